What follows belongs to an exercise in optimizing a design on an open flow for small area, a short achievable clock period and few clock cycles per item; a production flow would make more cautious choices. Where RTL was checked, it was by simulation tests only, not by an equivalence proof against the original. Runs are listed by start time; runs that overlapped did not see each other's results, and the first one shown may already differ from the original design. Some runs may be left out. An edit can pass the tests and still lose a function that they never use. The RTL of runs 3 and 15 to 20 was laid out without a check of its function. No activity file was given, so power comes from the tool's default toggle rates.

**design/flow/design.v**
```verilog
module sig_accumulator #(
   parameter int               DATA_W      = 1459,
   parameter int               SIG_W       = 32,
   parameter int               NUM_SAMPLES = 256,
   parameter logic [SIG_W-1:0] SEED        = '0,
   localparam int              CHUNKS      = (DATA_W + SIG_W - 1) / SIG_W,
   localparam int              CNT_W       = $clog2(NUM_SAMPLES + 1)
) (
   input  logic                 clk,
   input  logic                 rst_n,
   input  logic                 start,
   input  logic                 in_valid,
   input  logic [DATA_W-1:0]    in_data,
   output logic                 in_ready,
   output logic [SIG_W-1:0]     sig,
   output logic                 sig_valid,
   output logic                 busy,
   output logic [CNT_W-1:0]     sample_cnt
);
   localparam int HOLD_W = CHUNKS * SIG_W;
   localparam logic [CNT_W-1:0] CNT_LAST = CNT_W'(NUM_SAMPLES - 1);
   logic              busy_q, valid_q;
   logic [CNT_W-1:0]  cnt_q;
   logic [SIG_W-1:0]  sig_q;
   logic [HOLD_W-1:0] pad;
   logic [SIG_W-1:0]  base;
   logic [SIG_W-1:0]  folded;
   logic              xfer;
   assign pad = HOLD_W'(in_data);
   always_comb begin
      for (int j = 0; j < SIG_W; j++)
         base[j] = sig_q[(j - CHUNKS % SIG_W + SIG_W) % SIG_W];
   end
   always_comb begin
      for (int j = 0; j < SIG_W; j++) begin
         logic [CHUNKS:0] terms;
         for (int c = 0; c < CHUNKS; c++)
            terms[c] = pad[c*SIG_W + (j - (CHUNKS - 1 - c) % SIG_W + SIG_W) % SIG_W];
         terms[CHUNKS] = base[j];
         folded[j] = ^terms;
      end
   end
   assign xfer = busy_q && in_valid;
   always_ff @(posedge clk) begin
      if (!rst_n) begin
         busy_q  <= 1'b0;
         valid_q <= 1'b0;
         cnt_q   <= '0;
         sig_q   <= '0;
      end else if (!busy_q) begin
         if (start) begin
            busy_q  <= 1'b1;
            valid_q <= 1'b0;
            cnt_q   <= '0;
            sig_q   <= SEED;
         end
      end else if (in_valid) begin
         sig_q <= folded;
         cnt_q <= cnt_q + 1'b1;
         if (cnt_q == CNT_LAST) begin
            busy_q  <= 1'b0;
            valid_q <= 1'b1;
         end
      end
   end
   assign in_ready   = busy_q;
   assign busy       = busy_q;
   assign sig_valid  = valid_q;
   assign sig        = sig_q;
   assign sample_cnt = cnt_q;
endmodule
```
**design/flow/run.sh**
```bash
#!/bin/bash
# synth_recipe.tcl (not shown) runs the flow's synth.tcl, then flattens the netlist and writes it again
# the make line also repeats each setting of config.mk as NAME=value (left out here)
make -C /OpenROAD-flow-scripts/flow DESIGN_CONFIG=/design/flow/config.mk WORK_HOME=/design/flow/orfs CLKGATE_MAP_FILE= SYNTH_SCRIPT=/design/flow/synth_recipe.tcl finish
```
**design/flow/constraint.sdc**
```tcl
create_clock -name core_clock -period 5.0 [get_ports {clk}]
set_input_delay 1.0000 -clock core_clock [delete_from_list [all_inputs] [get_ports {clk}]]
set_output_delay 1.0000 -clock core_clock [all_outputs]
set_load 0.01 [all_outputs]
```
**design/flow/config.mk**
```make
export PLATFORM = sky130hd
export DESIGN_NAME = sig_accumulator
export DESIGN_NICKNAME = sig_accumulator
export VERILOG_FILES = /design/flow/design.v
export SDC_FILE = /design/flow/constraint.sdc
export NUM_CORES = 4
export LEC_CHECK = 0
export CAP_MARGIN = 20
export CORE_AREA = 5 5 415 415
export DIE_AREA = 0 0 420 420
export SLEW_MARGIN = 20
```
==> impl_metrics.json, run 1 <==
{
  "async_reset_ff_frac": 0,
  "met2RoutedLength_um": 69600,
  "power_mw": 7.76,
  "drt-initial-drc-count": 674,
  "ys_types": 22,
  "grt_setup_unrepaired": "false",
  "clock_path_buffers": 2,
  "power.share.switching": 0.417,
  "final.setup_skew_ns": 0.0158,
  "number_of_warnings_reported_in_the_yosys_synthesis_log": 1,
  "clockRootBuffer": "clkbuf_16",
  "critical_path_arrival_ns": 3.53,
  "grt_antenna_before_repair": 133,
  "final_hold_viol_count": 0,
  "power.static_leakage_nw": 10.3,
  "timing.critical_path.to_type": "flip-flop",
  "drcViolationCount": 0,
  "die-area_mm2": 0.176,
  "layout.cell_area.non_filler_mm2": 0.0326,
  "cts.reportedPaths.clkPinSlew_ns": 0.12,
  "yosys_register_bits": 43,
  "numClockSinks": 43,
  "layout_min_cycle_time_ns": 3.23,
  "timing.final.crit_share": 0.647,
  "combinationalPowerShare": 0.859,
  "critPathLaunchType": "input port",
  "seq_power_share": 0.078,
  "power_per_cell_area_mw_per_mm2": 238,
  "critical_path_peak_fanout": 1,
  "maximum_number_of_pins_on_one_net_before_global_route_repair": 33,
  "first_global_vias": 17677,
  "max-vdd-ir-drop_mv": 0.139,
  "initial_core_util": 0.0859,
  "synth-main-ff-cell": "dfxtp_1",
  "grt_use_total": 0.156,
  "gr_ovfl_total": 0,
  "i_o_pin_count": 1507,
  "cts.repair_timing.setup_buffer_count": 0,
  "postSynthCellCount": 1588,
  "cts.hold.buffers_added": 0,
  "routed_via_density": 3.10,
  "placement_rows": 150,
  "drt-wirelength-per-cell_um": 27.4,
  "syn_area_per_cell_um2": 9.05,
  "hold_path.class": "flip-flop to flip-flop",
  "dpl.hpwl_um": 139000,
  "placed_cells_incl_taps": 5308,
  "numPortBuffers": 1506,
  "synthesized_nets": 3053,
  "detailed_routing_wirelength_on_met1_um": 57400,
  "instances_no_fill": 5348,
  "area_growth_syn_to_layout_pct": 127,
  "internal_power_mw": 4.53,
  "top_achievable_clock_speed_ghz": 0.309,
  "cts_tree": "done",
  "die_width_um": 420,
  "timing.final.setup_violations": 0,
  "placeableCoreArea_mm2": 0.167,
  "p_sw_mw": 3.24,
  "drive_above_1_share": 0.00900,
  "worst-slew-pin-transition_ns": 1.16,
  "fin_tns_setup_ns": 0,
  "ctsHtreeMaxLevel": 2,
  "clock_power_share": 0.063,
  "grt_pass1_wl_um": 177000,
  "timing_max_transition_violations_final": 0,
  "nets": 4576,
  "outcome": "no timing/DRC/antenna violations",
  "detailroute.wirelength.met3_um": 16000,
  "worst-setup-path-type": "input port to flip-flop",
  "synthesis.area_mm2": 0.0144,
  "synth_sequential_area_ratio": 0.0599,
  "floorplan.die.height_um": 420,
  "fillers": 18639,
  "multiInputGateArea_mm2": 0.0135,
  "antenna_left": 0,
  "placed_cell_area_mm2": 0.0323,
  "slew_headroom": 0.218,
  "ctsResizeCount": 0,
  "drt_first_pass_iters": 5,
  "via_count": 16585,
  "route.top_layer_used": "met5",
  "critPathRequiredTime_ns": 5.30,
  "clock_latency_ns": 0.37,
  "gpl.final_weighted_congestion": 0.921,
  "synth_enable_flop_cells": 0,
  "layout.area.seq_um2": 861,
  "drv_cap": 0,
  "wl_um": 147000,
  "cts_made_buffers": 5
}
-- placed cells by master, fill, tap and decap left out, drive strengths merged --
| master | Yosys | layout |
|---|---|---|
| a21oi | 5 | 5 |
| ha | 2 | 2 |
| nor2 | 11 | 11 |
| a211oi | 1 | 1 |
| a22oi | 2 | 2 |
| buf | 1 | 17 |
| nand3 | 1 | 1 |
| or3 | 2 | 2 |
| and2 | 1 | 1 |
| dfxtp | 43 | 43 |
| clkinvlp | 0 | 2 |
| nor3 | 1 | 1 |
| xnor3 | 32 | 32 |
| clkbuf | 6 | 5 |
| diode | 0 | 32 |
| clkdlybuf4s50 | 0 | 1506 |
| nand2b | 2 | 2 |
| nand2 | 37 | 37 |
| and3 | 1 | 1 |
| xor2 | 181 | 181 |
| nand4 | 3 | 3 |
| inv | 3 | 4 |
| o21ai | 35 | 35 |
| xnor2 | 1218 | 1218 |
-- synthesized netlist by cell type, types with 2 or more instances --
cell,n,area (µm²)
xnor2_1,1218,10700
xor2_1,181,1590
dfxtp_1,43,861
nand2_1,37,139
o21ai_1,32,160
xnor3_1,32,721
nor2_1,11,41.3
clkbuf_1,6,22.5
a21oi_1,5,25.0
inv_1,3,11.3
nand4_1,3,18.8
o21ai_0,3,15.0
a22oi_1,2,15.0
ha_1,2,25.0
nand2b_1,2,12.5
or3_1,2,12.5
-- registers in the layout, indices dropped and copies added (netlist names) --
name     count
sig_q       32
cnt_q        9
busy_q       1
valid_q      1
-- power groups by stage --
stage	sequential (mW)	combinational (mW)	clock, mW
floorplan	0.553	3.85	0
global placement	0.632	6.82	0
detailed placement	0.634	6.81	0
CTS	0.626	6.85	0.545
global route	0.627	7.11	0.539
finish	0.605	6.67	0.490
-- logic make-up after synthesis --
kind of cell,after synthesis,share of synthesized area
xor gates and xnor gates,1431,0.903
and+or+nand+nor,59,0.0172
buffers and inverters,10,0.00287
adders and majority gates,2,0.00174
AOI/OAI and AO/OA,43,0.0155
DFF,43,0.0599
-- through the flow --
step / hold slack, ns / setup slack, ns / utilization
CTS: 0.490 / 1.67 / 0.194
global placement: 0.467 / 1.22 / 0.193
floorplan: 0.493 / 2.84 / -
finish: 0.487 / 1.77 / 0.195
detailed placement: 0.473 / 1.24 / 0.193
global route: 0.504 / 1.66 / 0.194
-- metal layers --
layer	track usage	up-vias
li1	-	7943
met1	0.184	7431
met2	0.263	889
met3	0.0650	224
met4	0.0332	98
met5	0	-
-- critical path: stages --
cell	delay, ns
clkdlybuf4s50_1	0.47
xor2_1	0.75
xnor2_1	0.24
xnor2_1	0.33
xnor2_1	0.22
xnor3_1	0.38
o21ai_1	0.12
-- final timing paths --
path                                from                      to  slack (ns)  cells after the start
setup / recovery            in_data[648]   sig_q[1]$_SDFFE_PN0P_        1.77                      7
hold / removal     sig_q[2]$_SDFFE_PN0P_   sig_q[2]$_SDFFE_PN0P_        0.49                      2
setup reg to reg  sig_q[12]$_SDFFE_PN0P_  sig_q[26]$_SDFFE_PN0P_        2.60                      6
hold reg to reg    sig_q[2]$_SDFFE_PN0P_   sig_q[2]$_SDFFE_PN0P_        0.49                      2
-- area by class of cell --
cell class	instances	share of cell area
antenna	32	0.00246
clock buffer	5	0.00384
clock inverter	3	0.000730
inverter	3	0.000346
multi-input combinational	1535	0.414
sequential	43	0.0264
tap	2204	0.0847
timing repair buffer	1523	0.467
Testbench counts, summed over its fixed seeds: cycles 6,176, items 6,144.
==> run 2: changes to the inputs <==
==> design/flow/flow/run.sh (new file) <==
#!/bin/bash
# The standard layout (standard.sh), with two placement settings:
#  - port buffers are sky130_fd_sc_hd__buf_1 (the default pick is a delay cell);
#  - the in_data pins that feed one signature bit, and that bit's sig pin, are placed as one
#    group on the die's edge, so each bit's XOR tree sits next to its pins.
# Every tool's output goes to the ORFS logs under orfs/logs and to run.log here.
set -euo pipefail
cd "$(dirname "$0")/.."

DW=1459; SW=32; CH=$(( (DW + SW - 1) / SW ))
groups=""
for ((j = 0; j < SW; j++)); do
  g=""
  for ((c = 0; c < CH; c++)); do
    k=$(( ((j - (CH - 1 - c)) % SW + SW) % SW ))
    b=$(( c * SW + k ))
    if (( b < DW )); then g+="in_data[$b] "; fi
  done
  g+="sig[$j]"
  groups+=" -group_pins {$g}"
done

export BUFFER_PORTS_ARGS="-buffer_cell sky130_fd_sc_hd__buf_1"
export PLACE_PINS_ARGS="${PIN_SPACING_ARGS:-}$groups"
if [[ -f flow/pins.env ]]; then source flow/pins.env; fi
export PLACE_PINS_ARGS="${PIN_SPACING_ARGS:-}$groups"

bash standard.sh > run.log 2>&1
==> design/flow/standard.sh (new file) <==
#!/bin/bash
# synth_recipe.tcl (not shown) runs the flow's synth.tcl, then flattens the netlist and writes it again
# the make line also repeats each setting of config.mk as NAME=value (left out here)
make -C /OpenROAD-flow-scripts/flow DESIGN_CONFIG=/design/flow/config.mk WORK_HOME=/design/flow/orfs CLKGATE_MAP_FILE= SYNTH_SCRIPT=/design/flow/synth_recipe.tcl "${@:-finish}"
removed: design/flow/run.sh
==> impl_metrics.json, run 2 <==
{
  "yosys_register_bits": 43,
  "number_of_warnings_reported_in_the_yosys_synthesis_log": 1,
  "synthesized_nets": 3053,
  "async_reset_ff_frac": 0,
  "muxShareOfSynthArea": 0,
  "synth_enable_flop_cells": 0,
  "synth_top_area_cell": "xnor2_1",
  "post_synthesis_simple_gate_area_fraction": 0.0172,
  "floorplan.die.height_um": 420,
  "netlist_top_cells_count": "xnor2_1, xor2_1, dfxtp_1",
  "haltStage": "I/O pin placement",
  "synth_sequential_area_ratio": 0.0599,
  "error": "[ERROR PPL-0039] Assigned 1415 pins out of 1507 IO pins.",
  "synth_top_area_frac": 0.742,
  "placement_rows": 150,
  "synth_compound_area_frac": 0.0155,
  "outcome": "aborted with a tool error",
  "synthXorXnorAreaFrac": 0.903,
  "initial_core_util": 0.0859,
  "synth-main-ff-cell": "dfxtp_1",
  "synth-adder-area-share": 0.00174,
  "synth_comb_area_leader": "XOR/XNOR gates",
  "synthTopCellsByArea": "xnor2_1, xor2_1, dfxtp_1",
  "synthesis.area_mm2": 0.0144,
  "die_width_um": 420,
  "synth_most_common_cell": "xnor2_1",
  "ys_types": 22,
  "syn_area_per_cell_um2": 9.05,
  "postSynthCellCount": 1588
}
[run 2: cell counts after synthesis]
Identical to the previous run, type by type.
[run 2: logic make-up after synthesis]
| family | count (synthesis) |
|---|---|
| AO/OA/AOI/OAI | 43 |
| XOR/XNOR | 1431 |
| adder cells (fa/ha/maj) | 2 |
| buffers and inverters | 10 |
| flip-flops | 43 |
| AND/OR/NAND/NOR | 59 |
==> run 3: changes to the inputs <==
==> design/flow/design.v (replaced) <==
module sig_accumulator #(
   parameter int               DATA_W      = 1459,
   parameter int               SIG_W       = 32,
   parameter int               NUM_SAMPLES = 256,
   parameter logic [SIG_W-1:0] SEED        = '0,
   localparam int              CHUNKS      = (DATA_W + SIG_W - 1) / SIG_W,
   localparam int              CNT_W       = $clog2(NUM_SAMPLES + 1)
) (
   input  logic                 clk,
   input  logic                 rst_n,
   input  logic                 start,
   input  logic                 in_valid,
   input  logic [DATA_W-1:0]    in_data,
   output logic                 in_ready,
   output logic [SIG_W-1:0]     sig,
   output logic                 sig_valid,
   output logic                 busy,
   output logic [CNT_W-1:0]     sample_cnt
);
   localparam int HOLD_W = CHUNKS * SIG_W;
   localparam int NPART  = 2;                               
   localparam int PART_C = (CHUNKS + NPART - 1) / NPART;    
   localparam logic [CNT_W-1:0] CNT_LAST = CNT_W'(NUM_SAMPLES - 1);
   logic              busy_q, rdy_q, valid_q, take_q, last_q;
   logic [CNT_W-1:0]  cnt_q;
   logic [SIG_W-1:0]  acc_q;      
   logic [SIG_W-1:0]  sig_q;      
   logic [HOLD_W-1:0] pad;
   logic [SIG_W-1:0]  part_d [NPART];
   logic [SIG_W-1:0]  part_q [NPART];
   logic [SIG_W-1:0]  folded;
   logic              xfer, xfer_last;
   assign pad = HOLD_W'(in_data);
   always_comb begin
      for (int p = 0; p < NPART; p++) begin
         for (int j = 0; j < SIG_W; j++) begin
            logic [PART_C-1:0] terms;
            terms = '0;
            for (int i = 0; i < PART_C; i++) begin
               if (p * PART_C + i < CHUNKS)
                  terms[i] = pad[(p * PART_C + i) * SIG_W
                                 + (j - (CHUNKS - 1 - (p * PART_C + i)) % SIG_W + SIG_W) % SIG_W];
            end
            part_d[p][j] = ^terms;
         end
      end
   end
   always_ff @(posedge clk) begin
      for (int p = 0; p < NPART; p++)
         part_q[p] <= part_d[p];
   end
   always_comb begin
      for (int j = 0; j < SIG_W; j++) begin
         logic b;
         b = acc_q[(j - CHUNKS % SIG_W + SIG_W) % SIG_W];
         for (int p = 0; p < NPART; p++)
            b = b ^ part_q[p][j];
         folded[j] = b;
      end
   end
   assign xfer      = rdy_q && in_valid;
   assign xfer_last = xfer && (cnt_q == CNT_LAST);
   always_ff @(posedge clk) begin
      if (!rst_n) begin
         busy_q  <= 1'b0;
         rdy_q   <= 1'b0;
         valid_q <= 1'b0;
         take_q  <= 1'b0;
         last_q  <= 1'b0;
      end else begin
         take_q <= xfer;
         last_q <= xfer_last;
         if (!busy_q) begin
            if (start) begin
               busy_q  <= 1'b1;
               rdy_q   <= 1'b1;
               valid_q <= 1'b0;
            end
         end else begin
            if (xfer_last) rdy_q <= 1'b0;
            if (last_q) begin
               busy_q  <= 1'b0;
               valid_q <= 1'b1;
            end
         end
      end
   end
   always_ff @(posedge clk) begin
      if (!busy_q) begin
         acc_q <= SEED;
         if (start) cnt_q <= '0;
      end else begin
         if (xfer) cnt_q <= cnt_q + 1'b1;
         if (take_q) acc_q <= folded;
      end
      if (last_q) sig_q <= folded;
   end
   assign in_ready   = rdy_q;
   assign busy       = busy_q;
   assign sig_valid  = valid_q;
   assign sig        = sig_q;
   assign sample_cnt = cnt_q;
endmodule
--- a/design/flow/flow/run.sh
+++ b/design/flow/flow/run.sh
@@ -5,3 +5,3 @@
 #    group on the die's edge, so each bit's XOR tree sits next to its pins.
-# Every tool's output goes to the ORFS logs under orfs/logs and to run.log here.
+# ORFS writes each step's full log under orfs/logs; make's own output goes to run.log here.
 set -euo pipefail
@@ -23,5 +23,3 @@
 export BUFFER_PORTS_ARGS="-buffer_cell sky130_fd_sc_hd__buf_1"
-export PLACE_PINS_ARGS="${PIN_SPACING_ARGS:-}$groups"
-if [[ -f flow/pins.env ]]; then source flow/pins.env; fi
-export PLACE_PINS_ARGS="${PIN_SPACING_ARGS:-}$groups"
+export PLACE_PINS_ARGS="${groups# }"
 
--- a/design/flow/config.mk
+++ b/design/flow/config.mk
@@ -8,4 +8,7 @@
 export CAP_MARGIN = 20
-export CORE_AREA = 5 5 415 415
-export DIE_AREA = 0 0 420 420
+export CORE_AREA = 5 5 515 515
+export CTS_CLUSTER_DIAMETER = 50
+export CTS_CLUSTER_SIZE = 10
+export DIE_AREA = 0 0 520 520
+export SETUP_SLACK_MARGIN = 3.0
 export SLEW_MARGIN = 20
==> impl_metrics.json, run 3 <==
{
  "registers.top_by_ff_count": "part_q",
  "yosys_register_bits": 142,
  "postSynthCellCount": 1650,
  "grt_pass1_wl_um": 86200,
  "first_global_vias": 15890,
  "synth_most_common_cell": "xnor2_1",
  "ctsHtreeMaxLevel": 4,
  "hold_path.class": "flip-flop to flip-flop",
  "grt_use_total": 0.0431,
  "drcViolationCount": 0,
  "drive_above_1_share": 0.0300,
  "synthesis.area_mm2": 0.0172,
  "final_hold_viol_count": 0,
  "ys_types": 22,
  "synth_top_area_cell": "xnor2_1",
  "clockRootBuffer": "clkbuf_16",
  "path_depth": 1,
  "placeableCoreArea_mm2": 0.259,
  "outcome": "no timing/DRC/antenna violations",
  "gr_ovfl_total": 0,
  "placement.setup.worst_slack_ns": 2.81,
  "power.share.switching": 0.374,
  "critical_path_arrival_ns": 1.17,
  "async_reset_ff_frac": 0,
  "synth-main-ff-cell": "dfxtp_1",
  "clock_path_buffers": 2,
  "synth_sequential_area_ratio": 0.190,
  "antenna_left": 0,
  "synthTopCellsByArea": "xnor2_1, dfxtp_1, xor2_1",
  "final_critical_path_setup_slack_ns": 2.83,
  "depth_of_the_worst_register_to_register_path": 4,
  "worst-setup-path-type": "flip-flop to primary output",
  "top_achievable_clock_speed_ghz": 0.462,
  "i_o_pin_count": 1507,
  "instances_no_fill": 6604,
  "synthesized_nets": 3115,
  "cts.hold.buffers_added": 0,
  "clock_latency_ns": 0.54,
  "internal_power_mw": 4.87,
  "worst_hold_slack_after_final_layout_ns": 0.537,
  "nets": 4648,
  "die-area_mm2": 0.270,
  "numPortBuffers": 1506,
  "worstPathCellList": "buf_8",
  "area_growth_syn_to_layout_pct": 63.3,
  "initial_core_util": 0.0662,
  "depth_of_the_worst_hold_timing_path": 2,
  "placement_rows": 187,
  "grt_antenna_before_repair": 6,
  "clock_power_share": 0.190,
  "critPathRequiredTime_ns": 4.00,
  "post-route-util": 0.108,
  "critPathMaxStageDelay_ns": 0.43,
  "slowest_stage_cell_crit_path": "edfxtp_1",
  "maximum_number_of_pins_on_one_net_before_global_route_repair": 35,
  "fillers": 30072,
  "numClockSinks": 142,
  "final.setup_skew_ns": 0.0200,
  "slew_headroom": 0.331,
  "cts.reportedPaths.clkPinSlew_ns": 0.08,
  "routed_via_density": 2.34,
  "grt_setup_unrepaired": "true",
  "dpl.hpwl_um": 52500,
  "seq_power_share": 0.225,
  "power.static_leakage_nw": 7.85,
  "commonest_non_fill_non_tap_cells_in_the_layout": "buf_1, xnor2_1, xor2_1, dfxtp_1, xnor3_1",
  "power_mw": 7.77,
  "placed_cells_incl_taps": 6552,
  "wl_um": 61900,
  "synth_top_area_frac": 0.590,
  "p_sw_mw": 2.90,
  "drt-wirelength-per-cell_um": 9.38,
  "via_count": 15458,
  "worst-slew-pin-transition_ns": 0.996,
  "timing_max_transition_violations_final": 0,
  "max_reg_flops": 64,
  "drv_cap": 0,
  "gpl.final_weighted_congestion": 0.711,
  "fin_tns_setup_ns": 0,
  "drt-initial-drc-count": 191,
  "die_width_um": 520,
  "cp_num_buf_inv": 1,
  "placed_cell_area_mm2": 0.0271,
  "power_per_cell_area_mw_per_mm2": 277,
  "syn_area_per_cell_um2": 10.4,
  "timing.final.setup_violations": 0,
  "number_of_warnings_reported_in_the_yosys_synthesis_log": 3,
  "critical_path.top_delay_family": "flip-flops",
  "timing.final.crit_share": 0.433,
  "cts_tree": "done",
  "critPathLaunchType": "flip-flop",
  "layout.cell_area.non_filler_mm2": 0.0280,
  "max-vdd-ir-drop_mv": 0.298,
  "combinationalPowerShare": 0.585,
  "critical_path_peak_fanout": 2,
  "cts_made_buffers": 17,
  "timing.critical_path.to_type": "primary output",
  "netlist_top_cells_count": "xnor2_1, xor2_1, dfxtp_1",
  "layout_commonest_cell": "buf_1",
  "layout_min_cycle_time_ns": 2.17,
  "largest_registers": "part_q (64), acc_q (32), sig_q (32)",
  "drt_first_pass_iters": 4,
  "synth_enable_flop_cells": 41,
  "floorplan.die.height_um": 520
}
-- run 3: cell types whose count changed after synthesis, moves of 10 or more --
cell	change
nor2b_1	+35
dfxtp_1	+58
edfxtp_1	+41
xnor3_1	+32
nand2_1	-33
mux2i_1	+32
xnor2_1	-63
nor2_1	-10
o21ai_1	-32
-- run 3: worst min-delay path, delay by kind of cell (launching register included) --
kind	cells	cell delay [ns]
DFF	1	0.32
muxes	1	0.12
and+or+nand+nor	1	0.05
-- run 3: kinds of logic after synthesis --
kind of cell / Yosys count / share of synthesized area
xor+xnor: 1399 / 0.765
flops: 142 / 0.190
simple gates: 57 / 0.0196
mux: 32 / 0.0187
buf+inv: 10 / 0.00241
compound gates: 8 / 0.00292
fa+ha+maj: 2 / 0.00146
-- run 3: what timing repair did --
item                                    in CTS  in global routing
setup buffers                               11                  3
gates resized for setup                     89                 12
cloned                                       0                  0
endpoints found under the hold margin        0                  0
endpoints found under the setup margin      44                 44
-- run 3: worst paths after layout --
check | end | slack, ns | from
setup / recovery | sample_cnt[8] | 2.83 | cnt_q[8]$_SDFFCE_PN0P_
hold / removal | acc_q[30]$_SDFFE_PN0P_ | 0.54 | acc_q[30]$_SDFFE_PN0P_
setup reg to reg | acc_q[12]$_SDFFE_PN0P_ | 3.29 | part_q[0][12]$_DFF_P_
hold reg to reg | acc_q[30]$_SDFFE_PN0P_ | 0.54 | acc_q[30]$_SDFFE_PN0P_
-- run 3: cell type report --
class                   instances  area (µm²)  area share
well taps                    3402        4260       0.152
inverters                       1        3.75    0.000134
flip-flops and latches        142        3270       0.117
multi-input cells            1498       13900       0.495
clock buffers                  17         425      0.0152
clock inverters                15         129     0.00460
diodes                          6        15.0    0.000536
repair buffers               1523        6060       0.216
-- run 3: power by group through the flow --
stage	combinational [mW]	clock (mW)	sequential (mW)
3_3_place_gp	4.68	0	1.81
5_1_grt	5.06	1.69	1.79
3_5_place_dp	4.72	0	1.80
6_report	4.55	1.48	1.75
2_1_floorplan	3.22	0	1.75
4_1_cts	4.79	1.70	1.76
-- run 3: per-layer routing --
metal	GRT usage	routed length (µm)	part of all wire	vias to the layer above
met5	0	0	0	-
met3	0.0171	6710	0.11	35
met2	0.0796	32600	0.53	717
li1	-	-	-	8216
met4	0.0126	776	0.013	0
met1	0.0447	21900	0.35	6490
==> run 4: changes to the inputs <==
--- a/design/flow/design.v
+++ b/design/flow/design.v
@@ -20,9 +20,8 @@
    localparam int HOLD_W = CHUNKS * SIG_W;
-   localparam int NPART  = 2;                               
+   localparam int NPART  = 1;                               
    localparam int PART_C = (CHUNKS + NPART - 1) / NPART;    
    localparam logic [CNT_W-1:0] CNT_LAST = CNT_W'(NUM_SAMPLES - 1);
-   logic              busy_q, rdy_q, valid_q, take_q, last_q;
+   logic              busy_q, rdy_q, valid_q, first_q, take_q, last_q;
    logic [CNT_W-1:0]  cnt_q;
-   logic [SIG_W-1:0]  acc_q;      
-   logic [SIG_W-1:0]  sig_q;      
+   logic [SIG_W-1:0]  sig_q;
    logic [HOLD_W-1:0] pad;
@@ -54,3 +53,3 @@
          logic b;
-         b = acc_q[(j - CHUNKS % SIG_W + SIG_W) % SIG_W];
+         b = first_q ? SEED[j] : sig_q[(j - CHUNKS % SIG_W + SIG_W) % SIG_W];
          for (int p = 0; p < NPART; p++)
@@ -89,3 +88,3 @@
       if (!busy_q) begin
-         acc_q <= SEED;
+         first_q <= 1'b1;
          if (start) cnt_q <= '0;
@@ -93,5 +92,7 @@
          if (xfer) cnt_q <= cnt_q + 1'b1;
-         if (take_q) acc_q <= folded;
+         if (take_q) begin
+            first_q <= 1'b0;
+            sig_q   <= folded;
+         end
       end
-      if (last_q) sig_q <= folded;
    end
--- a/design/flow/flow/run.sh
+++ b/design/flow/flow/run.sh
@@ -19,3 +19,2 @@
   g+="sig[$j]"
-  groups+=" -group_pins {$g}"
 done
@@ -23,3 +22,2 @@
 export BUFFER_PORTS_ARGS="-buffer_cell sky130_fd_sc_hd__buf_1"
-export PLACE_PINS_ARGS="${groups# }"
 
--- a/design/flow/config.mk
+++ b/design/flow/config.mk
@@ -8,6 +8,6 @@
 export CAP_MARGIN = 20
-export CORE_AREA = 5 5 515 515
+export CORE_AREA = 5 5 415 415
 export CTS_CLUSTER_DIAMETER = 50
 export CTS_CLUSTER_SIZE = 10
-export DIE_AREA = 0 0 520 520
+export DIE_AREA = 0 0 420 420
 export SETUP_SLACK_MARGIN = 3.0
==> impl_metrics.json, run 4 <==
{
  "outcome": "no timing/DRC/antenna violations",
  "fin_tns_setup_ns": 0,
  "netlist_top_cells_count": "xnor2_1, xor2_1, edfxtp_1",
  "grt_pass1_wl_um": 168000,
  "drive_above_1_share": 0.147,
  "critical_path.reg2reg.endpoint": "rdy_q$_SDFFE_PN0P_",
  "largest_registers": "part_q (32), sig_q (32), cnt_q (9)",
  "synthesized_nets": 3049,
  "placement_rows": 150,
  "i_o_pin_count": 1507,
  "synthTopCellsByArea": "xnor2_1, xor2_1, edfxtp_1",
  "worst-slew-pin-transition_ns": 0.852,
  "top_achievable_clock_speed_ghz": 0.461,
  "synthesis.area_mm2": 0.0153,
  "cts.reportedPaths.clkPinSlew_ns": 0.09,
  "synth_top_area_cell": "xnor2_1",
  "numClockSinks": 79,
  "depth_of_the_worst_register_to_register_path": 10,
  "critical_path_arrival_ns": 2.47,
  "die-area_mm2": 0.176,
  "drv_cap": 0,
  "fillers": 18906,
  "layout_min_cycle_time_ns": 2.17,
  "layout_commonest_cell": "buf_1",
  "nets": 4609,
  "async_reset_ff_frac": 0,
  "hold_path_startpoint": "last_q$_SDFF_PN0_",
  "depth_of_the_worst_hold_timing_path": 1,
  "drt_first_pass_iters": 5,
  "grt_antenna_before_repair": 155,
  "worstPathCellList": "buf_1, xnor2_4, xnor2_1, xnor2_4, xnor2_2, xnor3_1",
  "grt_setup_unrepaired": "true",
  "maximum_number_of_pins_on_one_net_before_global_route_repair": 33,
  "power.static_leakage_nw": 8.86,
  "hold_path_end": "busy_q$_SDFF_PN0_",
  "drt-wirelength-per-cell_um": 26.2,
  "post-route-util": 0.167,
  "gpl.final_weighted_congestion": 0.942,
  "synth_most_common_cell": "xnor2_1",
  "multiInputGateArea_mm2": 0.0161,
  "worst_hold_slack_after_final_layout_ns": 0.441,
  "ctsHtreeMaxLevel": 3,
  "timing.final.crit_share": 0.434,
  "clockRootBuffer": "clkbuf_16",
  "synth_top_area_frac": 0.681,
  "postSynthCellCount": 1584,
  "ys_types": 19,
  "crit-reg2reg-launch": "cnt_q[1]$_SDFFCE_PN0P_",
  "dpl.hpwl_um": 131000,
  "cpMostUsedCell": "xnor2_4",
  "cts_tree": "done",
  "cts.hold.buffers_added": 0,
  "timing.critical_path.to_type": "flip-flop",
  "placeableCoreArea_mm2": 0.167,
  "final_hold_viol_count": 0,
  "placement.setup.worst_slack_ns": 1.36,
  "antenna_left": 0,
  "power_per_cell_area_mw_per_mm2": 272,
  "yosys_register_bits": 79,
  "via_count": 17516,
  "wl_um": 142000,
  "synth-main-ff-cell": "edfxtp_1",
  "synth_enable_flop_cells": 41,
  "numPortBuffers": 1506,
  "first_global_vias": 17828,
  "critical_path_peak_fanout": 1,
  "synth_sequential_area_ratio": 0.130,
  "routed_via_density": 3.24,
  "floorplan.die.height_um": 420,
  "initial_core_util": 0.0917,
  "slew_headroom": 0.432,
  "final.setup_skew_ns": 0.0219,
  "gr_ovfl_total": 0,
  "clock_latency_ns": 0.43,
  "critPathLaunchType": "input port",
  "max-vdd-ir-drop_mv": 0.150,
  "power_mw": 7.63,
  "clock_path_buffers": 2,
  "critPathRequiredTime_ns": 5.30,
  "commonest_non_fill_non_tap_cells_in_the_layout": "buf_1, xnor2_1, xor2_1, xnor2_2, buf_6",
  "worst-setup-path-type": "input port to flip-flop",
  "timing.final.setup_violations": 0,
  "layout.area.seq_mm2": 0.00200,
  "slowest_stage_cell_crit_path": "xnor2_4",
  "critPathMaxStageDelay_ns": 0.35,
  "grt_use_total": 0.150,
  "timing.reg2reg.setup_slack_ns": 3.12,
  "cts_made_buffers": 9,
  "final_critical_path_setup_slack_ns": 2.83,
  "number_of_warnings_reported_in_the_yosys_synthesis_log": 3,
  "drcViolationCount": 0,
  "area_growth_syn_to_layout_pct": 82.6,
  "syn_area_per_cell_um2": 9.68,
  "drt-initial-drc-count": 1000,
  "hold_path.class": "flip-flop to flip-flop",
  "timing_max_transition_violations_final": 0,
  "die_width_um": 420
}
==> run 4: cell types whose count changed in the layout (fill, tap and decap cells not counted), moves of 49 or more <==
cell,previous run,this run
buf_1,1462,1376
xnor2_1,1155,963
xnor2_4,0,57
dfxtp_1,96,35
xnor2_2,0,173
diode_2,6,55
==> run 4: layout make-up <==
type | count | share of cell area
repair buffers | 1553 | 0.240
clock inverters | 7 | 0.00313
clock buffers | 9 | 0.00804
flip-flops and latches | 79 | 0.0714
well taps | 2204 | 0.0985
inverters | 2 | 0.000357
diodes | 55 | 0.00492
multi-input cells | 1499 | 0.574
==> run 4: critical path, delay by kind of cell <==
| family | cells | cell delay (ns) |
|---|---|---|
| buffers and inverters | 1 | 0.15 |
| XOR/XNOR | 5 | 1.31 |
==> run 4: metrics by stage <==
stage,cell area [µm²],cells
final,28000,5408
after CTS,26300,5343
after detailed placement,23800,5297
after global placement,23800,5295
after floorplan,15300,1584
after global routing,27900,5383
==> run 4: worst max-delay path by stage <==
stage | startpoint | end | slack [ns] | depth (start not counted)
CTS | sig_q[20]$_DFFE_PP_ | sig[20] | 2.79 | 1
detailed placement | in_data[701] | part_q[0][21]$_DFF_P_ | 1.36 | 6
global route | sig_q[14]$_DFFE_PP_ | sig[14] | 2.79 | 2
global placement | in_data[701] | part_q[0][21]$_DFF_P_ | 1.40 | 6
finish | in_data[310] | part_q[0][26]$_DFF_P_ | 2.83 | 6
floorplan | in_data[831] | part_q[0][19]$_DFF_P_ | 2.91 | 5
==> run 4: where the power goes <==
part | internal (mW) | switching [mW]
Sequential | 0.931 | 0.165
Combinational | 3.16 | 2.49
Clock | 0.404 | 0.481
==> run 4: repair_timing <==
| action | CTS | global route |
|---|---|---|
| endpoints found under the setup margin | 107 | 72 |
| gates resized for setup | 343 | 298 |
| pin swaps | 116 | 186 |
| setup buffers | 30 | 10 |
==> run 4: routing by layer <==
layer  GRT usage  vias to the layer above  wire length [µm]
met1       0.167                     8102             53100
li1            -                     8005                 -
met3      0.0717                      272             16200
met5     0.00278                        -               517
met2       0.244                     1059             65800
met4      0.0606                       78              6200
==> run 4: cells by family after synthesis <==
logic type	after synthesis	synth area share
AOI/OAI and AO/OA	5	0.00179
adders and majority gates	2	0.00163
buffers and inverters	6	0.00147
xor gates and xnor gates	1433	0.847
and+or+nand+nor	59	0.0179
DFF	79	0.130
Testbench counts for the RTL of run 4, summed over its fixed seeds: cycles 6,200, items 6,144.
==> run 5: changes to the inputs <==
--- a/design/flow/flow/run.sh
+++ b/design/flow/flow/run.sh
@@ -19,2 +19,3 @@
   g+="sig[$j]"
+  groups+=" -group_pins {$g}"
 done
@@ -22,2 +23,3 @@
 export BUFFER_PORTS_ARGS="-buffer_cell sky130_fd_sc_hd__buf_1"
+export PLACE_PINS_ARGS="${groups# }"
 
--- a/design/flow/config.mk
+++ b/design/flow/config.mk
@@ -8,6 +8,6 @@
 export CAP_MARGIN = 20
-export CORE_AREA = 5 5 415 415
+export CORE_AREA = 5 5 515 515
 export CTS_CLUSTER_DIAMETER = 50
 export CTS_CLUSTER_SIZE = 10
-export DIE_AREA = 0 0 420 420
+export DIE_AREA = 0 0 520 520
 export SETUP_SLACK_MARGIN = 3.0
==> impl_metrics.json, run 5 <==
{
  "worstPathCellList": "buf_6",
  "layout_min_cycle_time_ns": 2.08,
  "placed_cells_incl_taps": 6493,
  "cts.hold.buffers_added": 0,
  "number_of_warnings_reported_in_the_yosys_synthesis_log": 3,
  "critPathRequiredTime_ns": 4.00,
  "die-area_mm2": 0.270,
  "placeableCoreArea_mm2": 0.259,
  "hold_path_startpoint": "last_q$_SDFF_PN0_",
  "placement_rows": 187,
  "synth-main-ff-cell": "edfxtp_1",
  "depth_of_the_worst_register_to_register_path": 9,
  "via_count": 15005,
  "yosys_register_bits": 79,
  "power_per_cell_area_mw_per_mm2": 236,
  "worst-slew-pin-transition_ns": 0.745,
  "gpl.final_weighted_congestion": 0.707,
  "largest_registers": "part_q (32), sig_q (32), cnt_q (9)",
  "commonest_non_fill_non_tap_cells_in_the_layout": "buf_1, xnor2_1, xor2_1, buf_4, edfxtp_1",
  "outcome": "no timing/DRC/antenna violations",
  "synth_top_area_frac": 0.681,
  "routed_via_density": 2.29,
  "critical_path_peak_fanout": 2,
  "layout_commonest_cell": "buf_1",
  "drt_first_pass_iters": 4,
  "timing.reg2reg.setup_slack_ns": 3.17,
  "nets": 4616,
  "synthesized_nets": 3049,
  "ctsHtreeMaxLevel": 3,
  "critPathMaxStageDelay_ns": 0.46,
  "clock_path_buffers": 2,
  "first_global_vias": 15576,
  "final_critical_path_setup_slack_ns": 2.92,
  "grt-busiest-layer": "met2",
  "hold_path_end": "busy_q$_SDFF_PN0_",
  "area_growth_syn_to_layout_pct": 71.0,
  "cts.reportedPaths.clkPinSlew_ns": 0.09,
  "global_route.usage.met1": 0.0400,
  "depth_of_the_worst_hold_timing_path": 1,
  "i_o_pin_count": 1507,
  "grt_util_met3": 0.00927,
  "drt-wirelength-per-cell_um": 9.14,
  "drv_cap": 0,
  "cts_made_buffers": 9,
  "power_mw": 6.20,
  "max-vdd-ir-drop_mv": 0.203,
  "numClockSinks": 79,
  "final.setup_skew_ns": 0.0260,
  "hold_path.class": "flip-flop to flip-flop",
  "floorplan.die.height_um": 520,
  "synth_sequential_area_ratio": 0.130,
  "critical_path_arrival_ns": 1.08,
  "timing.final.crit_share": 0.417,
  "antenna_left": 0,
  "drcViolationCount": 0,
  "synth_enable_flop_cells": 41,
  "cts_tree": "done",
  "ys_types": 19,
  "grt_setup_unrepaired": "true",
  "worst_hold_slack_after_final_layout_ns": 0.449,
  "synthesis.area_mm2": 0.0153,
  "grt_pass1_wl_um": 82400,
  "critical_path.top_delay_family": "flip-flops",
  "syn_area_per_cell_um2": 9.68,
  "instances_no_fill": 6561,
  "timing_max_transition_violations_final": 0,
  "crit-reg2reg-launch": "cnt_q[5]$_SDFFCE_PN0P_",
  "timing.critical_path.to_type": "primary output",
  "initial_core_util": 0.0591,
  "wl_um": 60000,
  "async_reset_ff_frac": 0,
  "drt-initial-drc-count": 129,
  "slew_headroom": 0.503,
  "slowest_stage_cell_crit_path": "edfxtp_1",
  "worst-setup-path-type": "flip-flop to primary output",
  "power.static_leakage_nw": 7.06,
  "maximum_number_of_pins_on_one_net_before_global_route_repair": 23,
  "numPortBuffers": 1506,
  "netlist_top_cells_count": "xnor2_1, xor2_1, edfxtp_1",
  "gr_ovfl_total": 0,
  "dpl.hpwl_um": 53400,
  "grt_use_total": 0.0411,
  "gr-usage-met2": 0.0846,
  "layout.cell_area.non_filler_mm2": 0.0262,
  "critical_path.reg2reg.endpoint": "rdy_q$_SDFFE_PN0P_",
  "post-route-util": 0.101,
  "postSynthCellCount": 1584,
  "die_width_um": 520,
  "drive_above_1_share": 0.0387,
  "critPathLaunchType": "flip-flop",
  "synthTopCellsByArea": "xnor2_1, xor2_1, edfxtp_1",
  "timing.final.setup_violations": 0,
  "synth_top_area_cell": "xnor2_1",
  "synth_most_common_cell": "xnor2_1",
  "grt_antenna_before_repair": 13,
  "final_hold_viol_count": 0,
  "placement.setup.worst_slack_ns": 2.59,
  "cp_num_buf_inv": 1,
  "placed_cell_area_mm2": 0.0253,
  "top_achievable_clock_speed_ghz": 0.480,
  "clock_latency_ns": 0.44,
  "fin_tns_setup_ns": 0,
  "clockRootBuffer": "clkbuf_16"
}
## run 5: changes by cell type in the layout (fill, tap and decap cells not counted), sizes merged
cell      change
clkbuf       -34
clkinv        +2
clkinvlp      +2
buf          +42
inv           -4
bufinv        -1
diode        -52
## run 5: worst register-to-register path, cell delays in order (launching register included)
cell	delay, ns
edfxtp_1	0.43
buf_6	0.13
and3_1	0.17
and3_4	0.19
and3_4	0.19
ha_4	0.23
nand2_1	0.09
nand2_1	0.06
o21ai_0	0.06
and2_1	0.15
## run 5: what timing repair did
item | CTS | global route
pin swaps | 0 | 1
setup endpoints to repair | 87 | 45
setup buffers | 36 | 13
resized for setup | 99 | 17
## run 5: routing by layer
layer / vias up / share of wire
li1: 7982 / -
met5: - / 0
met3: 33 / 0.084
met2: 722 / 0.57
met4: 0 / 0.014
met1: 6268 / 0.33
## run 5: cells by family (layout without fill, tap and decap cells)
family	Yosys count	count (layout)	synth area share
xor+xnor	1433	1433	0.847
other cells	0	3	0
compound gates	5	5	0.00179
fa+ha+maj	2	2	0.00163
flops	79	79	0.130
simple gates	59	59	0.0179
buf+inv	6	1578	0.00147
## run 5: area by class of cell
class | count | area, µm²
fillers | 30213 | 233000
repair buffers | 1560 | 6310
inverters | 2 | 12.5
clock buffers | 10 | 229
diodes | 3 | 7.51
multi-input cells | 1499 | 13400
flip-flops and latches | 79 | 2000
well taps | 3402 | 4260
clock inverters | 6 | 46.3
## run 5: worst max-delay path by stage
| stage | start | to | slack [ns] | depth (start not counted) |
|---|---|---|---|---|
| 6_report | sig_q[16]$_DFFE_PP_ | sig[16] | 2.92 | 1 |
| 5_1_grt | sig_q[16]$_DFFE_PP_ | sig[16] | 2.79 | 1 |
| 4_1_cts | busy_q$_SDFF_PN0_ | busy | 2.69 | 1 |
| 3_5_place_dp | busy_q$_SDFF_PN0_ | busy | 2.59 | 1 |
| 3_3_place_gp | cnt_q[2]$_SDFFCE_PN0P_ | cnt_q[5]$_SDFFCE_PN0P_ | 1.78 | 4 |
| 2_1_floorplan | in_data[831] | part_q[0][19]$_DFF_P_ | 2.91 | 5 |
## run 5: report_power, final
| part | total (mW) | switching (mW) | internal (mW) | leakage (nW) |
|---|---|---|---|---|
| Combinational | 4.27 | 1.55 | 2.72 | 6.23 |
| Sequential | 1.11 | 0.183 | 0.930 | 0.699 |
| Clock | 0.814 | 0.471 | 0.343 | 0.129 |
==> run 6: changes to the inputs <==
--- a/design/flow/design.v
+++ b/design/flow/design.v
@@ -23,5 +23,6 @@
    localparam logic [CNT_W-1:0] CNT_LAST = CNT_W'(NUM_SAMPLES - 1);
-   logic              busy_q, rdy_q, valid_q, first_q, take_q, last_q;
+   logic              busy_q, rdy_q, valid_q, first_q, take_q, last_q, done_q;
    logic [CNT_W-1:0]  cnt_q;
-   logic [SIG_W-1:0]  sig_q;
+   logic [SIG_W-1:0]  acc_q;      
+   logic [SIG_W-1:0]  sig_q;      
    logic [HOLD_W-1:0] pad;
@@ -53,3 +54,3 @@
          logic b;
-         b = first_q ? SEED[j] : sig_q[(j - CHUNKS % SIG_W + SIG_W) % SIG_W];
+         b = first_q ? SEED[j] : acc_q[(j - CHUNKS % SIG_W + SIG_W) % SIG_W];
          for (int p = 0; p < NPART; p++)
@@ -71,2 +72,3 @@
          last_q <= xfer_last;
+         done_q <= last_q;
          if (!busy_q) begin
@@ -79,3 +81,3 @@
             if (xfer_last) rdy_q <= 1'b0;
-            if (last_q) begin
+            if (done_q) begin
                busy_q  <= 1'b0;
@@ -89,10 +91,9 @@
          first_q <= 1'b1;
-         if (start) cnt_q <= '0;
-      end else begin
-         if (xfer) cnt_q <= cnt_q + 1'b1;
-         if (take_q) begin
-            first_q <= 1'b0;
-            sig_q   <= folded;
-         end
+      end else if (take_q) begin
+         first_q <= 1'b0;
+         acc_q   <= folded;
       end
+      if (!busy_q && start) cnt_q <= '0;
+      else                  cnt_q <= cnt_q + CNT_W'(xfer);
+      sig_q <= acc_q;
    end
--- a/design/flow/flow/run.sh
+++ b/design/flow/flow/run.sh
@@ -23,2 +23,3 @@
 export BUFFER_PORTS_ARGS="-buffer_cell sky130_fd_sc_hd__buf_1"
+export CTS_BUF_DISTANCE=100
 export PLACE_PINS_ARGS="${groups# }"
==> impl_metrics.json, run 6 <==
{
  "hold_path.class": "flip-flop to flip-flop",
  "power_per_cell_area_mw_per_mm2": 250,
  "max-vdd-ir-drop_mv": 0.142,
  "drt-initial-drc-count": 166,
  "drcViolationCount": 0,
  "synthesis.area_mm2": 0.0159,
  "number_of_warnings_reported_in_the_yosys_synthesis_log": 3,
  "initial_core_util": 0.0614,
  "synth_most_common_cell": "xnor2_1",
  "drt_first_pass_iters": 4,
  "via_count": 15114,
  "wl_um": 56400,
  "clockRootBuffer": "clkbuf_16",
  "grt_antenna_before_repair": 6,
  "final_hold_viol_count": 0,
  "first_global_vias": 15444,
  "worst-slew-pin-transition_ns": 0.704,
  "placeableCoreArea_mm2": 0.259,
  "largest_registers": "acc_q (32), part_q (32), sig_q (32)",
  "grt_pass1_wl_um": 78300,
  "gr_ovfl_total": 0,
  "synth_sequential_area_ratio": 0.162,
  "async_reset_ff_frac": 0,
  "fillers": 30162,
  "slew_headroom": 0.530,
  "dpl.hpwl_um": 49700,
  "critPathLaunchType": "flip-flop",
  "cp_num_buf_inv": 1,
  "layout.cell_area.non_filler_mm2": 0.0268,
  "drt-wirelength-per-cell_um": 8.59,
  "area_growth_syn_to_layout_pct": 68.3,
  "timing.final.setup_violations": 0,
  "drv_cap": 0,
  "ys_types": 26,
  "yosys_register_bits": 112,
  "synth-main-ff-cell": "dfxtp_1",
  "power.static_leakage_nw": 7.23,
  "final.setup_skew_ns": 0.0349,
  "ctsHtreeMaxLevel": 3,
  "cts.reportedPaths.clkPinSlew_ns": 0.12,
  "clock_path_buffers": 4,
  "netlist_top_cells_count": "xnor2_1, xor2_1, dfxtp_1",
  "layout.area.seq_mm2": 0.00264,
  "numPortBuffers": 1506,
  "nets": 4623,
  "postSynthCellCount": 1623,
  "outcome": "no timing/DRC/antenna violations",
  "die-area_mm2": 0.270,
  "synth_top_area_cell": "xnor2_1",
  "multiInputGateArea_mm2": 0.0133,
  "worstPathCellList": "buf_12",
  "synth_top_area_frac": 0.655,
  "critical_path.top_delay_family": "flip-flops",
  "grt_use_total": 0.0377,
  "syn_area_per_cell_um2": 9.81,
  "critical_path_peak_fanout": 2,
  "slowest_stage_cell_crit_path": "dfxtp_4",
  "grt_setup_unrepaired": "true",
  "numClockSinks": 112,
  "critPathMaxStageDelay_ns": 0.37,
  "commonest_non_fill_non_tap_cells_in_the_layout": "buf_1, xnor2_1, xor2_1, dfxtp_1",
  "placement_rows": 187,
  "floorplan.die.height_um": 520,
  "clock_latency_ns": 0.59,
  "timing.critical_path.to_type": "primary output",
  "worst-setup-path-type": "flip-flop to primary output",
  "i_o_pin_count": 1507,
  "timing.final.crit_share": 0.427,
  "layout_min_cycle_time_ns": 2.13,
  "cts_tree": "done",
  "synthTopCellsByArea": "xnor2_1, xor2_1, dfxtp_1",
  "critPathRequiredTime_ns": 4.00,
  "layout_commonest_cell": "buf_1",
  "fin_tns_setup_ns": 0,
  "critical_path_arrival_ns": 1.13,
  "top_achievable_clock_speed_ghz": 0.469,
  "cts_made_buffers": 15,
  "antenna_left": 0,
  "cts.hold.buffers_added": 0,
  "die_width_um": 520,
  "timing_max_transition_violations_final": 0,
  "placed_cell_area_mm2": 0.0259,
  "synthesized_nets": 3088,
  "maximum_number_of_pins_on_one_net_before_global_route_repair": 26,
  "synth_enable_flop_cells": 33,
  "routed_via_density": 2.30,
  "drive_above_1_share": 0.0386,
  "power_mw": 6.69,
  "gpl.final_weighted_congestion": 0.707
}
==> run 6: cell families after synthesis <==
| kind of cell | count (synthesis) | synth area share |
|---|---|---|
| xor gates and xnor gates | 1430 | 0.814 |
| DFF | 112 | 0.162 |
| and+or+nand+nor | 59 | 0.0167 |
| AOI/OAI and AO/OA | 12 | 0.00432 |
| buffers and inverters | 8 | 0.00189 |
| adders and majority gates | 2 | 0.00157 |
==> run 6: path summary, 6_finish.rpt <==
| path | startpoint | end | slack (ns) | cells past startpoint |
|---|---|---|---|---|
| min | acc_q[11]$_DFFE_PP_ | sig_q[11]$_DFF_P_ | 0.36 | 0 |
| max reg2reg | busy_q$_SDFF_PN0_ | acc_q[24]$_DFFE_PP_ | 3.26 | 3 |
| min reg2reg | acc_q[11]$_DFFE_PP_ | sig_q[11]$_DFF_P_ | 0.36 | 0 |
| max | cnt_q[7]$_SDFF_PP0_ | sample_cnt[7] | 2.87 | 1 |
==> run 6: what timing repair did <==
item / in CTS / in global routing
gates cloned: 0 / 0
resized for setup: 132 / 10
endpoints found under the setup margin: 65 / 44
pin swaps: 0 / 0
setup buffers: 12 / 2
==> run 6: metal layers <==
metal / GRT usage / wire length (µm) / up-vias
met3: 0.00794 / 4760 / 49
met5: 0 / 0 / -
met4: 0.0110 / 1040 / 0
li1: - / - / 8033
met2: 0.0770 / 31500 / 727
met1: 0.0375 / 19100 / 6305
==> run 6: where the power goes <==
part	switching, mW	internal (mW)
logic	1.50	2.71
clock network	0.555	0.634
registers	0.113	1.18
total	2.17	4.52
==> run 6: layout make-up <==
type / count / share of cell area
Multi-Input combinational cell: 1503 / 0.498
Timing Repair Buffer: 1522 / 0.227
Tap cell: 3402 / 0.159
Sequential cell: 112 / 0.0983
Clock buffer: 16 / 0.0149
Clock inverter: 3 / 0.00187
Inverter: 4 / 0.000747
Antenna cell: 5 / 0.000467
==> run 6: per-stage QoR <==
stage	instances	hold slack, ns	setup slack (ns)	util
detailed placement	6529	0.353	2.65	0.0998
finish	6567	0.357	2.87	0.103
CTS	6560	0.357	2.78	0.103
global route	6564	0.369	2.79	0.103
global placement	6529	0.355	2.68	0.0998
floorplan	1623	0.348	2.91	-
Testbench counts for the RTL of run 6, summed over its fixed seeds: cycles 6,224, items 6,144.
==> run 7: changes to the inputs <==
--- a/design/flow/flow/run.sh
+++ b/design/flow/flow/run.sh
@@ -23,3 +23,3 @@
 export BUFFER_PORTS_ARGS="-buffer_cell sky130_fd_sc_hd__buf_1"
-export CTS_BUF_DISTANCE=100
+export CTS_BUF_DISTANCE=150
 export PLACE_PINS_ARGS="${groups# }"
==> impl_metrics.json, run 7 <==
{
  "async_reset_ff_frac": 0,
  "timing_max_transition_violations_final": 0,
  "clock_latency_ns": 0.50,
  "depth_of_the_worst_register_to_register_path": 3,
  "wl_um": 56500,
  "clockRootBuffer": "clkbuf_16",
  "number_of_warnings_reported_in_the_yosys_synthesis_log": 3,
  "ctsHtreeMaxLevel": 3,
  "commonest_non_fill_non_tap_cells_in_the_layout": "buf_1, xnor2_1, xor2_1, dfxtp_1, nand2_1",
  "slew_headroom": 0.529,
  "first_global_vias": 15430,
  "final_hold_viol_count": 0,
  "fillers": 30169,
  "timing.final.setup_violations": 0,
  "syn_area_per_cell_um2": 9.81,
  "via_count": 15095,
  "layout_commonest_cell": "buf_1",
  "layout.area.seq_mm2": 0.00263,
  "critical_path.top_delay_family": "flip-flops",
  "post-route-util": 0.103,
  "drt_first_pass_iters": 4,
  "postSynthCellCount": 1623,
  "hold_path_startpoint": "acc_q[11]$_DFFE_PP_",
  "fin_tns_setup_ns": 0,
  "multiInputGateArea_mm2": 0.0133,
  "placeableCoreArea_mm2": 0.259,
  "die_width_um": 520,
  "ys_types": 26,
  "grt_use_total": 0.0376,
  "gr_ovfl_total": 0,
  "drcViolationCount": 0,
  "numPortBuffers": 1506,
  "top_achievable_clock_speed_ghz": 0.489,
  "timing.final.crit_share": 0.409,
  "cts_made_buffers": 13,
  "timing.critical_path.to_type": "primary output",
  "cts.hold.buffers_added": 0,
  "drt-initial-drc-count": 169,
  "crit-reg2reg-launch": "busy_q$_SDFF_PN0_",
  "max-vdd-ir-drop_mv": 0.142,
  "drive_above_1_share": 0.0367,
  "cts_tree": "done",
  "grt_pass1_wl_um": 78400,
  "synth_top_area_cell": "xnor2_1",
  "cts.reportedPaths.clkPinSlew_ns": 0.12,
  "outcome": "no timing/DRC/antenna violations",
  "dpl.hpwl_um": 49700,
  "largest_registers": "acc_q (32), part_q (32), sig_q (32)",
  "critical_path_peak_fanout": 2,
  "routed_via_density": 2.30,
  "power_per_cell_area_mw_per_mm2": 248,
  "internal_power_mw": 4.45,
  "seq_power_share": 0.196,
  "synthTopCellsByArea": "xnor2_1, xor2_1, dfxtp_1",
  "synth-main-ff-cell": "dfxtp_1",
  "synth_enable_flop_cells": 33,
  "area_growth_syn_to_layout_pct": 67.8,
  "p_sw_mw": 2.17,
  "drt-wirelength-per-cell_um": 8.61,
  "synth_sequential_area_ratio": 0.162,
  "synth_top_area_frac": 0.655,
  "critical_path.reg2reg.endpoint": "acc_q[24]$_DFFE_PP_",
  "slowest_stage_cell_crit_path": "dfxtp_4",
  "yosys_register_bits": 112,
  "critPathRequiredTime_ns": 4.00,
  "grt_setup_unrepaired": "true",
  "hold_path_end": "sig_q[11]$_DFF_P_",
  "synth_most_common_cell": "xnor2_1",
  "power.share.switching": 0.328,
  "layout_min_cycle_time_ns": 2.04,
  "netlist_top_cells_count": "xnor2_1, xor2_1, dfxtp_1",
  "numClockSinks": 112,
  "final.setup_skew_ns": 0.0418,
  "timing.reg2reg.setup_slack_ns": 3.25,
  "critPathLaunchType": "flip-flop",
  "floorplan.die.height_um": 520,
  "power.static_leakage_nw": 7.20,
  "grt_antenna_before_repair": 6,
  "synthesis.area_mm2": 0.0159,
  "critical_path_arrival_ns": 1.04,
  "antenna_left": 0,
  "die-area_mm2": 0.270,
  "initial_core_util": 0.0614,
  "worst-setup-path-type": "flip-flop to primary output",
  "maximum_number_of_pins_on_one_net_before_global_route_repair": 26,
  "critPathMaxStageDelay_ns": 0.37,
  "i_o_pin_count": 1507,
  "worst-slew-pin-transition_ns": 0.705,
  "clock_power_share": 0.169,
  "drv_cap": 0,
  "gpl.final_weighted_congestion": 0.707,
  "nets": 4621,
  "hold_path.class": "flip-flop to flip-flop",
  "placement_rows": 187,
  "synthesized_nets": 3088,
  "combinationalPowerShare": 0.636,
  "depth_of_the_worst_hold_timing_path": 0,
  "clock_path_buffers": 3,
  "cp_num_buf_inv": 1,
  "worstPathCellList": "buf_12"
}
## run 7: kinds of logic after synthesis
family / synth area share
AO/OA/AOI/OAI: 0.00432
XOR/XNOR: 0.814
buffers and inverters: 0.00189
AND/OR/NAND/NOR: 0.0167
flip-flops: 0.162
adder cells (fa/ha/maj): 0.00157
## run 7: layout make-up
| cell class | count | area share |
|---|---|---|
| repair buffers | 1522 | 0.227 |
| well taps | 3402 | 0.159 |
| diodes | 4 | 0.000374 |
| inverters | 4 | 0.000749 |
| clock buffers | 14 | 0.0131 |
| flip-flops and latches | 112 | 0.0984 |
| clock inverters | 3 | 0.00187 |
| multi-input cells | 1503 | 0.499 |
## run 7: worst max-delay path by stage
stage                             start                    end  cells after the start  slack [ns]
finish              cnt_q[7]$_SDFF_PP0_          sample_cnt[7]                      1        2.96
CTS                 cnt_q[8]$_SDFF_PP0_          sample_cnt[8]                      1        2.86
detailed placement         in_data[367]  part_q[0][17]$_DFF_P_                      6        2.65
floorplan                  in_data[831]  part_q[0][19]$_DFF_P_                      5        2.91
global placement          in_data[1380]   part_q[0][6]$_DFF_P_                      6        2.68
global route        cnt_q[7]$_SDFF_PP0_          sample_cnt[7]                      1        2.87
## run 7: repair_timing
item                                    in CTS  in global routing
cloned                                       0                  0
gates resized for setup                    128                  7
setup buffers                               12                  2
endpoints found under the setup margin      66                 33
## run 7: stage by stage
| stage | power [mW] | hold WS [ns] | std cells | cell area, µm² | setup slack, ns |
|---|---|---|---|---|---|
| after floorplan | 4.64 | 0.348 | 1623 | 15900 | 2.91 |
| after global placement | 5.53 | 0.355 | 6529 | 25900 | 2.68 |
| after detailed placement | 5.57 | 0.353 | 6529 | 25900 | 2.65 |
| after CTS | 6.89 | 0.357 | 6558 | 26700 | 2.86 |
| after global routing | 7.20 | 0.369 | 6562 | 26700 | 2.87 |
| final | 6.62 | 0.363 | 6564 | 26700 | 2.96 |
## run 7: power groups by stage
stage / clock network [mW] / logic [mW] / registers [mW]
finish: 1.12 / 4.21 / 1.30
global placement: 0 / 4.18 / 1.35
CTS: 1.28 / 4.30 / 1.32
global route: 1.27 / 4.61 / 1.32
detailed placement: 0 / 4.23 / 1.34
floorplan: 0 / 3.38 / 1.26
## run 7: metal layers
metal / part of all wire / track usage / wire length (µm) / up-vias
met2: 0.56 / 0.0770 / 31500 / 722
met4: 0.020 / 0.0104 / 1130 / 0
met5: 0 / 0 / 0 / -
li1: - / - / - / 8030
met3: 0.084 / 0.00765 / 4740 / 48
met1: 0.34 / 0.0375 / 19200 / 6295
==> run 8: changes to the inputs <==
--- a/design/flow/flow/run.sh
+++ b/design/flow/flow/run.sh
@@ -23,4 +23,5 @@
 export BUFFER_PORTS_ARGS="-buffer_cell sky130_fd_sc_hd__buf_1"
-export CTS_BUF_DISTANCE=150
-export PLACE_PINS_ARGS="${groups# }"
+# The clock pin is placed by flow/pre_io.tcl at the middle of the left edge.
+export PRE_IO_PLACEMENT_TCL="$PWD/flow/pre_io.tcl"
+export PLACE_PINS_ARGS="-min_distance 0.68 -exclude left:$(( 380 / 2 - 5 ))-$(( 380 / 2 + 5 ))${groups}"
 
==> design/flow/flow/pre_io.tcl (new file) <==
# Place the clock pin first, at the middle of the left edge on a met3 track, and keep the
# other pins a few microns away from it: the clock net is routed with wider spacing than
# the signal pins are placed at.
set block [ord::get_db_block]
set die [$block getDieArea]
set dbu [$block getDefUnits]
set ymid [expr {($die yMax) / 2.0 / $dbu}]
set k [expr {int(($ymid - 0.34) / 0.68)}]
set y [expr {0.34 + 0.68 * $k}]
place_pin -pin_name clk -layer met3 -location [list 0 $y] -force_to_die_boundary
--- a/design/flow/config.mk
+++ b/design/flow/config.mk
@@ -8,6 +8,4 @@
 export CAP_MARGIN = 20
-export CORE_AREA = 5 5 515 515
-export CTS_CLUSTER_DIAMETER = 50
-export CTS_CLUSTER_SIZE = 10
-export DIE_AREA = 0 0 520 520
+export CORE_AREA = 5 5 375 375
+export DIE_AREA = 0 0 380 380
 export SETUP_SLACK_MARGIN = 3.0
==> impl_metrics.json, run 8 <==
{
  "synth_enable_flop_cells": 33,
  "outcome": "aborted with a tool error",
  "floorplan.die.height_um": 380,
  "synth-main-ff-cell": "dfxtp_1",
  "synth_top_area_cell": "xnor2_1",
  "initial_core_util": 0.117,
  "synthTopCellsByArea": "xnor2_1, xor2_1, dfxtp_1",
  "synthesis.area_mm2": 0.0159,
  "synth_most_common_cell": "xnor2_1",
  "number_of_warnings_reported_in_the_yosys_synthesis_log": 3,
  "synth_sequential_area_ratio": 0.162,
  "die_width_um": 380,
  "placement_rows": 135,
  "postSynthCellCount": 1623,
  "haltStage": "I/O pin placement",
  "yosys_register_bits": 112,
  "synth_top_area_frac": 0.655,
  "error": "Error: io_placement.tcl, 21 invalid bareword \"yMax\"",
  "synthesized_nets": 3088,
  "ys_types": 26,
  "syn_area_per_cell_um2": 9.81,
  "async_reset_ff_frac": 0,
  "netlist_top_cells_count": "xnor2_1, xor2_1, dfxtp_1"
}
run 8: kinds of logic after synthesis:
| kind of cell | Yosys count | share of synthesized area |
|---|---|---|
| xor gates and xnor gates | 1430 | 0.814 |
| DFF | 112 | 0.162 |
| and+or+nand+nor | 59 | 0.0167 |
| AOI/OAI and AO/OA | 12 | 0.00432 |
| buffers and inverters | 8 | 0.00189 |
| adders and majority gates | 2 | 0.00157 |
==> run 9: changes to the inputs <==
--- a/design/flow/flow/run.sh
+++ b/design/flow/flow/run.sh
@@ -25,3 +25,3 @@
 export PRE_IO_PLACEMENT_TCL="$PWD/flow/pre_io.tcl"
-export PLACE_PINS_ARGS="-min_distance 0.68 -exclude left:$(( 380 / 2 - 5 ))-$(( 380 / 2 + 5 ))${groups}"
+export PLACE_PINS_ARGS="-min_distance 0.68 -exclude left:$(( 340 / 2 - 5 ))-$(( 340 / 2 + 5 ))${groups}"
 
--- a/design/flow/config.mk
+++ b/design/flow/config.mk
@@ -8,4 +8,4 @@
 export CAP_MARGIN = 20
-export CORE_AREA = 5 5 375 375
-export DIE_AREA = 0 0 380 380
+export CORE_AREA = 5 5 335 335
+export DIE_AREA = 0 0 340 340
 export SETUP_SLACK_MARGIN = 3.0
==> impl_metrics.json, run 9 <==
{
  "outcome": "aborted with a tool error",
  "haltStage": "I/O pin placement",
  "error": "Error: io_placement.tcl, 21 invalid bareword \"yMax\"",
  "synthTopCellsByArea": "xnor2_1, xor2_1, dfxtp_1",
  "async_reset_ff_frac": 0,
  "synthesis.area_mm2": 0.0159,
  "number_of_warnings_reported_in_the_yosys_synthesis_log": 3,
  "postSynthCellCount": 1623,
  "netlist_top_cells_count": "xnor2_1, xor2_1, dfxtp_1",
  "synth_sequential_area_ratio": 0.162,
  "syn_area_per_cell_um2": 9.81,
  "placement_rows": 121,
  "die_width_um": 340,
  "ys_types": 26,
  "synth_most_common_cell": "xnor2_1",
  "synth-main-ff-cell": "dfxtp_1",
  "synth_top_area_frac": 0.655,
  "synth_top_area_cell": "xnor2_1",
  "synth_enable_flop_cells": 33,
  "synthesized_nets": 3088,
  "yosys_register_bits": 112,
  "floorplan.die.height_um": 340,
  "initial_core_util": 0.147
}
run 9: cell counts after synthesis:
No cell type changed its count.
run 9: cell families after synthesis:
kind of cell               count (synthesis)  share of synthesized area
xor gates and xnor gates                1430                      0.814
DFF                                      112                      0.162
and+or+nand+nor                           59                     0.0167
AOI/OAI and AO/OA                         12                    0.00432
buffers and inverters                      8                    0.00189
adders and majority gates                  2                    0.00157
==> run 10: changes to the inputs <==
--- a/design/flow/flow/run.sh
+++ b/design/flow/flow/run.sh
@@ -25,3 +25,3 @@
 export PRE_IO_PLACEMENT_TCL="$PWD/flow/pre_io.tcl"
-export PLACE_PINS_ARGS="-min_distance 0.68 -exclude left:$(( 340 / 2 - 5 ))-$(( 340 / 2 + 5 ))${groups}"
+export PLACE_PINS_ARGS="-min_distance 0.68 -exclude left:$(( 380 / 2 - 5 ))-$(( 380 / 2 + 5 ))${groups}"
 
--- a/design/flow/flow/pre_io.tcl
+++ b/design/flow/flow/pre_io.tcl
@@ -6,3 +6,3 @@
 set dbu [$block getDefUnits]
-set ymid [expr {($die yMax) / 2.0 / $dbu}]
+set ymid [expr {[$die yMax] / 2.0 / $dbu}]
 set k [expr {int(($ymid - 0.34) / 0.68)}]
--- a/design/flow/config.mk
+++ b/design/flow/config.mk
@@ -8,4 +8,4 @@
 export CAP_MARGIN = 20
-export CORE_AREA = 5 5 335 335
-export DIE_AREA = 0 0 340 340
+export CORE_AREA = 5 5 375 375
+export DIE_AREA = 0 0 380 380
 export SETUP_SLACK_MARGIN = 3.0
==> impl_metrics.json, run 10 <==
{
  "outcome": "no timing/DRC/antenna violations",
  "first_global_vias": 16694,
  "slowest_stage_cell_crit_path": "dfxtp_4",
  "critPathRequiredTime_ns": 4.00,
  "initial_core_util": 0.117,
  "critical_path_peak_fanout": 2,
  "postSynthCellCount": 1623,
  "critPathMaxStageDelay_ns": 0.37,
  "cts.hold.buffers_added": 0,
  "cts_made_buffers": 9,
  "synthTopCellsByArea": "xnor2_1, xor2_1, dfxtp_1",
  "layout.area.seq_mm2": 0.00261,
  "grt_setup_unrepaired": "true",
  "ctsHtreeMaxLevel": 3,
  "clockRootBuffer": "clkbuf_16",
  "global_route.usage.met1": 0.0844,
  "top_achievable_clock_speed_ghz": 0.511,
  "drv_cap": 0,
  "drive_above_1_share": 0.0304,
  "yosys_register_bits": 112,
  "timing_max_transition_violations_final": 0,
  "placement_rows": 135,
  "largest_registers": "acc_q (32), part_q (32), sig_q (32)",
  "placed_cells_incl_taps": 4907,
  "gr-usage-met2": 0.122,
  "area_growth_syn_to_layout_pct": 53.5,
  "ys_types": 26,
  "grt-busiest-layer": "met2",
  "via_count": 15385,
  "grt_use_total": 0.0711,
  "timing.critical_path.to_type": "primary output",
  "maximum_number_of_pins_on_one_net_before_global_route_repair": 33,
  "numPortBuffers": 1506,
  "timing.final.setup_violations": 0,
  "worst-setup-path-type": "flip-flop to primary output",
  "power_mw": 6.40,
  "nets": 4613,
  "i_o_pin_count": 1507,
  "max-vdd-ir-drop_mv": 0.154,
  "synth_sequential_area_ratio": 0.162,
  "critPathLaunchType": "flip-flop",
  "cts.reportedPaths.clkPinSlew_ns": 0.13,
  "instances_no_fill": 4936,
  "power_per_cell_area_mw_per_mm2": 262,
  "synth_top_area_frac": 0.655,
  "syn_area_per_cell_um2": 9.81,
  "layout_min_cycle_time_ns": 1.96,
  "number_of_warnings_reported_in_the_yosys_synthesis_log": 3,
  "clock_path_buffers": 2,
  "die-area_mm2": 0.144,
  "netlist_top_cells_count": "xnor2_1, xor2_1, dfxtp_1",
  "synth_top_area_cell": "xnor2_1",
  "clock_latency_ns": 0.45,
  "final_hold_viol_count": 0,
  "grt_antenna_before_repair": 5,
  "grt_util_met3": 0.0288,
  "floorplan.die.height_um": 380,
  "multiInputGateArea_mm2": 0.0133,
  "final.setup_skew_ns": 0.0293,
  "drcViolationCount": 0,
  "slew_headroom": 0.464,
  "synth_enable_flop_cells": 33,
  "commonest_non_fill_non_tap_cells_in_the_layout": "buf_1, xnor2_1, xor2_1, dfxtp_1, nand2_1",
  "fillers": 15254,
  "placeableCoreArea_mm2": 0.136,
  "synthesized_nets": 3088,
  "gr_ovfl_total": 0,
  "cp_num_buf_inv": 1,
  "dpl.hpwl_um": 48100,
  "synthesis.area_mm2": 0.0159,
  "drt-wirelength-per-cell_um": 11.0,
  "critical_path_arrival_ns": 0.96,
  "antenna_left": 0,
  "drt-initial-drc-count": 333,
  "worst-slew-pin-transition_ns": 0.804,
  "async_reset_ff_frac": 0,
  "power.static_leakage_nw": 7.10,
  "hold_path.class": "flip-flop to flip-flop",
  "numClockSinks": 112,
  "synth-main-ff-cell": "dfxtp_1",
  "layout_commonest_cell": "buf_1",
  "synth_most_common_cell": "xnor2_1",
  "critical_path.top_delay_family": "flip-flops",
  "cts_tree": "done",
  "gpl.final_weighted_congestion": 0.924,
  "drt_first_pass_iters": 4,
  "wl_um": 54500,
  "die_width_um": 380,
  "fin_tns_setup_ns": 0,
  "timing.final.crit_share": 0.391,
  "routed_via_density": 3.12,
  "worstPathCellList": "buf_12",
  "grt_pass1_wl_um": 82400
}
==> run 10: what timing repair did <==
action / in CTS / in global routing
setup endpoints to repair: 44 / 11
setup buffers: 10 / 1
resized for setup: 95 / 7
pin swaps: 0 / 0
==> run 10: metrics by stage <==
stage                     hold WS [ns]  cell area [µm²]  setup WS, ns   util
after global routing             0.364            24400          2.93  0.180
after floorplan                  0.348            15900          2.91      -
after detailed placement         0.357            23800          2.66  0.175
after global placement           0.358            23800          2.64  0.175
final                            0.355            24400          3.04  0.180
after CTS                        0.348            24400          2.92  0.180
==> run 10: path summary, 6_finish.rpt <==
check                       startpoint                   to  slack [ns]  depth (start not counted)
setup / recovery   cnt_q[4]$_SDFF_PP0_        sample_cnt[4]        3.04                          1
hold / removal     acc_q[26]$_DFFE_PP_    sig_q[26]$_DFF_P_        0.35                          0
setup reg to reg  first_q$_SDFFE_PN1P_  acc_q[28]$_DFFE_PP_        3.26                          4
hold reg to reg    acc_q[26]$_DFFE_PP_    sig_q[26]$_DFF_P_        0.35                          0
==> run 10: logic make-up after synthesis <==
logic type	share of synthesized area
AOI/OAI and AO/OA	0.00432
xor gates and xnor gates	0.814
adders and majority gates	0.00157
buffers and inverters	0.00189
DFF	0.162
and+or+nand+nor	0.0167
==> run 10: area by class of cell <==
type / instances / share of cell area
Multi-Input combinational cell: 1503 / 0.546
Sequential cell: 112 / 0.107
Antenna cell: 2 / 0.000205
Timing Repair Buffer: 1518 / 0.242
Tap cell: 1781 / 0.0912
Clock inverter: 7 / 0.00384
Inverter: 4 / 0.000665
Clock buffer: 9 / 0.00921
==> run 10: report_power, final <==
group | internal [mW] | leakage [nW] | switching [mW] | total (mW)
clock network | 0.371 | 0.154 | 0.548 | 0.919
registers | 1.18 | 0.969 | 0.0977 | 1.28
logic | 2.70 | 5.98 | 1.51 | 4.20
total | 4.25 | 7.10 | 2.15 | 6.40
==> run 10: routing by layer <==
metal | part of all wire | vias to the layer above
met4 | 0.0095 | 0
li1 | - | 8023
met1 | 0.40 | 6505
met2 | 0.48 | 834
met3 | 0.11 | 23
met5 | 0 | -
==> run 11: changes to the inputs <==
--- a/design/flow/flow/run.sh
+++ b/design/flow/flow/run.sh
@@ -25,3 +25,3 @@
 export PRE_IO_PLACEMENT_TCL="$PWD/flow/pre_io.tcl"
-export PLACE_PINS_ARGS="-min_distance 0.68 -exclude left:$(( 380 / 2 - 5 ))-$(( 380 / 2 + 5 ))${groups}"
+export PLACE_PINS_ARGS="-min_distance 0.68 -exclude left:$(( 340 / 2 - 5 ))-$(( 340 / 2 + 5 ))${groups}"
 
--- a/design/flow/config.mk
+++ b/design/flow/config.mk
@@ -8,4 +8,4 @@
 export CAP_MARGIN = 20
-export CORE_AREA = 5 5 375 375
-export DIE_AREA = 0 0 380 380
+export CORE_AREA = 5 5 335 335
+export DIE_AREA = 0 0 340 340
 export SETUP_SLACK_MARGIN = 3.0
==> impl_metrics.json, run 11 <==
{
  "grt_antenna_before_repair": 4,
  "synth_sequential_area_ratio": 0.162,
  "clock_latency_ns": 0.41,
  "critPathRequiredTime_ns": 5.26,
  "synth_enable_flop_cells": 33,
  "drive_above_1_share": 0.0194,
  "power_per_cell_area_mw_per_mm2": 265,
  "timing.final.setup_violations": 0,
  "cts.reportedPaths.clkPinSlew_ns": 0.08,
  "slew_headroom": 0.513,
  "layout_min_cycle_time_ns": 1.96,
  "initial_core_util": 0.147,
  "depth_of_the_worst_register_to_register_path": 4,
  "fin_tns_setup_ns": 0,
  "nets": 4607,
  "async_reset_ff_frac": 0,
  "drcViolationCount": 0,
  "top_achievable_clock_speed_ghz": 0.510,
  "cts_made_buffers": 9,
  "outcome": "no timing/DRC/antenna violations",
  "cts_tree": "done",
  "first_global_vias": 16085,
  "i_o_pin_count": 1507,
  "number_of_warnings_reported_in_the_yosys_synthesis_log": 3,
  "synthesized_nets": 3088,
  "multiInputGateArea_mm2": 0.0134,
  "numClockSinks": 112,
  "grt_pass1_wl_um": 77500,
  "critPathLaunchType": "input port",
  "instances_no_fill": 4561,
  "postSynthCellCount": 1623,
  "insertedDiodeCount": 0,
  "routed_via_density": 3.36,
  "maximum_number_of_pins_on_one_net_before_global_route_repair": 33,
  "syn_area_per_cell_um2": 9.81,
  "timing_max_transition_violations_final": 0,
  "die_width_um": 340,
  "synth_top_area_cell": "xnor2_1",
  "via_count": 15324,
  "critical_path.reg2reg.endpoint": "acc_q[2]$_DFFE_PP_",
  "timing.final.crit_share": 0.392,
  "placeableCoreArea_mm2": 0.109,
  "synth_most_common_cell": "xnor2_1",
  "gpl.final_weighted_congestion": 0.861,
  "max-vdd-ir-drop_mv": 0.153,
  "synthesis.area_mm2": 0.0159,
  "placed_cells_incl_taps": 4540,
  "synth-main-ff-cell": "dfxtp_1",
  "synth_top_area_frac": 0.655,
  "layout.area.seq_mm2": 0.00260,
  "clock_path_buffers": 2,
  "placement.setup.worst_slack_ns": 2.62,
  "critical_path_arrival_ns": 2.22,
  "final.setup_skew_ns": 0.0202,
  "ys_types": 26,
  "clockRootBuffer": "clkbuf_16",
  "worst-setup-path-type": "input port to flip-flop",
  "drt-wirelength-per-cell_um": 11.5,
  "gr_ovfl_total": 0,
  "worst-slew-pin-transition_ns": 0.730,
  "ctsHtreeMaxLevel": 3,
  "floorplan.die.height_um": 340,
  "drv_cap": 0,
  "timing.reg2reg.setup_slack_ns": 3.29,
  "timing.critical_path.to_type": "flip-flop",
  "fillers": 12012,
  "numPortBuffers": 1506,
  "grt_use_total": 0.0823,
  "largest_registers": "acc_q (32), part_q (32), sig_q (32)",
  "hold_path.class": "flip-flop to flip-flop",
  "final_hold_viol_count": 0,
  "yosys_register_bits": 112,
  "die-area_mm2": 0.116,
  "depth_of_the_worst_hold_timing_path": 0,
  "wl_um": 52300,
  "antenna_left": 0,
  "drt-initial-drc-count": 303,
  "critical_path_peak_fanout": 1,
  "layout_commonest_cell": "buf_1",
  "final_critical_path_setup_slack_ns": 3.04,
  "drt_first_pass_iters": 4,
  "commonest_non_fill_non_tap_cells_in_the_layout": "buf_1, xnor2_1, xor2_1, dfxtp_1, nand2_1",
  "hold_path_startpoint": "acc_q[0]$_DFFE_PP_",
  "hold_path_end": "sig_q[0]$_DFF_P_",
  "worstSetupStartpoint": "in_data[489]",
  "netlist_top_cells_count": "xnor2_1, xor2_1, dfxtp_1",
  "power.static_leakage_nw": 6.99,
  "dpl.hpwl_um": 47300,
  "cts.hold.buffers_added": 0,
  "crit-reg2reg-launch": "first_q$_SDFFE_PN1P_",
  "placement_rows": 121,
  "grt_setup_unrepaired": "true",
  "area_growth_syn_to_layout_pct": 49.3,
  "synthTopCellsByArea": "xnor2_1, xor2_1, dfxtp_1"
}
-- run 11: worst max path at each step --
| stage | endpoint | slack (ns) | cells past startpoint |
|---|---|---|---|
| floorplan | part_q[0][19]$_DFF_P_ | 2.91 | 5 |
| global placement | part_q[0][7]$_DFF_P_ | 2.63 | 6 |
| detailed placement | part_q[0][7]$_DFF_P_ | 2.62 | 6 |
| CTS | in_ready | 2.89 | 1 |
| global route | in_ready | 2.97 | 1 |
| finish | part_q[0][7]$_DFF_P_ | 3.04 | 6 |
-- run 11: worst max-delay path, stage by stage --
cell and delay (ns):
buf_1 0.09, xor2_1 0.17, xnor2_1 0.20, xnor2_1 0.16, xnor2_1 0.15, xnor3_1 0.46
-- run 11: logic make-up after synthesis --
kind of cell / synth area share
XOR/XNOR: 0.814
adder cells (fa/ha/maj): 0.00157
buffers and inverters: 0.00189
AND/OR/NAND/NOR: 0.0167
flip-flops: 0.162
AO/OA/AOI/OAI: 0.00432
-- run 11: layout make-up --
class / instances / area share
multi-input cells: 1503 / 0.561
flip-flops and latches: 112 / 0.109
repair buffers: 1512 / 0.242
clock inverters: 7 / 0.00342
inverters: 4 / 0.000631
well taps: 1414 / 0.0744
clock buffers: 9 / 0.00947
-- run 11: layer usage --
layer | GRT usage | up-vias | wire, µm
li1 | - | 8008 | -
met1 | 0.0975 | 6353 | 20400
met4 | 0.0132 | 2 | 512
met5 | 0 | - | 13
met3 | 0.0414 | 44 | 8010
met2 | 0.136 | 917 | 23300
-- run 11: what timing repair did --
action                                  4_1_cts  5_1_grt
endpoints found under the hold margin         0        0
resized for setup                            33       12
endpoints found under the setup margin       20       12
pin swaps                                     0        3
setup buffers                                 2        3
-- run 11: metrics by stage --
stage	instance area (µm²)	util	hold WS, ns	power [mW]
6_report	23800	0.219	0.372	6.29
5_1_grt	23800	0.219	0.386	6.83
4_1_cts	23700	0.219	0.376	6.47
3_5_place_dp	23400	0.215	0.355	5.55
3_3_place_gp	23400	0.215	0.354	5.50
2_1_floorplan	15900	-	0.348	4.64
-- run 11: report_power, final --
| part | internal, mW | total (mW) | switching, mW |
|---|---|---|---|
| combinational | 2.69 | 4.22 | 1.52 |
| sequential | 1.18 | 1.27 | 0.0875 |
| clock | 0.360 | 0.806 | 0.446 |
| total | 4.24 | 6.29 | 2.06 |
==> run 12: changes to the inputs <==
--- a/design/flow/config.mk
+++ b/design/flow/config.mk
@@ -10,3 +10,3 @@
 export DIE_AREA = 0 0 340 340
-export SETUP_SLACK_MARGIN = 3.0
+export SETUP_SLACK_MARGIN = 3.3
 export SLEW_MARGIN = 20
==> impl_metrics.json, run 12 <==
{
  "critical_path_arrival_ns": 2.21,
  "number_of_warnings_reported_in_the_yosys_synthesis_log": 3,
  "worstPathCellList": "buf_1, xor2_1, xnor2_1, xnor2_1, xnor2_1, xnor3_1",
  "timing.final.crit_share": 0.383,
  "hold_path_end": "sig_q[16]$_DFF_P_",
  "cp_num_buf_inv": 1,
  "slew_headroom": 0.537,
  "depth_of_the_worst_hold_timing_path": 0,
  "power.share.switching": 0.328,
  "critical_path_peak_fanout": 1,
  "grt_use_total": 0.0819,
  "placement.setup.worst_slack_ns": 2.67,
  "fin_tns_setup_ns": 0,
  "grt_antenna_before_repair": 4,
  "ctsHtreeMaxLevel": 3,
  "syn_area_per_cell_um2": 9.81,
  "clock_latency_ns": 0.41,
  "final_critical_path_setup_slack_ns": 3.08,
  "hold_path_startpoint": "acc_q[16]$_DFFE_PP_",
  "routed_via_density": 3.38,
  "synth_sequential_area_ratio": 0.162,
  "cpMostUsedCell": "xnor2_1",
  "clockRootBuffer": "clkbuf_16",
  "die-area_mm2": 0.116,
  "wl_um": 52700,
  "internal_power_mw": 4.27,
  "power.static_leakage_nw": 7.43,
  "multiInputGateArea_mm2": 0.0137,
  "drcViolationCount": 0,
  "maximum_number_of_pins_on_one_net_before_global_route_repair": 33,
  "first_global_vias": 15992,
  "gpl.final_weighted_congestion": 0.900,
  "area_growth_syn_to_layout_pct": 54.5,
  "antenna_left": 0,
  "die_width_um": 340,
  "drt_first_pass_iters": 5,
  "postSynthCellCount": 1623,
  "layout_min_cycle_time_ns": 1.92,
  "drive_above_1_share": 0.0593,
  "synth-main-ff-cell": "dfxtp_1",
  "hold_path.class": "flip-flop to flip-flop",
  "outcome": "no timing/DRC/antenna violations",
  "p_sw_mw": 2.09,
  "critical_path.top_delay_family": "XOR/XNOR gates",
  "layout.area.seq_mm2": 0.00264,
  "timing_max_transition_violations_final": 0,
  "worst-setup-path-type": "input port to flip-flop",
  "power_mw": 6.35,
  "combinationalPowerShare": 0.669,
  "drv_cap": 0,
  "cts.reportedPaths.clkPinSlew_ns": 0.10,
  "drt-initial-drc-count": 298,
  "synth_top_area_cell": "xnor2_1",
  "synth_most_common_cell": "xnor2_1",
  "final.setup_skew_ns": 0.0131,
  "async_reset_ff_frac": 0,
  "synthesis.area_mm2": 0.0159,
  "nets": 4616,
  "slowest_stage_cell_crit_path": "xnor3_1",
  "placement_rows": 121,
  "layout_commonest_cell": "buf_1",
  "timing.critical_path.to_type": "flip-flop",
  "worst-slew-pin-transition_ns": 0.694,
  "max-vdd-ir-drop_mv": 0.144,
  "netlist_top_cells_count": "xnor2_1, xor2_1, dfxtp_1",
  "synthTopCellsByArea": "xnor2_1, xor2_1, dfxtp_1",
  "via_count": 15472,
  "yosys_register_bits": 112,
  "drt-wirelength-per-cell_um": 11.5,
  "critPathLaunchType": "input port",
  "largest_registers": "acc_q (32), part_q (32), sig_q (32)",
  "numPortBuffers": 1506,
  "i_o_pin_count": 1507,
  "crit-reg2reg-launch": "cnt_q[3]$_SDFF_PP0_",
  "clock_power_share": 0.132,
  "post-route-util": 0.227,
  "commonest_non_fill_non_tap_cells_in_the_layout": "buf_1, xnor2_1, xor2_1, buf_6, dfxtp_1",
  "initial_core_util": 0.147,
  "power_per_cell_area_mw_per_mm2": 258,
  "grt_pass1_wl_um": 77300,
  "critPathRequiredTime_ns": 5.30,
  "cts.hold.buffers_added": 0,
  "floorplan.die.height_um": 340,
  "numClockSinks": 112,
  "depth_of_the_worst_register_to_register_path": 6,
  "cts_tree": "done",
  "cts_made_buffers": 9,
  "top_achievable_clock_speed_ghz": 0.522,
  "placeableCoreArea_mm2": 0.109,
  "synth_enable_flop_cells": 33,
  "grt_setup_unrepaired": "true",
  "synthesized_nets": 3088,
  "ys_types": 26,
  "dpl.hpwl_um": 46600,
  "timing.reg2reg.setup_slack_ns": 3.45,
  "clock_path_buffers": 2,
  "final_hold_viol_count": 0,
  "synth_top_area_frac": 0.655,
  "fillers": 11899,
  "seq_power_share": 0.199,
  "gr_ovfl_total": 0,
  "critPathMaxStageDelay_ns": 0.42,
  "timing.final.setup_violations": 0,
  "critical_path.reg2reg.endpoint": "rdy_q$_SDFFE_PN0P_",
  "path_depth": 6
}
-- run 12: cell counts after synthesis --
No cell type changed its count.
-- run 12: how the worst max path moves through the flow --
stage | from | end | slack, ns
after floorplan | in_data[831] | part_q[0][19]$_DFF_P_ | 2.91
after global placement | in_data[723] | part_q[0][10]$_DFF_P_ | 2.67
after detailed placement | in_data[178] | part_q[0][26]$_DFF_P_ | 2.67
after CTS | busy_q$_SDFF_PN0_ | busy | 3.03
after global routing | busy_q$_SDFF_PN0_ | busy | 3.04
final | in_data[807] | part_q[0][27]$_DFF_P_ | 3.08
-- run 12: layout make-up --
class | instances | share of cell area
Multi-Input combinational cell | 1503 | 0.557
Timing Repair Buffer | 1521 | 0.250
Sequential cell | 112 | 0.107
Tap cell | 1414 | 0.0719
Clock buffer | 9 | 0.00915
Clock inverter | 7 | 0.00381
Inverter | 4 | 0.000814
Antenna cell | 4 | 0.000407
-- run 12: what timing repair did --
| action | CTS | global route |
|---|---|---|
| pin swaps | 118 | 153 |
| resized for setup | 153 | 73 |
| endpoints found under the hold margin | 0 | 0 |
| setup buffers | 11 | 2 |
| setup endpoints to repair | 83 | 80 |
-- run 12: cell families after synthesis --
logic type,Yosys count,synth area share
xor gates and xnor gates,1430,0.814
DFF,112,0.162
and+or+nand+nor,59,0.0167
AOI/OAI and AO/OA,12,0.00432
buffers and inverters,8,0.00189
adders and majority gates,2,0.00157
-- run 12: worst register-to-register path, cell delays in order, from the launching register on --
cell     delay (ns)
dfxtp_4        0.37
buf_4          0.14
nand4_1        0.13
or2_2          0.33
nor3_2         0.23
o22ai_1        0.10
and2_1         0.15
-- run 12: through the flow --
step / area (µm²) / hold slack (ns) / cells
after detailed placement: 23400 / 0.355 / 4541
after global placement: 23400 / 0.352 / 4541
after global routing: 24600 / 0.387 / 4570
after CTS: 24300 / 0.381 / 4568
after floorplan: 16000 / 0.348 / 1623
final: 24600 / 0.376 / 4574
-- run 12: power by group through the flow --
stage / logic, mW / registers [mW] / clock network, mW
floorplan: 3.38 / 1.27 / 0
global placement: 4.18 / 1.29 / 0
detailed placement: 4.22 / 1.29 / 0
CTS: 4.30 / 1.27 / 0.931
global route: 4.64 / 1.28 / 0.944
finish: 4.25 / 1.26 / 0.837
-- run 12: layer usage --
layer	track usage	part of all wire
met5	0	0.00017
met4	0.0159	0.012
met3	0.0370	0.14
met2	0.135	0.45
met1	0.0987	0.40
==> run 13: changes to the inputs <==
--- a/design/flow/config.mk
+++ b/design/flow/config.mk
@@ -10,3 +10,2 @@
 export DIE_AREA = 0 0 340 340
-export SETUP_SLACK_MARGIN = 3.3
 export SLEW_MARGIN = 20
==> impl_metrics.json, run 13 <==
{
  "synthesized_nets": 3088,
  "critical_path_peak_fanout": 6,
  "seq_power_share": 0.201,
  "slowest_stage_cell_crit_path": "buf_1",
  "largest_registers": "acc_q (32), part_q (32), sig_q (32)",
  "synth_compound_area_frac": 0.00432,
  "gr_ovfl_total": 0,
  "synth_top_area_frac": 0.655,
  "synthXorXnorAreaFrac": 0.814,
  "fin_tns_setup_ns": 0,
  "placeableCoreArea_mm2": 0.109,
  "power_mw": 6.30,
  "area_growth_syn_to_layout_pct": 48.6,
  "fillers": 12030,
  "synth_enable_flop_cells": 33,
  "maximum_number_of_pins_on_one_net_before_global_route_repair": 33,
  "async_reset_ff_frac": 0,
  "slew_headroom": 0.484,
  "p_sw_mw": 2.06,
  "worstPathCellList": "buf_1",
  "syn_area_per_cell_um2": 9.81,
  "worst-setup-path-type": "flip-flop to primary output",
  "top_achievable_clock_speed_ghz": 0.403,
  "cp_num_buf_inv": 1,
  "post_synthesis_simple_gate_area_fraction": 0.0167,
  "postSynthCellCount": 1623,
  "clock_latency_ns": 0.41,
  "critical_path_arrival_ns": 1.48,
  "wl_um": 52900,
  "dpl.hpwl_um": 47500,
  "power_per_cell_area_mw_per_mm2": 266,
  "drt_first_pass_iters": 4,
  "synth_sequential_area_ratio": 0.162,
  "die-area_mm2": 0.116,
  "die_width_um": 340,
  "layout.area.seq_mm2": 0.00257,
  "i_o_pin_count": 1507,
  "cts.reportedPaths.clkPinSlew_ns": 0.10,
  "power.share.switching": 0.327,
  "muxShareOfSynthArea": 0,
  "cts_tree": "done",
  "nets": 4602,
  "critPathLaunchType": "flip-flop",
  "first_global_vias": 15896,
  "number_of_warnings_reported_in_the_yosys_synthesis_log": 3,
  "drt-initial-drc-count": 347,
  "drcViolationCount": 0,
  "crit-reg2reg-launch": "first_q$_SDFFE_PN1P_",
  "worst-slew-pin-transition_ns": 0.777,
  "layout_commonest_cell": "buf_1",
  "grt_use_total": 0.0828,
  "drive_above_1_share": 0.00637,
  "post-route-util": 0.218,
  "ys_types": 26,
  "placement_rows": 121,
  "numClockSinks": 112,
  "cts_made_buffers": 9,
  "commonest_non_fill_non_tap_cells_in_the_layout": "buf_1, xnor2_1, xor2_1, dfxtp_1, nand2_1",
  "timing.final.setup_violations": 0,
  "layout_min_cycle_time_ns": 2.48,
  "combinationalPowerShare": 0.665,
  "timing.reg2reg.setup_slack_ns": 3.32,
  "grt_setup_unrepaired": "false",
  "floorplan.die.height_um": 340,
  "ctsResizeCount": 0,
  "worst_hold_slack_after_final_layout_ns": 0.378,
  "numPortBuffers": 1506,
  "depth_of_the_worst_register_to_register_path": 4,
  "critical_path.reg2reg.endpoint": "acc_q[19]$_DFFE_PP_",
  "critPathMaxStageDelay_ns": 0.62,
  "synth-main-ff-cell": "dfxtp_1",
  "multiInputGateArea_mm2": 0.0133,
  "synth_most_common_cell": "xnor2_1",
  "timing_max_transition_violations_final": 0,
  "synth_comb_area_leader": "XOR/XNOR gates",
  "hold_path.class": "flip-flop to flip-flop",
  "max-vdd-ir-drop_mv": 0.142,
  "antenna_left": 0,
  "drt-wirelength-per-cell_um": 11.6,
  "clock_path_buffers": 2,
  "clock_power_share": 0.133,
  "synthTopCellsByArea": "xnor2_1, xor2_1, dfxtp_1",
  "hold_path_end": "sig_q[1]$_DFF_P_",
  "power.static_leakage_nw": 6.88,
  "critical_path.top_delay_family": "buffers and inverters",
  "synth-adder-area-share": 0.00157,
  "routed_via_density": 3.37,
  "grt_antenna_before_repair": 3,
  "clockRootBuffer": "clkbuf_16",
  "outcome": "no timing/DRC/antenna violations",
  "via_count": 15344,
  "placement.setup.worst_slack_ns": 2.66,
  "initial_core_util": 0.147,
  "synth_top_area_cell": "xnor2_1",
  "grt_pass1_wl_um": 77800,
  "timing.critical_path.to_type": "primary output",
  "insertedDiodeCount": 0,
  "internal_power_mw": 4.24,
  "hold_path_startpoint": "acc_q[1]$_DFFE_PP_",
  "drv_cap": 0,
  "yosys_register_bits": 112,
  "final_critical_path_setup_slack_ns": 2.52,
  "cts.hold.buffers_added": 0,
  "final.setup_skew_ns": 0.00910,
  "critPathRequiredTime_ns": 4.00,
  "depth_of_the_worst_hold_timing_path": 0,
  "synthesis.area_mm2": 0.0159,
  "final_hold_viol_count": 0,
  "timing.final.crit_share": 0.496,
  "cts.repair_timing.setup_buffer_count": 0,
  "ctsHtreeMaxLevel": 3,
  "netlist_top_cells_count": "xnor2_1, xor2_1, dfxtp_1",
  "gpl.final_weighted_congestion": 0.904
}
## run 13: cell counts after synthesis
No cell type changed its count.
## run 13: layout make-up
type	instances	area share
timing repair buffer	1507	0.240
sequential	112	0.109
tap	1414	0.0747
clock inverter	7	0.00396
clock buffer	9	0.00951
multi-input combinational	1503	0.563
inverter	4	0.000634
## run 13: power by group through the flow
stage,clock network (mW),logic (mW),registers [mW]
6_report,0.840,4.19,1.27
5_1_grt,0.944,4.58,1.28
4_1_cts,0.920,4.26,1.27
3_5_place_dp,0,4.22,1.29
3_3_place_gp,0,4.18,1.29
2_1_floorplan,0,3.38,1.26
## run 13: cells by family after synthesis
| family | count (synthesis) |
|---|---|
| AOI/OAI and AO/OA | 12 |
| xor gates and xnor gates | 1430 |
| adders and majority gates | 2 |
| buffers and inverters | 8 |
| DFF | 112 |
| and+or+nand+nor | 59 |
## run 13: worst max-delay path by stage
| stage | start | end | slack, ns | cells after the start |
|---|---|---|---|---|
| 2_1_floorplan | in_data[1406] | part_q[0][0]$_DFF_P_ | 2.89 | 5 |
| 3_3_place_gp | in_data[1402] | part_q[0][28]$_DFF_P_ | 2.67 | 6 |
| 3_5_place_dp | in_data[1382] | part_q[0][8]$_DFF_P_ | 2.66 | 6 |
| 4_1_cts | cnt_q[3]$_SDFF_PP0_ | sample_cnt[3] | 2.46 | 1 |
| 5_1_grt | cnt_q[4]$_SDFF_PP0_ | sample_cnt[4] | 2.45 | 1 |
| 6_report | cnt_q[3]$_SDFF_PP0_ | sample_cnt[3] | 2.52 | 1 |
## run 13: stage by stage
step | instances | area, µm²
2_1_floorplan | 1623 | 15900
3_3_place_gp | 4540 | 23400
3_5_place_dp | 4540 | 23400
4_1_cts | 4556 | 23700
5_1_grt | 4556 | 23700
6_report | 4556 | 23700
## run 13: metal layers
| layer | share of wire | track usage |
|---|---|---|
| met5 | 0 | 0 |
| met4 | 0.0089 | 0.0139 |
| met3 | 0.14 | 0.0351 |
| met2 | 0.45 | 0.136 |
| met1 | 0.41 | 0.103 |
==> run 14: changes to the inputs <==
--- a/design/flow/config.mk
+++ b/design/flow/config.mk
@@ -10,2 +10,3 @@
 export DIE_AREA = 0 0 340 340
+export SETUP_SLACK_MARGIN = 2.8
 export SLEW_MARGIN = 20
==> impl_metrics.json, run 14 <==
{
  "placed_cell_area_mm2": 0.0234,
  "synth_most_common_cell": "xnor2_1",
  "synth_sequential_area_ratio": 0.162,
  "gr_ovfl_total": 0,
  "wl_um": 52900,
  "timing_max_transition_violations_final": 0,
  "largest_registers": "acc_q (32), part_q (32), sig_q (32)",
  "maximum_number_of_pins_on_one_net_before_global_route_repair": 33,
  "hold_path.class": "flip-flop to flip-flop",
  "grt_antenna_before_repair": 3,
  "via_count": 15322,
  "timing.critical_path.to_type": "primary output",
  "placeableCoreArea_mm2": 0.109,
  "commonest_non_fill_non_tap_cells_in_the_layout": "buf_1, xnor2_1, xor2_1, dfxtp_1, nand2_1",
  "syn_area_per_cell_um2": 9.81,
  "cts.repair_timing.setup_buffer_count": 0,
  "fin_tns_setup_ns": 0,
  "timing.final.crit_share": 0.421,
  "drive_above_1_share": 0.00796,
  "synth-main-ff-cell": "dfxtp_1",
  "critPathRequiredTime_ns": 4.00,
  "grt_pass1_wl_um": 77800,
  "clockRootBuffer": "clkbuf_16",
  "cts_tree": "done",
  "ctsHtreeMaxLevel": 3,
  "fillers": 12031,
  "i_o_pin_count": 1507,
  "critical_path_peak_fanout": 6,
  "synth_top_area_frac": 0.655,
  "synth_enable_flop_cells": 33,
  "slowest_stage_cell_crit_path": "dfxtp_1",
  "synthesis.area_mm2": 0.0159,
  "worstPathCellList": "buf_1",
  "numPortBuffers": 1506,
  "synth_top_area_cell": "xnor2_1",
  "power.static_leakage_nw": 6.89,
  "drt-wirelength-per-cell_um": 11.6,
  "nets": 4602,
  "antenna_left": 0,
  "cts.reportedPaths.clkPinSlew_ns": 0.10,
  "first_global_vias": 15896,
  "die-area_mm2": 0.116,
  "worst-slew-pin-transition_ns": 0.726,
  "max-vdd-ir-drop_mv": 0.142,
  "final_hold_viol_count": 0,
  "insertedDiodeCount": 0,
  "placement_rows": 121,
  "gpl.final_weighted_congestion": 0.904,
  "ys_types": 26,
  "critical_path_arrival_ns": 1.10,
  "top_achievable_clock_speed_ghz": 0.475,
  "numClockSinks": 112,
  "netlist_top_cells_count": "xnor2_1, xor2_1, dfxtp_1",
  "postSynthCellCount": 1623,
  "drt-initial-drc-count": 353,
  "critPathLaunchType": "flip-flop",
  "slew_headroom": 0.516,
  "power_per_cell_area_mw_per_mm2": 266,
  "area_growth_syn_to_layout_pct": 48.7,
  "drt_first_pass_iters": 4,
  "die_width_um": 340,
  "cts.hold.buffers_added": 0,
  "synthTopCellsByArea": "xnor2_1, xor2_1, dfxtp_1",
  "grt_setup_unrepaired": "false",
  "worst_hold_slack_after_final_layout_ns": 0.378,
  "yosys_register_bits": 112,
  "drv_cap": 0,
  "clock_path_buffers": 2,
  "dpl.hpwl_um": 47500,
  "timing.final.setup_violations": 0,
  "synthesized_nets": 3088,
  "cp_num_buf_inv": 1,
  "critPathMaxStageDelay_ns": 0.46,
  "drcViolationCount": 0,
  "outcome": "no timing/DRC/antenna violations",
  "critical_path.top_delay_family": "flip-flops",
  "layout.cell_area.non_filler_mm2": 0.0237,
  "worst-setup-path-type": "flip-flop to primary output",
  "layout_commonest_cell": "buf_1",
  "layout_min_cycle_time_ns": 2.10,
  "final.setup_skew_ns": 0.00815,
  "initial_core_util": 0.147,
  "floorplan.die.height_um": 340,
  "clock_latency_ns": 0.41,
  "grt_use_total": 0.0828,
  "async_reset_ff_frac": 0,
  "cts_made_buffers": 9,
  "routed_via_density": 3.36,
  "number_of_warnings_reported_in_the_yosys_synthesis_log": 3
}
[run 14: cell counts after synthesis]
Identical to the previous run, type by type.
[run 14: cell type report]
| cell class | count | area (µm²) | share of cell area |
|---|---|---|---|
| clock inverters | 7 | 93.8 | 0.00396 |
| well taps | 1414 | 1770 | 0.0747 |
| flip-flops and latches | 112 | 2570 | 0.109 |
| inverters | 4 | 15.0 | 0.000634 |
| clock buffers | 9 | 225 | 0.00951 |
| repair buffers | 1507 | 5680 | 0.240 |
| multi-input cells | 1503 | 13300 | 0.563 |
[run 14: logic make-up after synthesis]
logic type                 after synthesis  share of synthesized area
xor gates and xnor gates              1430                      0.814
DFF                                    112                      0.162
and+or+nand+nor                         59                     0.0167
AOI/OAI and AO/OA                       12                    0.00432
buffers and inverters                    8                    0.00189
adders and majority gates                2                    0.00157
[run 14: path summary, 6_finish.rpt]
path,start,slack [ns],cells past startpoint,endpoint
worst min-delay path,acc_q[1]$_DFFE_PP_,0.38,0,sig_q[1]$_DFF_P_
worst max register to register,first_q$_SDFFE_PN1P_,3.30,4,acc_q[19]$_DFFE_PP_
worst min register to register,acc_q[1]$_DFFE_PP_,0.38,0,sig_q[1]$_DFF_P_
worst max-delay path,cnt_q[2]$_SDFF_PP0_,2.90,1,sample_cnt[2]
[run 14: metrics by stage]
step | power, mW | utilization | instances | setup WS, ns
after floorplan | 4.64 | - | 1623 | 2.89
after global placement | 5.47 | 0.215 | 4540 | 2.67
after detailed placement | 5.51 | 0.215 | 4540 | 2.66
after CTS | 6.46 | 0.218 | 4556 | 2.81
after global routing | 6.81 | 0.218 | 4556 | 2.81
final | 6.29 | 0.218 | 4556 | 2.90
[run 14: routing by layer]
metal  routed length (µm)  global-route usage
met5                    0                   0
met4                  470              0.0139
met3                 7290              0.0351
met2                23600               0.136
met1                21500               0.103
[run 14: power breakdown]
part | internal, mW | switching (mW)
Clock | 0.369 | 0.468
Sequential | 1.18 | 0.0834
Combinational | 2.69 | 1.50
[run 14: repair_timing]
action	CTS	global route
endpoints found under the setup margin	3	2
pin swaps	0	0
gates resized for setup	6	2
==> run 15: changes to the inputs <==
--- a/design/flow/design.v
+++ b/design/flow/design.v
@@ -20,3 +20,3 @@
    localparam int HOLD_W = CHUNKS * SIG_W;
-   localparam int NPART  = 1;                               
+   localparam int NPART  = 2;                               
    localparam int PART_C = (CHUNKS + NPART - 1) / NPART;    
--- a/design/flow/config.mk
+++ b/design/flow/config.mk
@@ -10,3 +10,3 @@
 export DIE_AREA = 0 0 340 340
-export SETUP_SLACK_MARGIN = 2.8
+export SETUP_SLACK_MARGIN = 3.2
 export SLEW_MARGIN = 20
==> impl_metrics.json, run 15 <==
{
  "clockRootBuffer": "clkbuf_16",
  "post-route-util": 0.249,
  "antenna_left": 0,
  "wl_um": 54600,
  "synth-main-ff-cell": "dfxtp_1",
  "fin_tns_setup_ns": 0,
  "p_sw_mw": 2.29,
  "async_reset_ff_frac": 0,
  "worstPathCellList": "buf_6",
  "grt_setup_unrepaired": "true",
  "worst-slew-pin-transition_ns": 0.856,
  "cp_num_buf_inv": 1,
  "grt_pass1_wl_um": 81700,
  "maximum_number_of_pins_on_one_net_before_global_route_repair": 34,
  "critical_path_peak_fanout": 2,
  "placement_rows": 121,
  "instances_no_fill": 4580,
  "numClockSinks": 144,
  "max_reg_flops": 64,
  "syn_area_per_cell_um2": 10.4,
  "timing.critical_path.to_type": "primary output",
  "drive_above_1_share": 0.117,
  "cts_tree": "done",
  "worst_hold_slack_after_final_layout_ns": 0.362,
  "critPathRequiredTime_ns": 4.00,
  "synth_top_area_cell": "xnor2_1",
  "via_count": 15667,
  "power_mw": 7.27,
  "i_o_pin_count": 1507,
  "synth_sequential_area_ratio": 0.191,
  "area_growth_syn_to_layout_pct": 61.0,
  "initial_core_util": 0.155,
  "timing.final.crit_share": 0.392,
  "netlist_top_cells_count": "xnor2_1, xor2_1, dfxtp_1",
  "worst-setup-path-type": "flip-flop to primary output",
  "clock_power_share": 0.185,
  "numPortBuffers": 1506,
  "fillers": 11729,
  "combinationalPowerShare": 0.575,
  "gpl.final_weighted_congestion": 0.875,
  "synthesis.area_mm2": 0.0168,
  "ys_types": 23,
  "commonest_non_fill_non_tap_cells_in_the_layout": "buf_1, xnor2_1, xnor2_2, xor2_1, dfxtp_1",
  "dpl.hpwl_um": 48800,
  "critPathLaunchType": "flip-flop",
  "clock_path_buffers": 2,
  "power.static_leakage_nw": 9.16,
  "postSynthCellCount": 1618,
  "grt_use_total": 0.0878,
  "placed_cell_area_mm2": 0.0260,
  "yosys_register_bits": 144,
  "number_of_warnings_reported_in_the_yosys_synthesis_log": 3,
  "power.share.switching": 0.314,
  "drt-initial-drc-count": 345,
  "largest_registers": "part_q (64), acc_q (32), sig_q (32)",
  "routed_via_density": 3.42,
  "synthesized_nets": 3083,
  "power_per_cell_area_mw_per_mm2": 269,
  "final_hold_viol_count": 0,
  "die_width_um": 340,
  "final_critical_path_setup_slack_ns": 3.04,
  "ctsHtreeMaxLevel": 4,
  "internal_power_mw": 4.99,
  "max-vdd-ir-drop_mv": 0.217,
  "layout_commonest_cell": "buf_1",
  "drv_cap": 0,
  "drt-wirelength-per-cell_um": 11.9,
  "floorplan.die.height_um": 340,
  "synth_top_area_frac": 0.601,
  "grt_antenna_before_repair": 6,
  "critical_path_arrival_ns": 0.96,
  "drcViolationCount": 0,
  "final.setup_skew_ns": 0.0139,
  "slowest_stage_cell_crit_path": "dfxtp_4",
  "registers.top_by_ff_count": "part_q",
  "nets": 4616,
  "critPathMaxStageDelay_ns": 0.35,
  "layout_min_cycle_time_ns": 1.96,
  "first_global_vias": 16508,
  "synth_most_common_cell": "xnor2_1",
  "placement.setup.worst_slack_ns": 2.82,
  "cts_made_buffers": 17,
  "critical_path.top_delay_family": "flip-flops",
  "clock_latency_ns": 0.48,
  "timing.reg2reg.setup_slack_ns": 3.47,
  "synthTopCellsByArea": "xnor2_1, dfxtp_1, xor2_1",
  "placed_cells_incl_taps": 4534,
  "top_achievable_clock_speed_ghz": 0.510,
  "drt_first_pass_iters": 4,
  "placeableCoreArea_mm2": 0.109,
  "hold_path.class": "flip-flop to flip-flop",
  "timing.final.setup_violations": 0,
  "die-area_mm2": 0.116,
  "slew_headroom": 0.425,
  "cts.reportedPaths.clkPinSlew_ns": 0.07,
  "layout.cell_area.non_filler_mm2": 0.0270,
  "outcome": "no timing/DRC/antenna violations",
  "seq_power_share": 0.240,
  "timing_max_transition_violations_final": 0,
  "synth_enable_flop_cells": 33,
  "gr_ovfl_total": 0
}
## run 15: final cells by class
type	count	area [µm²]	share of cell area
sequential	144	3280	0.121
clock buffer	17	425	0.0157
clock inverter	15	160	0.00592
timing repair buffer	1518	6070	0.224
antenna	2	5.00	0.000185
tap	1414	1770	0.0654
inverter	1	3.75	0.000139
multi-input combinational	1469	15300	0.567
## run 15: final timing paths
path / cells past startpoint / from / endpoint
setup / recovery: 1 / cnt_q[0]$_SDFF_PP0_ / sample_cnt[0]
hold / removal: 0 / acc_q[17]$_DFFE_PP_ / sig_q[17]$_DFF_P_
setup reg to reg: 2 / first_q$_SDFFE_PN1P_ / acc_q[31]$_DFFE_PP_
hold reg to reg: 0 / acc_q[17]$_DFFE_PP_ / sig_q[17]$_DFF_P_
## run 15: kinds of logic (layout without fill, tap and decap cells)
logic type | after synthesis | count (layout) | share of synthesized area
AND/OR/NAND/NOR | 59 | 59 | 0.0204
flip-flops | 144 | 144 | 0.191
other | 0 | 2 | 0
XOR/XNOR | 1402 | 1402 | 0.784
adder cells (fa/ha/maj) | 2 | 2 | 0.00149
buffers and inverters | 5 | 1551 | 0.00112
AO/OA/AOI/OAI | 6 | 6 | 0.00201
## run 15: worst register-to-register path: stages, from the launching register on
cell     delay [ns]
dfxtp_4        0.75
nor2b_1        0.32
xnor2_1        0.20
## run 15: repair_timing
action | 4_1_cts | 5_1_grt
setup buffers | 11 | 1
resized for setup | 151 | 10
hold buffers | 0 | 0
endpoints found under the setup margin | 45 | 44
hold endpoints to repair | 0 | 0
## run 15: per-layer routing
layer | routed length (µm) | vias to the layer above | GRT usage
met5 | 15 | - | 0
met4 | 709 | 2 | 0.0200
met3 | 8370 | 58 | 0.0487
met2 | 23900 | 946 | 0.139
met1 | 21700 | 6602 | 0.104
li1 | - | 8059 | -
## run 15: power by group through the flow
| stage | clock (mW) | combinational [mW] | sequential (mW) |
|---|---|---|---|
| finish | 1.34 | 4.18 | 1.75 |
| global route | 1.48 | 4.55 | 1.78 |
| CTS | 1.45 | 4.25 | 1.75 |
| detailed placement | 0 | 4.18 | 1.77 |
| global placement | 0 | 4.14 | 1.78 |
| floorplan | 0 | 3.24 | 1.75 |
==> run 16: changes to the inputs <==
--- a/design/flow/config.mk
+++ b/design/flow/config.mk
@@ -10,3 +10,3 @@
 export DIE_AREA = 0 0 340 340
-export SETUP_SLACK_MARGIN = 3.2
+export SETUP_SLACK_MARGIN = 3.0
 export SLEW_MARGIN = 20
==> impl_metrics.json, run 16 <==
{
  "combinationalPowerShare": 0.561,
  "clockRootBuffer": "clkbuf_16",
  "slowest_stage_cell_crit_path": "dfxtp_4",
  "power.static_leakage_nw": 7.87,
  "synth_most_common_cell": "xnor2_1",
  "hold_path.class": "flip-flop to flip-flop",
  "synth_top_area_cell": "xnor2_1",
  "clock_latency_ns": 0.48,
  "cts_made_buffers": 17,
  "synth_enable_flop_cells": 33,
  "worstPathCellList": "buf_6",
  "numClockSinks": 144,
  "outcome": "no timing/DRC/antenna violations",
  "synthXorXnorAreaFrac": 0.784,
  "power_per_cell_area_mw_per_mm2": 279,
  "fin_tns_setup_ns": 0,
  "cp_num_buf_inv": 1,
  "timing_max_transition_violations_final": 0,
  "synth_sequential_area_ratio": 0.191,
  "drt-wirelength-per-cell_um": 11.6,
  "cts.reportedPaths.clkPinSlew_ns": 0.08,
  "post-route-util": 0.233,
  "antenna_left": 0,
  "max_reg_flops": 64,
  "grt-busiest-layer": "met2",
  "registers.top_by_ff_count": "part_q",
  "worst-setup-path-type": "flip-flop to primary output",
  "gr-usage-met2": 0.137,
  "critical_path.top_delay_family": "flip-flops",
  "top_achievable_clock_speed_ghz": 0.512,
  "critical_path_peak_fanout": 2,
  "power.share.switching": 0.314,
  "grt_use_total": 0.0847,
  "synthesized_nets": 3083,
  "floorplan.die.height_um": 340,
  "global_route.usage.met1": 0.101,
  "cts.hold.buffers_added": 0,
  "critPathLaunchType": "flip-flop",
  "placeableCoreArea_mm2": 0.109,
  "yosys_register_bits": 144,
  "synthesis.area_mm2": 0.0168,
  "synth-main-ff-cell": "dfxtp_1",
  "netlist_top_cells_count": "xnor2_1, xor2_1, dfxtp_1",
  "timing.final.setup_violations": 0,
  "critical_path_arrival_ns": 0.95,
  "cts_tree": "done",
  "placement_rows": 121,
  "async_reset_ff_frac": 0,
  "synth_compound_area_frac": 0.00201,
  "gpl.final_weighted_congestion": 0.916,
  "final.setup_skew_ns": 0.0101,
  "clock_path_buffers": 2,
  "fillers": 11822,
  "via_count": 15535,
  "drcViolationCount": 0,
  "nets": 4617,
  "gr_ovfl_total": 0,
  "area_growth_syn_to_layout_pct": 50.6,
  "maximum_number_of_pins_on_one_net_before_global_route_repair": 34,
  "timing.final.crit_share": 0.391,
  "synth-adder-area-share": 0.00149,
  "syn_area_per_cell_um2": 10.4,
  "final_critical_path_setup_slack_ns": 3.05,
  "initial_core_util": 0.155,
  "internal_power_mw": 4.84,
  "routed_via_density": 3.39,
  "die_width_um": 340,
  "worstSetupStartpoint": "cnt_q[7]$_SDFF_PP0_",
  "post_synthesis_simple_gate_area_fraction": 0.0204,
  "critPathRequiredTime_ns": 4.00,
  "depth_of_the_worst_hold_timing_path": 0,
  "drv_cap": 0,
  "dpl.hpwl_um": 46700,
  "worst-slew-pin-transition_ns": 0.898,
  "i_o_pin_count": 1507,
  "grt_antenna_before_repair": 3,
  "placement.setup.worst_slack_ns": 2.81,
  "path_depth": 1,
  "wl_um": 53200,
  "timing.reg2reg.setup_slack_ns": 3.35,
  "drive_above_1_share": 0.0389,
  "seq_power_share": 0.247,
  "postSynthCellCount": 1618,
  "ctsHtreeMaxLevel": 4,
  "numPortBuffers": 1506,
  "number_of_warnings_reported_in_the_yosys_synthesis_log": 3,
  "synth_comb_area_leader": "XOR/XNOR gates",
  "critical_path.reg2reg.endpoint": "cnt_q[8]$_SDFF_PP0_",
  "timing.critical_path.to_type": "primary output",
  "layout_min_cycle_time_ns": 1.95,
  "drt-initial-drc-count": 410,
  "final_hold_viol_count": 0,
  "crit_path_end": "sample_cnt[7]",
  "grt_setup_unrepaired": "true",
  "muxShareOfSynthArea": 0,
  "depth_of_the_worst_register_to_register_path": 8,
  "clock_power_share": 0.192,
  "die-area_mm2": 0.116,
  "grt_util_met3": 0.0433,
  "hold_path_startpoint": "acc_q[29]$_DFFE_PP_",
  "synthTopCellsByArea": "xnor2_1, dfxtp_1, xor2_1",
  "max-vdd-ir-drop_mv": 0.188,
  "crit-reg2reg-launch": "rdy_q$_SDFFE_PN0P_",
  "p_sw_mw": 2.22,
  "drt_first_pass_iters": 4,
  "critPathMaxStageDelay_ns": 0.35,
  "layout_commonest_cell": "buf_1",
  "largest_registers": "part_q (64), acc_q (32), sig_q (32)",
  "ys_types": 23,
  "grt_pass1_wl_um": 78800,
  "first_global_vias": 16238,
  "commonest_non_fill_non_tap_cells_in_the_layout": "buf_1, xnor2_1, xor2_1, dfxtp_1, xnor3_1",
  "synth_top_area_frac": 0.601,
  "slew_headroom": 0.397
}
-- run 16: cell counts after synthesis --
Identical to the previous run, type by type.
-- run 16: per-layer routing --
metal / up-vias / wire, µm / share of wire
li1: 8062 / - / -
met1: 6491 / 21300 / 0.40
met2: 941 / 23500 / 0.44
met3: 41 / 7790 / 0.15
met4: 0 / 610 / 0.011
met5: - / 0 / 0
-- run 16: per-stage QoR --
step	std cells	hold slack [ns]	area [µm²]	power (mW)
finish	4583	0.363	25300	7.06
detailed placement	4534	0.347	24200	5.74
global placement	4534	0.345	24200	5.71
floorplan	1618	0.340	16800	4.86
CTS	4577	0.366	25200	7.24
global route	4579	0.367	25300	7.62
-- run 16: final cells by class --
cell class | count | area [µm²] | share of cell area
Antenna cell | 4 | 10.0 | 0.000396
Sequential cell | 144 | 3270 | 0.129
Clock buffer | 17 | 425 | 0.0168
Clock inverter | 15 | 190 | 0.00752
Tap cell | 1414 | 1770 | 0.0700
Timing Repair Buffer | 1519 | 6050 | 0.239
Inverter | 1 | 3.75 | 0.000148
Multi-Input combinational cell | 1469 | 13600 | 0.536
-- run 16: cells by family after synthesis --
group,count (synthesis)
compound gates,6
xor+xnor,1402
fa+ha+maj,2
buf+inv,5
flops,144
simple gates,59
-- run 16: worst min-delay path by stage --
stage / endpoint
after floorplan: sig_q[0]$_DFF_P_
after global placement: sig_q[16]$_DFF_P_
after detailed placement: sig_q[29]$_DFF_P_
after CTS: sig_q[29]$_DFF_P_
after global routing: sig_q[2]$_DFF_P_
final: sig_q[29]$_DFF_P_
-- run 16: worst reg2reg max path, stage by stage, from the launching register on --
cell and delay, ns:
dfxtp_2 0.33, buf_4 0.12, buf_4 0.13, and2_1 0.15, ha_1 0.24, ha_2 0.22, nand4_1 0.11, xor2_1 0.16
nor2_1 0.06
-- run 16: power by group through the flow --
| stage | sequential, mW | clock, mW | combinational (mW) |
|---|---|---|---|
| CTS | 1.75 | 1.46 | 4.03 |
| finish | 1.74 | 1.36 | 3.96 |
| global route | 1.77 | 1.49 | 4.35 |
| floorplan | 1.74 | 0 | 3.12 |
| detailed placement | 1.77 | 0 | 3.96 |
| global placement | 1.78 | 0 | 3.94 |
-- run 16: timing repair --
action | CTS | global route
endpoints found under the setup margin | 44 | 30
cloned | 0 | 0
setup buffers | 11 | 2
pin swaps | 0 | 0
gates resized for setup | 124 | 19
endpoints found under the hold margin | 0 | 0
==> run 17: changes to the inputs <==
--- a/design/flow/config.mk
+++ b/design/flow/config.mk
@@ -9,2 +9,3 @@
 export CORE_AREA = 5 5 335 335
+export CTS_BUF_LIST = sky130_fd_sc_hd__clkbuf_8
 export DIE_AREA = 0 0 340 340
==> impl_metrics.json, run 17 <==
{
  "outcome": "no timing/DRC/antenna violations",
  "antenna_left": 0,
  "synth_sequential_area_ratio": 0.191,
  "critical_path_peak_fanout": 2,
  "critPathMaxStageDelay_ns": 0.36,
  "grt_pass1_wl_um": 78900,
  "synth_comb_area_leader": "XOR/XNOR gates",
  "final.setup_skew_ns": 0.0164,
  "floorplan.die.height_um": 340,
  "numPortBuffers": 1506,
  "synth-adder-area-share": 0.00149,
  "cts_tree": "done",
  "drt-wirelength-per-cell_um": 11.6,
  "gpl.final_weighted_congestion": 0.916,
  "timing.final.setup_violations": 0,
  "syn_area_per_cell_um2": 10.4,
  "layout_commonest_cell": "buf_1",
  "ys_types": 23,
  "power.static_leakage_nw": 7.78,
  "worst-slew-pin-transition_ns": 0.908,
  "synth_top_area_cell": "xnor2_1",
  "routed_via_density": 3.39,
  "cts.reportedPaths.clkPinSlew_ns": 0.12,
  "timing.critical_path.to_type": "primary output",
  "postSynthCellCount": 1618,
  "die-area_mm2": 0.116,
  "wl_um": 53200,
  "area_growth_syn_to_layout_pct": 49.5,
  "async_reset_ff_frac": 0,
  "layout_min_cycle_time_ns": 2.05,
  "drt-initial-drc-count": 405,
  "dpl.hpwl_um": 46700,
  "netlist_top_cells_count": "xnor2_1, xor2_1, dfxtp_1",
  "grt-busiest-layer": "met2",
  "ctsHtreeMaxLevel": 4,
  "synthesized_nets": 3083,
  "gr_ovfl_total": 0,
  "synth_compound_area_frac": 0.00201,
  "cp_num_buf_inv": 1,
  "slew_headroom": 0.391,
  "hold_path.class": "flip-flop to flip-flop",
  "global_route.usage.met1": 0.101,
  "critPathLaunchType": "flip-flop",
  "clock_latency_ns": 0.57,
  "hold_path_startpoint": "acc_q[29]$_DFFE_PP_",
  "grt_use_total": 0.0849,
  "power_per_cell_area_mw_per_mm2": 268,
  "drv_cap": 0,
  "first_global_vias": 16243,
  "slowest_stage_cell_crit_path": "dfxtp_4",
  "via_count": 15559,
  "critPathRequiredTime_ns": 4.00,
  "i_o_pin_count": 1507,
  "critical_path_arrival_ns": 1.05,
  "synth-main-ff-cell": "dfxtp_1",
  "final_hold_viol_count": 0,
  "hold_path_end": "sig_q[29]$_DFF_P_",
  "maximum_number_of_pins_on_one_net_before_global_route_repair": 34,
  "synth_enable_flop_cells": 33,
  "timing_max_transition_violations_final": 0,
  "numClockSinks": 144,
  "synth_top_area_frac": 0.601,
  "timing.final.crit_share": 0.411,
  "worstPathCellList": "buf_6",
  "max_reg_flops": 64,
  "worst-setup-path-type": "flip-flop to primary output",
  "registers.top_by_ff_count": "part_q",
  "clockRootBuffer": "clkbuf_8",
  "grt_setup_unrepaired": "true",
  "depth_of_the_worst_hold_timing_path": 0,
  "top_achievable_clock_speed_ghz": 0.487,
  "worst_hold_slack_after_final_layout_ns": 0.371,
  "depth_of_the_worst_register_to_register_path": 2,
  "number_of_warnings_reported_in_the_yosys_synthesis_log": 3,
  "yosys_register_bits": 144,
  "critical_path.reg2reg.endpoint": "acc_q[7]$_DFFE_PP_",
  "synth_most_common_cell": "xnor2_1",
  "grt_antenna_before_repair": 5,
  "post_synthesis_simple_gate_area_fraction": 0.0204,
  "grt_util_met3": 0.0457,
  "timing.reg2reg.setup_slack_ns": 3.37,
  "synthXorXnorAreaFrac": 0.784,
  "synthTopCellsByArea": "xnor2_1, dfxtp_1, xor2_1",
  "synthesis.area_mm2": 0.0168,
  "gr-usage-met2": 0.138,
  "placement_rows": 121,
  "clock_path_buffers": 2,
  "muxShareOfSynthArea": 0,
  "nets": 4616,
  "cts.hold.buffers_added": 0,
  "placeableCoreArea_mm2": 0.109,
  "drive_above_1_share": 0.0411,
  "drcViolationCount": 0,
  "commonest_non_fill_non_tap_cells_in_the_layout": "buf_1, xnor2_1, xor2_1, dfxtp_1, xnor3_1",
  "crit-reg2reg-launch": "first_q$_SDFFE_PN1P_",
  "die_width_um": 340,
  "drt_first_pass_iters": 4,
  "largest_registers": "part_q (64), acc_q (32), sig_q (32)",
  "initial_core_util": 0.155,
  "cts_made_buffers": 17,
  "critical_path.top_delay_family": "flip-flops",
  "fin_tns_setup_ns": 0,
  "max-vdd-ir-drop_mv": 0.129
}
## run 17: cell counts after synthesis
No cell type changed its count.
## run 17: power breakdown
part	internal, mW	switching [mW]	total, mW
clock network	0.385	0.644	1.03
logic	2.56	1.41	3.96
registers	1.61	0.135	1.74
total	4.55	2.19	6.73
## run 17: worst max-delay path by stage
stage / depth (start not counted) / from / slack [ns] / to
6_report: 1 / cnt_q[7]$_SDFF_PP0_ / 2.95 / sample_cnt[7]
5_1_grt: 1 / sig_q[0]$_DFF_P_ / 2.81 / sig[0]
4_1_cts: 1 / sig_q[0]$_DFF_P_ / 2.82 / sig[0]
3_5_place_dp: 5 / in_data[781] / 2.81 / part_q[1][2]$_DFF_P_
3_3_place_gp: 5 / in_data[676] / 2.82 / part_q[0][28]$_DFF_P_
2_1_floorplan: 6 / in_valid / 3.03 / cnt_q[8]$_SDFF_PP0_
## run 17: kinds of logic after synthesis
kind of cell | after synthesis
AOI/OAI and AO/OA | 6
xor gates and xnor gates | 1402
adders and majority gates | 2
buffers and inverters | 5
DFF | 144
and+or+nand+nor | 59
## run 17: per-stage QoR
| step | cell area [µm²] | cells | util | setup WS [ns] | total power [mW] |
|---|---|---|---|---|---|
| floorplan | 16800 | 1618 | - | 3.03 | 4.86 |
| global route | 25100 | 4581 | 0.231 | 2.81 | 7.29 |
| finish | 25100 | 4585 | 0.231 | 2.95 | 6.73 |
| global placement | 24200 | 4534 | 0.223 | 2.82 | 5.71 |
| detailed placement | 24200 | 4534 | 0.223 | 2.81 | 5.74 |
| CTS | 25000 | 4577 | 0.231 | 2.82 | 6.90 |
## run 17: timing repair
item / in CTS / in global routing
endpoints found under the setup margin: 44 / 44
endpoints found under the hold margin: 0 / 0
setup buffers: 11 / 1
resized for setup: 131 / 21
## run 17: per-layer routing
metal  routed length, µm  vias up
met5                   0        -
met4                 514        0
met3                7940       45
met2               23500      943
met1               21200     6505
li1                    -     8066
## run 17: final cells by class
class | instances | area [µm²]
Antenna cell | 7 | 17.5
Clock buffer | 17 | 234
Clock inverter | 15 | 190
Fill cell | 11825 | 83400
Inverter | 1 | 3.75
Multi-Input combinational cell | 1469 | 13600
Sequential cell | 144 | 3280
Tap cell | 1414 | 1770
Timing Repair Buffer | 1518 | 6050
==> run 18: changes to the inputs <==
--- a/design/flow/config.mk
+++ b/design/flow/config.mk
@@ -9,3 +9,4 @@
 export CORE_AREA = 5 5 335 335
-export CTS_BUF_LIST = sky130_fd_sc_hd__clkbuf_8
+export CTS_CLUSTER_DIAMETER = 150
+export CTS_CLUSTER_SIZE = 30
 export DIE_AREA = 0 0 340 340
==> impl_metrics.json, run 18 <==
{
  "slowest_stage_cell_crit_path": "dfxtp_4",
  "placeableCoreArea_mm2": 0.109,
  "synth_top_area_cell": "xnor2_1",
  "ys_types": 23,
  "timing.final.setup_violations": 0,
  "clock_power_share": 0.192,
  "netlist_top_cells_count": "xnor2_1, xor2_1, dfxtp_1",
  "placed_cell_area_mm2": 0.0242,
  "first_global_vias": 16238,
  "hold_path.class": "flip-flop to flip-flop",
  "timing.reg2reg.setup_slack_ns": 3.35,
  "synth_most_common_cell": "xnor2_1",
  "layout.cell_area.non_filler_mm2": 0.0253,
  "die-area_mm2": 0.116,
  "synthesis.area_mm2": 0.0168,
  "fillers": 11822,
  "placement.setup.worst_slack_ns": 2.81,
  "worst_hold_slack_after_final_layout_ns": 0.363,
  "post-route-util": 0.233,
  "critical_path_peak_fanout": 2,
  "final.setup_skew_ns": 0.0101,
  "synthesized_nets": 3083,
  "slew_headroom": 0.397,
  "worstPathCellList": "buf_6",
  "grt_setup_unrepaired": "true",
  "clockRootBuffer": "clkbuf_16",
  "worst-slew-pin-transition_ns": 0.898,
  "critPathRequiredTime_ns": 4.00,
  "timing.final.crit_share": 0.391,
  "syn_area_per_cell_um2": 10.4,
  "commonest_non_fill_non_tap_cells_in_the_layout": "buf_1, xnor2_1, xor2_1, dfxtp_1, xnor3_1",
  "max-vdd-ir-drop_mv": 0.188,
  "gr_ovfl_total": 0,
  "drive_above_1_share": 0.0389,
  "number_of_warnings_reported_in_the_yosys_synthesis_log": 3,
  "final_hold_viol_count": 0,
  "critical_path.top_delay_family": "flip-flops",
  "nets": 4617,
  "async_reset_ff_frac": 0,
  "outcome": "no timing/DRC/antenna violations",
  "critical_path_arrival_ns": 0.95,
  "ctsHtreeMaxLevel": 4,
  "internal_power_mw": 4.84,
  "drt-wirelength-per-cell_um": 11.6,
  "power_per_cell_area_mw_per_mm2": 279,
  "critPathMaxStageDelay_ns": 0.35,
  "timing_max_transition_violations_final": 0,
  "cts.reportedPaths.clkPinSlew_ns": 0.08,
  "maximum_number_of_pins_on_one_net_before_global_route_repair": 34,
  "cp_num_buf_inv": 1,
  "area_growth_syn_to_layout_pct": 50.6,
  "die_width_um": 340,
  "critPathLaunchType": "flip-flop",
  "routed_via_density": 3.39,
  "antenna_left": 0,
  "numClockSinks": 144,
  "depth_of_the_worst_register_to_register_path": 8,
  "synth_sequential_area_ratio": 0.191,
  "power.share.switching": 0.314,
  "worst-setup-path-type": "flip-flop to primary output",
  "grt_antenna_before_repair": 3,
  "yosys_register_bits": 144,
  "crit-reg2reg-launch": "rdy_q$_SDFFE_PN0P_",
  "via_count": 15535,
  "initial_core_util": 0.155,
  "top_achievable_clock_speed_ghz": 0.512,
  "floorplan.die.height_um": 340,
  "synth_top_area_frac": 0.601,
  "power.static_leakage_nw": 7.87,
  "cts_tree": "done",
  "p_sw_mw": 2.22,
  "clock_latency_ns": 0.48,
  "max_reg_flops": 64,
  "drv_cap": 0,
  "synth_enable_flop_cells": 33,
  "timing.critical_path.to_type": "primary output",
  "cts_made_buffers": 17,
  "grt_pass1_wl_um": 78800,
  "final_critical_path_setup_slack_ns": 3.05,
  "seq_power_share": 0.247,
  "synthTopCellsByArea": "xnor2_1, dfxtp_1, xor2_1",
  "registers.top_by_ff_count": "part_q",
  "combinationalPowerShare": 0.561,
  "wl_um": 53200,
  "layout_commonest_cell": "buf_1",
  "grt_use_total": 0.0847,
  "critical_path.reg2reg.endpoint": "cnt_q[8]$_SDFF_PP0_",
  "drt_first_pass_iters": 4,
  "hold_path_startpoint": "acc_q[29]$_DFFE_PP_",
  "synth-main-ff-cell": "dfxtp_1",
  "drt-initial-drc-count": 410,
  "hold_path_end": "sig_q[29]$_DFF_P_",
  "clock_path_buffers": 2,
  "drcViolationCount": 0,
  "postSynthCellCount": 1618,
  "placement_rows": 121,
  "i_o_pin_count": 1507,
  "fin_tns_setup_ns": 0,
  "dpl.hpwl_um": 46700,
  "depth_of_the_worst_hold_timing_path": 0,
  "numPortBuffers": 1506,
  "largest_registers": "part_q (64), acc_q (32), sig_q (32)",
  "gpl.final_weighted_congestion": 0.916,
  "layout_min_cycle_time_ns": 1.95
}
-- run 18: cells by family after synthesis --
family | synth area share
AOI/OAI and AO/OA | 0.00201
xor gates and xnor gates | 0.784
adders and majority gates | 0.00149
buffers and inverters | 0.00112
DFF | 0.191
and+or+nand+nor | 0.0204
-- run 18: layout make-up --
type                            instances  area, µm²  share of cell area
Timing Repair Buffer                 1519       6050               0.239
Multi-Input combinational cell       1469      13600               0.536
Clock buffer                           17        425              0.0168
Clock inverter                         15        190             0.00752
Inverter                                1       3.75            0.000148
Tap cell                             1414       1770              0.0700
Sequential cell                       144       3270               0.129
Antenna cell                            4       10.0            0.000396
-- run 18: metal layers --
layer	track usage	wire, µm	vias to the layer above	share of wire
li1	-	-	8062	-
met1	0.101	21300	6491	0.40
met2	0.137	23500	941	0.44
met3	0.0433	7790	41	0.15
met4	0.0181	610	0	0.011
met5	0	0	-	0
-- run 18: worst max path at each step --
stage,startpoint,end,depth (start not counted)
floorplan,in_valid,cnt_q[8]$_SDFF_PP0_,6
global placement,in_data[676],part_q[0][28]$_DFF_P_,5
detailed placement,in_data[781],part_q[1][2]$_DFF_P_,5
CTS,sig_q[0]$_DFF_P_,sig[0],1
global route,sig_q[0]$_DFF_P_,sig[0],1
finish,cnt_q[7]$_SDFF_PP0_,sample_cnt[7],1
-- run 18: power by group through the flow --
| stage | Sequential [mW] | Combinational (mW) | Clock (mW) |
|---|---|---|---|
| CTS | 1.75 | 4.03 | 1.46 |
| floorplan | 1.74 | 3.12 | 0 |
| detailed placement | 1.77 | 3.96 | 0 |
| global placement | 1.78 | 3.94 | 0 |
| finish | 1.74 | 3.96 | 1.36 |
| global route | 1.77 | 4.35 | 1.49 |
-- run 18: timing repair --
item,in CTS,in global routing
hold buffers,0,0
setup buffers,11,2
resized for setup,124,19
endpoints found under the setup margin,44,30
-- run 18: through the flow --
stage	std cells	power [mW]
after floorplan	1618	4.86
after global placement	4534	5.71
after global routing	4579	7.62
after detailed placement	4534	5.74
final	4583	7.06
after CTS	4577	7.24
==> run 19: changes to the inputs <==
--- a/design/flow/flow/run.sh
+++ b/design/flow/flow/run.sh
@@ -23,2 +23,3 @@
 export BUFFER_PORTS_ARGS="-buffer_cell sky130_fd_sc_hd__buf_1"
+export CTS_ARGS="-repair_clock_nets"
 # The clock pin is placed by flow/pre_io.tcl at the middle of the left edge.
--- a/design/flow/config.mk
+++ b/design/flow/config.mk
@@ -9,4 +9,2 @@
 export CORE_AREA = 5 5 335 335
-export CTS_CLUSTER_DIAMETER = 150
-export CTS_CLUSTER_SIZE = 30
 export DIE_AREA = 0 0 340 340
==> impl_metrics.json, run 19 <==
{
  "ctsHtreeMaxLevel": 4,
  "grt_pass1_wl_um": 78800,
  "clockRootBuffer": "clkbuf_16",
  "met2RoutedLength_um": 23500,
  "synth_enable_flop_cells": 33,
  "number_of_warnings_reported_in_the_yosys_synthesis_log": 3,
  "timing_max_transition_violations_final": 0,
  "grt_antenna_before_repair": 3,
  "placed_cell_area_mm2": 0.0242,
  "synth_most_common_cell": "xnor2_1",
  "netlist_top_cells_count": "xnor2_1, xor2_1, dfxtp_1",
  "critPathRequiredTime_ns": 4.00,
  "syn_area_per_cell_um2": 10.4,
  "route.top_layer_used": "met4",
  "initial_core_util": 0.155,
  "area_growth_syn_to_layout_pct": 50.6,
  "synthTopCellsByArea": "xnor2_1, dfxtp_1, xor2_1",
  "detailed_routing_wirelength_on_met1_um": 21300,
  "critical_path.top_delay_family": "flip-flops",
  "antenna_left": 0,
  "gpl.final_weighted_congestion": 0.916,
  "layout.cell_area.non_filler_mm2": 0.0253,
  "cp_num_buf_inv": 1,
  "critPathLaunchType": "flip-flop",
  "async_reset_ff_frac": 0,
  "max_reg_flops": 64,
  "power.static_leakage_nw": 7.87,
  "timing.final.setup_violations": 0,
  "dpl.hpwl_um": 46700,
  "ys_types": 23,
  "cts.hold.buffers_added": 0,
  "post-route-util": 0.233,
  "cts_tree": "done",
  "maximum_number_of_pins_on_one_net_before_global_route_repair": 34,
  "worst-slew-pin-transition_ns": 0.898,
  "synthesized_nets": 3083,
  "synth-main-ff-cell": "dfxtp_1",
  "slowest_stage_cell_crit_path": "dfxtp_4",
  "gr_ovfl_total": 0,
  "synthesis.area_mm2": 0.0168,
  "drt-initial-drc-count": 410,
  "cts_made_buffers": 17,
  "layout_min_cycle_time_ns": 1.95,
  "commonest_non_fill_non_tap_cells_in_the_layout": "buf_1, xnor2_1, xor2_1, dfxtp_1, xnor3_1",
  "detailroute.wirelength.met3_um": 7790,
  "slew_headroom": 0.397,
  "cts.reportedPaths.clkPinSlew_ns": 0.08,
  "layout_commonest_cell": "buf_1",
  "max-vdd-ir-drop_mv": 0.188,
  "final.setup_skew_ns": 0.0101,
  "critPathMaxStageDelay_ns": 0.35,
  "top_achievable_clock_speed_ghz": 0.512,
  "yosys_register_bits": 144,
  "synth_top_area_frac": 0.601,
  "i_o_pin_count": 1507,
  "drive_above_1_share": 0.0389,
  "routed_via_density": 3.39,
  "drt_first_pass_iters": 4,
  "nets": 4617,
  "registers.top_by_ff_count": "part_q",
  "synth_top_area_cell": "xnor2_1",
  "power_per_cell_area_mw_per_mm2": 279,
  "clock_path_buffers": 2,
  "postSynthCellCount": 1618,
  "timing.critical_path.to_type": "primary output",
  "outcome": "no timing/DRC/antenna violations",
  "timing.final.crit_share": 0.391,
  "placement_rows": 121,
  "die-area_mm2": 0.116,
  "fillers": 11822,
  "synth_sequential_area_ratio": 0.191,
  "numPortBuffers": 1506,
  "first_global_vias": 16238,
  "via_count": 15535,
  "worst_hold_slack_after_final_layout_ns": 0.363,
  "grt_use_total": 0.0847,
  "largest_registers": "part_q (64), acc_q (32), sig_q (32)",
  "final_hold_viol_count": 0,
  "worstPathCellList": "buf_6",
  "drcViolationCount": 0,
  "grt_setup_unrepaired": "true",
  "critical_path_arrival_ns": 0.95,
  "critical_path_peak_fanout": 2,
  "clock_latency_ns": 0.48,
  "worst-setup-path-type": "flip-flop to primary output",
  "numClockSinks": 144,
  "floorplan.die.height_um": 340,
  "fin_tns_setup_ns": 0,
  "placeableCoreArea_mm2": 0.109,
  "drv_cap": 0,
  "die_width_um": 340,
  "drt-wirelength-per-cell_um": 11.6,
  "hold_path.class": "flip-flop to flip-flop",
  "wl_um": 53200
}
[run 19: layer usage]
layer / GRT usage / up-vias
li1: - / 8062
met4: 0.0181 / 0
met2: 0.137 / 941
met5: 0 / -
met3: 0.0433 / 41
met1: 0.101 / 6491
[run 19: power by group]
part           total [mW]  switching (mW)  internal (mW)  leakage (nW)
clock                1.36           0.678          0.678         0.294
combinational        3.96            1.41           2.56          6.34
sequential           1.74           0.135           1.61          1.24
[run 19: repair_timing]
| action | in CTS | in global routing |
|---|---|---|
| setup buffers | 11 | 2 |
| gates resized for setup | 124 | 19 |
| setup endpoints to repair | 44 | 30 |
[run 19: path summary, 6_finish.rpt]
kind / from / endpoint / slack (ns) / cells after the start
min: acc_q[29]$_DFFE_PP_ / sig_q[29]$_DFF_P_ / 0.36 / 0
max reg2reg: rdy_q$_SDFFE_PN0P_ / cnt_q[8]$_SDFF_PP0_ / 3.35 / 8
min reg2reg: acc_q[29]$_DFFE_PP_ / sig_q[29]$_DFF_P_ / 0.36 / 0
max: cnt_q[7]$_SDFF_PP0_ / sample_cnt[7] / 3.05 / 1
[run 19: kinds of logic (layout without fill, tap and decap cells)]
family	after synthesis	after routing	synth area share
other	0	4	0
DFF	144	144	0.191
xor gates and xnor gates	1402	1402	0.784
adders and majority gates	2	2	0.00149
AOI/OAI and AO/OA	6	6	0.00201
and+or+nand+nor	59	59	0.0204
buffers and inverters	5	1552	0.00112
[run 19: cell type report]
class	count	area [µm²]	share of cell area
Clock buffer	17	425	0.0168
Tap cell	1414	1770	0.0700
Sequential cell	144	3270	0.129
Timing Repair Buffer	1519	6050	0.239
Antenna cell	4	10.0	0.000396
Clock inverter	15	190	0.00752
Multi-Input combinational cell	1469	13600	0.536
Inverter	1	3.75	0.000148
[run 19: stage by stage]
step                total power [mW]  setup WS (ns)  instances
finish                          7.06           3.05       4583
floorplan                       4.86           3.03       1618
CTS                             7.24           2.95       4577
detailed placement              5.74           2.81       4534
global route                    7.62           2.95       4579
global placement                5.71           2.82       4534
==> run 20: changes to the inputs <==
--- a/design/flow/flow/run.sh
+++ b/design/flow/flow/run.sh
@@ -23,3 +23,3 @@
 export BUFFER_PORTS_ARGS="-buffer_cell sky130_fd_sc_hd__buf_1"
-export CTS_ARGS="-repair_clock_nets"
+export CTS_ARGS="-sink_clustering_enable -repair_clock_nets -sink_clustering_size 40 -sink_clustering_max_diameter 300"
 # The clock pin is placed by flow/pre_io.tcl at the middle of the left edge.
==> impl_metrics.json, run 20 <==
{
  "commonest_non_fill_non_tap_cells_in_the_layout": "buf_1, xnor2_1, xor2_1, dfxtp_1, xnor3_1",
  "seq_power_share": 0.247,
  "timing.final.setup_violations": 0,
  "timing_max_transition_violations_final": 0,
  "hold_path_startpoint": "acc_q[29]$_DFFE_PP_",
  "worstPathCellList": "buf_6",
  "drt_first_pass_iters": 4,
  "hold_path_end": "sig_q[29]$_DFF_P_",
  "synth_most_common_cell": "xnor2_1",
  "timing.reg2reg.setup_slack_ns": 3.35,
  "top_achievable_clock_speed_ghz": 0.512,
  "ys_types": 23,
  "critPathLaunchType": "flip-flop",
  "antenna_left": 0,
  "drive_above_1_share": 0.0389,
  "worst-slew-pin-transition_ns": 0.898,
  "largest_registers": "part_q (64), acc_q (32), sig_q (32)",
  "area_growth_syn_to_layout_pct": 50.6,
  "postSynthCellCount": 1618,
  "grt_antenna_before_repair": 3,
  "cp_num_buf_inv": 1,
  "synth_top_area_cell": "xnor2_1",
  "dpl.hpwl_um": 46700,
  "synthesized_nets": 3083,
  "yosys_register_bits": 144,
  "grt_use_total": 0.0847,
  "critical_path_arrival_ns": 0.95,
  "internal_power_mw": 4.84,
  "synth_sequential_area_ratio": 0.191,
  "syn_area_per_cell_um2": 10.4,
  "final_hold_viol_count": 0,
  "fillers": 11822,
  "critical_path.top_delay_family": "flip-flops",
  "gpl.final_weighted_congestion": 0.916,
  "clock_latency_ns": 0.48,
  "power.share.switching": 0.314,
  "clockRootBuffer": "clkbuf_16",
  "numClockSinks": 144,
  "gr_ovfl_total": 0,
  "placeableCoreArea_mm2": 0.109,
  "critical_path_peak_fanout": 2,
  "depth_of_the_worst_register_to_register_path": 8,
  "via_count": 15535,
  "synth_enable_flop_cells": 33,
  "cts_made_buffers": 17,
  "timing.final.crit_share": 0.391,
  "floorplan.die.height_um": 340,
  "drt-wirelength-per-cell_um": 11.6,
  "depth_of_the_worst_hold_timing_path": 0,
  "initial_core_util": 0.155,
  "numPortBuffers": 1506,
  "critPathRequiredTime_ns": 4.00,
  "layout_min_cycle_time_ns": 1.95,
  "i_o_pin_count": 1507,
  "worst-setup-path-type": "flip-flop to primary output",
  "synth-main-ff-cell": "dfxtp_1",
  "placement_rows": 121,
  "netlist_top_cells_count": "xnor2_1, xor2_1, dfxtp_1",
  "cts.hold.buffers_added": 0,
  "slew_headroom": 0.397,
  "clock_power_share": 0.192,
  "placed_cells_incl_taps": 4534,
  "routed_via_density": 3.39,
  "ctsHtreeMaxLevel": 4,
  "grt_setup_unrepaired": "true",
  "final.setup_skew_ns": 0.0101,
  "wl_um": 53200,
  "drv_cap": 0,
  "slowest_stage_cell_crit_path": "dfxtp_4",
  "outcome": "no timing/DRC/antenna violations",
  "maximum_number_of_pins_on_one_net_before_global_route_repair": 34,
  "first_global_vias": 16238,
  "max_reg_flops": 64,
  "layout_commonest_cell": "buf_1",
  "hold_path.class": "flip-flop to flip-flop",
  "number_of_warnings_reported_in_the_yosys_synthesis_log": 3,
  "critical_path.reg2reg.endpoint": "cnt_q[8]$_SDFF_PP0_",
  "combinationalPowerShare": 0.561,
  "registers.top_by_ff_count": "part_q",
  "max-vdd-ir-drop_mv": 0.188,
  "synthTopCellsByArea": "xnor2_1, dfxtp_1, xor2_1",
  "synthesis.area_mm2": 0.0168,
  "power_per_cell_area_mw_per_mm2": 279,
  "die-area_mm2": 0.116,
  "drcViolationCount": 0,
  "critPathMaxStageDelay_ns": 0.35,
  "synth_top_area_frac": 0.601,
  "cts_tree": "done",
  "crit-reg2reg-launch": "rdy_q$_SDFFE_PN0P_",
  "async_reset_ff_frac": 0,
  "cts.reportedPaths.clkPinSlew_ns": 0.08,
  "power.static_leakage_nw": 7.87,
  "multiInputGateArea_mm2": 0.0136,
  "die_width_um": 340,
  "drt-initial-drc-count": 410,
  "clock_path_buffers": 2,
  "p_sw_mw": 2.22,
  "layout.area.seq_mm2": 0.00327,
  "instances_no_fill": 4583,
  "fin_tns_setup_ns": 0,
  "nets": 4617,
  "timing.critical_path.to_type": "primary output",
  "grt_pass1_wl_um": 78800
}
## run 20: how the worst max path moves through the flow
stage,start,to,slack (ns),cells past startpoint
finish,cnt_q[7]$_SDFF_PP0_,sample_cnt[7],3.05,1
global route,sig_q[0]$_DFF_P_,sig[0],2.95,1
CTS,sig_q[0]$_DFF_P_,sig[0],2.95,1
detailed placement,in_data[781],part_q[1][2]$_DFF_P_,2.81,5
global placement,in_data[676],part_q[0][28]$_DFF_P_,2.82,5
floorplan,in_valid,cnt_q[8]$_SDFF_PP0_,3.03,6
## run 20: area by class of cell
class / instances / share of cell area
Antenna cell: 4 / 0.000396
Timing Repair Buffer: 1519 / 0.239
Inverter: 1 / 0.000148
Clock inverter: 15 / 0.00752
Tap cell: 1414 / 0.0700
Sequential cell: 144 / 0.129
Clock buffer: 17 / 0.0168
Multi-Input combinational cell: 1469 / 0.536
## run 20: repair_timing
action / in CTS / in global routing
resized for setup: 124 / 19
cloned: 0 / 0
endpoints found under the setup margin: 44 / 30
setup buffers: 11 / 2
pin swaps: 0 / 0
## run 20: cells by family (layout without fill, tap and decap cells)
logic type / after synthesis / in the layout / synth area share
compound gates: 6 / 6 / 0.00201
buf+inv: 5 / 1552 / 0.00112
flops: 144 / 144 / 0.191
simple gates: 59 / 59 / 0.0204
xor+xnor: 1402 / 1402 / 0.784
other cells: 0 / 4 / 0
fa+ha+maj: 2 / 2 / 0.00149
## run 20: power by group through the flow
stage                     Clock (mW)  Sequential [mW]  Combinational (mW)
final                           1.36             1.74                3.96
after global routing            1.49             1.77                4.35
after detailed placement           0             1.77                3.96
after CTS                       1.46             1.75                4.03
after global placement             0             1.78                3.94
after floorplan                    0             1.74                3.12
## run 20: through the flow
step / worst slack [ns] / utilization / hold slack, ns / power, mW / cell area, µm²
global route: 2.95 / 0.233 / 0.367 / 7.62 / 25300
floorplan: 3.03 / - / 0.340 / 4.86 / 16800
detailed placement: 2.81 / 0.223 / 0.347 / 5.74 / 24200
finish: 3.05 / 0.233 / 0.363 / 7.06 / 25300
CTS: 2.95 / 0.232 / 0.366 / 7.24 / 25200
global placement: 2.82 / 0.223 / 0.345 / 5.71 / 24200
## run 20: per-layer routing
metal	part of all wire	vias to the layer above	wire length [µm]	track usage
met5	0	-	0	0
met4	0.011	0	610	0.0181
met3	0.15	41	7790	0.0433
met2	0.44	941	23500	0.137
met1	0.40	6491	21300	0.101
li1	-	8062	-	-
==> run 21: changes to the inputs <==
--- a/design/flow/design.v
+++ b/design/flow/design.v
@@ -20,3 +20,3 @@
    localparam int HOLD_W = CHUNKS * SIG_W;
-   localparam int NPART  = 2;                               
+   localparam int NPART  = 1;                               
    localparam int PART_C = (CHUNKS + NPART - 1) / NPART;    
--- a/design/flow/flow/run.sh
+++ b/design/flow/flow/run.sh
@@ -23,3 +23,2 @@
 export BUFFER_PORTS_ARGS="-buffer_cell sky130_fd_sc_hd__buf_1"
-export CTS_ARGS="-sink_clustering_enable -repair_clock_nets -sink_clustering_size 40 -sink_clustering_max_diameter 300"
 # The clock pin is placed by flow/pre_io.tcl at the middle of the left edge.
--- a/design/flow/config.mk
+++ b/design/flow/config.mk
@@ -10,2 +10,3 @@
 export DIE_AREA = 0 0 340 340
+export PLACE_DENSITY = 0.85
 export SETUP_SLACK_MARGIN = 3.0
==> impl_metrics.json, run 21 <==
{
  "fin_tns_setup_ns": 0,
  "timing.final.crit_share": 0.398,
  "fillers": 11618,
  "worst-setup-path-type": "flip-flop to primary output",
  "gpl.final_weighted_congestion": 0.900,
  "global_route.usage.met1": 0.0964,
  "cts.reportedPaths.clkPinSlew_ns": 0.09,
  "area_growth_syn_to_layout_pct": 49.5,
  "layout.cell_area.non_filler_mm2": 0.0238,
  "critical_path.top_delay_family": "flip-flops",
  "synth-main-ff-cell": "dfxtp_1",
  "synth_enable_flop_cells": 33,
  "synthesis.area_mm2": 0.0159,
  "power_per_cell_area_mw_per_mm2": 266,
  "antenna_left": 0,
  "clock_latency_ns": 0.42,
  "hold_path_startpoint": "acc_q[29]$_DFFE_PP_",
  "critPathRequiredTime_ns": 4.00,
  "numClockSinks": 112,
  "power.static_leakage_nw": 6.99,
  "grt_use_total": 0.0850,
  "timing_max_transition_violations_final": 0,
  "yosys_register_bits": 112,
  "floorplan.die.height_um": 340,
  "max-vdd-ir-drop_mv": 0.167,
  "drcViolationCount": 0,
  "async_reset_ff_frac": 0,
  "depth_of_the_worst_hold_timing_path": 0,
  "die_width_um": 340,
  "nets": 4606,
  "postSynthCellCount": 1623,
  "placeableCoreArea_mm2": 0.109,
  "commonest_non_fill_non_tap_cells_in_the_layout": "buf_1, xnor2_1, xor2_1, dfxtp_1, nand2_1",
  "netlist_top_cells_count": "xnor2_1, xor2_1, dfxtp_1",
  "grt_pass1_wl_um": 80100,
  "synthesized_nets": 3088,
  "slowest_stage_cell_crit_path": "dfxtp_4",
  "slew_headroom": 0.474,
  "layout.area.seq_mm2": 0.00260,
  "timing.reg2reg.setup_slack_ns": 3.30,
  "drv_cap": 0,
  "worst-slew-pin-transition_ns": 0.789,
  "syn_area_per_cell_um2": 9.81,
  "via_count": 15820,
  "ctsHtreeMaxLevel": 3,
  "final_hold_viol_count": 0,
  "synth_most_common_cell": "xnor2_1",
  "gr-usage-met2": 0.151,
  "dpl.hpwl_um": 48800,
  "hold_path.class": "flip-flop to flip-flop",
  "largest_registers": "acc_q (32), part_q (32), sig_q (32)",
  "grt_util_met3": 0.0330,
  "clockRootBuffer": "clkbuf_16",
  "critical_path_arrival_ns": 0.99,
  "initial_core_util": 0.147,
  "top_achievable_clock_speed_ghz": 0.502,
  "grt_antenna_before_repair": 5,
  "gr_ovfl_total": 0,
  "grt_setup_unrepaired": "true",
  "synthTopCellsByArea": "xnor2_1, xor2_1, dfxtp_1",
  "depth_of_the_worst_register_to_register_path": 4,
  "layout_min_cycle_time_ns": 1.99,
  "cp_num_buf_inv": 1,
  "critPathLaunchType": "flip-flop",
  "critical_path.reg2reg.endpoint": "acc_q[30]$_DFFE_PP_",
  "first_global_vias": 16885,
  "die-area_mm2": 0.116,
  "clock_path_buffers": 2,
  "critical_path_peak_fanout": 4,
  "routed_via_density": 3.47,
  "outcome": "no timing/DRC/antenna violations",
  "wl_um": 54200,
  "multiInputGateArea_mm2": 0.0133,
  "maximum_number_of_pins_on_one_net_before_global_route_repair": 33,
  "timing.critical_path.to_type": "primary output",
  "drt_first_pass_iters": 4,
  "ys_types": 26,
  "cts.hold.buffers_added": 0,
  "grt-busiest-layer": "met2",
  "numPortBuffers": 1506,
  "final.setup_skew_ns": 0.0153,
  "drive_above_1_share": 0.0191,
  "cts_made_buffers": 9,
  "crit-reg2reg-launch": "first_q$_SDFFE_PN1P_",
  "synth_sequential_area_ratio": 0.162,
  "drt-wirelength-per-cell_um": 11.9,
  "placement_rows": 121,
  "layout_commonest_cell": "buf_1",
  "timing.final.setup_violations": 0,
  "hold_path_end": "sig_q[29]$_DFF_P_",
  "worstPathCellList": "buf_8",
  "number_of_warnings_reported_in_the_yosys_synthesis_log": 3,
  "i_o_pin_count": 1507,
  "critPathMaxStageDelay_ns": 0.39,
  "cts_tree": "done",
  "synth_top_area_cell": "xnor2_1",
  "synth_top_area_frac": 0.655,
  "placed_cell_area_mm2": 0.0234,
  "drt-initial-drc-count": 280
}
run 21: cell count changes after synthesis, moves of 3 or more:
cell	previous run	this run
a21oi_1	1	4
dfxtp_1	111	79
nand2_1	3	36
or3_1	0	4
xnor2_1	1153	1191
nor2b_1	35	3
xor2_1	185	207
inv_1	1	4
nor2_1	7	4
xnor3_1	64	32
run 21: repair_timing:
item / 4_1_cts / 5_1_grt
setup endpoints to repair: 22 / 5
gates resized for setup: 52 / 5
pin swaps: 0 / 2
hold endpoints to repair: 0 / 0
setup buffers: 4 / 0
run 21: stage by stage:
step / power (mW) / setup WS, ns / hold slack (ns) / instances / util
floorplan: 4.64 / 2.91 / 0.348 / 1623 / -
global placement: 5.46 / 2.69 / 0.355 / 4540 / 0.215
detailed placement: 5.57 / 2.64 / 0.356 / 4540 / 0.215
CTS: 6.51 / 2.92 / 0.380 / 4560 / 0.219
global route: 6.84 / 2.97 / 0.393 / 4560 / 0.219
finish: 6.34 / 3.01 / 0.376 / 4561 / 0.219
run 21: cell families after synthesis:
| kind of cell | share of synthesized area |
|---|---|
| flops | 0.162 |
| xor+xnor | 0.814 |
| fa+ha+maj | 0.00157 |
| simple gates | 0.0167 |
| buf+inv | 0.00189 |
| compound gates | 0.00432 |
run 21: report_power, final:
part | switching, mW | leakage (nW) | internal (mW) | total, mW
logic | 1.54 | 5.87 | 2.70 | 4.24
registers | 0.0937 | 0.968 | 1.18 | 1.28
clock network | 0.465 | 0.149 | 0.358 | 0.823
total | 2.10 | 6.99 | 4.24 | 6.34
run 21: how the worst max path moves through the flow:
stage	startpoint	end	slack (ns)	cells past startpoint
after floorplan	in_data[831]	part_q[0][19]$_DFF_P_	2.91	5
after global placement	in_data[112]	part_q[0][26]$_DFF_P_	2.69	6
after detailed placement	in_data[1388]	part_q[0][14]$_DFF_P_	2.64	6
after CTS	cnt_q[1]$_SDFF_PP0_	sample_cnt[1]	2.92	1
after global routing	cnt_q[1]$_SDFF_PP0_	sample_cnt[1]	2.97	1
final	cnt_q[1]$_SDFF_PP0_	sample_cnt[1]	3.01	1
run 21: layout make-up:
cell class	instances	area share
Clock buffer	9	0.00946
Clock inverter	7	0.00352
Sequential cell	112	0.109
Tap cell	1414	0.0743
Timing Repair Buffer	1511	0.243
Inverter	4	0.000630
Multi-Input combinational cell	1503	0.560
Antenna cell	1	0.000105
run 21: routing by layer:
layer,vias up,wire length [µm]
li1,8001,-
met1,6778,20500
met2,971,25800
met3,70,6970
met4,0,881
met5,-,0
run 21: worst register-to-register path: cells and delay by family (launching register included):
family / cells / cell delay (ns)
buffers and inverters: 2 / 0.77
AND/OR/NAND/NOR: 1 / 0.21
XOR/XNOR: 1 / 0.16
flip-flops: 1 / 0.32
Testbench counts for the RTL of run 21, summed over its fixed seeds: cycles 6,224, items 6,144.
==> run 22: changes to the inputs <==
--- a/design/flow/config.mk
+++ b/design/flow/config.mk
@@ -10,3 +10,3 @@
 export DIE_AREA = 0 0 340 340
-export PLACE_DENSITY = 0.85
+export PLACE_DENSITY = 0.4
 export SETUP_SLACK_MARGIN = 3.0
==> impl_metrics.json, run 22 <==
{
  "outcome": "no timing/DRC/antenna violations",
  "commonest_non_fill_non_tap_cells_in_the_layout": "buf_1, xnor2_1, xor2_1, dfxtp_1, nand2_1",
  "gpl.final_weighted_congestion": 0.919,
  "numClockSinks": 112,
  "route.top_layer_used": "met5",
  "drt-wirelength-per-cell_um": 13.8,
  "grt_antenna_before_repair": 16,
  "maximum_number_of_pins_on_one_net_before_global_route_repair": 33,
  "synth_compound_area_frac": 0.00432,
  "ctsHtreeMaxLevel": 3,
  "die_width_um": 340,
  "drive_above_1_share": 0.0210,
  "slew_headroom": 0.431,
  "slowest_stage_cell_crit_path": "xnor3_1",
  "power.static_leakage_nw": 7.00,
  "synth_sequential_area_ratio": 0.162,
  "via_count": 15222,
  "fin_tns_setup_ns": 0,
  "placement_rows": 121,
  "synth_comb_area_leader": "XOR/XNOR gates",
  "power_mw": 6.37,
  "drt_first_pass_iters": 4,
  "wl_um": 62800,
  "power_per_cell_area_mw_per_mm2": 267,
  "ys_types": 26,
  "grt_setup_unrepaired": "true",
  "synth-main-ff-cell": "dfxtp_1",
  "initial_core_util": 0.147,
  "timing.final.crit_share": 0.398,
  "drcViolationCount": 0,
  "grt_pass1_wl_um": 90600,
  "placeableCoreArea_mm2": 0.109,
  "synthesis.area_mm2": 0.0159,
  "die-area_mm2": 0.116,
  "clock_path_buffers": 2,
  "numPortBuffers": 1506,
  "worst-slew-pin-transition_ns": 0.851,
  "netlist_top_cells_count": "xnor2_1, xor2_1, dfxtp_1",
  "muxShareOfSynthArea": 0,
  "synth_top_area_cell": "xnor2_1",
  "cts_tree": "done",
  "critPathMaxStageDelay_ns": 0.41,
  "grt_use_total": 0.100,
  "drv_cap": 0,
  "clock_latency_ns": 0.40,
  "synth_top_area_frac": 0.655,
  "final.setup_skew_ns": 0.0226,
  "first_global_vias": 16294,
  "postSynthCellCount": 1623,
  "detailroute.wirelength.met3_um": 9980,
  "drt-initial-drc-count": 310,
  "yosys_register_bits": 112,
  "fillers": 12283,
  "worstPathCellList": "buf_1, xnor2_1, xnor2_2, xnor2_2, xnor2_1, xnor3_1",
  "largest_registers": "acc_q (32), part_q (32), sig_q (32)",
  "timing_max_transition_violations_final": 0,
  "floorplan.die.height_um": 340,
  "placement.setup.worst_slack_ns": 2.63,
  "nets": 4604,
  "synth_most_common_cell": "xnor2_1",
  "timing.critical_path.to_type": "flip-flop",
  "critical_path.top_delay_family": "XOR/XNOR gates",
  "synthXorXnorAreaFrac": 0.814,
  "post_synthesis_simple_gate_area_fraction": 0.0167,
  "i_o_pin_count": 1507,
  "critical_path_arrival_ns": 2.26,
  "hold_path.class": "flip-flop to flip-flop",
  "critical_path_peak_fanout": 1,
  "area_growth_syn_to_layout_pct": 49.6,
  "top_achievable_clock_speed_ghz": 0.503,
  "synth_enable_flop_cells": 33,
  "final_hold_viol_count": 0,
  "cp_num_buf_inv": 1,
  "synthesized_nets": 3088,
  "critPathLaunchType": "input port",
  "clockRootBuffer": "clkbuf_16",
  "timing.reg2reg.setup_slack_ns": 3.34,
  "synthTopCellsByArea": "xnor2_1, xor2_1, dfxtp_1",
  "cts_made_buffers": 9,
  "timing.final.setup_violations": 0,
  "routed_via_density": 3.33,
  "number_of_warnings_reported_in_the_yosys_synthesis_log": 3,
  "async_reset_ff_frac": 0,
  "antenna_left": 0,
  "layout_commonest_cell": "buf_1",
  "syn_area_per_cell_um2": 9.81,
  "critPathRequiredTime_ns": 5.27,
  "detailed_routing_wirelength_on_met1_um": 24900,
  "synth-adder-area-share": 0.00157,
  "dpl.hpwl_um": 57500,
  "worst-setup-path-type": "input port to flip-flop",
  "gr_ovfl_total": 0,
  "cts.reportedPaths.clkPinSlew_ns": 0.11,
  "layout_min_cycle_time_ns": 1.99,
  "multiInputGateArea_mm2": 0.0134,
  "final_critical_path_setup_slack_ns": 3.01,
  "layout.area.seq_mm2": 0.00260,
  "max-vdd-ir-drop_mv": 0.141,
  "met2RoutedLength_um": 27200
}
-- run 22: report_power, final --
group | total, mW | switching [mW] | internal (mW)
logic | 4.26 | 1.56 | 2.70
clock network | 0.847 | 0.478 | 0.369
registers | 1.27 | 0.0852 | 1.18
total | 6.37 | 2.12 | 4.25
-- run 22: path summary, 6_finish.rpt --
kind,start,end,depth (start not counted)
min,acc_q[20]$_DFFE_PP_,sig_q[20]$_DFF_P_,0
max reg2reg,first_q$_SDFFE_PN1P_,acc_q[3]$_DFFE_PP_,4
min reg2reg,acc_q[20]$_DFFE_PP_,sig_q[20]$_DFF_P_,0
max,in_data[929],part_q[0][17]$_DFF_P_,6
-- run 22: timing repair --
action / in CTS / in global routing
pin swaps: 0 / 4
setup endpoints to repair: 24 / 14
hold buffers: 0 / 0
setup buffers: 1 / 1
gates resized for setup: 46 / 15
-- run 22: cells by family after synthesis --
family	after synthesis
flops	112
compound gates	12
simple gates	59
xor+xnor	1430
buf+inv	8
fa+ha+maj	2
-- run 22: through the flow --
stage               cell area (µm²)  instances  utilization  hold WS [ns]
finish                        23800       4565        0.220         0.360
global route                  23800       4558        0.219         0.383
CTS                           23800       4557        0.219         0.363
detailed placement            23400       4540        0.215         0.359
global placement              23400       4540        0.215         0.356
floorplan                     15900       1623            -         0.348
-- run 22: layout make-up --
| cell class | count | area share |
|---|---|---|
| multi-input cells | 1503 | 0.561 |
| well taps | 1414 | 0.0742 |
| clock buffers | 9 | 0.00945 |
| inverters | 4 | 0.000682 |
| diodes | 7 | 0.000735 |
| clock inverters | 7 | 0.00383 |
| repair buffers | 1509 | 0.241 |
| flip-flops and latches | 112 | 0.109 |
-- run 22: metal layers --
metal,track usage,up-vias
met5,0,-
met4,0.0138,10
met3,0.0612,72
met2,0.161,966
met1,0.116,6167
li1,-,8007
-- run 22: worst register-to-register path, cell delays in order, from the launching register on --
cell and delay (ns):
dfxtp_1 0.32, clkinv_2 0.28, buf_4 0.37, nand2_1 0.27
xnor2_1 0.18

## afterwards: timing with drivers on the ports
How much do the figures lean on ideal ports? The routed layouts below were timed once more, with nothing changed but the port constraints.
Step 1 assumes that a clkbuf_16 drives the clock port and a buf_2 every other input.
Step 2 adds t to the input delays and takes it off the output delays; t is the mean of the earliest and latest rising clock arrival at the registers after step 1. Input paths then give back, and output paths get back, about the clock's delay inside the block.
a / b / c = no drivers / after step 1 / after step 2; a / b = the first two.
| run | t (ns) | setup WS [ns] | worst setup path at the end |
|---|---|---|---|
| run 1 | 0.431 | 1.766 / 1.804 / 1.373 | input to register |
| run 3 | 0.594 | 2.833 / 2.762 / 2.797 | input to register |
| run 4 | 0.477 | 2.832 / 2.811 / 2.335 | input to register |
| run 5 | 0.492 | 2.917 / 2.849 / 2.641 | input to register |
| run 6 | 0.645 | 2.866 / 2.797 / 2.514 | input to register |
| run 7 | 0.556 | 2.956 / 2.884 / 2.515 | input to register |
| run 10 | 0.485 | 3.044 / 2.997 / 2.605 | input to register |
| run 11 | 0.447 | 3.040 / 3.022 / 2.576 | input to register |
| run 12 | 0.449 | 3.085 / 3.058 / 2.649 | input to register |
| run 13 | 0.446 | 2.521 / 2.476 / 2.663 | input to register |
| run 14 | 0.447 | 2.896 / 2.851 / 2.661 | input to register |
| run 15 | 0.520 | 3.041 / 2.996 / 2.722 | input to register |
| run 16 | 0.524 | 3.046 / 3.000 / 2.731 | input to register |
| run 17 | 0.601 | 2.947 / 2.905 / 2.748 | input to register |
| run 18 | 0.524 | 3.046 / 3.000 / 2.731 | input to register |
| run 19 | 0.524 | 3.046 / 3.000 / 2.731 | input to register |
| run 20 | 0.524 | 3.046 / 3.000 / 2.731 | input to register |
| run 21 | 0.461 | 3.010 / 2.922 / 2.461 | input to register |
| run 22 | 0.435 | 3.011 / 3.017 / 2.594 | input to register |
After both steps setup and hold are still met in every run listed. For run 21, which loses most, drivers alone change the setup slack by -0.088 ns; drivers and shift together by -0.549 ns.
